This is an optimization exercise on Yosys and OpenROAD, whose aim is small area, a short achievable clock period and few clock cycles per item, not a production implementation. At most, simulation tests tie the RTL to the original design; equivalence was not proved. Order is by start time. A run may have started before the one above it ended, and the first run may already hold edits. Some runs may be left out. An edit can pass the tests and still lose a function that they never use. Function not checked in runs 3 to 7, 10 to 15 and 20: the RTL went through the layout flow alone. Power figures rest on the tool's default switching activity, not on a simulated workload.

<file path="flow/constraint.sdc">
create_clock -name core_clock -period 5.0 [get_ports {clk}]
set_input_delay 1.0000 -clock core_clock [delete_from_list [all_inputs] [get_ports {clk}]]
set_output_delay 1.0000 -clock core_clock [all_outputs]
set_load 0.01 [all_outputs]
</file>
<file path="flow/config.mk">
export PLATFORM = sky130hd
export DESIGN_NAME = nonpreemptive_priority_scheduler_unit
export DESIGN_NICKNAME = nonpreemptive_priority_scheduler_unit
export VERILOG_FILES = /design/flow/design.v
export SDC_FILE = /design/flow/constraint.sdc
export NUM_CORES = 4
export LEC_CHECK = 0
export CAP_MARGIN = 20
export CORE_MARGIN = 2
export CORE_UTILIZATION = 40
export PLACE_DENSITY = 0.6
export SLEW_MARGIN = 20
</file>
<file path="flow/run.sh">
#!/bin/bash
# synth_recipe.tcl (not shown) runs the flow's synth.tcl, then flattens the netlist and writes it again
# the make line also repeats each setting of config.mk as NAME=value (left out here)
make -C /OpenROAD-flow-scripts/flow DESIGN_CONFIG=/design/flow/config.mk WORK_HOME=/design/flow/orfs CLKGATE_MAP_FILE= SYNTH_SCRIPT=/design/flow/synth_recipe.tcl finish
</file>
<file path="flow/design.v">
package nps_pkg;
  localparam int unsigned DefQueueDepth = 16;
  localparam int unsigned IdW    = 16;
  localparam int unsigned BurstW = 16;
  localparam int unsigned PrioW  = 8;
  localparam int unsigned KindW  = 2;
  localparam int unsigned TimeW  = 20;
  localparam int unsigned SumW   = 24;
  localparam int unsigned DoneW  = 5;
  localparam logic [31:0] TimeMax = 32'h000F_FFFF;
  localparam logic [31:0] SumMax  = 32'h00FF_FFFF;
  localparam logic [31:0] DoneMax = 32'd31;
  localparam logic OP_ADD   = 1'b0;
  localparam logic OP_START = 1'b1;
  typedef enum logic [KindW-1:0] {
    KIND_EXEC    = 2'd0,
    KIND_ADDED   = 2'd1,
    KIND_DROPPED = 2'd2,
    KIND_EMPTY   = 2'd3
  } kind_t;
  typedef struct packed {
    logic [IdW-1:0]    id;
    logic [BurstW-1:0] burst;
    logic [PrioW-1:0]  prio;
  } job_t;
  typedef enum logic [2:0] {
    S_IDLE,
    S_ADD_RD,
    S_ADD_CMP,
    S_ADD_WR,
    S_ONE,
    S_DRN_RD,
    S_DRN_CALC,
    S_DRN_EMIT
  } state_t;
endpackage
import nps_pkg::*;
module nonpreemptive_priority_scheduler_unit #(
  parameter int unsigned QueueDepth = DefQueueDepth
) (
  input  logic              clk,
  input  logic              rst,
  input  logic              jobs_valid,
  output logic              jobs_ready,
  input  logic              jobs_op,
  input  logic [IdW-1:0]    jobs_job_id,
  input  logic [BurstW-1:0] jobs_burst_ms,
  input  logic [PrioW-1:0]  jobs_prio_level,
  output logic              results_valid,
  input  logic              results_ready,
  output logic [KindW-1:0]  results_kind,
  output logic [IdW-1:0]    results_out_id,
  output logic [BurstW-1:0] results_out_burst,
  output logic [PrioW-1:0]  results_out_prio,
  output logic [TimeW-1:0]  results_turnaround,
  output logic [TimeW-1:0]  results_waiting,
  output logic [SumW-1:0]   results_sum_turnaround,
  output logic [SumW-1:0]   results_sum_waiting,
  output logic [DoneW-1:0]  results_jobs_done,
  output logic              results_last
);
  localparam int unsigned AddrW = $clog2(QueueDepth);
  localparam int unsigned CntW  = $clog2(QueueDepth + 1);
  localparam int unsigned TatW  = BurstW + CntW;    
  localparam int unsigned AccW  = TatW + CntW;      
  logic [IdW+BurstW+PrioW-1:0] mem [0:QueueDepth-1];
  nps_pkg::job_t rd_data;
  nps_pkg::state_t            state;
  nps_pkg::state_t            state_next;
  logic [CntW-1:0]   occ;
  logic [AddrW-1:0]  pos;
  logic [AddrW-1:0]  idx;
  nps_pkg::job_t              nj;          
  nps_pkg::kind_t             res_kind;    
  nps_pkg::job_t              cur;         
  logic [TatW-1:0]   tat;
  logic [TatW-1:0]   tat_prev;
  logic [AccW-1:0]   stat;
  logic [AccW-1:0]   swt;
  logic              o_valid;
  nps_pkg::kind_t             o_kind;
  nps_pkg::job_t              o_job;
  logic [TimeW-1:0]  o_tat;
  logic [TimeW-1:0]  o_wait;
  logic [SumW-1:0]   o_stat;
  logic [SumW-1:0]   o_swt;
  logic [DoneW-1:0]  o_done;
  logic              o_last;
  logic              in_ready;
  logic              in_xfer;
  logic [AddrW-1:0]  raddr;
  logic              we;
  logic [AddrW-1:0]  waddr;
  nps_pkg::job_t              wdata;
  logic              emit;
  logic              load;
  logic              shift_down;
  logic              drn_last;
  logic [AccW-1:0]   stat_sum;
  logic [AccW-1:0]   swt_sum;
  logic [31:0]       tat_s;
  logic [31:0]       wait_s;
  logic [31:0]       stat_s;
  logic [31:0]       swt_s;
  logic [31:0]       done_s;
  nps_pkg::kind_t             r_kind;
  nps_pkg::job_t              r_job;
  logic [TimeW-1:0]  r_tat;
  logic [TimeW-1:0]  r_wait;
  logic [SumW-1:0]   r_stat;
  logic [SumW-1:0]   r_swt;
  logic [DoneW-1:0]  r_done;
  logic              r_last;
  assign in_xfer    = jobs_valid && in_ready;
  assign shift_down = rd_data.prio < nj.prio;
  assign drn_last   = (CntW'(idx) + CntW'(1)) == occ;
  assign stat_sum   = stat + AccW'(tat);
  assign swt_sum    = swt + AccW'(tat_prev);
  always_comb begin
    state_next = state;
    case (state)
      S_IDLE: begin
        if (in_xfer) begin
          if (jobs_op == OP_ADD) begin
            if (occ >= CntW'(QueueDepth)) begin
              state_next = S_ONE;
            end else if (occ == '0) begin
              state_next = S_ADD_WR;
            end else begin
              state_next = S_ADD_RD;
            end
          end else begin
            state_next = (occ == '0) ? S_ONE : S_DRN_RD;
          end
        end
      end
      S_ADD_RD:   state_next = S_ADD_CMP;
      S_ADD_CMP: begin
        if (shift_down && pos != AddrW'(1)) begin
          state_next = S_ADD_RD;
        end else begin
          state_next = S_ADD_WR;
        end
      end
      S_ADD_WR:   state_next = S_ONE;
      S_ONE: begin
        if (load) begin
          state_next = S_IDLE;
        end
      end
      S_DRN_RD:   state_next = S_DRN_CALC;
      S_DRN_CALC: state_next = S_DRN_EMIT;
      S_DRN_EMIT: begin
        if (load) begin
          state_next = drn_last ? S_IDLE : S_DRN_RD;
        end
      end
      default:    state_next = S_IDLE;
    endcase
  end
  always_comb begin
    in_ready = 1'b0;
    raddr    = idx;
    we       = 1'b0;
    waddr    = pos;
    wdata    = nj;
    emit     = 1'b0;
    tat_s    = (32'(tat) > TimeMax) ? TimeMax : 32'(tat);
    wait_s   = (32'(tat_prev) > TimeMax) ? TimeMax : 32'(tat_prev);
    stat_s   = (32'(stat_sum) > SumMax) ? SumMax : 32'(stat_sum);
    swt_s    = (32'(swt_sum) > SumMax) ? SumMax : 32'(swt_sum);
    done_s   = ((32'(idx) + 32'd1) > DoneMax) ? DoneMax : (32'(idx) + 32'd1);
    r_kind   = res_kind;
    r_job    = (res_kind == KIND_EMPTY) ? '0 : nj;
    r_tat    = '0;
    r_wait   = '0;
    r_stat   = '0;
    r_swt    = '0;
    r_done   = '0;
    r_last   = 1'b1;
    case (state)
      S_IDLE:   in_ready = 1'b1;
      S_ADD_RD: raddr = pos - AddrW'(1);
      S_ADD_CMP: begin
        if (shift_down) begin
          we    = 1'b1;
          wdata = rd_data;
        end
      end
      S_ADD_WR: we = 1'b1;
      S_ONE:    emit = 1'b1;
      S_DRN_EMIT: begin
        emit   = 1'b1;
        r_kind = KIND_EXEC;
        r_job  = cur;
        r_tat  = tat_s[TimeW-1:0];
        r_wait = wait_s[TimeW-1:0];
        r_stat = stat_s[SumW-1:0];
        r_swt  = swt_s[SumW-1:0];
        r_done = done_s[DoneW-1:0];
        r_last = drn_last;
      end
      default: begin
      end
    endcase
    load = emit && (!o_valid || results_ready);
  end
  always_ff @(posedge clk) begin
    if (we) begin
      mem[waddr] <= wdata;
    end
    rd_data <= mem[raddr];
  end
  always_ff @(posedge clk) begin
    if (rst) begin
      state   <= S_IDLE;
      occ     <= '0;
      o_valid <= 1'b0;
    end else begin
      state <= state_next;
      if (state == S_ADD_WR) begin
        occ <= occ + CntW'(1);
      end else if (state == S_DRN_EMIT && load && drn_last) begin
        occ <= '0;
      end
      if (load) begin
        o_valid <= 1'b1;
      end else if (results_ready) begin
        o_valid <= 1'b0;
      end
    end
  end
  always_ff @(posedge clk) begin
    if (in_xfer) begin
      nj.id    <= jobs_job_id;
      nj.burst <= jobs_burst_ms;
      nj.prio  <= jobs_prio_level;
      pos      <= occ[AddrW-1:0];
      idx      <= '0;
      tat      <= '0;
      tat_prev <= '0;
      stat     <= '0;
      swt      <= '0;
      if (jobs_op == OP_ADD) begin
        res_kind <= (occ >= CntW'(QueueDepth)) ? KIND_DROPPED : KIND_ADDED;
      end else begin
        res_kind <= KIND_EMPTY;
      end
    end
    if (state == S_ADD_CMP && shift_down) begin
      pos <= pos - AddrW'(1);
    end
    if (state == S_DRN_CALC) begin
      cur      <= rd_data;
      tat_prev <= tat;
      tat      <= tat + TatW'(rd_data.burst);
    end
    if (state == S_DRN_EMIT && load) begin
      stat <= stat_sum;
      swt  <= swt_sum;
      idx  <= idx + AddrW'(1);
    end
    if (load) begin
      o_kind <= r_kind;
      o_job  <= r_job;
      o_tat  <= r_tat;
      o_wait <= r_wait;
      o_stat <= r_stat;
      o_swt  <= r_swt;
      o_done <= r_done;
      o_last <= r_last;
    end
  end
  assign jobs_ready             = in_ready;
  assign results_valid          = o_valid;
  assign results_kind           = o_kind;
  assign results_out_id         = o_job.id;
  assign results_out_burst      = o_job.burst;
  assign results_out_prio       = o_job.prio;
  assign results_turnaround     = o_tat;
  assign results_waiting        = o_wait;
  assign results_sum_turnaround = o_stat;
  assign results_sum_waiting    = o_swt;
  assign results_jobs_done      = o_done;
  assign results_last           = o_last;
endmodule
</file>
==> results of run 1 <==
## per-layer routing
| metal | share of wire | wire, um | track usage |
|---|---|---|---|
| met5 | 0 | 0 | 0 |
| met1 | 0.44 | 41460 | 0.2467 |
| met3 | 0.051 | 4753 | 0.02598 |
| met2 | 0.49 | 45790 | 0.2924 |
| met4 | 0.021 | 1939 | 0.04750 |
## stage by stage
stage | power [uW] | util | cell area, sq um
2_1_floorplan | 18240 | - | 41280
6_report | 28950 | 0.4745 | 48420
4_1_cts | 29230 | 0.4744 | 48410
5_1_grt | 30410 | 0.4745 | 48410
3_3_place_gp | 21230 | 0.4404 | 44940
3_5_place_dp | 21420 | 0.4406 | 44950
## Yosys cell counts, drive strengths merged, types with 3 or more instances
cell type | count | area, sq um
inv | 29 | 108.9
a21oi | 95 | 494.2
o21a | 8 | 60.06
o21bai | 3 | 22.52
nand2b | 10 | 62.56
a21o | 24 | 180.2
nand3b | 3 | 22.52
ha | 72 | 900.9
clkbuf | 59 | 241.5
edfxtp | 960 | 28830
a211oi | 56 | 425.4
nor3b | 4 | 30.03
and2 | 6 | 40.04
nand2 | 144 | 545.5
xor2 | 33 | 289.0
o21ai | 79 | 474.2
or2 | 7 | 43.79
nand3 | 58 | 290.3
buf | 55 | 331.6
nand4 | 4 | 25.02
nor2 | 194 | 735.7
fa | 3 | 60.06
mux4 | 160 | 3603
nor3 | 16 | 80.08
o211ai | 13 | 116.4
and3 | 46 | 290.3
nor2b | 46 | 287.8
and4 | 4 | 35.03
mux2 | 43 | 484.2
o2111ai | 3 | 32.53
dfxtp | 49 | 980.9
o31a | 3 | 26.28
o31ai | 3 | 22.52
a31oi | 7 | 50.05
mux2i | 44 | 440.4
xnor2 | 36 | 315.3
a211o | 3 | 26.28
## state kept, by name, indices dropped and copies added (netlist names), 2 cells and up
register / cells
idx: 4
res_kind: 2
o_job: 40
cur: 40
rd_data: 40
tat: 21
state: 3
swt: 26
o_tat: 20
tat_prev: 21
o_done: 5
o_swt: 24
nj: 40
o_wait: 20
pos: 4
mem: 640
o_kind: 2
o_stat: 24
stat: 26
occ: 5
## kinds of logic (layout without fill, tap and decap cells)
group / count (synthesis) / in the layout / synth area share
buffers and inverters: 144 / 459 / 0.01679
other: 0 / 2 / 0
DFF: 1009 / 1009 / 0.7222
muxes: 247 / 247 / 0.1097
xor gates and xnor gates: 69 / 69 / 0.01464
AOI/OAI and AO/OA: 315 / 315 / 0.05156
adders and majority gates: 75 / 75 / 0.02328
and+or+nand+nor: 550 / 550 / 0.06184
## worst max-delay path, delay by kind of cell (launching register included)
family | cells | cell delay (ns)
AOI/OAI and AO/OA | 6 | 1.51
buffers and inverters | 2 | 0.36
and+or+nand+nor | 1 | 0.86
adders and majority gates | 1 | 0.22
DFF | 1 | 0.40
## worst max path at each step
| stage | endpoint | slack (ns) | from | depth (start not counted) |
|---|---|---|---|---|
| floorplan | o_done[0]$_SDFFCE_PN0P_ | 1.17 | results_ready | 3 |
| global placement | o_stat[2]$_SDFFCE_PN0P_ | 1.34 | tat[1]$_SDFFCE_PN0P_ | 9 |
| detailed placement | mem[10][15]$_DFFE_PP_ | 1.34 | nj[1]$_DFFE_PP_ | 10 |
| CTS | mem[10][22]$_DFFE_PP_ | 1.32 | nj[1]$_DFFE_PP_ | 10 |
| global route | mem[10][22]$_DFFE_PP_ | 1.12 | nj[1]$_DFFE_PP_ | 10 |
| finish | mem[10][20]$_DFFE_PP_ | 1.32 | nj[1]$_DFFE_PP_ | 10 |
## power breakdown
| group | internal [uW] | switching, uW |
|---|---|---|
| clock | 4470 | 3290 |
| combinational | 3650 | 5420 |
| sequential | 11400 | 730 |
## final cells by class
type                       instances  area share
antenna                            2   0.0001034
inverter                          29    0.002248
timing repair buffer             237     0.05088
multi-input combinational       1256      0.2244
clock inverter                    61     0.01504
clock buffer                     132     0.05631
tap                             1368     0.03535
sequential                      1009      0.6157
==> flow_summary.yaml, run 1 <==
detailed_routing:
  detail_route.first_pass.iterations: 5
  vias: 22180
  final_antenna_net_count: 0
  drc: 0
  first_iter_violations: 1920
  viasPerCell: 5.418
  wl_per_cell_um: 22.95
  wirelength_mm: 93.94
placement:
  preCtsSetupSlack_ns: 1.345
  dp_hpwl_mm: 60.00
  routabilityCongestion: 0.9065
  placedCellCount: 3899
  port_buffers: 182
synthesis:
  synth_ff_type: "edfxtp_1"
  async_flop_share: 0
  synth_warnings: 1
  synth.distinct_cells: 75
  syn_nets: 2529
  syn_area_sq_mm: 0.04128
  syn_avg_cell_area_sq_um: 17.13
  synth_enable_flop_cells: 960
  synth_seq_area_share: 0.7222
  synthCells: 2409
  ys_ff_latch: 1009
die:
  rows: 117
  die_area_sq_mm: 0.1058
  io_pins: 183
  dieHeight_um: 325.2
  design.core.area_sq_mm: 0.1020
  die_x_um: 325.2
  start_util: 0.4045
grt:
  antenna_found_initial: 1
  grt_usage: 0.1774
  gr-total-overflow: 0
  grt_first_pass_wirelength_mm: 143.5
  grt_pass1_vias: 22968
  grt_max_degree: 121
critical_path:
  critical_path_peak_fanout: 22
  cp-start-kind: "register"
  reg2reg_from: "nj[1]$_DFFE_PP_"
  crit_chain: "inv_1 > ha_1 > a21o_1 > a21o_1 > a21o_1 > a211o_1 > a211oi_1 > a311o_1 > and4b_2 > buf_12"
  cp_slowest_cell: "and4b_2"
  crit_required_ns: 5.37
  r2r_slack_ns: 1.32
  r2r-end: "mem[10][20]$_DFFE_PP_"
  cp-end-kind: "register"
  r2r_cells: 10
  arrival_ns: 4.05
  critPathMaxStageDelay_ns: 0.86
  worst-setup-path-type: "register to register"
  crit_path_frequent_cell: "a21o_1"
sta:
  finalCritPeriodShare: 0.7358
  tns_ns: 0
  relSlewSlack: 0.2770
  rsz0062_at_grt: "false"
  fin_crit_ns: 3.679
  fmax_mhz: 271.8
  fin_ws_ns: 1.321
  final_max_slew_viol_count: 0
  hold_viol_final: 0
  hold-worst-slack_ns: 0.4211
  max_slew.worst_pin.slew_ns: 1.085
  skew_ns: 0.04593
  setup_violations: 0
final_layout:
  n_fill_cell: 8515
  nets: 2756
  final_common_cell: "edfxtp_1"
  synthToLayoutAreaGrowth_pct: 17.30
  drive_above_1_share: 0.1685
  seqCellArea_sq_mm: 0.02981
  multiInputGateArea_sq_mm: 0.01086
  stdcell_count: 4094
  layout_common_cells: "edfxtp_1, nor2_1, clkdlybuf4s50_1"
flow_run:
  max_cap_viol_count: 0
worst_hold_path:
  min_path_type: "register to register"
  hold_start: "rd_data[26]$_DFF_P_"
  holdPathEnd: "cur[26]$_DFFE_PP_"
  min_delay_path_depth: 0
clocking:
  cts_sinks: 1009
  cts-buffers-inserted: 103
  cts_resized: 0
  cts_setup_buffers: 0
  h-tree-depth: 3
  cts_root_buffer: "clkbuf_16"
  tritoncts: "done"
  worstSkewPairLatency_ns: 0.70
  cts-hold-fix-buffers: 0
  cts.path.max_buffers: 3
  path_clk_slew_ns: 0.07
run_status:
  status: "complete, no violations"
power_and_ir_drop:
  p_leak_uw: 0.01640
  vdd_ir_drop_max_mv: 0.3635
  powerDensity_mw_per_mm2: 597.9
Testbench counts, summed over its fixed seeds: cycles 87,633, items 8,000.
==> inputs of run 2 (changes only) <==
==> flow/design.v (replaced) <==
package nps_pkg;
  localparam int unsigned DefQueueDepth = 16;
  localparam int unsigned IdW    = 16;
  localparam int unsigned BurstW = 16;
  localparam int unsigned PrioW  = 8;
  localparam int unsigned KindW  = 2;
  localparam int unsigned TimeW  = 20;
  localparam int unsigned SumW   = 24;
  localparam int unsigned DoneW  = 5;
  localparam int unsigned JobW   = IdW + BurstW + PrioW;
  localparam logic OP_ADD   = 1'b0;
  localparam logic OP_START = 1'b1;
  localparam logic [KindW-1:0] KIND_EXEC    = 2'd0;
  localparam logic [KindW-1:0] KIND_ADDED   = 2'd1;
  localparam logic [KindW-1:0] KIND_DROPPED = 2'd2;
  localparam logic [KindW-1:0] KIND_EMPTY   = 2'd3;
  localparam logic [1:0] TK_ADD   = 2'd0;
  localparam logic [1:0] TK_DROP  = 2'd1;
  localparam logic [1:0] TK_EMPTY = 2'd2;
  localparam logic [1:0] TK_START = 2'd3;
endpackage
import nps_pkg::*;
module nonpreemptive_priority_scheduler_unit (
  input  logic              clk,
  input  logic              rst,
  input  logic              jobs_valid,
  output logic              jobs_ready,
  input  logic              jobs_op,
  input  logic [IdW-1:0]    jobs_job_id,
  input  logic [BurstW-1:0] jobs_burst_ms,
  input  logic [PrioW-1:0]  jobs_prio_level,
  output logic              results_valid,
  input  logic              results_ready,
  output logic [KindW-1:0]  results_kind,
  output logic [IdW-1:0]    results_out_id,
  output logic [BurstW-1:0] results_out_burst,
  output logic [PrioW-1:0]  results_out_prio,
  output logic [TimeW-1:0]  results_turnaround,
  output logic [TimeW-1:0]  results_waiting,
  output logic [SumW-1:0]   results_sum_turnaround,
  output logic [SumW-1:0]   results_sum_waiting,
  output logic [DoneW-1:0]  results_jobs_done,
  output logic              results_last
);
  localparam int QD = 16;
  localparam int TD = 3;    
  logic            ready_q;
  logic            i_v;
  logic            i_op;
  logic [JobW-1:0] i_job;     
  always_ff @(posedge clk) begin
    i_op  <= jobs_op;
    i_job <= {jobs_job_id, jobs_burst_ms, jobs_prio_level};
    if (rst) i_v <= 1'b0;
    else     i_v <= jobs_valid & ready_q;
  end
  logic [JobW-1:0] q    [QD];
  logic [3:0]      rank [QD];
  logic [JobW-1:0] xq;               
  logic [QD-1:0]   vnew;             
  logic [QD-1:0]   dmask;            
  logic [QD-1:0]   pmask;            
  logic [4:0]      ncnt, dcnt, pcnt, ucnt;
  logic            pv, xv;
  logic i_add, i_start, full, do_wr, do_drop, do_hand;
  assign i_add   = i_v & (i_op == OP_ADD);
  assign i_start = i_v & (i_op == OP_START);
  assign full    = ncnt[4];
  assign do_wr   = i_add & ~full;
  assign do_drop = i_add & full;
  assign do_hand = i_start & (ncnt != 5'd0);
  logic [QD-1:0] freem;
  logic [3:0]    a_idx;
  logic [QD-1:0] a_oh;
  assign freem = ~(vnew | dmask | pmask);
  always_comb begin
    a_idx = 4'd0;
    for (int i = QD - 1; i >= 0; i--) begin
      if (freem[i]) a_idx = 4'(i);
    end
    a_oh = '0;
    a_oh[a_idx] = 1'b1;
  end
  logic [QD-1:0] ge;
  logic [QD-1:0] inc;
  logic [2:0]    pc [4];
  always_comb begin
    for (int i = 0; i < QD; i++) begin
      ge[i]  = vnew[i] & (q[i][PrioW-1:0] >= i_job[PrioW-1:0]);
      inc[i] = do_wr & vnew[i] & ~ge[i];
    end
    for (int g = 0; g < 4; g++) begin
      pc[g] = 3'(ge[4*g]) + 3'(ge[4*g+1]) + 3'(ge[4*g+2]) + 3'(ge[4*g+3]);
    end
  end
  logic       pr_v;
  logic [3:0] pr_idx;
  logic [2:0] pr_pc [4];
  logic [3:0] psum;
  assign psum = 4'(pr_pc[0]) + 4'(pr_pc[1]) + 4'(pr_pc[2]) + 4'(pr_pc[3]);
  always_ff @(posedge clk) begin
    if (rst) pr_v <= 1'b0;
    else     pr_v <= do_wr;
    pr_idx <= a_idx;
    for (int g = 0; g < 4; g++) pr_pc[g] <= pc[g];
  end
  always_ff @(posedge clk) begin
    for (int i = 0; i < QD; i++) begin
      if (do_wr && a_oh[i]) q[i] <= i_job;
      if ((pr_v && pr_idx == 4'(i)) || inc[i]) begin
        rank[i] <= ((pr_v && pr_idx == 4'(i)) ? psum : rank[i]) + 4'(inc[i]);
      end
    end
    if (do_drop) xq <= i_job;
  end
  logic [1:0] tk_cnt;
  logic [1:0] tk_type [TD];
  logic [3:0] tk_slot [TD];
  logic [1:0] n_type;
  logic       push, pop;
  assign push   = i_v;
  assign n_type = (i_op == OP_START) ? ((ncnt == 5'd0) ? TK_EMPTY : TK_START)
                                     : (full ? TK_DROP : TK_ADD);
  logic        h_v, h_add, h_drop, h_start;
  logic [3:0]  h_slot;
  logic [3:0]  k;
  logic        adv, r_adv, rd_go, drn_last, fin;
  logic [QD-1:0] rsel;
  logic [JobW-1:0] rdata;
  logic            r_v;
  logic [KindW-1:0] r_kind;
  logic [JobW-1:0] r_job;
  logic            r_last, r_first, r_exec;
  logic [DoneW-1:0] r_done;
  logic            o_v;
  logic [KindW-1:0] o_kind;
  logic [JobW-1:0] o_job;
  logic [TimeW-1:0] o_tat, o_wait;
  logic [SumW-1:0] o_stat, o_swt;
  logic [DoneW-1:0] o_done;
  logic            o_last;
  assign h_v     = (tk_cnt != 2'd0);
  assign h_add   = h_v & (tk_type[0] == TK_ADD);
  assign h_drop  = h_v & (tk_type[0] == TK_DROP);
  assign h_start = h_v & (tk_type[0] == TK_START);
  assign h_slot  = tk_slot[0];
  assign adv     = ~o_v | results_ready;
  assign r_adv   = ~r_v | adv;
  assign rd_go   = r_adv & h_v;
  assign drn_last = (dcnt == 5'd1);
  assign fin     = rd_go & h_start & drn_last;
  assign pop     = rd_go & (~h_start | drn_last);
  always_comb begin
    rdata = h_drop ? xq : '0;
    for (int i = 0; i < QD; i++) begin
      rsel[i] = (h_add & (h_slot == 4'(i))) | (h_start & dmask[i] & (rank[i] == k));
      rdata   = rdata | (rsel[i] ? q[i] : '0);
    end
  end
  logic [1:0]    tk_cnt_n;
  logic [QD-1:0] vnew_n, dmask_n, pmask_n;
  logic [4:0]    ncnt_n, dcnt_n, pcnt_n, ucnt_n;
  logic          pv_n, xv_n;
  always_comb begin
    tk_cnt_n = tk_cnt + 2'(push) - 2'(pop);
    vnew_n = vnew;
    ncnt_n = ncnt;
    if (i_start) begin
      vnew_n = '0;
      ncnt_n = 5'd0;
    end else if (do_wr) begin
      vnew_n = vnew | a_oh;
      ncnt_n = ncnt + 5'd1;
    end
    ucnt_n = ucnt + 5'(do_wr) - 5'(rd_go & h_start);
    dmask_n = dmask;
    dcnt_n  = dcnt;
    pmask_n = pmask;
    pcnt_n  = pcnt;
    pv_n    = pv;
    if (rd_go && h_start) begin
      dmask_n = dmask & ~rsel;
      dcnt_n  = dcnt - 5'd1;
    end
    if (fin && pv) begin
      dmask_n = pmask;
      dcnt_n  = pcnt;
      pmask_n = '0;
      pcnt_n  = 5'd0;
      pv_n    = 1'b0;
    end
    if (do_hand) begin
      if ((dcnt == 5'd0 || fin) && !pv) begin
        dmask_n = vnew;
        dcnt_n  = ncnt;
      end else begin
        pmask_n = vnew;
        pcnt_n  = ncnt;
        pv_n    = 1'b1;
      end
    end
    xv_n = xv;
    if (rd_go && h_drop) xv_n = 1'b0;
    if (do_drop)         xv_n = 1'b1;
  end
  logic acc, add_e, start_e, w_e, drop_e, full2, fifo_ok, slot_ok, pm_ok;
  always_comb begin
    acc     = jobs_valid & ready_q;
    add_e   = acc & (jobs_op == OP_ADD);
    start_e = acc & (jobs_op == OP_START);
    w_e     = add_e & ~ncnt_n[4];
    drop_e  = add_e & ncnt_n[4];
    full2   = ~start_e & (ncnt_n[4] | ((ncnt_n == 5'd15) & w_e));
    fifo_ok = (3'(tk_cnt_n) + 3'(acc)) <= 3'd2;
    slot_ok = full2 ? (~xv_n & ~drop_e) : ((ucnt_n + 5'(w_e)) <= 5'd15);
    pm_ok   = ~pv_n & ~(start_e & (dcnt_n != 5'd0));
  end
  always_ff @(posedge clk) begin
    if (rst) begin
      ready_q <= 1'b1;
      tk_cnt  <= 2'd0;
      vnew    <= '0;
      dmask   <= '0;
      pmask   <= '0;
      ncnt    <= 5'd0;
      dcnt    <= 5'd0;
      pcnt    <= 5'd0;
      ucnt    <= 5'd0;
      pv      <= 1'b0;
      xv      <= 1'b0;
      k       <= 4'd0;
    end else begin
      ready_q <= fifo_ok & slot_ok & pm_ok;
      tk_cnt  <= tk_cnt_n;
      vnew    <= vnew_n;
      dmask   <= dmask_n;
      pmask   <= pmask_n;
      ncnt    <= ncnt_n;
      dcnt    <= dcnt_n;
      pcnt    <= pcnt_n;
      ucnt    <= ucnt_n;
      pv      <= pv_n;
      xv      <= xv_n;
      if (rd_go && h_start) k <= drn_last ? 4'd0 : k + 4'd1;
    end
  end
  always_ff @(posedge clk) begin
    for (int j = 0; j < TD; j++) begin
      if (pop) begin
        if (j < TD - 1) begin
          tk_type[j] <= tk_type[j+1];
          tk_slot[j] <= tk_slot[j+1];
        end
      end
      if (push && (2'(j) == tk_cnt - 2'(pop))) begin
        tk_type[j] <= n_type;
        tk_slot[j] <= a_idx;
      end
    end
  end
  always_ff @(posedge clk) begin
    if (rst)        r_v <= 1'b0;
    else if (r_adv) r_v <= h_v;
    if (rd_go) begin
      r_job   <= rdata;
      r_last  <= ~h_start | drn_last;
      r_first <= (k == 4'd0);
      r_exec  <= h_start;
      r_done  <= h_start ? (5'(k) + 5'd1) : 5'd0;
      r_kind  <= h_start ? KIND_EXEC : (h_add ? KIND_ADDED : (h_drop ? KIND_DROPPED : KIND_EMPTY));
    end
  end
  logic [BurstW-1:0] r_burst;
  logic [TimeW-1:0]  base_t;
  logic [SumW-1:0]   base_s;
  assign r_burst = r_job[PrioW +: BurstW];
  assign base_t  = r_first ? '0 : o_tat;
  assign base_s  = r_first ? '0 : o_stat;
  always_ff @(posedge clk) begin
    if (rst)      o_v <= 1'b0;
    else if (adv) o_v <= r_v;
    if (adv && r_v) begin
      o_kind <= r_kind;
      o_job  <= r_job;
      o_last <= r_last;
      o_done <= r_done;
      if (r_exec) begin
        o_tat  <= base_t + TimeW'(r_burst);
        o_wait <= base_t;
        o_stat <= base_s + SumW'(base_t) + SumW'(r_burst);
        o_swt  <= base_s;
      end else begin
        o_tat  <= '0;
        o_wait <= '0;
        o_stat <= '0;
        o_swt  <= '0;
      end
    end
  end
  assign jobs_ready             = ready_q;
  assign results_valid          = o_v;
  assign results_kind           = o_kind;
  assign results_out_id         = o_job[BurstW+PrioW +: IdW];
  assign results_out_burst      = o_job[PrioW +: BurstW];
  assign results_out_prio       = o_job[PrioW-1:0];
  assign results_turnaround     = o_tat;
  assign results_waiting        = o_wait;
  assign results_sum_turnaround = o_stat;
  assign results_sum_waiting    = o_swt;
  assign results_jobs_done      = o_done;
  assign results_last           = o_last;
endmodule
==> run 2 against run 1 <==
  * Power shrank 17%
  * Via count grew 31%
  * Synthesized cell count grew 36%
  * Setup slack lost 0.49 ns
  * Highest routed layer unchanged
==> flow_summary.yaml, run 2 <==
run_status:
  status: "complete, no violations"
synthesis:
  synthCells: 3275
  synth.area.top_cells: "edfxtp_1, ha_1, dfxtp_1"
  syn_area_sq_mm: 0.04670
  ys_ff_latch: 1086
  syn_nets: 3581
  synth.distinct_cells: 90
  synth_seq_area_share: 0.6687
  synth.most_common_cell: "edfxtp_1"
  yosys-top-cells-count: "edfxtp_1, ha_1, a22oi_1"
  async_flop_share: 0
  syn_avg_cell_area_sq_um: 14.26
  synth_warnings: 7
  synth_enable_flop_cells: 948
  synth_top_cell_by_area: "edfxtp_1"
  netlist.area_leader.share: 0.6095
  synth_ff_type: "edfxtp_1"
sta:
  max_slew.worst_pin.slew_ns: 1.160
  fmax_mhz: 240.1
  skew_ns: 0.04719
  final_max_slew_viol_count: 0
  hold_viol_final: 0
  finalCritPeriodShare: 0.8331
  fin_crit_ns: 4.166
  rsz0062_at_grt: "false"
  relSlewSlack: 0.2267
  tns_ns: 0
  setup_violations: 0
detailed_routing:
  viasPerCell: 5.650
  drc: 0
  first_iter_violations: 3021
  wirelength_mm: 133.2
  wl_per_cell_um: 25.82
  vias: 29145
  final_antenna_net_count: 0
  detail_route.first_pass.iterations: 6
clocking:
  cts_root_buffer: "clkbuf_16"
  cts-buffers-inserted: 113
  cts-hold-fix-buffers: 0
  cts_sinks: 1086
  tritoncts: "done"
  cts_setup_buffers: 0
  h-tree-depth: 3
  cts.path.max_buffers: 3
  cts_resized: 0
  worstSkewPairLatency_ns: 0.73
  path_clk_slew_ns: 0.06
placement:
  placedCellCount: 4946
  port_buffers: 182
  routabilityCongestion: 0.8789
  dp_hpwl_mm: 80.46
  placed_area_sq_mm: 0.05121
final_layout:
  antennaDiodeCount: 0
  synthToLayoutAreaGrowth_pct: 17.86
  design_area_sq_mm: 0.05504
  largestRegisters: "q: 640 flops, rank: 64 flops"
  layout_common_cells: "edfxtp_1, ha_1, a22oi_1"
  largest_reg_flops: 640
  drive_above_1_share: 0.1106
  stdcell_count: 5158
  final_common_cell: "edfxtp_1"
  nets: 3843
  top_register: "q"
power_and_ir_drop:
  powerDensity_mw_per_mm2: 434.9
  p_leak_uw: 0.01919
  clkPwrFrac: 0.360
  p_seq_frac: 0.470
  vdd_ir_drop_max_mv: 0.3181
  switchingPower_uw: 6572
  swShare: 0.2746
  internal_power_uw: 17360
  p_comb_frac: 0.170
die:
  start_util: 0.4024
  rows: 125
  die_area_sq_mm: 0.1195
  dieHeight_um: 345.7
  io_pins: 183
  design.core.area_sq_mm: 0.1160
  die_x_um: 345.7
critical_path:
  cp-end-kind: "register"
  critical_path_peak_fanout: 13
  worst-setup-path-type: "register to register"
  r2r-end: "o_stat[23]$_SDFFCE_PN0P_"
  crit_required_ns: 5.56
  r2r_cells: 14
  arrival_ns: 4.73
  r2r_slack_ns: 0.83
  cp-start-kind: "register"
  critical_path.startpoint: "r_first$_DFFE_PP_"
  reg2reg_from: "r_first$_DFFE_PP_"
  cp-endpoint: "o_stat[23]$_SDFFCE_PN0P_"
worst_hold_path:
  min_path_type: "register to register"
grt:
  grt_pass1_vias: 28681
  antenna_found_initial: 1
  grt_first_pass_wirelength_mm: 193.8
  gr-total-overflow: 0
  grt_usage: 0.2184
  grt_max_degree: 93
flow_run:
  max_cap_viol_count: 0
run 2: cell count changes after synthesis, moves of 40 or more:
| cell | previous run | this run |
|---|---|---|
| mux4_2 | 160 | 0 |
| a22oi_1 | 2 | 211 |
| dfxtp_1 | 49 | 138 |
| xnor2_1 | 36 | 79 |
| a211oi_1 | 55 | 15 |
| a222oi_1 | 0 | 40 |
| ha_1 | 72 | 232 |
| inv_1 | 29 | 77 |
| a221oi_1 | 1 | 49 |
| and2_1 | 5 | 56 |
| nand2_1 | 142 | 196 |
| nand3_1 | 58 | 135 |
run 2: kinds of logic (layout without fill, tap and decap cells):
kind of cell	after synthesis	in the layout	share of synthesized area
AO/OA/AOI/OAI	664	664	0.1052
XOR/XNOR	138	138	0.02588
adder cells (fa/ha/maj)	261	261	0.07459
buffers and inverters	219	578	0.01958
flip-flops	1086	1086	0.6687
multiplexers	59	59	0.01361
AND/OR/NAND/NOR	848	848	0.09246
run 2: layout make-up:
| cell class | count | area (sq um) |
|---|---|---|
| Sequential cell | 1086 | 31230 |
| Tap cell | 1524 | 1907 |
| Multi-Input combinational cell | 1970 | 14900 |
| Fill cell | 10127 | 61010 |
| Inverter | 82 | 310.3 |
| Timing Repair Buffer | 284 | 2858 |
| Clock inverter | 65 | 737.0 |
| Clock buffer | 147 | 3099 |
run 2: critical path: stages (launching register included):
cell	delay, ns
edfxtp_1	0.59
nand2b_1	0.24
inv_1	0.10
fa_1	0.51
ha_1	0.19
inv_1	0.07
fa_1	0.44
nor2b_1	0.20
o31a_1	0.21
o21a_1	0.21
o21ai_2	0.11
o311ai_2	0.35
a31oi_1	0.21
or4b_1	0.53
nand2_1	0.08
run 2: power groups by stage:
stage	Combinational, uW	Clock [uW]	Sequential (uW)
final	4070	8610	11300
after global routing	4470	9100	11300
after CTS	4100	8760	11300
after detailed placement	4080	0	11500
after global placement	4050	0	11400
after floorplan	2290	0	11400
run 2: worst min path at each step:
stage	startpoint	endpoint	slack (ns)	depth (start not counted)
global placement	r_kind[1]$_SDFFCE_PP0P_	o_kind[1]$_DFFE_PP_	0.40	0
global route	r_done[3]$_SDFFCE_PP0P_	o_done[3]$_DFFE_PP_	0.43	0
finish	r_done[0]$_SDFFCE_PP0P_	o_done[0]$_DFFE_PP_	0.41	0
floorplan	r_done[0]$_SDFFCE_PP0P_	o_done[0]$_DFFE_PP_	0.40	0
CTS	r_done[0]$_SDFFCE_PP0P_	o_done[0]$_DFFE_PP_	0.42	0
detailed placement	r_job[0]$_DFFE_PP_	o_job[0]$_DFFE_PP_	0.41	0
run 2: metrics by stage:
| stage | utilization | total power, uW | worst slack (ns) | hold slack (ns) |
|---|---|---|---|---|
| after floorplan | - | 13650 | 0.2347 | 0.4003 |
| after global placement | 0.4413 | 15500 | 0.7745 | 0.4026 |
| after detailed placement | 0.4413 | 15530 | 0.7645 | 0.4054 |
| after CTS | 0.4743 | 24140 | 0.8015 | 0.4155 |
| after global routing | 0.4743 | 24900 | 0.4531 | 0.4271 |
| final | 0.4743 | 23940 | 0.8345 | 0.4131 |
run 2: per-layer routing:
layer,track usage,share of wire,vias up
met5,0,0,-
met3,0.03695,0.072,224
met2,0.3514,0.46,1175
met1,0.3030,0.43,14588
met4,0.06675,0.029,0
li1,-,-,13158
Testbench counts for the RTL of run 2, summed over its fixed seeds: cycles 14,628, items 8,000.
==> inputs of run 3 (changes only) <==
--- a/flow/design.v
+++ b/flow/design.v
@@ -45,4 +45,48 @@
   localparam int QD = 16;
   localparam int TD = 3;    
+  function automatic logic ge8(input logic [7:0] a, input logic [7:0] b);
+    logic r;
+    r = 1'b1;
+    for (int i = 0; i < 8; i++) r = (a[i] & ~b[i]) | (~(a[i] ^ b[i]) & r);
+    ge8 = r;
+  endfunction
+  function automatic logic [3:0] inc4(input logic [3:0] a, input logic c);
+    logic [3:0] r;
+    logic       t;
+    t = c;
+    for (int i = 0; i < 4; i++) begin
+      r[i] = a[i] ^ t;
+      t    = t & a[i];
+    end
+    inc4 = r;
+  endfunction
+  function automatic logic [19:0] add20(input logic [19:0] a, input logic [19:0] b);
+    logic [19:0] p, g, pp, gg;
+    p  = a ^ b;
+    g  = a & b;
+    pp = p;
+    gg = g;
+    for (int d = 1; d < 20; d = d * 2) begin
+      for (int i = 19; i >= d; i--) begin
+        gg[i] = gg[i] | (pp[i] & gg[i-d]);
+        pp[i] = pp[i] & pp[i-d];
+      end
+    end
+    add20 = p ^ {gg[18:0], 1'b0};
+  endfunction
+  function automatic logic [23:0] add24(input logic [23:0] a, input logic [23:0] b);
+    logic [23:0] p, g, pp, gg;
+    p  = a ^ b;
+    g  = a & b;
+    pp = p;
+    gg = g;
+    for (int d = 1; d < 24; d = d * 2) begin
+      for (int i = 23; i >= d; i--) begin
+        gg[i] = gg[i] | (pp[i] & gg[i-d]);
+        pp[i] = pp[i] & pp[i-d];
+      end
+    end
+    add24 = p ^ {gg[22:0], 1'b0};
+  endfunction
   logic            ready_q;
   logic            i_v;
@@ -71,14 +115,18 @@
   assign do_hand = i_start & (ncnt != 5'd0);
   logic [QD-1:0] freem;
-  logic [3:0]    a_idx;
-  logic [QD-1:0] a_oh;
-  assign freem = ~(vnew | dmask | pmask);
+  logic [3:0]    a_idx, a_idx_n;
+  logic [QD-1:0] a_oh, a_oh_n;
+  assign freem = ~(vnew | dmask | pmask | (do_wr ? a_oh : '0));
   always_comb begin
-    a_idx = 4'd0;
+    a_idx_n = 4'd0;
     for (int i = QD - 1; i >= 0; i--) begin
-      if (freem[i]) a_idx = 4'(i);
+      if (freem[i]) a_idx_n = 4'(i);
     end
-    a_oh = '0;
-    a_oh[a_idx] = 1'b1;
+    a_oh_n = '0;
+    a_oh_n[a_idx_n] = 1'b1;
+  end
+  always_ff @(posedge clk) begin
+    a_idx <= a_idx_n;
+    a_oh  <= a_oh_n;
   end
   logic [QD-1:0] ge;
@@ -87,5 +135,5 @@
   always_comb begin
     for (int i = 0; i < QD; i++) begin
-      ge[i]  = vnew[i] & (q[i][PrioW-1:0] >= i_job[PrioW-1:0]);
+      ge[i]  = vnew[i] & ge8(q[i][PrioW-1:0], i_job[PrioW-1:0]);
       inc[i] = do_wr & vnew[i] & ~ge[i];
     end
@@ -109,5 +157,5 @@
       if (do_wr && a_oh[i]) q[i] <= i_job;
       if ((pr_v && pr_idx == 4'(i)) || inc[i]) begin
-        rank[i] <= ((pr_v && pr_idx == 4'(i)) ? psum : rank[i]) + 4'(inc[i]);
+        rank[i] <= inc4((pr_v && pr_idx == 4'(i)) ? psum : rank[i], inc[i]);
       end
     end
@@ -131,5 +179,5 @@
   logic [KindW-1:0] r_kind;
   logic [JobW-1:0] r_job;
-  logic            r_last, r_first, r_exec;
+  logic            r_last, r_exec;
   logic [DoneW-1:0] r_done;
   logic            o_v;
@@ -205,14 +253,22 @@
   end
   logic acc, add_e, start_e, w_e, drop_e, full2, fifo_ok, slot_ok, pm_ok;
+  logic n16, n15, rd_drn;
+  logic [2:0] cpp;
   always_comb begin
     acc     = jobs_valid & ready_q;
     add_e   = acc & (jobs_op == OP_ADD);
     start_e = acc & (jobs_op == OP_START);
-    w_e     = add_e & ~ncnt_n[4];
-    drop_e  = add_e & ncnt_n[4];
-    full2   = ~start_e & (ncnt_n[4] | ((ncnt_n == 5'd15) & w_e));
-    fifo_ok = (3'(tk_cnt_n) + 3'(acc)) <= 3'd2;
-    slot_ok = full2 ? (~xv_n & ~drop_e) : ((ucnt_n + 5'(w_e)) <= 5'd15);
-    pm_ok   = ~pv_n & ~(start_e & (dcnt_n != 5'd0));
+    rd_drn  = rd_go & h_start;
+    n16     = ~i_start & (full | ((ncnt == 5'd15) & do_wr));
+    n15     = ~i_start & (((ncnt == 5'd15) & ~do_wr) | ((ncnt == 5'd14) & do_wr));
+    w_e     = add_e & ~n16;
+    drop_e  = add_e & n16;
+    full2   = ~start_e & (n16 | (n15 & w_e));
+    cpp     = 3'(tk_cnt) + 3'(push);
+    fifo_ok = (cpp <= 3'd1) | ((cpp == 3'd2) & (pop | ~acc)) | ((cpp == 3'd3) & pop & ~acc);
+    slot_ok = full2 ? (~xv_n & ~drop_e)
+                    : ((ucnt <= 5'd13) | ((ucnt == 5'd14) & ~(do_wr & w_e)) |
+                       ((ucnt == 5'd15) & ~do_wr & ~w_e));
+    pm_ok   = ~pv_n & ~(start_e & (do_hand | pv | (dcnt >= 5'd2) | ((dcnt == 5'd1) & ~rd_drn)));
   end
   always_ff @(posedge clk) begin
@@ -265,5 +321,4 @@
       r_job   <= rdata;
       r_last  <= ~h_start | drn_last;
-      r_first <= (k == 4'd0);
       r_exec  <= h_start;
       r_done  <= h_start ? (5'(k) + 5'd1) : 5'd0;
@@ -272,9 +327,15 @@
   end
   logic [BurstW-1:0] r_burst;
-  logic [TimeW-1:0]  base_t;
-  logic [SumW-1:0]   base_s;
+  logic [TimeW-1:0]  n_tat;
+  logic [SumW-1:0]   cs_s, cs_c, n_stat;
   assign r_burst = r_job[PrioW +: BurstW];
-  assign base_t  = r_first ? '0 : o_tat;
-  assign base_s  = r_first ? '0 : o_stat;
+  assign n_tat   = add20(o_tat, TimeW'(r_burst));
+  logic [SumW-1:0]   op_t, op_b, cs_m;
+  assign op_t    = SumW'(o_tat);
+  assign op_b    = SumW'(r_burst);
+  assign cs_s    = o_stat ^ op_t ^ op_b;
+  assign cs_m    = (o_stat & op_t) | (o_stat & op_b) | (op_t & op_b);
+  assign cs_c    = {cs_m[SumW-2:0], 1'b0};
+  assign n_stat  = add24(cs_s, cs_c);
   always_ff @(posedge clk) begin
     if (rst)      o_v <= 1'b0;
@@ -285,15 +346,13 @@
       o_last <= r_last;
       o_done <= r_done;
-      if (r_exec) begin
-        o_tat  <= base_t + TimeW'(r_burst);
-        o_wait <= base_t;
-        o_stat <= base_s + SumW'(base_t) + SumW'(r_burst);
-        o_swt  <= base_s;
-      end else begin
-        o_tat  <= '0;
-        o_wait <= '0;
-        o_stat <= '0;
-        o_swt  <= '0;
-      end
+      o_wait <= r_exec ? o_tat : '0;
+      o_swt  <= r_exec ? o_stat : '0;
+    end
+    if (rst) begin
+      o_tat  <= '0;
+      o_stat <= '0;
+    end else if (adv && r_v) begin
+      o_tat  <= r_exec ? n_tat : '0;
+      o_stat <= r_exec ? n_stat : '0;
     end
   end
--- a/flow/config.mk
+++ b/flow/config.mk
@@ -6,7 +6,9 @@
 export NUM_CORES = 4
 export LEC_CHECK = 0
+export ABC_CLOCK_PERIOD_IN_PS = 2500
 export CAP_MARGIN = 20
 export CORE_MARGIN = 2
 export CORE_UTILIZATION = 40
 export PLACE_DENSITY = 0.6
+export SETUP_SLACK_MARGIN = 2.4
 export SLEW_MARGIN = 20
==> run 3 against run 2 <==
  * Wire length up 9.9%
  * Die area shrank 0.95%
  * Clock skew increased by 0.011 ns
  * Fmax increased by 16%
  * Sequential cell count is 19 higher
  * Critical path depth is 3 lower
  * Via count up 7.2%
  * First-iteration DRC count increased by 14%
  * Largest power group unchanged
  * Design area grew 11%
  * Core utilization increased by 5.8 points
  * Synthesized cell count decreased by 1.1%
  * Clock power is 1% lower
==> flow_summary.yaml, run 3 <==
run_status:
  status: "complete, no violations"
synthesis:
  synth_top_cell_by_area: "edfxtp_1"
  async_flop_share: 0
  netlist.area_leader.share: 0.5862
  syn_avg_cell_area_sq_um: 14.28
  synth_ff_type: "edfxtp_1"
  syn_area_sq_mm: 0.04626
  synth_warnings: 7
  ys_ff_latch: 1105
  synthCells: 3240
  synth_seq_area_share: 0.6736
  yosys-top-cells-count: "edfxtp_1, ha_1, a22oi_1"
  syn_nets: 3550
  synth.area.top_cells: "edfxtp_1, dfxtp_1, ha_1"
  synth.most_common_cell: "edfxtp_1"
  synth.distinct_cells: 76
  synth_enable_flop_cells: 903
sta:
  rsz0062_at_grt: "true"
  max_slew.worst_pin.slew_ns: 1.227
  setup_violations: 0
  relSlewSlack: 0.1817
  hold-worst-slack_ns: 0.4174
  fmax_mhz: 279.0
  skew_ns: 0.05815
  final_max_slew_viol_count: 0
  fin_crit_ns: 3.584
  hold_viol_final: 0
  finalCritPeriodShare: 0.7168
  tns_ns: 0
grt:
  grt_max_degree: 60
  gr-total-overflow: 0
  grt_pass1_vias: 30206
  grt_first_pass_wirelength_mm: 206.8
  grt_usage: 0.2390
  antenna_found_initial: 5
power_and_ir_drop:
  p_leak_uw: 0.02188
  clkPwrFrac: 0.352
  vdd_ir_drop_max_mv: 0.2796
  internal_power_uw: 17410
  swShare: 0.2783
  switchingPower_uw: 6716
  p_seq_frac: 0.467
  p_comb_frac: 0.181
  powerDensity_mw_per_mm2: 395.7
die:
  rows: 124
  io_pins: 183
  die_area_sq_mm: 0.1184
  die_x_um: 344.1
  start_util: 0.4040
  design.core.area_sq_mm: 0.1145
  dieHeight_um: 344.1
flow_run:
  max_cap_viol_count: 0
critical_path:
  crit_required_ns: 5.58
  critPathMaxStageDelay_ns: 0.51
  critical_path_peak_fanout: 4
  r2r_slack_ns: 1.42
  cp_slowest_cell: "edfxtp_1"
  worst-path-buf-inv: 0
  cp-end-kind: "register"
  crit_chain: "fa_2 > ha_4 > fa_2 > a211o_1 > a2111oi_4 > nor3_2 > o41ai_2 > o21ai_2 > a31oi_4 > nor4_1 > a311o_1"
  cp-start-kind: "register"
  reg2reg_from: "r_job[8]$_DFFE_PP_"
  critPathTopFamily: "compound AO/OA/AOI/OAI gates"
  crit_path_frequent_cell: "fa_2"
  r2r-end: "o_stat[19]$_SDFFE_PP0P_"
  r2r_cells: 11
  arrival_ns: 4.17
  worst-setup-path-type: "register to register"
worst_hold_path:
  hold_start: "r_job[29]$_DFFE_PP_"
  holdPathEnd: "o_job[29]$_DFFE_PP_"
  min_delay_path_depth: 0
  min_path_type: "register to register"
placement:
  dp_hpwl_mm: 83.50
  routabilityCongestion: 0.8653
  port_buffers: 182
  placedCellCount: 4891
clocking:
  cts-hold-fix-buffers: 0
  h-tree-depth: 3
  cts-buffers-inserted: 113
  cts_root_buffer: "clkbuf_16"
  worstSkewPairLatency_ns: 0.73
  path_clk_slew_ns: 0.06
  tritoncts: "done"
  cts_sinks: 1105
  cts.path.max_buffers: 3
final_layout:
  layout_common_cells: "edfxtp_1, nand2_1, buf_4"
  stdcell_count: 5382
  largest_reg_flops: 640
  top_register: "q"
  largestRegisters: "q: 640 flops, rank: 64 flops"
  synthToLayoutAreaGrowth_pct: 31.85
  drive_above_1_share: 0.2892
  n_fill_cell: 9374
  final_common_cell: "edfxtp_1"
  nets: 4078
detailed_routing:
  detail_route.first_pass.iterations: 6
  wl_per_cell_um: 27.19
  final_antenna_net_count: 0
  viasPerCell: 5.807
  first_iter_violations: 3444
  drc: 0
  vias: 31254
  wirelength_mm: 146.4
-- run 3: kinds of logic (layout without fill, tap and decap cells) --
| group | count (synthesis) | in the layout | synth area share |
|---|---|---|---|
| AOI/OAI and AO/OA | 724 | 724 | 0.1152 |
| muxes | 58 | 58 | 0.01363 |
| adders and majority gates | 265 | 265 | 0.07639 |
| xor gates and xnor gates | 123 | 123 | 0.02345 |
| and+or+nand+nor | 779 | 781 | 0.08161 |
| buffers and inverters | 186 | 813 | 0.01604 |
| DFF | 1105 | 1105 | 0.6736 |
| other | 0 | 1 | 0 |
-- run 3: cell type report --
class	count	area [sq um]	area share
sequential	1105	31250	0.5124
multi-input combinational	1951	17830	0.2924
timing repair buffer	546	5989	0.09821
clock buffer	166	3267	0.05357
tap	1512	1892	0.03102
clock inverter	50	506.7	0.008309
inverter	50	241.5	0.003960
timing repair inverter	1	8.758	0.0001436
antenna	1	2.502	0.00004103
-- run 3: metal layers --
| metal | vias up | global-route usage | routed length, um |
|---|---|---|---|
| li1 | 13667 | - | - |
| met1 | 15804 | 0.3337 | 60730 |
| met2 | 1510 | 0.3856 | 68440 |
| met3 | 269 | 0.03527 | 12030 |
| met4 | 4 | 0.07500 | 5137 |
| met5 | - | 0 | 27 |
-- run 3: worst max-delay path by stage --
| stage | startpoint | endpoint | depth (start not counted) |
|---|---|---|---|
| 2_1_floorplan | results_ready | tk_slot[1][0]$_DFFE_PP_ | 8 |
| 3_3_place_gp | results_ready | ucnt[4]$_SDFF_PP0_ | 15 |
| 3_5_place_dp | results_ready | ucnt[4]$_SDFF_PP0_ | 15 |
| 4_1_cts | r_job[10]$_DFFE_PP_ | o_stat[19]$_SDFFE_PP0P_ | 10 |
| 5_1_grt | r_job[8]$_DFFE_PP_ | o_stat[23]$_SDFFE_PP0P_ | 12 |
| 6_report | r_job[8]$_DFFE_PP_ | o_stat[19]$_SDFFE_PP0P_ | 11 |
-- run 3: repair_timing --
action / 4_1_cts / 5_1_grt
endpoints found under the setup margin: 942 / 339
setup buffers: 192 / 65
resized for setup: 600 / 254
cloned: 12 / 5
pin swaps: 212 / 218
-- run 3: through the flow --
stage | instance area [sq um] | power, uW | worst slack [ns] | utilization
floorplan | 47030 | 13310 | 1.467 | -
global placement | 51170 | 14900 | 1.131 | 0.4469
detailed placement | 51170 | 14920 | 1.131 | 0.4469
CTS | 59180 | 23910 | 1.355 | 0.5168
global route | 60980 | 25000 | 1.323 | 0.5326
finish | 60990 | 24130 | 1.416 | 0.5326
-- run 3: power by group through the flow --
stage | sequential [uW] | clock, uW | combinational [uW]
finish | 11300 | 8500 | 4360
global route | 11300 | 8960 | 4690
CTS | 11300 | 8610 | 4020
detailed placement | 11500 | 0 | 3450
global placement | 11500 | 0 | 3430
floorplan | 11300 | 0 | 1990
==> inputs of run 4 (changes only) <==
--- a/flow/design.v
+++ b/flow/design.v
@@ -45,9 +45,17 @@
   localparam int QD = 16;
   localparam int TD = 3;    
+  function automatic logic [1:0] cmp_join(input logic [1:0] hi, input logic [1:0] lo);
+    cmp_join = {hi[1] | (hi[0] & lo[1]), hi[0] & lo[0]};
+  endfunction
   function automatic logic ge8(input logic [7:0] a, input logic [7:0] b);
-    logic r;
-    r = 1'b1;
-    for (int i = 0; i < 8; i++) r = (a[i] & ~b[i]) | (~(a[i] ^ b[i]) & r);
-    ge8 = r;
+    logic [1:0] l0 [8];
+    logic [1:0] l1 [4];
+    logic [1:0] l2 [2];
+    logic [1:0] l3;
+    for (int i = 0; i < 8; i++) l0[i] = {a[i] & ~b[i], ~(a[i] ^ b[i])};
+    for (int i = 0; i < 4; i++) l1[i] = cmp_join(l0[2*i+1], l0[2*i]);
+    for (int i = 0; i < 2; i++) l2[i] = cmp_join(l1[2*i+1], l1[2*i]);
+    l3 = cmp_join(l2[1], l2[0]);
+    ge8 = l3[1] | l3[0];
   endfunction
   function automatic logic [3:0] inc4(input logic [3:0] a, input logic c);
@@ -61,4 +69,11 @@
     inc4 = r;
   endfunction
+  function automatic logic [3:0] cnt8(input logic [7:0] v);
+    logic [1:0] s1 [4];
+    logic [2:0] s2 [2];
+    for (int i = 0; i < 4; i++) s1[i] = {1'b0, v[2*i]} + {1'b0, v[2*i+1]};
+    for (int i = 0; i < 2; i++) s2[i] = {1'b0, s1[2*i]} + {1'b0, s1[2*i+1]};
+    cnt8 = {1'b0, s2[0]} + {1'b0, s2[1]};
+  endfunction
   function automatic logic [19:0] add20(input logic [19:0] a, input logic [19:0] b);
     logic [19:0] p, g, pp, gg;
@@ -130,32 +145,44 @@
     a_oh  <= a_oh_n;
   end
-  logic [QD-1:0] ge;
-  logic [QD-1:0] inc;
-  logic [2:0]    pc [4];
+  logic [QD-1:0] cmp_n, cmp_q;
+  logic          c2_v, c3_v;
+  logic [3:0]    c2_idx, c3_idx;
+  logic [QD-1:0] c2_oh, c3_oh;
+  logic [QD-1:0] ge2, inc;
+  logic [3:0]    ph_lo, ph_hi;
+  logic [3:0]    psum;
+  logic          pz;
   always_comb begin
-    for (int i = 0; i < QD; i++) begin
-      ge[i]  = vnew[i] & ge8(q[i][PrioW-1:0], i_job[PrioW-1:0]);
-      inc[i] = do_wr & vnew[i] & ~ge[i];
-    end
-    for (int g = 0; g < 4; g++) begin
-      pc[g] = 3'(ge[4*g]) + 3'(ge[4*g+1]) + 3'(ge[4*g+2]) + 3'(ge[4*g+3]);
-    end
+    for (int i = 0; i < QD; i++) cmp_n[i] = ge8(q[i][PrioW-1:0], i_job[PrioW-1:0]);
+  end
+  always_comb begin
+    c2_oh = '0;
+    c2_oh[c2_idx] = 1'b1;
+    c3_oh = '0;
+    c3_oh[c3_idx] = 1'b1;
+    ge2  = vnew & ~c2_oh & cmp_q;
+    inc  = (c2_v ? (vnew & ~c2_oh & ~cmp_q) : '0);
+    psum = ph_lo + ph_hi;
+    pz   = (ph_lo == 4'd0) && (ph_hi == 4'd0);
   end
-  logic       pr_v;
-  logic [3:0] pr_idx;
-  logic [2:0] pr_pc [4];
-  logic [3:0] psum;
-  assign psum = 4'(pr_pc[0]) + 4'(pr_pc[1]) + 4'(pr_pc[2]) + 4'(pr_pc[3]);
   always_ff @(posedge clk) begin
-    if (rst) pr_v <= 1'b0;
-    else     pr_v <= do_wr;
-    pr_idx <= a_idx;
-    for (int g = 0; g < 4; g++) pr_pc[g] <= pc[g];
+    if (rst) begin
+      c2_v <= 1'b0;
+      c3_v <= 1'b0;
+    end else begin
+      c2_v <= do_wr;
+      c3_v <= c2_v;
+    end
+    cmp_q  <= cmp_n;
+    c2_idx <= a_idx;
+    c3_idx <= c2_idx;
+    ph_lo  <= cnt8(ge2[7:0]);
+    ph_hi  <= cnt8(ge2[15:8]);
   end
   always_ff @(posedge clk) begin
     for (int i = 0; i < QD; i++) begin
       if (do_wr && a_oh[i]) q[i] <= i_job;
-      if ((pr_v && pr_idx == 4'(i)) || inc[i]) begin
-        rank[i] <= inc4((pr_v && pr_idx == 4'(i)) ? psum : rank[i], inc[i]);
+      if ((c3_v && c3_oh[i]) || inc[i]) begin
+        rank[i] <= inc4((c3_v && c3_oh[i]) ? psum : rank[i], inc[i]);
       end
     end
@@ -173,19 +200,25 @@
   logic [3:0]  h_slot;
   logic [3:0]  k;
-  logic        adv, r_adv, rd_go, drn_last, fin;
+  logic        adv, r_adv, p_adv, rd_go, drn_last, fin;
   logic [QD-1:0] rsel;
   logic [JobW-1:0] rdata;
-  logic            r_v;
+  logic             p_v;
+  logic [KindW-1:0] p_kind;
+  logic [JobW-1:0]  p_job;
+  logic             p_last, p_exec;
+  logic [DoneW-1:0] p_done;
+  logic             r_v;
   logic [KindW-1:0] r_kind;
-  logic [JobW-1:0] r_job;
-  logic            r_last, r_exec;
+  logic [JobW-1:0]  r_job;
+  logic             r_last, r_exec;
   logic [DoneW-1:0] r_done;
-  logic            o_v;
+  logic [TimeW-1:0] r_tat;
+  logic             o_v;
   logic [KindW-1:0] o_kind;
-  logic [JobW-1:0] o_job;
+  logic [JobW-1:0]  o_job;
   logic [TimeW-1:0] o_tat, o_wait;
-  logic [SumW-1:0] o_stat, o_swt;
+  logic [SumW-1:0]  o_stat, o_swt;
   logic [DoneW-1:0] o_done;
-  logic            o_last;
+  logic             o_last;
   assign h_v     = (tk_cnt != 2'd0);
   assign h_add   = h_v & (tk_type[0] == TK_ADD);
@@ -195,5 +228,6 @@
   assign adv     = ~o_v | results_ready;
   assign r_adv   = ~r_v | adv;
-  assign rd_go   = r_adv & h_v;
+  assign p_adv   = ~p_v | r_adv;
+  assign rd_go   = p_adv & h_v;
   assign drn_last = (dcnt == 5'd1);
   assign fin     = rd_go & h_start & drn_last;
@@ -202,5 +236,6 @@
     rdata = h_drop ? xq : '0;
     for (int i = 0; i < QD; i++) begin
-      rsel[i] = (h_add & (h_slot == 4'(i))) | (h_start & dmask[i] & (rank[i] == k));
+      rsel[i] = (h_add & (h_slot == 4'(i))) |
+                (h_start & dmask[i] & ((c3_v && c3_oh[i]) ? ((k == 4'd0) & pz) : (rank[i] == k)));
       rdata   = rdata | (rsel[i] ? q[i] : '0);
     end
@@ -316,26 +351,30 @@
   end
   always_ff @(posedge clk) begin
-    if (rst)        r_v <= 1'b0;
-    else if (r_adv) r_v <= h_v;
+    if (rst)        p_v <= 1'b0;
+    else if (p_adv) p_v <= h_v;
     if (rd_go) begin
-      r_job   <= rdata;
-      r_last  <= ~h_start | drn_last;
-      r_exec  <= h_start;
-      r_done  <= h_start ? (5'(k) + 5'd1) : 5'd0;
-      r_kind  <= h_start ? KIND_EXEC : (h_add ? KIND_ADDED : (h_drop ? KIND_DROPPED : KIND_EMPTY));
-    end
-  end
-  logic [BurstW-1:0] r_burst;
-  logic [TimeW-1:0]  n_tat;
-  logic [SumW-1:0]   cs_s, cs_c, n_stat;
-  assign r_burst = r_job[PrioW +: BurstW];
-  assign n_tat   = add20(o_tat, TimeW'(r_burst));
-  logic [SumW-1:0]   op_t, op_b, cs_m;
-  assign op_t    = SumW'(o_tat);
-  assign op_b    = SumW'(r_burst);
-  assign cs_s    = o_stat ^ op_t ^ op_b;
-  assign cs_m    = (o_stat & op_t) | (o_stat & op_b) | (op_t & op_b);
-  assign cs_c    = {cs_m[SumW-2:0], 1'b0};
-  assign n_stat  = add24(cs_s, cs_c);
+      p_job  <= rdata;
+      p_last <= ~h_start | drn_last;
+      p_exec <= h_start;
+      p_done <= h_start ? (5'(k) + 5'd1) : 5'd0;
+      p_kind <= h_start ? KIND_EXEC : (h_add ? KIND_ADDED : (h_drop ? KIND_DROPPED : KIND_EMPTY));
+    end
+  end
+  always_ff @(posedge clk) begin
+    if (rst)        r_v <= 1'b0;
+    else if (r_adv) r_v <= p_v;
+    if (r_adv && p_v) begin
+      r_job  <= p_job;
+      r_last <= p_last;
+      r_exec <= p_exec;
+      r_done <= p_done;
+      r_kind <= p_kind;
+    end
+    if (rst) begin
+      r_tat <= '0;
+    end else if (r_adv && p_v) begin
+      r_tat <= p_exec ? add20(r_tat, TimeW'(p_job[PrioW +: BurstW])) : '0;
+    end
+  end
   always_ff @(posedge clk) begin
     if (rst)      o_v <= 1'b0;
@@ -346,13 +385,12 @@
       o_last <= r_last;
       o_done <= r_done;
+      o_tat  <= r_tat;
       o_wait <= r_exec ? o_tat : '0;
       o_swt  <= r_exec ? o_stat : '0;
     end
     if (rst) begin
-      o_tat  <= '0;
       o_stat <= '0;
     end else if (adv && r_v) begin
-      o_tat  <= r_exec ? n_tat : '0;
-      o_stat <= r_exec ? n_stat : '0;
+      o_stat <= r_exec ? add24(o_stat, SumW'(r_tat)) : '0;
     end
   end
--- a/flow/config.mk
+++ b/flow/config.mk
@@ -6,9 +6,11 @@
 export NUM_CORES = 4
 export LEC_CHECK = 0
-export ABC_CLOCK_PERIOD_IN_PS = 2500
 export CAP_MARGIN = 20
 export CORE_MARGIN = 2
 export CORE_UTILIZATION = 40
+export CTS_BUF_LIST = sky130_fd_sc_hd__clkbuf_16
+export CTS_CLUSTER_DIAMETER = 60
+export CTS_CLUSTER_SIZE = 30
 export PLACE_DENSITY = 0.6
-export SETUP_SLACK_MARGIN = 2.4
+export SETUP_SLACK_MARGIN = 2.2
 export SLEW_MARGIN = 20
==> run 4 against run 3 <==
  * Clock power about the same
  * Still clean on timing, DRC and antenna
  * Critical path type unchanged
  * Non-clock buffer count increased by 48
  * Area after synthesis grew 16%
  * Sequential cell count rose by 87
  * Fmax down 1.5%
  * Sequential power increased by 7%
==> flow_summary.yaml, run 4 <==
run_status:
  status: "complete, no violations"
sta:
  skew_ns: 0.06182
  max_slew.worst_pin.slew_ns: 1.243
  final_max_slew_viol_count: 0
  relSlewSlack: 0.1717
  tns_ns: 0
  rsz0062_at_grt: "true"
  fin_crit_ns: 3.637
  hold_viol_final: 0
  finalCritPeriodShare: 0.7274
  hold-worst-slack_ns: 0.4091
  setup_violations: 0
  fmax_mhz: 275.0
power_and_ir_drop:
  swShare: 0.3155
  clkPwrFrac: 0.330
  internal_power_uw: 17660
  p_comb_frac: 0.200
  vdd_ir_drop_max_mv: 0.2595
  switchingPower_uw: 8141
  p_seq_frac: 0.471
  powerDensity_mw_per_mm2: 376.2
  p_leak_uw: 0.02399
synthesis:
  synth.distinct_cells: 94
  async_flop_share: 0
  syn_area_sq_mm: 0.05361
  syn_avg_cell_area_sq_um: 13.45
  synth_warnings: 57
  synth_ff_type: "edfxtp_1"
  synth.area.top_cells: "edfxtp_1, dfxtp_1, ha_1"
  synth_enable_flop_cells: 972
  syn_nets: 4300
  synth.most_common_cell: "edfxtp_1"
  synthCells: 3987
  ys_ff_latch: 1192
  synth_seq_area_share: 0.6266
  synth_top_cell_by_area: "edfxtp_1"
  yosys-top-cells-count: "edfxtp_1, a22oi_1, ha_1"
  netlist.area_leader.share: 0.5444
die:
  dieHeight_um: 370.1
  design.core.area_sq_mm: 0.1333
  start_util: 0.4022
  die_x_um: 370.1
  io_pins: 183
  rows: 134
  die_area_sq_mm: 0.1370
detailed_routing:
  wirelength_mm: 209.6
  viasPerCell: 6.534
  wl_per_cell_um: 33.05
  drc: 0
  first_iter_violations: 7020
  vias: 41430
  final_antenna_net_count: 0
  detail_route.first_pass.iterations: 9
grt:
  grt_max_degree: 56
  grt_pass1_vias: 39116
  grt_first_pass_wirelength_mm: 284.7
  grt_usage: 0.2902
  gr-total-overflow: 0
  antenna_found_initial: 8
critical_path:
  critPathMaxStageDelay_ns: 0.57
  reg2reg_from: "c2_idx[0]$_DFF_P_"
  cp-start-kind: "register"
  worst-setup-path-type: "register to register"
  crit_required_ns: 5.63
  crit_chain: "nor2_4 > xnor2_2 > buf_4 > o31ai_4 > a21boi_2 > and2_4 > fa_1 > inv_2 > fa_1 > fa_1 > inv_2 > ha_4 > fa_2 > xor2_1"
  r2r_slack_ns: 1.36
  critical_path_peak_fanout: 4
  cp_slowest_cell: "fa_1"
  r2r-end: "ph_hi[2]$_DFF_P_"
  cp-end-kind: "register"
  r2r_cells: 14
  crit_path_frequent_cell: "fa_1"
  arrival_ns: 4.26
final_layout:
  largestRegisters: "q: 640 flops, rank: 64 flops"
  seqCellArea_sq_mm: 0.03364
  n_fill_cell: 10990
  synthToLayoutAreaGrowth_pct: 27.92
  final_common_cell: "edfxtp_1"
  nets: 4794
  multiInputGateArea_sq_mm: 0.02204
  top_register: "q"
  layout_common_cells: "edfxtp_1, a22oi_1, buf_4"
  largest_reg_flops: 640
  drive_above_1_share: 0.2511
worst_hold_path:
  holdPathEnd: "c3_idx[1]$_DFF_P_"
  hold_start: "c2_idx[1]$_DFF_P_"
  min_path_type: "register to register"
  min_delay_path_depth: 0
clocking:
  path_clk_slew_ns: 0.07
  cts_sinks: 1192
  worstSkewPairLatency_ns: 0.77
  h-tree-depth: 3
  tritoncts: "done"
  cts-hold-fix-buffers: 0
  cts.path.max_buffers: 3
  cts_root_buffer: "clkbuf_16"
  cts-buffers-inserted: 103
flow_run:
  max_cap_viol_count: 0
placement:
  routabilityCongestion: 0.9130
  dp_hpwl_mm: 113.8
  port_buffers: 182
==> run 4: changes by cell type in the layout (fill, tap and decap cells not counted), moves of 39 or more <==
cell,previous run,this run
dlygate4sd2_1,89,0
clkdlybuf4s50_1,62,181
edfxtp_1,903,972
o21a_1,7,101
a22oi_1,162,242
dfxtp_1,155,200
a22o_1,26,141
a21o_1,77,16
ha_1,152,201
o21ai_0,23,68
nand4_1,22,80
a221oi_2,42,81
==> run 4: worst max-delay path by stage <==
stage	startpoint	end	slack [ns]	depth (start not counted)
finish	c2_idx[0]$_DFF_P_	ph_hi[2]$_DFF_P_	1.36	14
global route	c2_idx[0]$_DFF_P_	ph_hi[2]$_DFF_P_	1.27	14
CTS	c2_idx[0]$_DFF_P_	ph_lo[1]$_DFF_P_	1.37	15
detailed placement	c2_idx[0]$_DFF_P_	ph_lo[1]$_DFF_P_	1.10	14
global placement	k[0]$_SDFFE_PP0P_	p_job[2]$_DFFE_PP_	1.13	11
floorplan	c2_idx[1]$_DFF_P_	ph_lo[2]$_DFF_P_	1.46	15
==> run 4: power groups by stage <==
| stage | sequential, uW | combinational, uW | clock [uW] |
|---|---|---|---|
| 6_report | 12100 | 5150 | 8510 |
| 4_1_cts | 12200 | 4700 | 8570 |
| 3_3_place_gp | 12400 | 4010 | 0 |
| 5_1_grt | 12200 | 5300 | 8940 |
| 2_1_floorplan | 12100 | 2480 | 0 |
| 3_5_place_dp | 12400 | 4050 | 0 |
==> run 4: layout make-up <==
class	count	share of cell area
flip-flops and latches	1192	0.4905
diodes	2	0.00007298
inverters	83	0.004926
well taps	1768	0.03226
clock buffers	105	0.03831
clock inverters	90	0.01356
multi-input cells	2507	0.3214
repair buffers	594	0.09899
==> run 4: cell families (layout without fill, tap and decap cells) <==
logic type | Yosys count | after routing | synth area share
buffers and inverters | 302 | 872 | 0.02334
AO/OA/AOI/OAI | 1090 | 1096 | 0.1568
other | 0 | 2 | 0
multiplexers | 107 | 107 | 0.02149
XOR/XNOR | 131 | 131 | 0.02168
AND/OR/NAND/NOR | 895 | 903 | 0.08549
flip-flops | 1192 | 1192 | 0.6266
adder cells (fa/ha/maj) | 270 | 270 | 0.06460
==> run 4: per-layer routing <==
metal | global-route usage | vias to the layer above | wire (um)
li1 | - | 16894 | -
met1 | 0.3702 | 20140 | 75700
met2 | 0.4274 | 3445 | 88400
met3 | 0.09312 | 933 | 29960
met4 | 0.1775 | 18 | 15200
met5 | 0.01294 | - | 328
==> run 4: worst max-delay path, delay by kind of cell, from the launching register on <==
family / cells / cell delay [ns]
fa+ha+maj: 5 / 2.04
flops: 1 / 0.36
compound gates: 2 / 0.36
simple gates: 2 / 0.27
xor+xnor: 2 / 0.24
buf+inv: 3 / 0.24
==> run 4: timing repair <==
item,in CTS,in global routing
setup endpoints to repair,166,149
setup buffers,195,60
hold endpoints to repair,0,0
pin swaps,166,106
gates cloned,37,11
gates resized for setup,507,203
==> run 4: stage by stage <==
stage / setup WS [ns] / util / area, sq um / std cells / power (uW)
final: 1.363 / 0.5145 / 68580 / 6341 / 25800
after global routing: 1.267 / 0.5145 / 68580 / 6339 / 26430
after CTS: 1.365 / 0.5017 / 66870 / 6268 / 25440
after detailed placement: 1.104 / 0.4382 / 58410 / 5841 / 16460
after global placement: 1.126 / 0.4382 / 58400 / 5841 / 16410
after floorplan: 1.460 / - / 54080 / 3987 / 14530
==> inputs of run 5 (changes only) <==
--- a/flow/config.mk
+++ b/flow/config.mk
@@ -6,4 +6,5 @@
 export NUM_CORES = 4
 export LEC_CHECK = 0
+export ABC_AREA = 1
 export CAP_MARGIN = 20
 export CORE_MARGIN = 2
@@ -13,4 +14,3 @@
 export CTS_CLUSTER_SIZE = 30
 export PLACE_DENSITY = 0.6
-export SETUP_SLACK_MARGIN = 2.2
 export SLEW_MARGIN = 20
==> run 5 against run 4 <==
  * Design area fell by 16%
  * Clock power decreased by 2.8%
  * Setup slack worse by 0.80 ns
  * Final cell count down 3.7%
  * Clock skew fell by 0.024 ns
  * Sequential cell count unchanged
  * Register-to-register slack lost 0.80 ns
  * First-iteration DRC count shrank 54%
  * Critical endpoint unchanged
  * Largest power group unchanged
  * Highest routed layer is now met4
==> flow_summary.yaml, run 5 <==
grt:
  grt_pass1_vias: 31183
  grt_first_pass_wirelength_mm: 199.9
  gr-total-overflow: 0
  grt_max_degree: 81
  antenna_found_initial: 2
  grt_usage: 0.2088
final_layout:
  final_common_cell: "nand2_1"
  design_area_sq_mm: 0.05768
  largest_reg_flops: 640
  top_register: "q"
  synthToLayoutAreaGrowth_pct: 15.49
  layout_common_cells: "nand2_1, edfxtp_1, inv_1"
  drive_above_1_share: 0.07231
  largestRegisters: "q: 640 flops, rank: 64 flops"
  nets: 4700
  final_util: 0.4660
critical_path:
  arrival_ns: 5.04
  cp-end-kind: "register"
  crit_required_ns: 5.60
  cp-start-kind: "register"
  r2r_slack_ns: 0.56
  critical_path_peak_fanout: 9
  worst-setup-path-type: "register to register"
placement:
  placed_area_sq_mm: 0.05423
  port_buffers: 182
  routabilityCongestion: 0.9043
  dp_hpwl_mm: 83.31
die:
  io_pins: 183
  start_util: 0.4035
  die_area_sq_mm: 0.1277
  design.core.area_sq_mm: 0.1238
  die_x_um: 357.4
  dieHeight_um: 357.4
  rows: 129
sta:
  skew_ns: 0.03826
  max_slew.worst_pin.slew_ns: 1.183
  setup_violations: 0
  fmax_mhz: 225.1
  hold_viol_final: 0
  finalCritPeriodShare: 0.8883
  rsz0062_at_grt: "false"
  relSlewSlack: 0.2085
  final_max_slew_viol_count: 0
  tns_ns: 0
  fin_crit_ns: 4.442
clocking:
  cts_root_buffer: "clkbuf_16"
  cts_sinks: 1192
  cts-buffers-inserted: 92
  path_clk_slew_ns: 0.08
  cts-hold-fix-buffers: 0
  h-tree-depth: 3
  tritoncts: "done"
  cts_setup_buffers: 0
  cts.path.max_buffers: 3
  worstSkewPairLatency_ns: 0.70
  cts_resized: 0
synthesis:
  synth.area.top_cells: "edfxtp_1, dfxtp_1, nand2_1"
  ys_ff_latch: 1192
  netlist.area_leader.share: 0.5844
  synth.distinct_cells: 57
  synth_warnings: 57
  syn_avg_cell_area_sq_um: 11.98
  synth.most_common_cell: "nand2_1"
  syn_nets: 4483
  synth_ff_type: "edfxtp_1"
  yosys-top-cells-count: "nand2_1, edfxtp_1, inv_1"
  async_flop_share: 0
  synth_enable_flop_cells: 972
  synth_seq_area_share: 0.6725
  syn_area_sq_mm: 0.04995
  synthCells: 4170
  synth_top_cell_by_area: "edfxtp_1"
detailed_routing:
  detail_route.first_pass.iterations: 5
  wirelength_mm: 134.4
  viasPerCell: 5.300
  final_antenna_net_count: 0
  drc: 0
  vias: 32355
  first_iter_violations: 3220
  wl_per_cell_um: 22.01
worst_hold_path:
  min_path_type: "register to register"
power_and_ir_drop:
  swShare: 0.2849
  p_comb_frac: 0.122
  switchingPower_uw: 6602
  vdd_ir_drop_max_mv: 0.2958
  powerDensity_mw_per_mm2: 401.8
  p_leak_uw: 0.02155
  clkPwrFrac: 0.357
  p_seq_frac: 0.521
  internal_power_uw: 16570
run_status:
  status: "complete, no violations"
flow_run:
  max_cap_viol_count: 0
[run 5: cell types whose count changed after synthesis, sizes merged, moves of 82 or more]
cell,previous run,this run
inv,82,289
a21oi,110,237
o21a,115,6
and2,82,0
a221oi,120,28
nand2,200,1043
o21ai,84,199
a22o,142,31
a22oi,268,6
[run 5: kinds of logic after synthesis]
| kind of cell | count (synthesis) | share of synthesized area |
|---|---|---|
| DFF | 1192 | 0.6725 |
| muxes | 14 | 0.002805 |
| xor gates and xnor gates | 81 | 0.01495 |
| AOI/OAI and AO/OA | 645 | 0.07788 |
| buffers and inverters | 424 | 0.03394 |
| and+or+nand+nor | 1546 | 0.1290 |
| adders and majority gates | 268 | 0.06894 |
[run 5: worst paths after layout]
kind | cells after the start | start | end
setup / recovery | 13 | c2_idx[2]$_DFF_P_ | ph_hi[2]$_DFF_P_
hold / removal | 0 | c2_idx[3]$_DFF_P_ | c3_idx[3]$_DFF_P_
setup reg to reg | 13 | c2_idx[2]$_DFF_P_ | ph_hi[2]$_DFF_P_
hold reg to reg | 0 | c2_idx[3]$_DFF_P_ | c3_idx[3]$_DFF_P_
[run 5: per-layer routing]
metal  GRT usage  up-vias  wire [um]
met5           0        -          0
met4     0.05782        0       3644
met1      0.2942    15874      59970
met2      0.3381     1040      61930
met3     0.02929      193       8807
li1            -    15248          -
[run 5: critical path, cell delays in order, from the launching register on]
cell and delay [ns]:
dfxtp_1 0.35, or4_1 0.56, nand2_1 0.26, inv_1 0.21, o31ai_1 0.47, nor2_1 0.12
fa_1 0.52, inv_1 0.05, fa_1 0.46, fa_1 0.50, inv_1 0.04, ha_1 0.21
fa_1 0.43, xor2_1 0.15
[run 5: metrics by stage]
stage	setup WS [ns]	cells	total power, uW	hold WS, ns
floorplan	0.08423	4170	13750	0.3467
detailed placement	0.6103	5930	15140	0.3802
global placement	0.7284	5927	15090	0.3771
CTS	0.6071	6104	23360	0.3945
finish	0.5584	6105	23180	0.3999
global route	0.3712	6104	24080	0.4115
[run 5: cell type report]
cell class	count	area (sq um)
Fill cell	11033	66110
Sequential cell	1192	33590
Multi-Input combinational cell	2554	14880
Timing Repair Buffer	254	2597
Clock buffer	96	2402
Tap cell	1637	2048
Inverter	293	1106
Clock inverter	78	1054
Antenna cell	1	2.502
[run 5: power groups by stage]
stage / clock, uW / combinational [uW] / sequential, uW
finish: 8270 / 2820 / 12100
global route: 8780 / 3150 / 12200
CTS: 8420 / 2850 / 12100
detailed placement: 0 / 2830 / 12300
global placement: 0 / 2780 / 12300
floorplan: 0 / 1640 / 12100
==> inputs of run 6 (changes only) <==
--- a/flow/design.v
+++ b/flow/design.v
@@ -107,11 +107,10 @@
   logic            i_v;
   logic            i_op;
-  logic [JobW-1:0] i_job;     
-  always_ff @(posedge clk) begin
-    i_op  <= jobs_op;
-    i_job <= {jobs_job_id, jobs_burst_ms, jobs_prio_level};
-    if (rst) i_v <= 1'b0;
-    else     i_v <= jobs_valid & ready_q;
-  end
+  logic [PrioW-1:0] i_prio;
+  logic [3:0]      i_slot;
+  logic [JobW-1:0] in_job;
+  logic            acc;
+  assign in_job = {jobs_job_id, jobs_burst_ms, jobs_prio_level};
+  assign acc    = jobs_valid & ready_q & ~rst;
   logic [JobW-1:0] q    [QD];
   logic [3:0]      rank [QD];
@@ -123,4 +122,6 @@
   logic            pv, xv;
   logic i_add, i_start, full, do_wr, do_drop, do_hand;
+  logic n16, wr_now, drop_now;
+  logic [QD-1:0] i_oh;
   assign i_add   = i_v & (i_op == OP_ADD);
   assign i_start = i_v & (i_op == OP_START);
@@ -129,8 +130,22 @@
   assign do_drop = i_add & full;
   assign do_hand = i_start & (ncnt != 5'd0);
+  assign n16      = ~i_start & (full | ((ncnt == 5'd15) & do_wr));
+  assign wr_now   = acc & (jobs_op == OP_ADD) & ~n16;
+  assign drop_now = acc & (jobs_op == OP_ADD) & n16;
+  always_comb begin
+    i_oh = '0;
+    i_oh[i_slot] = 1'b1;
+  end
+  always_ff @(posedge clk) begin
+    i_op   <= jobs_op;
+    i_prio <= jobs_prio_level;
+    i_slot <= a_idx;
+    if (rst) i_v <= 1'b0;
+    else     i_v <= acc;
+  end
   logic [QD-1:0] freem;
   logic [3:0]    a_idx, a_idx_n;
   logic [QD-1:0] a_oh, a_oh_n;
-  assign freem = ~(vnew | dmask | pmask | (do_wr ? a_oh : '0));
+  assign freem = ~(vnew | dmask | pmask | (do_wr ? i_oh : '0) | (wr_now ? a_oh : '0));
   always_comb begin
     a_idx_n = 4'd0;
@@ -145,22 +160,19 @@
     a_oh  <= a_oh_n;
   end
-  logic [QD-1:0] cmp_n, cmp_q;
+  logic [QD-1:0] ge_n, ge_q;
   logic          c2_v, c3_v;
-  logic [3:0]    c2_idx, c3_idx;
+  logic [3:0]    c2_slot;
   logic [QD-1:0] c2_oh, c3_oh;
-  logic [QD-1:0] ge2, inc;
+  logic [QD-1:0] inc;
   logic [3:0]    ph_lo, ph_hi;
   logic [3:0]    psum;
   logic          pz;
   always_comb begin
-    for (int i = 0; i < QD; i++) cmp_n[i] = ge8(q[i][PrioW-1:0], i_job[PrioW-1:0]);
+    for (int i = 0; i < QD; i++) ge_n[i] = vnew[i] & ge8(q[i][PrioW-1:0], i_prio);
   end
   always_comb begin
     c2_oh = '0;
-    c2_oh[c2_idx] = 1'b1;
-    c3_oh = '0;
-    c3_oh[c3_idx] = 1'b1;
-    ge2  = vnew & ~c2_oh & cmp_q;
-    inc  = (c2_v ? (vnew & ~c2_oh & ~cmp_q) : '0);
+    c2_oh[c2_slot] = 1'b1;
+    inc  = c2_v ? (vnew & ~c2_oh & ~ge_q) : '0;
     psum = ph_lo + ph_hi;
     pz   = (ph_lo == 4'd0) && (ph_hi == 4'd0);
@@ -174,18 +186,18 @@
       c3_v <= c2_v;
     end
-    cmp_q  <= cmp_n;
-    c2_idx <= a_idx;
-    c3_idx <= c2_idx;
-    ph_lo  <= cnt8(ge2[7:0]);
-    ph_hi  <= cnt8(ge2[15:8]);
+    ge_q    <= ge_n;
+    c2_slot <= i_slot;
+    c3_oh   <= c2_oh;
+    ph_lo   <= cnt8(ge_q[7:0]);
+    ph_hi   <= cnt8(ge_q[15:8]);
   end
   always_ff @(posedge clk) begin
     for (int i = 0; i < QD; i++) begin
-      if (do_wr && a_oh[i]) q[i] <= i_job;
+      if (wr_now && a_oh[i]) q[i] <= in_job;
       if ((c3_v && c3_oh[i]) || inc[i]) begin
         rank[i] <= inc4((c3_v && c3_oh[i]) ? psum : rank[i], inc[i]);
       end
     end
-    if (do_drop) xq <= i_job;
+    if (drop_now) xq <= in_job;
   end
   logic [1:0] tk_cnt;
@@ -253,5 +265,5 @@
       ncnt_n = 5'd0;
     end else if (do_wr) begin
-      vnew_n = vnew | a_oh;
+      vnew_n = vnew | i_oh;
       ncnt_n = ncnt + 5'd1;
     end
@@ -285,15 +297,13 @@
     xv_n = xv;
     if (rd_go && h_drop) xv_n = 1'b0;
-    if (do_drop)         xv_n = 1'b1;
+    if (drop_now)        xv_n = 1'b1;
   end
-  logic acc, add_e, start_e, w_e, drop_e, full2, fifo_ok, slot_ok, pm_ok;
-  logic n16, n15, rd_drn;
+  logic add_e, start_e, w_e, drop_e, full2, fifo_ok, slot_ok, pm_ok;
+  logic n15, rd_drn;
   logic [2:0] cpp;
   always_comb begin
-    acc     = jobs_valid & ready_q;
     add_e   = acc & (jobs_op == OP_ADD);
     start_e = acc & (jobs_op == OP_START);
     rd_drn  = rd_go & h_start;
-    n16     = ~i_start & (full | ((ncnt == 5'd15) & do_wr));
     n15     = ~i_start & (((ncnt == 5'd15) & ~do_wr) | ((ncnt == 5'd14) & do_wr));
     w_e     = add_e & ~n16;
@@ -302,5 +312,5 @@
     cpp     = 3'(tk_cnt) + 3'(push);
     fifo_ok = (cpp <= 3'd1) | ((cpp == 3'd2) & (pop | ~acc)) | ((cpp == 3'd3) & pop & ~acc);
-    slot_ok = full2 ? (~xv_n & ~drop_e)
+    slot_ok = full2 ? ~xv_n
                     : ((ucnt <= 5'd13) | ((ucnt == 5'd14) & ~(do_wr & w_e)) |
                        ((ucnt == 5'd15) & ~do_wr & ~w_e));
@@ -346,5 +356,5 @@
       if (push && (2'(j) == tk_cnt - 2'(pop))) begin
         tk_type[j] <= n_type;
-        tk_slot[j] <= a_idx;
+        tk_slot[j] <= i_slot;
       end
     end
--- a/flow/config.mk
+++ b/flow/config.mk
@@ -6,5 +6,4 @@
 export NUM_CORES = 4
 export LEC_CHECK = 0
-export ABC_AREA = 1
 export CAP_MARGIN = 20
 export CORE_MARGIN = 2
==> run 6 against run 5 <==
  * Die area fell by 1.6%
  * Area after synthesis decreased by 1.6%
  * Still clean on timing, DRC and antenna
  * Sequential share of layout area grew 0.18 points
==> flow_summary.yaml, run 6 <==
synthesis:
  synth.most_common_cell: "edfxtp_1"
  yosys-top-cells-count: "edfxtp_1, nand2_1, ha_1"
  async_flop_share: 0
  synth_seq_area_share: 0.6771
  synth.distinct_cells: 94
  synthAdderAreaFrac: 0.06952
  synth_mux_area_frac: 0.01090
  netlist.area_leader.share: 0.5940
  synth_compound_area_frac: 0.1181
  synth.area.top_cells: "edfxtp_1, dfxtp_1, ha_1"
  syn_area_sq_mm: 0.04914
  synth_top_cell_by_area: "edfxtp_1"
  syn_nets: 3783
  synth_warnings: 57
  synthCells: 3473
  synth_enable_flop_cells: 972
  syn_avg_cell_area_sq_um: 14.15
  ys_ff_latch: 1176
  synth_ff_type: "edfxtp_1"
  synth_comb_area_leader: "compound AO/OA/AOI/OAI gates"
  synth-simple-area-share: 0.08296
  synth_xor_area_frac: 0.02353
grt:
  gr-total-overflow: 0
  grt_pass1_vias: 29689
  grt_usage: 0.2066
  grt_max_degree: 97
  antenna_found_initial: 9
  grt_first_pass_wirelength_mm: 195.2
sta:
  fin_crit_ns: 4.342
  final_max_slew_viol_count: 0
  relSlewSlack: 0.2617
  setup_violations: 0
  finalCritPeriodShare: 0.8683
  max_slew.worst_pin.slew_ns: 1.102
  fmax_mhz: 230.3
  hold_viol_final: 0
  skew_ns: 0.05982
  rsz0062_at_grt: "false"
  tns_ns: 0
final_layout:
  drive_above_1_share: 0.09621
  multiInputGateArea_sq_mm: 0.01508
  layout_common_cells: "edfxtp_1, nand2_1, ha_1"
  final_common_cell: "edfxtp_1"
  top_register: "q"
  stdcell_count: 5401
  largest_reg_flops: 640
  synthToLayoutAreaGrowth_pct: 15.92
  nets: 3998
  largestRegisters: "q: 640 flops, rank: 64 flops"
  n_fill_cell: 10672
  seqCellArea_sq_mm: 0.03327
clocking:
  tritoncts: "done"
  cts_resized: 0
  cts_root_buffer: "clkbuf_16"
  h-tree-depth: 3
  path_clk_slew_ns: 0.08
  worstSkewPairLatency_ns: 0.73
  cts-hold-fix-buffers: 0
  cts.path.max_buffers: 3
  cts-buffers-inserted: 98
  cts_setup_buffers: 0
  cts_sinks: 1176
placement:
  port_buffers: 182
  routabilityCongestion: 0.8840
  placedCellCount: 5213
  dp_hpwl_mm: 80.45
power_and_ir_drop:
  powerDensity_mw_per_mm2: 403.8
  p_leak_uw: 0.01990
  vdd_ir_drop_max_mv: 0.3177
detailed_routing:
  wirelength_mm: 132.0
  final_antenna_net_count: 0
  drc: 0
  vias: 30204
  wl_per_cell_um: 24.44
  viasPerCell: 5.592
  first_iter_violations: 2931
  detail_route.first_pass.iterations: 9
critical_path:
  cp-start-kind: "register"
  r2r_cells: 15
  crit_chain: "ha_1 > and3_1 > ha_1 > a21oi_1 > o21a_1 > buf_4 > a211oi_1 > a211oi_1 > o221a_1 > o22a_1 > a21o_1 > inv_1 > ha_1 > nand2b_1 > nor4b_4"
  worst-setup-path-type: "register to register"
  cp_slowest_cell: "a21oi_1"
  crit_path_frequent_cell: "ha_1"
  r2r_slack_ns: 0.66
  critPathMaxStageDelay_ns: 0.51
  critical_path_peak_fanout: 17
  cp-end-kind: "register"
  crit_required_ns: 5.63
  arrival_ns: 4.97
die:
  rows: 128
  design.core.area_sq_mm: 0.1219
  die_x_um: 354.5
  die_area_sq_mm: 0.1257
  dieHeight_um: 354.5
  start_util: 0.4032
  io_pins: 183
worst_hold_path:
  min_path_type: "register to register"
  min_delay_path_depth: 0
flow_run:
  max_cap_viol_count: 0
run_status:
  status: "complete, no violations"
[run 6: cell count changes after synthesis, moves of 78 or more]
cell     previous run  this run
nand2_1          1031       260
o21ai_0           184       106
a22oi_1             6       225
o21a_1              6        88
inv_1             287        78
a21oi_1           237       109
nand4_1           113        18
[run 6: stage by stage]
step	total power (uW)	setup slack [ns]	hold slack (ns)	util	instance area, sq um
floorplan	13640	0.2494	0.3096	-	49150
global placement	14910	0.4136	0.3168	0.4380	53380
detailed placement	14930	0.2668	0.3136	0.4380	53380
CTS	23190	0.6872	0.3293	0.4672	56940
global route	23900	0.4090	0.3316	0.4673	56950
finish	23000	0.6583	0.3283	0.4673	56960
[run 6: cell type report]
class | count | share of cell area
inverter | 81 | 0.005492
multi-input combinational | 2069 | 0.2648
antenna | 3 | 0.0001318
tap | 1625 | 0.03570
sequential | 1176 | 0.5842
clock inverter | 85 | 0.01850
clock buffer | 100 | 0.04394
timing repair buffer | 262 | 0.04732
[run 6: where the power goes]
| group | internal [uW] | total [uW] | switching (uW) |
|---|---|---|---|
| logic | 1040 | 2920 | 1880 |
| clock network | 4120 | 8290 | 4170 |
| registers | 11400 | 11800 | 344 |
[run 6: final timing paths]
path                                      startpoint                 to
worst max register to register  ncnt[1]$_SDFFE_PP0P_    a_oh[0]$_DFF_P_
worst max-delay path            ncnt[1]$_SDFFE_PP0P_    a_oh[0]$_DFF_P_
worst min register to register      a_idx[1]$_DFF_P_  i_slot[1]$_DFF_P_
worst min-delay path                a_idx[1]$_DFF_P_  i_slot[1]$_DFF_P_
[run 6: cell families (layout without fill, tap and decap cells)]
group                    after synthesis  count (layout)
flip-flops                          1176            1176
AND/OR/NAND/NOR                      825             825
adder cells (fa/ha/maj)              266             266
multiplexers                          48              48
other                                  0               3
XOR/XNOR                             132             132
AO/OA/AOI/OAI                        798             798
buffers and inverters                228             528
[run 6: worst max-delay path: cells and delay by family (launching register included)]
family                   cells  cell delay (ns)
AND/OR/NAND/NOR              3             0.68
AO/OA/AOI/OAI                7             2.03
buffers and inverters        2             0.35
adder cells (fa/ha/maj)      3             0.85
flip-flops                   1             0.38
[run 6: layer usage]
layer	track usage	wire, um	vias up
li1	-	-	13873
met1	0.2909	58100	15056
met2	0.3356	61790	1074
met3	0.03244	9084	191
met4	0.05025	2987	10
met5	0	58	-
==> inputs of run 7 (changes only) <==
--- a/flow/config.mk
+++ b/flow/config.mk
@@ -10,6 +10,7 @@
 export CORE_UTILIZATION = 40
 export CTS_BUF_LIST = sky130_fd_sc_hd__clkbuf_16
-export CTS_CLUSTER_DIAMETER = 60
+export CTS_CLUSTER_DIAMETER = 100
 export CTS_CLUSTER_SIZE = 30
 export PLACE_DENSITY = 0.6
+export SETUP_SLACK_MARGIN = 2.0
 export SLEW_MARGIN = 20
==> run 7 against run 6 <==
  * Still clean on timing, DRC and antenna
  * Worst hold slack improved by 0.030 ns
  * Sequential share of layout area increased by 0.14 points
  * Clock power decreased by 41%
  * Clock skew decreased by 0.020 ns
  * Synthesized cell count unchanged
  * Register-to-register slack improved by 1.0 ns
  * Sequential cell count unchanged
  * Critical path type unchanged
  * Largest power group unchanged
==> flow_summary.yaml, run 7 <==
run_status:
  status: "complete, no violations"
sta:
  skew_ns: 0.03951
  tns_ns: 0
  relSlewSlack: 0.2616
  hold_viol_final: 0
  fmax_mhz: 300.4
  rsz0062_at_grt: "true"
  fin_crit_ns: 3.329
  finalCritPeriodShare: 0.6658
  setup_violations: 0
  max_slew.worst_pin.slew_ns: 1.108
  final_max_slew_viol_count: 0
  fin_ws_ns: 1.671
critical_path:
  r2r_cells: 13
  crit_required_ns: 5.62
  r2r_slack_ns: 1.67
  cp-start-kind: "register"
  arrival_ns: 3.95
  cp-end-kind: "register"
  reg2reg_from: "i_slot[1]$_DFF_P_"
  r2r-end: "a_oh[10]$_DFF_P_"
  critical_path_peak_fanout: 4
  worst-setup-path-type: "register to register"
synthesis:
  syn_nets: 3783
  synth_top_cell_by_area: "edfxtp_1"
  async_flop_share: 0
  synth_ff_type: "edfxtp_1"
  synth_seq_area_share: 0.6771
  syn_area_sq_mm: 0.04914
  synth_enable_flop_cells: 972
  synth.area.top_cells: "edfxtp_1, dfxtp_1, ha_1"
  ys_ff_latch: 1176
  yosys-top-cells-count: "edfxtp_1, nand2_1, ha_1"
  syn_avg_cell_area_sq_um: 14.15
  synth.most_common_cell: "edfxtp_1"
  synth_warnings: 57
  synthCells: 3473
  netlist.area_leader.share: 0.5940
  synth.distinct_cells: 94
die:
  dieHeight_um: 354.5
  rows: 128
  start_util: 0.4032
  design.core.area_sq_mm: 0.1219
  io_pins: 183
  die_area_sq_mm: 0.1257
  die_x_um: 354.5
placement:
  port_buffers: 182
  preCtsSetupSlack_ns: 0.4507
  routabilityCongestion: 0.8872
  dp_hpwl_mm: 80.36
final_layout:
  drive_above_1_share: 0.1302
  top_register: "q"
  largest_reg_flops: 640
  largestRegisters: "q: 640 flops, rank: 64 flops"
  synthToLayoutAreaGrowth_pct: 15.78
  layout_common_cells: "edfxtp_1, nand2_1, ha_1"
  final_common_cell: "edfxtp_1"
  nets: 4051
clocking:
  cts.path.max_buffers: 3
  cts-hold-fix-buffers: 0
  tritoncts: "done"
  h-tree-depth: 2
  path_clk_slew_ns: 0.11
  cts-buffers-inserted: 47
  cts_root_buffer: "clkbuf_16"
  worstSkewPairLatency_ns: 0.71
  cts_sinks: 1176
worst_hold_path:
  holdPathEnd: "i_slot[1]$_DFF_P_"
  hold_start: "a_idx[1]$_DFF_P_"
  min_path_type: "register to register"
  min_delay_path_depth: 0
detailed_routing:
  drc: 0
  final_antenna_net_count: 0
  vias: 30685
  first_iter_violations: 3571
  detail_route.first_pass.iterations: 7
  wirelength_mm: 138.3
  viasPerCell: 5.685
  wl_per_cell_um: 25.61
grt:
  grt_first_pass_wirelength_mm: 197.1
  grt_usage: 0.2089
  grt_max_degree: 96
  grt_pass1_vias: 29451
  gr-total-overflow: 0
  antenna_found_initial: 8
power_and_ir_drop:
  p_leak_uw: 0.01974
  powerDensity_mw_per_mm2: 354.2
  vdd_ir_drop_max_mv: 0.3152
flow_run:
  max_cap_viol_count: 0
[run 7: changes by cell type in the layout (fill, tap and decap cells not counted), sizes merged]
cell | before | now
a32o | 16 | 19
buf | 81 | 174
bufinv | 3 | 0
clkbuf | 100 | 54
clkdlybuf4s50 | 181 | 180
clkinv | 38 | 10
clkinvlp | 6 | 5
dlygate4sd2 | 0 | 1
inv | 119 | 98
[run 7: area by class of cell]
cell class	count	area, sq um
diodes	3	7.507
clock buffers	48	1201
clock inverters	30	198.9
fillers	10689	64990
inverters	81	341.6
multi-input cells	2072	16020
flip-flops and latches	1176	33310
well taps	1625	2033
repair buffers	361	3759
repair inverters	2	15.01
[run 7: logic make-up (layout without fill, tap and decap cells)]
group | after synthesis | after routing | synth area share
other | 0 | 3 | 0
flip-flops | 1176 | 1176 | 0.6771
adder cells (fa/ha/maj) | 266 | 266 | 0.06952
buffers and inverters | 228 | 522 | 0.01790
multiplexers | 48 | 48 | 0.01090
AND/OR/NAND/NOR | 825 | 825 | 0.08296
AO/OA/AOI/OAI | 798 | 801 | 0.1181
XOR/XNOR | 132 | 132 | 0.02353
[run 7: stage by stage]
step           instances  hold WS [ns]    util  area [sq um]  power, uW
2_1_floorplan       3473        0.3096       -         49470      13770
3_3_place_gp        5210        0.3464  0.4398         53600      15050
3_5_place_dp        5210        0.3424  0.4398         53600      15080
4_1_cts             5344        0.3547  0.4582         55840      20040
5_1_grt             5396        0.3551  0.4667         56880      20900
6_report            5398        0.3578  0.4668         56890      20150
[run 7: worst max-delay path by stage]
stage | from | to | slack (ns) | depth (start not counted)
finish | i_slot[1]$_DFF_P_ | a_oh[10]$_DFF_P_ | 1.67 | 13
CTS | ncnt[0]$_SDFFE_PP0P_ | a_oh[10]$_DFF_P_ | 1.73 | 14
global route | ncnt[1]$_SDFFE_PP0P_ | a_oh[10]$_DFF_P_ | 1.60 | 15
detailed placement | jobs_op | a_oh[15]$_DFF_P_ | 0.45 | 14
global placement | jobs_op | a_oh[15]$_DFF_P_ | 0.51 | 14
floorplan | rst | a_oh[0]$_DFF_P_ | 1.25 | 15
[run 7: power breakdown]
part           leakage, uW  total (uW)  switching [uW]  internal (uW)
Clock             0.000752        4870            3060           1810
Combinational      0.00858        3460            2110           1340
Sequential          0.0104       11800             378          11400
Total               0.0197       20100            5550          14600
[run 7: repair_timing]
item,CTS,global route
setup buffers,53,43
hold endpoints to repair,0,0
resized for setup,98,91
cloned,3,8
setup endpoints to repair,613,94
pin swaps,38,48
[run 7: worst max-delay path, cell delays in order, from the launching register on]
cell and delay, ns:
dfxtp_4 0.39, inv_1 0.10, ha_4 0.28, or2_4 0.12, nor3_2 0.05, a221o_1 0.40
or4_4 0.49, o221a_1 0.26, o22a_1 0.21, a21o_4 0.23, buf_12 0.12, a211oi_4 0.31
buf_4 0.18, nor2b_1 0.12
[run 7: layer usage]
layer	global-route usage	vias up	share of wire
li1	-	13907	-
met1	0.2960	15367	0.43
met2	0.3415	1245	0.47
met3	0.03080	154	0.078
met4	0.04441	12	0.019
met5	0	-	0.00045
==> inputs of run 8 (changes only) <==
--- a/flow/design.v
+++ b/flow/design.v
@@ -76,4 +76,10 @@
     cnt8 = {1'b0, s2[0]} + {1'b0, s2[1]};
   endfunction
+  function automatic logic [15:0] lowest16(input logic [15:0] v);
+    logic [15:0] below;
+    below[0] = 1'b0;
+    for (int i = 1; i < 16; i++) below[i] = below[i-1] | v[i-1];
+    lowest16 = v & ~below;
+  endfunction
   function automatic logic [19:0] add20(input logic [19:0] a, input logic [19:0] b);
     logic [19:0] p, g, pp, gg;
@@ -121,4 +127,5 @@
   logic [4:0]      ncnt, dcnt, pcnt, ucnt;
   logic            pv, xv;
+  logic            f_n15, f_n14, f_u13, f_u14, f_u15, f_d1, f_d2;
   logic i_add, i_start, full, do_wr, do_drop, do_hand;
   logic n16, wr_now, drop_now;
@@ -130,5 +137,5 @@
   assign do_drop = i_add & full;
   assign do_hand = i_start & (ncnt != 5'd0);
-  assign n16      = ~i_start & (full | ((ncnt == 5'd15) & do_wr));
+  assign n16      = ~i_start & (full | (f_n15 & do_wr));
   assign wr_now   = acc & (jobs_op == OP_ADD) & ~n16;
   assign drop_now = acc & (jobs_op == OP_ADD) & n16;
@@ -149,10 +156,11 @@
   assign freem = ~(vnew | dmask | pmask | (do_wr ? i_oh : '0) | (wr_now ? a_oh : '0));
   always_comb begin
-    a_idx_n = 4'd0;
-    for (int i = QD - 1; i >= 0; i--) begin
-      if (freem[i]) a_idx_n = 4'(i);
+    a_oh_n = lowest16(freem);
+    for (int b = 0; b < 4; b++) begin
+      a_idx_n[b] = 1'b0;
+      for (int i = 0; i < QD; i++) begin
+        if (((i >> b) & 1) == 1) a_idx_n[b] = a_idx_n[b] | a_oh_n[i];
+      end
     end
-    a_oh_n = '0;
-    a_oh_n[a_idx_n] = 1'b1;
   end
   always_ff @(posedge clk) begin
@@ -233,8 +241,11 @@
   logic [DoneW-1:0] o_done;
   logic             o_last;
-  assign h_v     = (tk_cnt != 2'd0);
-  assign h_add   = h_v & (tk_type[0] == TK_ADD);
-  assign h_drop  = h_v & (tk_type[0] == TK_DROP);
-  assign h_start = h_v & (tk_type[0] == TK_START);
+  logic        h_v_q, h_add_q, h_drop_q, h_start_q;
+  logic        h_v_n;
+  logic [1:0]  h_type_n;
+  assign h_v     = h_v_q;
+  assign h_add   = h_add_q;
+  assign h_drop  = h_drop_q;
+  assign h_start = h_start_q;
   assign h_slot  = tk_slot[0];
   assign adv     = ~o_v | results_ready;
@@ -242,5 +253,5 @@
   assign p_adv   = ~p_v | r_adv;
   assign rd_go   = p_adv & h_v;
-  assign drn_last = (dcnt == 5'd1);
+  assign drn_last = f_d1;
   assign fin     = rd_go & h_start & drn_last;
   assign pop     = rd_go & (~h_start | drn_last);
@@ -259,4 +270,8 @@
   always_comb begin
     tk_cnt_n = tk_cnt + 2'(push) - 2'(pop);
+    h_v_n    = (tk_cnt_n != 2'd0);
+    if (tk_cnt == 2'(pop))  h_type_n = n_type;
+    else if (pop)           h_type_n = tk_type[1];
+    else                    h_type_n = tk_type[0];
     vnew_n = vnew;
     ncnt_n = ncnt;
@@ -286,5 +301,5 @@
     end
     if (do_hand) begin
-      if ((dcnt == 5'd0 || fin) && !pv) begin
+      if ((~f_d1 & ~f_d2 || fin) && !pv) begin
         dmask_n = vnew;
         dcnt_n  = ncnt;
@@ -306,5 +321,5 @@
     start_e = acc & (jobs_op == OP_START);
     rd_drn  = rd_go & h_start;
-    n15     = ~i_start & (((ncnt == 5'd15) & ~do_wr) | ((ncnt == 5'd14) & do_wr));
+    n15     = ~i_start & ((f_n15 & ~do_wr) | (f_n14 & do_wr));
     w_e     = add_e & ~n16;
     drop_e  = add_e & n16;
@@ -313,7 +328,6 @@
     fifo_ok = (cpp <= 3'd1) | ((cpp == 3'd2) & (pop | ~acc)) | ((cpp == 3'd3) & pop & ~acc);
     slot_ok = full2 ? ~xv_n
-                    : ((ucnt <= 5'd13) | ((ucnt == 5'd14) & ~(do_wr & w_e)) |
-                       ((ucnt == 5'd15) & ~do_wr & ~w_e));
-    pm_ok   = ~pv_n & ~(start_e & (do_hand | pv | (dcnt >= 5'd2) | ((dcnt == 5'd1) & ~rd_drn)));
+                    : (f_u13 | (f_u14 & ~(do_wr & w_e)) | (f_u15 & ~do_wr & ~w_e));
+    pm_ok   = ~pv_n & ~(start_e & (do_hand | pv | f_d2 | (f_d1 & ~rd_drn)));
   end
   always_ff @(posedge clk) begin
@@ -331,5 +345,27 @@
       xv      <= 1'b0;
       k       <= 4'd0;
+      f_n15   <= 1'b0;
+      f_n14   <= 1'b0;
+      f_u13   <= 1'b1;
+      f_u14   <= 1'b0;
+      f_u15   <= 1'b0;
+      f_d1    <= 1'b0;
+      f_d2    <= 1'b0;
+      h_v_q     <= 1'b0;
+      h_add_q   <= 1'b0;
+      h_drop_q  <= 1'b0;
+      h_start_q <= 1'b0;
     end else begin
+      h_v_q     <= h_v_n;
+      h_add_q   <= h_v_n & (h_type_n == TK_ADD);
+      h_drop_q  <= h_v_n & (h_type_n == TK_DROP);
+      h_start_q <= h_v_n & (h_type_n == TK_START);
+      f_n15   <= (ncnt_n == 5'd15);
+      f_n14   <= (ncnt_n == 5'd14);
+      f_u13   <= (ucnt_n <= 5'd13);
+      f_u14   <= (ucnt_n == 5'd14);
+      f_u15   <= (ucnt_n == 5'd15);
+      f_d1    <= (dcnt_n == 5'd1);
+      f_d2    <= (dcnt_n >= 5'd2);
       ready_q <= fifo_ok & slot_ok & pm_ok;
       tk_cnt  <= tk_cnt_n;
--- a/flow/config.mk
+++ b/flow/config.mk
@@ -10,7 +10,7 @@
 export CORE_UTILIZATION = 40
 export CTS_BUF_LIST = sky130_fd_sc_hd__clkbuf_16
-export CTS_CLUSTER_DIAMETER = 100
+export CTS_CLUSTER_DIAMETER = 60
 export CTS_CLUSTER_SIZE = 30
 export PLACE_DENSITY = 0.6
-export SETUP_SLACK_MARGIN = 2.0
+export SETUP_SLACK_MARGIN = 2.3
 export SLEW_MARGIN = 20
==> run 8 against run 7 <==
  * Global-route usage is 2.6 points higher
  * Combinational power fell by 4%
  * Synthesized cell count shrank 1.0%
  * Sequential cell count grew 11
  * Critical endpoint is now p_job[18]$_DFFE_PP_
  * Via count grew 5.3%
  * Die area decreased by 0.16%
  * First-iteration DRC count grew 7.7%
==> flow_summary.yaml, run 8 <==
clocking:
  cts-buffers-inserted: 105
  path_clk_slew_ns: 0.08
  tritoncts: "done"
  cts_root_buffer: "clkbuf_16"
  worstSkewPairLatency_ns: 0.73
  cts.path.max_buffers: 3
  cts-hold-fix-buffers: 0
  cts_sinks: 1187
  h-tree-depth: 3
critical_path:
  crit_required_ns: 5.44
  critical_path_peak_fanout: 8
  arrival_ns: 3.37
  cp-end-kind: "register"
  cp-start-kind: "register"
  r2r_cells: 15
  worst-setup-path-type: "register to register"
placement:
  placed_area_sq_mm: 0.05354
  port_buffers: 182
  placedCellCount: 5172
  dp_hpwl_mm: 82.22
  routabilityCongestion: 0.8654
synthesis:
  synth.area.top_cells: "edfxtp_1, dfxtp_1, ha_1"
  async_flop_share: 0
  synth_enable_flop_cells: 970
  netlist.area_leader.share: 0.5938
  synthCells: 3437
  synth.most_common_cell: "edfxtp_1"
  synth_warnings: 57
  synth_ff_type: "edfxtp_1"
  synth-simple-area-share: 0.08468
  synth_mux_area_frac: 0.01293
  synth_compound_area_frac: 0.1120
  syn_area_sq_mm: 0.04906
  synth.distinct_cells: 80
  syn_nets: 3738
  synth_comb_area_leader: "compound AO/OA/AOI/OAI gates"
  synthAdderAreaFrac: 0.06733
  synth_xor_area_frac: 0.02285
  yosys-top-cells-count: "edfxtp_1, ha_1, nand2_1"
  syn_avg_cell_area_sq_um: 14.27
  synth_seq_area_share: 0.6823
  ys_ff_latch: 1187
  synth_top_cell_by_area: "edfxtp_1"
final_layout:
  final_util: 0.5089
  largest_reg_flops: 640
  final_common_cell: "edfxtp_1"
  largestRegisters: "q: 640 flops, rank: 64 flops"
  top_register: "q"
  stdcell_count: 5589
  n_fill_cell: 10117
  design_area_sq_mm: 0.06195
  layout_common_cells: "edfxtp_1, nand2_1, ha_1"
  synthToLayoutAreaGrowth_pct: 26.27
  nets: 4172
  drive_above_1_share: 0.2160
die:
  dieHeight_um: 354.2
  start_util: 0.4030
  io_pins: 183
  die_x_um: 354.2
  die_area_sq_mm: 0.1255
  design.core.area_sq_mm: 0.1217
  rows: 128
grt:
  antenna_found_initial: 10
  gr-total-overflow: 0
  grt_first_pass_wirelength_mm: 216.1
  grt_max_degree: 94
  grt_pass1_vias: 31105
  grt_usage: 0.2344
power_and_ir_drop:
  p_comb_frac: 0.138
  clkPwrFrac: 0.369
  switchingPower_uw: 6763
  p_leak_uw: 0.02197
  internal_power_uw: 17330
  vdd_ir_drop_max_mv: 0.3181
  powerDensity_mw_per_mm2: 389.0
  p_total_uw: 24090
  swShare: 0.2807
  p_seq_frac: 0.492
sta:
  fmax_mhz: 341.0
  tns_ns: 0
  hold_viol_final: 0
  fin_crit_ns: 2.933
  finalCritPeriodShare: 0.5866
  rsz0062_at_grt: "true"
  setup_violations: 0
  skew_ns: 0.04460
  max_slew.worst_pin.slew_ns: 1.080
  final_max_slew_viol_count: 0
  relSlewSlack: 0.2768
detailed_routing:
  final_antenna_net_count: 0
  detail_route.first_pass.iterations: 8
  drc: 0
  wirelength_mm: 152.1
  vias: 32311
  first_iter_violations: 3846
  wl_per_cell_um: 27.21
  viasPerCell: 5.781
worst_hold_path:
  min_path_type: "register to register"
  min_delay_path_depth: 0
flow_run:
  max_cap_viol_count: 0
run_status:
  status: "complete, no violations"
[run 8: power groups by stage]
| stage | registers [uW] | logic, uW | clock network, uW |
|---|---|---|---|
| floorplan | 11900 | 1700 | 0 |
| global placement | 12100 | 2670 | 0 |
| detailed placement | 12100 | 2700 | 0 |
| CTS | 11900 | 3130 | 9020 |
| global route | 11900 | 3560 | 9370 |
| finish | 11900 | 3330 | 8900 |
[run 8: cell families after synthesis]
| logic type | after synthesis |
|---|---|
| flops | 1187 |
| simple gates | 817 |
| compound gates | 765 |
| fa+ha+maj | 257 |
| buf+inv | 224 |
| xor+xnor | 128 |
| mux | 59 |
[run 8: worst paths after layout]
check	startpoint	to	slack, ns
setup / recovery	k[1]$_SDFFE_PP0P_	p_job[18]$_DFFE_PP_	2.07
hold / removal	a_idx[1]$_DFF_P_	i_slot[1]$_DFF_P_	0.33
setup reg to reg	k[1]$_SDFFE_PP0P_	p_job[18]$_DFFE_PP_	2.07
hold reg to reg	a_idx[1]$_DFF_P_	i_slot[1]$_DFF_P_	0.33
[run 8: area by class of cell]
type                            instances  area (sq um)  area share
Antenna cell                            1         2.502  0.00004040
Clock buffer                          108          2703     0.04363
Clock inverter                         91          1165     0.01880
Inverter                               80         342.8    0.005534
Multi-Input combinational cell       2029         16670      0.2691
Sequential cell                      1187         33560      0.5418
Tap cell                             1625          2033     0.03282
Timing Repair Buffer                  467          5464     0.08821
Timing Repair inverter                  1         8.758   0.0001414
[run 8: repair_timing]
item,4_1_cts,5_1_grt
cloned,34,3
setup buffers,117,63
setup endpoints to repair,810,309
pin swaps,149,112
gates resized for setup,339,112
[run 8: critical path, cell delays in order, from the launching register on]
cell and delay (ns):
dfxtp_2 0.36, inv_2 0.05, ha_4 0.18, nor4b_4 0.13, nand3_1 0.10, buf_6 0.14
buf_16 0.13, buf_12 0.12, mux2i_4 0.06, a32o_4 0.43, buf_12 0.17, buf_16 0.14
a22oi_1 0.14, nand2_1 0.09, a221oi_1 0.26, nand3_1 0.15
[run 8: routing by layer]
metal	vias up	wire length [um]	track usage	share of wire
met5	-	101	0	0.00066
li1	14295	-	-	-
met2	1571	70550	0.3747	0.46
met4	16	5186	0.07763	0.034
met3	282	13750	0.04473	0.090
met1	16147	62510	0.3218	0.41
[run 8: per-stage QoR]
stage | worst slack [ns] | hold WS [ns]
finish | 2.067 | 0.3292
global route | 1.997 | 0.3381
CTS | 2.127 | 0.3312
detailed placement | 1.163 | 0.3143
global placement | 1.180 | 0.3149
floorplan | 1.217 | 0.3096
Testbench counts for the RTL of run 8, summed over its fixed seeds: cycles 14,636, items 8,000.
==> inputs of run 9 (changes only) <==
==> flow/flow/run.sh (new file) <==
#!/bin/bash
# The standard layout (standard.sh), with two changes passed to ORFS through its
# own variables: the port buffers use a plain buffer cell, and clock tree
# synthesis inserts no dummy loads. Everything else is the standard flow.
set -euo pipefail
export BUFFER_PORTS_ARGS="-buffer_cell sky130_fd_sc_hd__buf_4"
export CTS_ARGS="-sink_clustering_enable -repair_clock_nets -dont_use_dummy_load -buf_list sky130_fd_sc_hd__clkbuf_16 -sink_clustering_size 30 -sink_clustering_max_diameter 60"
bash standard.sh > standard_flow.log 2>&1
==> flow/standard.sh (new file) <==
#!/bin/bash
# synth_recipe.tcl (not shown) runs the flow's synth.tcl, then flattens the netlist and writes it again
# the make line also repeats each setting of config.mk as NAME=value (left out here)
make -C /OpenROAD-flow-scripts/flow DESIGN_CONFIG=/design/flow/config.mk WORK_HOME=/design/flow/orfs CLKGATE_MAP_FILE= SYNTH_SCRIPT=/design/flow/synth_recipe.tcl "${@:-finish}"
--- a/flow/config.mk
+++ b/flow/config.mk
@@ -9,7 +9,4 @@
 export CORE_MARGIN = 2
 export CORE_UTILIZATION = 40
-export CTS_BUF_LIST = sky130_fd_sc_hd__clkbuf_16
-export CTS_CLUSTER_DIAMETER = 60
-export CTS_CLUSTER_SIZE = 30
 export PLACE_DENSITY = 0.6
 export SETUP_SLACK_MARGIN = 2.3
removed: flow/run.sh
==> run 9 against run 8 <==
  * Largest power group unchanged
  * Fmax increased by 5.9%
  * Wire length decreased by 4.6%
  * Still clean on timing, DRC and antenna
  * First-iteration DRC count shrank 10%
  * Sequential cell count did not move
  * Design area fell by 6.9%
  * Combinational power is 13% lower
  * Sequential power about the same
  * Largest cell class unchanged
  * Die area did not move
  * Clock-buffer cell count decreased by 10
  * Non-clock buffer count down 128
  * Worst hold slack lost 0.012 ns
  * Core utilization decreased by 3.5 points
==> flow_summary.yaml, run 9 <==
run_status:
  status: "complete, no violations"
critical_path:
  worst-setup-path-type: "register to register"
  critPathTopFamily: "adder cells"
  critPathMaxStageDelay_ns: 0.54
  worst-path-buf-inv: 4
  cp_slowest_cell: "fa_1"
  cp-end-kind: "register"
  crit_chain: "fa_1 > inv_1 > fa_1 > fa_1 > inv_2 > ha_4 > inv_2 > fa_2 > inv_2"
  cp-start-kind: "register"
  crit_required_ns: 5.55
  critical_path_peak_fanout: 2
  arrival_ns: 3.32
die:
  die_x_um: 354.2
  rows: 128
  design.core.area_sq_mm: 0.1217
  start_util: 0.4030
  dieHeight_um: 354.2
  io_pins: 183
  die_area_sq_mm: 0.1255
synthesis:
  synth.area.top_cells: "edfxtp_1, dfxtp_1, ha_1"
  synth_enable_flop_cells: 970
  async_flop_share: 0
  synth_seq_area_share: 0.6823
  synthCells: 3437
  synth.distinct_cells: 80
  ys_ff_latch: 1187
  yosys-top-cells-count: "edfxtp_1, ha_1, nand2_1"
  syn_area_sq_mm: 0.04906
  synth_warnings: 57
  synth_ff_type: "edfxtp_1"
  synth_top_cell_by_area: "edfxtp_1"
  syn_avg_cell_area_sq_um: 14.27
  synth.most_common_cell: "edfxtp_1"
  netlist.area_leader.share: 0.5938
  syn_nets: 3738
flow_run:
  max_cap_viol_count: 0
placement:
  dp_hpwl_mm: 83.04
  placedCellCount: 5164
  port_buffers: 182
  routabilityCongestion: 0.8642
grt:
  grt_max_degree: 58
  grt_usage: 0.2166
  antenna_found_initial: 9
  grt_first_pass_wirelength_mm: 201.6
  gr-total-overflow: 0
  grt_pass1_vias: 29583
clocking:
  cts_root_buffer: "clkbuf_16"
  h-tree-depth: 3
  tritoncts: "done"
  worstSkewPairLatency_ns: 0.72
  cts_sinks: 1187
  cts.path.max_buffers: 3
  cts-hold-fix-buffers: 0
  path_clk_slew_ns: 0.07
  cts-buffers-inserted: 98
final_layout:
  largest_reg_flops: 640
  top_register: "q"
  drive_above_1_share: 0.1944
  nets: 4037
  stdcell_count: 5360
  final_util: 0.4737
  layout_common_cells: "edfxtp_1, buf_4, nand2_1"
  largestRegisters: "q: 640 flops, rank: 64 flops"
  synthToLayoutAreaGrowth_pct: 17.54
  final_common_cell: "edfxtp_1"
sta:
  hold-worst-slack_ns: 0.3174
  finalCritPeriodShare: 0.5536
  final_max_slew_viol_count: 0
  max_slew.worst_pin.slew_ns: 1.116
  rsz0062_at_grt: "true"
  fin_crit_ns: 2.768
  fmax_mhz: 361.2
  relSlewSlack: 0.2560
  skew_ns: 0.1034
  hold_viol_final: 0
  setup_violations: 0
  tns_ns: 0
worst_hold_path:
  min_path_type: "register to register"
detailed_routing:
  vias: 30973
  first_iter_violations: 3443
  wl_per_cell_um: 27.06
  detail_route.first_pass.iterations: 6
  viasPerCell: 5.779
  drc: 0
  final_antenna_net_count: 0
  wirelength_mm: 145.0
power_and_ir_drop:
  vdd_ir_drop_max_mv: 0.3333
  powerDensity_mw_per_mm2: 373.8
  p_leak_uw: 0.02034
-- run 9: cell types whose count changed in the layout (fill, tap and decap cells not counted), moves of 15 or more --
cell	previous run	this run
buf_12	48	30
buf_16	31	1
inv_12	16	0
a22oi_1	143	183
buf_6	37	9
buf_4	159	283
clkinv_8	16	1
a221oi_1	5	28
clkdlybuf4s50_1	158	0
a221oi_2	61	46
a22oi_2	45	5
-- run 9: timing repair --
action,in CTS,in global routing
setup buffers,36,43
cloned,5,13
gates resized for setup,96,126
pin swaps,32,53
endpoints found under the setup margin,730,124
-- run 9: layout make-up --
type | instances | area (sq um)
Fill cell | 10542 | 64060
Sequential cell | 1187 | 33530
Multi-Input combinational cell | 2029 | 16050
Timing Repair Buffer | 339 | 3239
Clock buffer | 98 | 2452
Tap cell | 1625 | 2033
Inverter | 80 | 342.8
Timing Repair inverter | 1 | 8.758
Antenna cell | 1 | 2.502
-- run 9: worst paths after layout --
kind	from	slack, ns	to	depth (start not counted)
max reg2reg	ge_q[1]$_DFF_P_	2.23	ph_lo[1]$_DFF_P_	9
min reg2reg	a_idx[0]$_DFF_P_	0.32	i_slot[0]$_DFF_P_	0
max	ge_q[1]$_DFF_P_	2.23	ph_lo[1]$_DFF_P_	9
min	a_idx[0]$_DFF_P_	0.32	i_slot[0]$_DFF_P_	0
-- run 9: power breakdown --
part	switching (uW)	internal, uW	leakage [uW]	total [uW]
clock network	3270	3430	0.00121	6700
registers	490	11500	0.0105	12000
logic	1800	1100	0.00862	2900
total	5560	16000	0.0203	21600
-- run 9: metrics by stage --
step	worst slack (ns)	power, uW	area [sq um]
CTS	2.169	21480	56400
global route	2.118	22270	57660
floorplan	1.217	13580	49650
global placement	1.535	14720	53010
detailed placement	1.513	14740	53030
finish	2.232	21560	57660
-- run 9: metal layers --
| metal | part of all wire | GRT usage |
|---|---|---|
| met4 | 0.027 | 0.05508 |
| met2 | 0.46 | 0.3505 |
| met5 | 0.00033 | 0 |
| met3 | 0.088 | 0.03620 |
| met1 | 0.42 | 0.3038 |
-- run 9: kinds of logic (layout without fill, tap and decap cells) --
kind of cell | count (synthesis) | in the layout | share of synthesized area
compound gates | 765 | 766 | 0.1120
xor+xnor | 128 | 128 | 0.02285
buf+inv | 224 | 518 | 0.01785
mux | 59 | 59 | 0.01293
flops | 1187 | 1187 | 0.6823
simple gates | 817 | 819 | 0.08468
other cells | 0 | 1 | 0
fa+ha+maj | 257 | 257 | 0.06733
==> inputs of run 10 (changes only) <==
--- a/flow/design.v
+++ b/flow/design.v
@@ -88,8 +88,10 @@
     pp = p;
     gg = g;
-    for (int d = 1; d < 20; d = d * 2) begin
-      for (int i = 19; i >= d; i--) begin
-        gg[i] = gg[i] | (pp[i] & gg[i-d]);
-        pp[i] = pp[i] & pp[i-d];
+    for (int l = 0; l < 5; l++) begin
+      for (int i = 0; i < 20; i++) begin
+        if (((i >> l) & 1) == 1) begin
+          gg[i] = gg[i] | (pp[i] & gg[((i >> l) << l) - 1]);
+          pp[i] = pp[i] & pp[((i >> l) << l) - 1];
+        end
       end
     end
@@ -102,13 +104,17 @@
     pp = p;
     gg = g;
-    for (int d = 1; d < 24; d = d * 2) begin
-      for (int i = 23; i >= d; i--) begin
-        gg[i] = gg[i] | (pp[i] & gg[i-d]);
-        pp[i] = pp[i] & pp[i-d];
+    for (int l = 0; l < 5; l++) begin
+      for (int i = 0; i < 24; i++) begin
+        if (((i >> l) & 1) == 1) begin
+          gg[i] = gg[i] | (pp[i] & gg[((i >> l) << l) - 1]);
+          pp[i] = pp[i] & pp[((i >> l) << l) - 1];
+        end
       end
     end
     add24 = p ^ {gg[22:0], 1'b0};
   endfunction
-  logic            ready_q;
+  logic            ready_q;      
+  logic            ready_s_q;    
+  logic            in_ready;
   logic            i_v;
   logic            i_op;
@@ -118,5 +124,6 @@
   logic            acc;
   assign in_job = {jobs_job_id, jobs_burst_ms, jobs_prio_level};
-  assign acc    = jobs_valid & ready_q & ~rst;
+  assign in_ready = ready_q | (ready_s_q & (jobs_op == OP_START));
+  assign acc      = jobs_valid & in_ready & ~rst;
   logic [JobW-1:0] q    [QD];
   logic [3:0]      rank [QD];
@@ -334,4 +341,5 @@
     if (rst) begin
       ready_q <= 1'b1;
+      ready_s_q <= 1'b1;
       tk_cnt  <= 2'd0;
       vnew    <= '0;
@@ -369,4 +377,5 @@
       f_d2    <= (dcnt_n >= 5'd2);
       ready_q <= fifo_ok & slot_ok & pm_ok;
+      ready_s_q <= fifo_ok & pm_ok;
       tk_cnt  <= tk_cnt_n;
       vnew    <= vnew_n;
@@ -441,5 +450,5 @@
     end
   end
-  assign jobs_ready             = ready_q;
+  assign jobs_ready             = in_ready;
   assign results_valid          = o_v;
   assign results_kind           = o_kind;
==> flow/flow/run.sh (replaced) <==
#!/bin/bash
# The standard layout (standard.sh), with two changes passed to ORFS through its
# own variables: the port buffers use a plain buffer cell, and clock tree
# synthesis inserts no dummy loads. Everything else is the standard flow.
set -euo pipefail
export BUFFER_PORTS_ARGS="-buffer_cell sky130_fd_sc_hd__buf_4"
export CTS_ARGS="-sink_clustering_enable -repair_clock_nets -dont_use_dummy_load -buf_list sky130_fd_sc_hd__clkbuf_16 -sink_clustering_size 30 -sink_clustering_max_diameter 70"
bash standard.sh > standard_flow.log 2>&1
--- a/flow/config.mk
+++ b/flow/config.mk
@@ -10,4 +10,4 @@
 export CORE_UTILIZATION = 40
 export PLACE_DENSITY = 0.6
-export SETUP_SLACK_MARGIN = 2.3
+export SETUP_SLACK_MARGIN = 2.6
 export SLEW_MARGIN = 20
==> run 10 against run 9 <==
  * Combinational power grew 21%
  * Clock power is 17% lower
  * Power is 2.2% lower
  * Sequential power barely moved
  * Via count is 1.2% higher
  * Critical path type unchanged
  * Core utilization is 2.8 points higher
  * Clock skew is 0.010 ns higher
  * Synthesized cell count is 2.4% lower
  * Largest cell class unchanged
  * Global-route usage increased by 1.2 points
  * Area after synthesis is 0.50% lower
==> flow_summary.yaml, run 10 <==
critical_path:
  cp_slowest_cell: "edfxtp_1"
  crit_path_frequent_cell: "a21o_1"
  critical_path_peak_fanout: 3
  worst-setup-path-type: "register to register"
  crit_required_ns: 5.56
  crit_chain: "ha_2 > fa_2 > a21o_1 > a21o_1 > a2111oi_4 > nor3_4 > o211a_1 > o31a_1 > or2_4 > ha_4 > nor2b_1 > o21ai_1 > a21oi_1"
  critPathMaxStageDelay_ns: 0.52
  arrival_ns: 3.87
  cp-start-kind: "register"
  cp-end-kind: "register"
  worst-path-buf-inv: 0
  critPathTopFamily: "compound AO/OA/AOI/OAI gates"
synthesis:
  synth.distinct_cells: 75
  synth_enable_flop_cells: 970
  synthCells: 3355
  yosys-top-cells-count: "edfxtp_1, nand2_1, ha_1"
  syn_area_sq_mm: 0.04881
  synth_warnings: 57
  async_flop_share: 0
  synth.area.top_cells: "edfxtp_1, dfxtp_1, ha_1"
  synth_seq_area_share: 0.6861
  synth.most_common_cell: "edfxtp_1"
  synth_ff_type: "edfxtp_1"
  ys_ff_latch: 1188
  netlist.area_leader.share: 0.5967
  syn_nets: 3662
  synth_top_cell_by_area: "edfxtp_1"
  syn_avg_cell_area_sq_um: 14.55
final_layout:
  largestRegisters: "q: 640 flops, rank: 64 flops"
  largest_reg_flops: 640
  top_register: "q"
  synthToLayoutAreaGrowth_pct: 24.80
  final_common_cell: "edfxtp_1"
  layout_common_cells: "edfxtp_1, buf_4, nand2_1"
  design_area_sq_mm: 0.06092
  nets: 4109
  drive_above_1_share: 0.2924
power_and_ir_drop:
  p_seq_frac: 0.568
  clkPwrFrac: 0.265
  internal_power_uw: 15450
  swShare: 0.2669
  vdd_ir_drop_max_mv: 0.2995
  powerDensity_mw_per_mm2: 345.9
  p_total_uw: 21070
  p_comb_frac: 0.167
  switchingPower_uw: 5624
  p_leak_uw: 0.02150
sta:
  fin_crit_ns: 3.311
  final_max_slew_viol_count: 0
  relSlewSlack: 0.2870
  tns_ns: 0
  setup_violations: 0
  hold_viol_final: 0
  max_slew.worst_pin.slew_ns: 1.064
  fmax_mhz: 302.0
  finalCritPeriodShare: 0.6622
  rsz0062_at_grt: "true"
  skew_ns: 0.1138
  fin_ws_ns: 1.689
placement:
  dp_hpwl_mm: 80.17
  placed_area_sq_mm: 0.05300
  port_buffers: 182
  preCtsSetupSlack_ns: 1.191
  routabilityCongestion: 0.8658
grt:
  grt_max_degree: 74
  grt_pass1_vias: 29927
  gr-total-overflow: 0
  grt_first_pass_wirelength_mm: 210.2
  antenna_found_initial: 6
  grt_usage: 0.2287
clocking:
  worstSkewPairLatency_ns: 0.70
  cts-buffers-inserted: 70
  cts.path.max_buffers: 3
  cts-hold-fix-buffers: 0
  cts_sinks: 1188
  cts_root_buffer: "clkbuf_16"
  tritoncts: "done"
  h-tree-depth: 3
  path_clk_slew_ns: 0.11
detailed_routing:
  detail_route.first_pass.iterations: 8
  final_antenna_net_count: 0
  wl_per_cell_um: 27.60
  viasPerCell: 5.777
  drc: 0
  vias: 31346
  first_iter_violations: 3682
  wirelength_mm: 149.8
die:
  rows: 128
  die_x_um: 353.3
  start_util: 0.4021
  die_area_sq_mm: 0.1248
  dieHeight_um: 353.3
  design.core.area_sq_mm: 0.1214
  io_pins: 183
worst_hold_path:
  min_path_type: "register to register"
run_status:
  status: "complete, no violations"
flow_run:
  max_cap_viol_count: 0
-- run 10: cell count changes in the layout (fill, tap and decap cells not counted), sizes merged, moves of 7 or more --
cell,previous run,this run
a21oi,124,96
a31oi,16,9
and2,79,71
and3,55,44
buf,326,504
clkbuf,109,79
fa,12,19
nand2,240,247
nand2b,25,9
nand3b,3,10
nor2,155,115
o21a,35,128
o21ai,115,60
xnor2,96,88
-- run 10: routing by layer --
layer / vias up / routed length, um / GRT usage
met3: 248 / 14050 / 0.04496
met1: 15717 / 62420 / 0.3228
met4: 6 / 5030 / 0.06604
li1: 13878 / - / -
met2: 1497 / 68230 / 0.3591
met5: - / 38 / 0
-- run 10: what timing repair did --
action	4_1_cts	5_1_grt
setup buffers	162	61
pin swaps	167	205
hold endpoints to repair	0	0
endpoints found under the setup margin	1003	270
cloned	31	11
gates resized for setup	435	234
-- run 10: per-stage QoR --
stage | instances | hold slack (ns) | utilization
global route | 5425 | 0.3380 | 0.5018
CTS | 5353 | 0.3347 | 0.4870
finish | 5426 | 0.3324 | 0.5018
floorplan | 3355 | 0.3096 | -
detailed placement | 5090 | 0.3121 | 0.4366
global placement | 5090 | 0.3122 | 0.4366
-- run 10: kinds of logic after synthesis --
kind of cell / share of synthesized area
muxes: 0.01341
AOI/OAI and AO/OA: 0.1131
adders and majority gates: 0.07028
and+or+nand+nor: 0.07728
buffers and inverters: 0.01792
DFF: 0.6861
xor gates and xnor gates: 0.02189
-- run 10: worst paths after layout --
kind / from / end / slack (ns) / depth (start not counted)
worst max register to register: p_job[8]$_DFFE_PP_ / r_tat[17]$_SDFFE_PP0P_ / 1.69 / 13
worst min-delay path: a_idx[2]$_DFF_P_ / i_slot[2]$_DFF_P_ / 0.33 / 0
worst max-delay path: p_job[8]$_DFFE_PP_ / r_tat[17]$_SDFFE_PP0P_ / 1.69 / 13
worst min register to register: a_idx[2]$_DFF_P_ / i_slot[2]$_DFF_P_ / 0.33 / 0
-- run 10: final cells by class --
type                       count  area [sq um]
fill                       10182         60480
timing repair inverter         1         8.758
sequential                  1188         33540
antenna                        1         2.502
inverter                      80         344.1
timing repair buffer         516          5991
clock buffer                  70          1752
tap                         1625          2033
multi-input combinational   1945         17250
-- run 10: worst reg2reg max path: stages, from the launching register on --
cell and delay, ns:
edfxtp_1 0.52, ha_2 0.24, fa_2 0.34, a21o_1 0.17, a21o_1 0.19, a2111oi_4 0.40, nor3_4 0.08, o211a_1 0.25
o31a_1 0.28, or2_4 0.24, ha_4 0.15, nor2b_1 0.10, o21ai_1 0.06, a21oi_1 0.15
-- run 10: power groups by stage --
| stage | Combinational [uW] | Sequential (uW) | Clock, uW |
|---|---|---|---|
| 2_1_floorplan | 1770 | 11900 | 0 |
| 3_3_place_gp | 2650 | 12200 | 0 |
| 3_5_place_dp | 2690 | 12100 | 0 |
| 4_1_cts | 3300 | 12000 | 5670 |
| 5_1_grt | 3780 | 12000 | 5970 |
| 6_report | 3520 | 12000 | 5570 |
==> inputs of run 11 (changes only) <==
--- a/flow/config.mk
+++ b/flow/config.mk
@@ -8,6 +8,6 @@
 export CAP_MARGIN = 20
 export CORE_MARGIN = 2
-export CORE_UTILIZATION = 40
-export PLACE_DENSITY = 0.6
+export CORE_UTILIZATION = 55
+export PLACE_DENSITY = 0.7
 export SETUP_SLACK_MARGIN = 2.6
 export SLEW_MARGIN = 20
==> run 11 against run 10 <==
  * Register-to-register slack better by 0.06 ns
  * Non-clock buffer count is 3 higher
  * Setup slack better by 0.056 ns
  * Critical path type unchanged
==> flow_summary.yaml, run 11 <==
sta:
  relSlewSlack: 0.1973
  setup_violations: 0
  finalCritPeriodShare: 0.6510
  fmax_mhz: 307.2
  rsz0062_at_grt: "true"
  tns_ns: 0
  fin_ws_ns: 1.745
  max_slew.worst_pin.slew_ns: 1.204
  skew_ns: 0.1058
  fin_crit_ns: 3.255
  final_max_slew_viol_count: 0
  hold_viol_final: 0
grt:
  grt_usage: 0.3285
  antenna_found_initial: 3
  grt_pass1_vias: 32605
  grt_first_pass_wirelength_mm: 217.8
  gr-total-overflow: 0
  grt_max_degree: 84
synthesis:
  synth_enable_flop_cells: 970
  synth.area.top_cells: "edfxtp_1, dfxtp_1, ha_1"
  syn_area_sq_mm: 0.04881
  ys_ff_latch: 1188
  synth_warnings: 57
  synthCells: 3355
  syn_avg_cell_area_sq_um: 14.55
  synth_ff_type: "edfxtp_1"
  synth_seq_area_share: 0.6861
  yosys-top-cells-count: "edfxtp_1, nand2_1, ha_1"
  synth.distinct_cells: 75
  synth.most_common_cell: "edfxtp_1"
  syn_nets: 3662
  netlist.area_leader.share: 0.5967
  async_flop_share: 0
  synth_top_cell_by_area: "edfxtp_1"
die:
  dieHeight_um: 301.9
  rows: 109
  start_util: 0.5541
  design.core.area_sq_mm: 0.08810
  die_x_um: 301.9
  die_area_sq_mm: 0.09115
  io_pins: 183
clocking:
  path_clk_slew_ns: 0.11
  cts_root_buffer: "clkbuf_16"
  cts_sinks: 1188
  cts-hold-fix-buffers: 0
  tritoncts: "done"
  worstSkewPairLatency_ns: 0.70
  h-tree-depth: 2
  cts-buffers-inserted: 55
  cts.path.max_buffers: 3
detailed_routing:
  wl_per_cell_um: 30.84
  first_iter_violations: 4465
  detail_route.first_pass.iterations: 8
  drc: 0
  final_antenna_net_count: 0
  viasPerCell: 6.694
  vias: 33315
  wirelength_mm: 153.5
placement:
  placed_area_sq_mm: 0.05239
  port_buffers: 182
  placedCellCount: 4618
  preCtsSetupSlack_ns: 1.164
  routabilityCongestion: 0.9001
  dp_hpwl_mm: 77.01
final_layout:
  largestRegisters: "q: 640 flops, rank: 64 flops"
  stdcell_count: 4977
  nets: 4120
  largest_reg_flops: 640
  final_common_cell: "edfxtp_1"
  top_register: "q"
  drive_above_1_share: 0.2826
  layout_common_cells: "edfxtp_1, buf_4, nand2_1"
  final_util: 0.6820
  synthToLayoutAreaGrowth_pct: 23.09
  design_area_sq_mm: 0.06008
critical_path:
  crit_required_ns: 5.60
  crit_chain: "ha_2 > fa_2 > a21o_1 > a21o_1 > a2111oi_4 > nor3_2 > o211a_1 > o31a_1 > or2_4 > ha_4 > nand3_2 > a21oi_1"
  critPathTopFamily: "compound AO/OA/AOI/OAI gates"
  arrival_ns: 3.85
  worst-path-buf-inv: 0
  cp-end-kind: "register"
  crit_path_frequent_cell: "a21o_1"
  critPathMaxStageDelay_ns: 0.56
  cp-start-kind: "register"
  worst-setup-path-type: "register to register"
  cp_slowest_cell: "edfxtp_1"
  critical_path_peak_fanout: 3
flow_run:
  max_cap_viol_count: 0
power_and_ir_drop:
  vdd_ir_drop_max_mv: 0.3153
  p_leak_uw: 0.02140
  powerDensity_mw_per_mm2: 344.4
  switchingPower_uw: 5675
  swShare: 0.2742
  internal_power_uw: 15020
  p_seq_frac: 0.581
  p_comb_frac: 0.183
  clkPwrFrac: 0.236
worst_hold_path:
  min_path_type: "register to register"
run_status:
  status: "complete, no violations"
[run 11: per-stage QoR]
stage               hold WS [ns]  total power (uW)
finish                    0.3351             20690
global route              0.3455             21260
CTS                       0.3375             20350
detailed placement        0.3178             14780
global placement          0.3224             14680
floorplan                 0.3096             13680
[run 11: power by group through the flow]
stage,Clock [uW],Sequential [uW],Combinational [uW]
2_1_floorplan,0,11900,1770
3_3_place_gp,0,12200,2510
3_5_place_dp,0,12200,2600
4_1_cts,4890,12000,3450
5_1_grt,5210,12100,3980
6_report,4890,12000,3780
[run 11: area by class of cell]
class                   instances  area (sq um)
diodes                          1         2.502
clock buffers                  55          1376
fillers                      5720         28020
inverters                      80         347.8
multi-input cells            1967         17600
flip-flops and latches       1188         33560
well taps                    1165          1458
repair buffers                519          5728
repair inverters                2         17.52
[run 11: what timing repair did]
action                                 in CTS  in global routing
setup endpoints to repair                 907                347
pin swaps                                 220                188
endpoints found under the hold margin       0                  0
setup buffers                             192                 59
gates resized for setup                   454                155
cloned                                     48                  4
[run 11: path summary, 6_finish.rpt]
path	startpoint	to	slack (ns)	cells past startpoint
setup / recovery	p_job[8]$_DFFE_PP_	r_tat[16]$_SDFFE_PP0P_	1.74	12
hold / removal	a_idx[3]$_DFF_P_	i_slot[3]$_DFF_P_	0.34	0
setup reg to reg	p_job[8]$_DFFE_PP_	r_tat[16]$_SDFFE_PP0P_	1.74	12
hold reg to reg	a_idx[3]$_DFF_P_	i_slot[3]$_DFF_P_	0.34	0
[run 11: kinds of logic (layout without fill, tap and decap cells)]
family | count (synthesis) | count (layout) | share of synthesized area
DFF | 1188 | 1188 | 0.6861
adders and majority gates | 263 | 263 | 0.07028
buffers and inverters | 228 | 656 | 0.01792
muxes | 61 | 61 | 0.01341
other | 0 | 1 | 0
xor gates and xnor gates | 122 | 122 | 0.02189
and+or+nand+nor | 750 | 754 | 0.07728
AOI/OAI and AO/OA | 743 | 767 | 0.1131
[run 11: per-layer routing]
metal | wire [um] | GRT usage | up-vias
met3 | 18660 | 0.07764 | 545
met1 | 55360 | 0.4258 | 16485
li1 | - | - | 13976
met4 | 8886 | 0.1578 | 2
met2 | 70560 | 0.5251 | 2307
met5 | 13 | 0 | -
==> inputs of run 12 (changes only) <==
--- a/flow/design.v
+++ b/flow/design.v
@@ -88,10 +88,8 @@
     pp = p;
     gg = g;
-    for (int l = 0; l < 5; l++) begin
-      for (int i = 0; i < 20; i++) begin
-        if (((i >> l) & 1) == 1) begin
-          gg[i] = gg[i] | (pp[i] & gg[((i >> l) << l) - 1]);
-          pp[i] = pp[i] & pp[((i >> l) << l) - 1];
-        end
+    for (int d = 1; d < 20; d = d * 2) begin
+      for (int i = 19; i >= d; i--) begin
+        gg[i] = gg[i] | (pp[i] & gg[i-d]);
+        pp[i] = pp[i] & pp[i-d];
       end
     end
@@ -104,10 +102,8 @@
     pp = p;
     gg = g;
-    for (int l = 0; l < 5; l++) begin
-      for (int i = 0; i < 24; i++) begin
-        if (((i >> l) & 1) == 1) begin
-          gg[i] = gg[i] | (pp[i] & gg[((i >> l) << l) - 1]);
-          pp[i] = pp[i] & pp[((i >> l) << l) - 1];
-        end
+    for (int d = 1; d < 24; d = d * 2) begin
+      for (int i = 23; i >= d; i--) begin
+        gg[i] = gg[i] | (pp[i] & gg[i-d]);
+        pp[i] = pp[i] & pp[i-d];
       end
     end
==> flow/flow/run.sh (replaced) <==
#!/bin/bash
# The standard layout (standard.sh), with two changes passed to ORFS through its
# own variables: the port buffers use a plain buffer cell, and clock tree
# synthesis inserts no dummy loads. Everything else is the standard flow.
set -euo pipefail
export BUFFER_PORTS_ARGS="-buffer_cell sky130_fd_sc_hd__buf_4"
export CTS_ARGS="-sink_clustering_enable -repair_clock_nets -dont_use_dummy_load -buf_list sky130_fd_sc_hd__clkbuf_16 -sink_clustering_size 30 -sink_clustering_max_diameter 60"
bash standard.sh > standard_flow.log 2>&1
--- a/flow/config.mk
+++ b/flow/config.mk
@@ -8,6 +8,6 @@
 export CAP_MARGIN = 20
 export CORE_MARGIN = 2
-export CORE_UTILIZATION = 55
-export PLACE_DENSITY = 0.7
-export SETUP_SLACK_MARGIN = 2.6
+export CORE_UTILIZATION = 40
+export PLACE_DENSITY = 0.6
+export SETUP_SLACK_MARGIN = 2.3
 export SLEW_MARGIN = 20
==> run 12 against run 11 <==
  * Sequential power about the same
  * Clock skew down 0.032 ns
  * Highest routed layer unchanged
  * Non-clock buffer count down 84
  * Design area down 0.94%
  * Final cell count up 9.6%
  * Worst hold slack worse by 0.0055 ns
  * Via count down 4.7%
  * Still clean
  * Critical path depth down 2
  * Fmax up 9.2%
  * Critical endpoint is now o_stat[18]$_SDFFE_PP0P_
  * First-iteration DRC count down 16%
  * Synthesized cell count up 2.8%
  * Core utilization down 19 points
==> flow_summary.yaml, run 12 <==
synthesis:
  synth.distinct_cells: 89
  netlist.area_leader.share: 0.5927
  async_flop_share: 0
  yosys-top-cells-count: "edfxtp_1, ha_1, nand2_1"
  ys_ff_latch: 1188
  synth_compound_area_frac: 0.1138
  synth_xor_area_frac: 0.02335
  synth_enable_flop_cells: 970
  synth_top_cell_by_area: "edfxtp_1"
  syn_area_sq_mm: 0.04914
  synthCells: 3448
  synth_comb_area_leader: "compound AO/OA/AOI/OAI gates"
  synth_seq_area_share: 0.6815
  synth_warnings: 57
  synth_mux_area_frac: 0.01214
  syn_avg_cell_area_sq_um: 14.25
  synth.area.top_cells: "edfxtp_1, dfxtp_1, ha_1"
  syn_nets: 3749
  synthAdderAreaFrac: 0.06721
  synth-simple-area-share: 0.08244
  synth.most_common_cell: "edfxtp_1"
  synth_ff_type: "edfxtp_1"
critical_path:
  critPathMaxStageDelay_ns: 0.38
  r2r-end: "o_stat[18]$_SDFFE_PP0P_"
  reg2reg_from: "r_tat[0]$_SDFFE_PP0P_"
  cp.depth: 10
  cp-start-kind: "register"
  worst-setup-path-type: "register to register"
  crit_chain: "ha_4 > fa_2 > a211o_1 > a2111oi_4 > o31ai_2 > a2111oi_2 > or2_4 > nor2_2 > or3_1 > a32o_1"
  r2r_slack_ns: 2.02
  crit_required_ns: 5.56
  cp-end-kind: "register"
  arrival_ns: 3.55
  worst-path-buf-inv: 0
  critical_path.startpoint: "r_tat[0]$_SDFFE_PP0P_"
  critPathTopFamily: "compound AO/OA/AOI/OAI gates"
  r2r_cells: 10
  cp_slowest_cell: "a2111oi_4"
  critical_path_peak_fanout: 3
die:
  start_util: 0.4032
  die_area_sq_mm: 0.1257
  dieHeight_um: 354.5
  rows: 128
  design.core.area_sq_mm: 0.1219
  die_x_um: 354.5
  io_pins: 183
clocking:
  tritoncts: "done"
  cts-hold-fix-buffers: 0
  cts-buffers-inserted: 89
  path_clk_slew_ns: 0.08
  cts.path.max_buffers: 3
  cts_root_buffer: "clkbuf_16"
  cts_sinks: 1188
  h-tree-depth: 3
  worstSkewPairLatency_ns: 0.71
final_layout:
  largest_reg_flops: 640
  top_register: "q"
  synthToLayoutAreaGrowth_pct: 21.11
  multiInputGateArea_sq_mm: 0.01670
  layout_common_cells: "edfxtp_1, buf_4, ha_1"
  final_common_cell: "edfxtp_1"
  seqCellArea_sq_mm: 0.03355
  final_util: 0.4883
  drive_above_1_share: 0.2315
  nets: 4130
  n_fill_cell: 10337
  largestRegisters: "q: 640 flops, rank: 64 flops"
grt:
  gr-total-overflow: 0
  grt_max_degree: 77
  grt_usage: 0.2222
  grt_first_pass_wirelength_mm: 206.4
  antenna_found_initial: 13
  grt_pass1_vias: 30100
sta:
  hold_viol_final: 0
  setup_violations: 0
  max_slew.worst_pin.slew_ns: 1.008
  fin_crit_ns: 2.982
  rsz0062_at_grt: "true"
  finalCritPeriodShare: 0.5963
  fmax_mhz: 335.4
  tns_ns: 0
  skew_ns: 0.07407
  final_max_slew_viol_count: 0
  relSlewSlack: 0.3246
power_and_ir_drop:
  p_leak_uw: 0.02111
  powerDensity_mw_per_mm2: 363.8
  vdd_ir_drop_max_mv: 0.2894
  p_total_uw: 21650
detailed_routing:
  final_antenna_net_count: 0
  wirelength_mm: 148.5
  drc: 0
  viasPerCell: 5.821
  detail_route.first_pass.iterations: 6
  first_iter_violations: 3742
  vias: 31747
  wl_per_cell_um: 27.23
placement:
  dp_hpwl_mm: 82.32
  port_buffers: 182
  routabilityCongestion: 0.8588
worst_hold_path:
  min_path_type: "register to register"
  holdPathEnd: "i_slot[1]$_DFF_P_"
  min_delay_path_depth: 0
  hold_start: "a_idx[1]$_DFF_P_"
flow_run:
  max_cap_viol_count: 0
run_status:
  status: "complete, no violations"
run 12: per-layer routing:
layer  wire length, um  GRT usage  up-vias
met3             12710    0.04165      265
met1             62610     0.3110    15965
met4              4792    0.06356       16
li1                  -          -    14065
met5                86          0        -
met2             68320     0.3536     1436
run 12: kinds of logic (layout without fill, tap and decap cells):
family | count (synthesis) | after routing
AOI/OAI and AO/OA | 782 | 782
xor gates and xnor gates | 131 | 131
buffers and inverters | 232 | 610
adders and majority gates | 257 | 257
and+or+nand+nor | 803 | 804
DFF | 1188 | 1188
other | 0 | 2
muxes | 55 | 55
run 12: worst max-delay path by stage:
stage                                         end
after floorplan                  a_idx[0]$_DFF_P_
after global placement           a_idx[0]$_DFF_P_
after detailed placement         a_idx[0]$_DFF_P_
after CTS                 o_stat[18]$_SDFFE_PP0P_
after global routing      o_stat[18]$_SDFFE_PP0P_
final                     o_stat[18]$_SDFFE_PP0P_
run 12: through the flow:
| stage | hold WS (ns) | cells | cell area, sq um | worst slack (ns) |
|---|---|---|---|---|
| after floorplan | 0.3096 | 3448 | 49690 | 1.283 |
| after detailed placement | 0.3175 | 5183 | 53240 | 1.204 |
| after global routing | 0.3313 | 5454 | 59520 | 1.903 |
| after CTS | 0.3303 | 5379 | 57790 | 2.003 |
| final | 0.3296 | 5454 | 59520 | 2.018 |
| after global placement | 0.3234 | 5183 | 53240 | 1.296 |
run 12: timing repair:
item                                    in CTS  in global routing
endpoints found under the setup margin     775                125
pin swaps                                   90                124
setup buffers                               96                 57
gates resized for setup                    236                164
gates cloned                                11                 16
run 12: final cells by class:
type	count	share of cell area
timing repair inverter	1	0.0001892
sequential	1188	0.5636
tap	1625	0.03416
antenna	2	0.00008409
clock buffer	89	0.03742
multi-input combinational	2029	0.2807
inverter	85	0.006349
timing repair buffer	435	0.07749
run 12: worst reg2reg max path, stage by stage, from the launching register on:
cell and delay, ns:
dfxtp_4 0.37, ha_4 0.17, fa_2 0.34, a211o_1 0.31, a2111oi_4 0.38, o31ai_2 0.14, a2111oi_2 0.37, or2_4 0.22
nor2_2 0.05, or3_1 0.30, a32o_1 0.25
run 12: where the power goes:
part	switching, uW	internal, uW
Sequential	462	11500
Combinational	2030	1290
Clock	3240	3130
Total	5740	15900
==> inputs of run 13 (changes only) <==
--- a/flow/config.mk
+++ b/flow/config.mk
@@ -8,6 +8,6 @@
 export CAP_MARGIN = 20
 export CORE_MARGIN = 2
-export CORE_UTILIZATION = 40
-export PLACE_DENSITY = 0.6
-export SETUP_SLACK_MARGIN = 2.3
+export CORE_UTILIZATION = 50
+export PLACE_DENSITY = 0.65
+export SETUP_SLACK_MARGIN = 2.5
 export SLEW_MARGIN = 20
==> run 13 against run 12 <==
  * Combinational power fell by 2%
  * Core utilization increased by 12 points
  * Area after synthesis did not move
==> flow_summary.yaml, run 13 <==
final_layout:
  synthToLayoutAreaGrowth_pct: 20.07
  largestRegisters: "q: 640 flops, rank: 64 flops"
  multiInputGateArea_sq_mm: 0.01681
  n_fill_cell: 7308
  largest_reg_flops: 640
  drive_above_1_share: 0.2390
  top_register: "q"
  seqCellArea_sq_mm: 0.03356
  nets: 4135
  layout_common_cells: "edfxtp_1, buf_4, ha_1"
  final_common_cell: "edfxtp_1"
critical_path:
  crit_path_frequent_cell: "a2111oi_4"
  cp_slowest_cell: "a2111oi_4"
  crit_chain: "ha_4 > fa_2 > a211o_1 > a2111oi_4 > o31ai_4 > a2111oi_4 > or2_4 > nor2_1 > or3_1 > a32o_1"
  arrival_ns: 3.49
  reg2reg_from: "r_tat[0]$_SDFFE_PP0P_"
  critical_path.startpoint: "r_tat[0]$_SDFFE_PP0P_"
  critPathMaxStageDelay_ns: 0.39
  crit_required_ns: 5.52
  cp-end-kind: "register"
  worst-setup-path-type: "register to register"
  cp-start-kind: "register"
  critical_path_peak_fanout: 3
synthesis:
  netlist.area_leader.share: 0.5927
  synth_top_cell_by_area: "edfxtp_1"
  synthAdderAreaFrac: 0.06721
  synth_ff_type: "edfxtp_1"
  syn_area_sq_mm: 0.04914
  yosys-top-cells-count: "edfxtp_1, ha_1, nand2_1"
  synth_seq_area_share: 0.6815
  synth-simple-area-share: 0.08244
  synthCells: 3448
  synth_enable_flop_cells: 970
  ys_ff_latch: 1188
  synth_compound_area_frac: 0.1138
  synth_xor_area_frac: 0.02335
  synth_warnings: 57
  synth.distinct_cells: 89
  syn_avg_cell_area_sq_um: 14.25
  syn_nets: 3749
  async_flop_share: 0
  synth.area.top_cells: "edfxtp_1, dfxtp_1, ha_1"
  synth.most_common_cell: "edfxtp_1"
  synth_mux_area_frac: 0.01214
  synth_comb_area_leader: "compound AO/OA/AOI/OAI gates"
die:
  die_area_sq_mm: 0.1008
  start_util: 0.5067
  rows: 114
  io_pins: 183
  die_x_um: 317.5
  dieHeight_um: 317.5
  design.core.area_sq_mm: 0.09699
grt:
  grt_usage: 0.2690
  grt_first_pass_wirelength_mm: 202.0
  grt_max_degree: 68
  grt_pass1_vias: 30312
  antenna_found_initial: 5
  gr-total-overflow: 0
power_and_ir_drop:
  vdd_ir_drop_max_mv: 0.3054
  powerDensity_mw_per_mm2: 366.9
  p_total_uw: 21650
  p_leak_uw: 0.02105
detailed_routing:
  dr_wl_met2_mm: 65.94
  drc: 0
  wirelength_met1_mm: 57.49
  final_antenna_net_count: 0
  detail_route.first_pass.iterations: 6
  wirelength_mm: 140.3
  routed.top_layer: "met5"
  vias: 31462
  viasPerCell: 6.157
  wl_met3_mm: 12.83
  first_iter_violations: 3862
  wl_per_cell_um: 27.46
sta:
  finalCritPeriodShare: 0.5932
  max_slew.worst_pin.slew_ns: 1.106
  tns_ns: 0
  skew_ns: 0.08917
  fin_crit_ns: 2.966
  hold_viol_final: 0
  rsz0062_at_grt: "true"
  fmax_mhz: 337.2
  relSlewSlack: 0.2629
  final_max_slew_viol_count: 0
  setup_violations: 0
clocking:
  h-tree-depth: 3
  cts_sinks: 1188
  cts_root_buffer: "clkbuf_16"
  worstSkewPairLatency_ns: 0.69
  cts-buffers-inserted: 90
  tritoncts: "done"
  path_clk_slew_ns: 0.09
  cts-hold-fix-buffers: 0
  cts.path.max_buffers: 3
run_status:
  status: "complete, no violations"
placement:
  routabilityCongestion: 0.8789
  port_buffers: 182
  dp_hpwl_mm: 77.75
worst_hold_path:
  hold_start: "a_idx[3]$_DFF_P_"
  min_path_type: "register to register"
flow_run:
  max_cap_viol_count: 0
-- run 13: changes by cell type in the layout (fill, tap and decap cells not counted), moves of 10 or more --
| cell | before | now |
|---|---|---|
| buf_4 | 307 | 330 |
| a221oi_1 | 15 | 30 |
| a211oi_1 | 20 | 7 |
| a221oi_2 | 56 | 43 |
| a21oi_1 | 140 | 128 |
| a211oi_2 | 7 | 18 |
| xor2_2 | 11 | 1 |
-- run 13: cell families (layout without fill, tap and decap cells) --
group	Yosys count	count (layout)
adders and majority gates	257	257
buffers and inverters	232	614
other	0	2
muxes	55	55
AOI/OAI and AO/OA	782	782
DFF	1188	1188
and+or+nand+nor	803	805
xor gates and xnor gates	131	131
-- run 13: cell type report --
cell class	instances	share of cell area
Clock buffer	90	0.03817
Antenna cell	2	0.00008482
Timing Repair Buffer	438	0.07430
Tap cell	1276	0.02706
Sequential cell	1188	0.5688
Multi-Input combinational cell	2030	0.2850
Timing Repair inverter	1	0.0001484
Inverter	85	0.006467
-- run 13: per-layer routing --
metal / track usage / vias up
li1: - / 14055
met4: 0.07619 / 4
met5: 0 / -
met3: 0.04302 / 236
met2: 0.4353 / 1604
met1: 0.3782 / 15563
-- run 13: worst paths after layout --
| path | slack [ns] | cells past startpoint | to |
|---|---|---|---|
| setup / recovery | 2.03 | 10 | o_stat[18]$_SDFFE_PP0P_ |
| setup reg to reg | 2.03 | 10 | o_stat[18]$_SDFFE_PP0P_ |
| hold / removal | 0.32 | 0 | i_slot[3]$_DFF_P_ |
| hold reg to reg | 0.32 | 0 | i_slot[3]$_DFF_P_ |
-- run 13: worst max-delay path, delay by kind of cell, from the launching register on --
| family | cells | cell delay [ns] |
|---|---|---|
| compound gates | 5 | 1.45 |
| simple gates | 3 | 0.56 |
| fa+ha+maj | 2 | 0.50 |
| flops | 1 | 0.35 |
-- run 13: per-stage QoR --
stage	setup slack (ns)	hold WS [ns]	std cells	util	instance area [sq um]
after floorplan	1.283	0.3096	3448	-	49820
after global placement	1.399	0.3136	4823	0.5439	52760
after detailed placement	1.408	0.3121	4824	0.5441	52770
after CTS	2.029	0.3200	5046	0.5956	57770
after global routing	1.897	0.3306	5109	0.6083	59000
final	2.034	0.3213	5110	0.6084	59010
-- run 13: what timing repair did --
item | in CTS | in global routing
setup endpoints to repair | 884 | 231
hold endpoints to repair | 0 | 0
pin swaps | 138 | 118
setup buffers | 114 | 56
cloned | 18 | 6
resized for setup | 295 | 135
-- run 13: where the power goes --
part / total (uW) / switching [uW] / leakage (uW) / internal (uW)
registers: 12000 / 543 / 0.0105 / 11500
logic: 3270 / 1920 / 0.00943 / 1350
clock network: 6340 / 3170 / 0.00111 / 3170
total: 21600 / 5640 / 0.0210 / 16000
==> inputs of run 14 (changes only) <==
--- a/flow/design.v
+++ b/flow/design.v
@@ -70,9 +70,30 @@
   endfunction
   function automatic logic [3:0] cnt8(input logic [7:0] v);
-    logic [1:0] s1 [4];
-    logic [2:0] s2 [2];
-    for (int i = 0; i < 4; i++) s1[i] = {1'b0, v[2*i]} + {1'b0, v[2*i+1]};
-    for (int i = 0; i < 2; i++) s2[i] = {1'b0, s1[2*i]} + {1'b0, s1[2*i+1]};
-    cnt8 = {1'b0, s2[0]} + {1'b0, s2[1]};
+    logic [7:0] s;
+    logic       t;
+    s = v;
+    t = s[0] & s[1]; s[0] = s[0] | s[1]; s[1] = t;
+    t = s[2] & s[3]; s[2] = s[2] | s[3]; s[3] = t;
+    t = s[4] & s[5]; s[4] = s[4] | s[5]; s[5] = t;
+    t = s[6] & s[7]; s[6] = s[6] | s[7]; s[7] = t;
+    t = s[0] & s[2]; s[0] = s[0] | s[2]; s[2] = t;
+    t = s[1] & s[3]; s[1] = s[1] | s[3]; s[3] = t;
+    t = s[4] & s[6]; s[4] = s[4] | s[6]; s[6] = t;
+    t = s[5] & s[7]; s[5] = s[5] | s[7]; s[7] = t;
+    t = s[1] & s[2]; s[1] = s[1] | s[2]; s[2] = t;
+    t = s[5] & s[6]; s[5] = s[5] | s[6]; s[6] = t;
+    t = s[0] & s[4]; s[0] = s[0] | s[4]; s[4] = t;
+    t = s[1] & s[5]; s[1] = s[1] | s[5]; s[5] = t;
+    t = s[2] & s[6]; s[2] = s[2] | s[6]; s[6] = t;
+    t = s[3] & s[7]; s[3] = s[3] | s[7]; s[7] = t;
+    t = s[2] & s[4]; s[2] = s[2] | s[4]; s[4] = t;
+    t = s[3] & s[5]; s[3] = s[3] | s[5]; s[5] = t;
+    t = s[1] & s[2]; s[1] = s[1] | s[2]; s[2] = t;
+    t = s[3] & s[4]; s[3] = s[3] | s[4]; s[4] = t;
+    t = s[5] & s[6]; s[5] = s[5] | s[6]; s[6] = t;
+    cnt8[3] = s[7];
+    cnt8[2] = s[3] & ~s[7];
+    cnt8[1] = (s[1] & ~s[3]) | (s[5] & ~s[7]);
+    cnt8[0] = (s[0] & ~s[1]) | (s[2] & ~s[3]) | (s[4] & ~s[5]) | (s[6] & ~s[7]);
   endfunction
   function automatic logic [15:0] lowest16(input logic [15:0] v);
--- a/flow/config.mk
+++ b/flow/config.mk
@@ -8,6 +8,6 @@
 export CAP_MARGIN = 20
 export CORE_MARGIN = 2
-export CORE_UTILIZATION = 50
-export PLACE_DENSITY = 0.65
-export SETUP_SLACK_MARGIN = 2.5
+export CORE_UTILIZATION = 40
+export PLACE_DENSITY = 0.6
+export SETUP_SLACK_MARGIN = 2.3
 export SLEW_MARGIN = 20
==> run 14 against run 13 <==
  * First-iteration DRC count shrank 14%
  * Sequential share of layout area fell by 0.69 points
  * Setup slack got worse by 0.20 ns
  * Register-to-register slack got worse by 0.20 ns
  * Die area increased by 25%
  * Worst hold slack better by 0.0047 ns
  * Fmax down 6.5%
  * Wire length rose by 5.8%
  * Global-route usage fell by 4.2 points
  * Largest power group unchanged
==> flow_summary.yaml, run 14 <==
grt:
  grt_pass1_vias: 30901
  grt_max_degree: 56
  gr-total-overflow: 0
  grt_usage: 0.2269
  grt_first_pass_wirelength_mm: 211.3
  antenna_found_initial: 8
final_layout:
  multiInputGateArea_sq_mm: 0.01703
  top_register: "q"
  drive_above_1_share: 0.2415
  largestRegisters: "q: 640 flops, rank: 64 flops"
  nets: 4202
  synthToLayoutAreaGrowth_pct: 21.24
  layout_common_cells: "edfxtp_1, buf_4, nand2_1"
  seqCellArea_sq_mm: 0.03353
  final_common_cell: "edfxtp_1"
  final_util: 0.4896
  largest_reg_flops: 640
  n_fill_cell: 10299
synthesis:
  synthAdderAreaFrac: 0.06274
  synth_ff_type: "edfxtp_1"
  synth.distinct_cells: 79
  syn_nets: 3794
  synth_compound_area_frac: 0.1160
  synth_enable_flop_cells: 970
  synth.most_common_cell: "edfxtp_1"
  syn_avg_cell_area_sq_um: 14.04
  synth_mux_area_frac: 0.01444
  synth_comb_area_leader: "compound AO/OA/AOI/OAI gates"
  ys_ff_latch: 1188
  async_flop_share: 0
  netlist.area_leader.share: 0.5918
  synth.area.top_cells: "edfxtp_1, dfxtp_1, ha_1"
  synth-simple-area-share: 0.08755
  synth_top_cell_by_area: "edfxtp_1"
  synth_xor_area_frac: 0.02224
  synth_seq_area_share: 0.6804
  yosys-top-cells-count: "edfxtp_1, nand2_1, ha_1"
  synthCells: 3507
  synth_warnings: 53
  syn_area_sq_mm: 0.04922
sta:
  finalCritPeriodShare: 0.6341
  tns_ns: 0
  max_slew.worst_pin.slew_ns: 1.108
  setup_violations: 0
  skew_ns: 0.08513
  hold-worst-slack_ns: 0.3261
  final_max_slew_viol_count: 0
  relSlewSlack: 0.2575
  fin_crit_ns: 3.171
  hold_viol_final: 0
  fmax_mhz: 315.4
  rsz0062_at_grt: "true"
detailed_routing:
  wirelength_mm: 148.5
  final_antenna_net_count: 0
  detail_route.first_pass.iterations: 7
  wl_per_cell_um: 26.81
  vias: 32160
  drc: 0
  first_iter_violations: 3304
  viasPerCell: 5.806
critical_path:
  r2r-end: "a_idx[1]$_DFF_P_"
  cp_slowest_cell: "or4_4"
  critical_path_peak_fanout: 5
  reg2reg_from: "i_slot[1]$_DFF_P_"
  cp-start-kind: "register"
  worst-setup-path-type: "register to register"
  r2r_cells: 11
  cp-end-kind: "register"
  arrival_ns: 3.81
  crit_required_ns: 5.64
  critPathMaxStageDelay_ns: 0.54
  crit_chain: "buf_6 > inv_4 > ha_4 > or3b_4 > a2111oi_4 > a2111oi_4 > or4_4 > or4_4 > and4bb_1 > nor4_2 > or4b_1"
  r2r_slack_ns: 1.83
  critical_path.startpoint: "i_slot[1]$_DFF_P_"
power_and_ir_drop:
  p_leak_uw: 0.02128
  clkPwrFrac: 0.307
  swShare: 0.2620
  vdd_ir_drop_max_mv: 0.2905
  p_comb_frac: 0.153
  p_seq_frac: 0.540
  switchingPower_uw: 5815
  internal_power_uw: 16380
  powerDensity_mw_per_mm2: 372.0
die:
  die_area_sq_mm: 0.1259
  design.core.area_sq_mm: 0.1219
  rows: 128
  dieHeight_um: 354.8
  io_pins: 183
  start_util: 0.4039
  die_x_um: 354.8
flow_run:
  max_cap_viol_count: 0
placement:
  port_buffers: 182
  dp_hpwl_mm: 83.76
  routabilityCongestion: 0.8561
worst_hold_path:
  holdPathEnd: "i_slot[2]$_DFF_P_"
  min_path_type: "register to register"
  hold_start: "a_idx[2]$_DFF_P_"
  min_delay_path_depth: 0
clocking:
  cts.path.max_buffers: 3
  cts_sinks: 1188
  tritoncts: "done"
  cts_root_buffer: "clkbuf_16"
  worstSkewPairLatency_ns: 0.73
  cts-buffers-inserted: 101
  path_clk_slew_ns: 0.07
  h-tree-depth: 3
  cts-hold-fix-buffers: 0
run_status:
  status: "complete, no violations"
run 14: area by class of cell:
type,instances,area share
repair inverters,1,0.0001468
well taps,1625,0.03407
clock buffers,101,0.04235
inverters,61,0.004780
diodes,1,0.00004193
flip-flops and latches,1188,0.5619
repair buffers,449,0.07135
multi-input cells,2113,0.2854
run 14: worst max-delay path by stage:
stage	end	slack (ns)	depth (start not counted)
after floorplan	a_idx[1]$_DFF_P_	0.74	10
after global placement	a_idx[1]$_DFF_P_	1.20	10
after detailed placement	a_idx[1]$_DFF_P_	1.18	10
after CTS	a_idx[1]$_DFF_P_	1.83	11
after global routing	a_idx[1]$_DFF_P_	1.75	11
final	a_idx[1]$_DFF_P_	1.83	11
run 14: power by group through the flow:
stage | logic (uW) | registers [uW] | clock network [uW]
6_report | 3390 | 12000 | 6820
5_1_grt | 3650 | 12000 | 7280
4_1_cts | 3100 | 12000 | 6930
3_5_place_dp | 2690 | 12200 | 0
3_3_place_gp | 2670 | 12200 | 0
2_1_floorplan | 1730 | 11900 | 0
run 14: layer usage:
| metal | GRT usage | vias to the layer above | share of wire |
|---|---|---|---|
| met5 | 0 | - | 0.00055 |
| met4 | 0.06881 | 14 | 0.032 |
| met3 | 0.04544 | 264 | 0.087 |
| met2 | 0.3587 | 1367 | 0.46 |
| met1 | 0.3162 | 16106 | 0.42 |
| li1 | - | 14409 | - |
run 14: critical path: cells and delay by family (launching register included):
family / cells / cell delay, ns
flip-flops: 1 / 0.32
adder cells (fa/ha/maj): 1 / 0.15
buffers and inverters: 2 / 0.19
AND/OR/NAND/NOR: 6 / 1.98
AO/OA/AOI/OAI: 2 / 0.53
run 14: per-stage QoR:
| step | setup WS [ns] | power [uW] | std cells | instance area [sq um] |
|---|---|---|---|---|
| after floorplan | 0.7389 | 13650 | 3507 | 50200 |
| after global placement | 1.201 | 14840 | 5244 | 53660 |
| after detailed placement | 1.176 | 14860 | 5245 | 53670 |
| after CTS | 1.825 | 22030 | 5475 | 58550 |
| after global routing | 1.749 | 22950 | 5538 | 59670 |
| final | 1.829 | 22200 | 5539 | 59680 |
run 14: cells by family after synthesis:
kind of cell / Yosys count
AND/OR/NAND/NOR: 858
AO/OA/AOI/OAI: 811
multiplexers: 66
adder cells (fa/ha/maj): 245
buffers and inverters: 214
XOR/XNOR: 125
flip-flops: 1188
run 14: what timing repair did:
item,in CTS,in global routing
resized for setup,222,111
cloned,10,7
pin swaps,118,123
setup endpoints to repair,425,377
setup buffers,119,56
==> inputs of run 15 (changes only) <==
--- a/flow/design.v
+++ b/flow/design.v
@@ -103,31 +103,33 @@
     lowest16 = v & ~below;
   endfunction
-  function automatic logic [19:0] add20(input logic [19:0] a, input logic [19:0] b);
-    logic [19:0] p, g, pp, gg;
+  function automatic logic [12:0] add12c(input logic [11:0] a, input logic [11:0] b,
+                                         input logic ci);
+    logic [11:0] p, g, pp, gg;
     p  = a ^ b;
     g  = a & b;
+    g[0] = g[0] | (p[0] & ci);
     pp = p;
     gg = g;
-    for (int d = 1; d < 20; d = d * 2) begin
-      for (int i = 19; i >= d; i--) begin
+    for (int d = 1; d < 12; d = d * 2) begin
+      for (int i = 11; i >= d; i--) begin
         gg[i] = gg[i] | (pp[i] & gg[i-d]);
         pp[i] = pp[i] & pp[i-d];
       end
     end
-    add20 = p ^ {gg[18:0], 1'b0};
+    add12c = {gg[11], p ^ {gg[10:0], ci}};
+  endfunction
+  function automatic logic [19:0] add20(input logic [19:0] a, input logic [19:0] b);
+    logic [12:0] lo, h0, h1;
+    lo = add12c({2'b00, a[9:0]}, {2'b00, b[9:0]}, 1'b0);
+    h0 = add12c({2'b00, a[19:10]}, {2'b00, b[19:10]}, 1'b0);
+    h1 = add12c({2'b00, a[19:10]}, {2'b00, b[19:10]}, 1'b1);
+    add20 = {(lo[10] ? h1[9:0] : h0[9:0]), lo[9:0]};
   endfunction
   function automatic logic [23:0] add24(input logic [23:0] a, input logic [23:0] b);
-    logic [23:0] p, g, pp, gg;
-    p  = a ^ b;
-    g  = a & b;
-    pp = p;
-    gg = g;
-    for (int d = 1; d < 24; d = d * 2) begin
-      for (int i = 23; i >= d; i--) begin
-        gg[i] = gg[i] | (pp[i] & gg[i-d]);
-        pp[i] = pp[i] & pp[i-d];
-      end
-    end
-    add24 = p ^ {gg[22:0], 1'b0};
+    logic [12:0] lo, h0, h1;
+    lo = add12c(a[11:0], b[11:0], 1'b0);
+    h0 = add12c(a[23:12], b[23:12], 1'b0);
+    h1 = add12c(a[23:12], b[23:12], 1'b1);
+    add24 = {(lo[12] ? h1[11:0] : h0[11:0]), lo[11:0]};
   endfunction
   logic            ready_q;      
==> run 15 against run 14 <==
  * Setup slack better by 0.096 ns
  * Global-route usage is 0.31 points higher
  * Non-clock buffer count is 19 higher
  * Final cell count hardly changed
  * Via count is 1.1% higher
  * Register-to-register slack better by 0.096 ns
==> flow_summary.yaml, run 15 <==
synthesis:
  syn_nets: 3778
  synth_seq_area_share: 0.6810
  async_flop_share: 0
  synth_compound_area_frac: 0.1177
  netlist.area_leader.share: 0.5923
  synthAdderAreaFrac: 0.06330
  synthCells: 3489
  synth_ff_type: "edfxtp_1"
  ys_ff_latch: 1188
  synth.most_common_cell: "edfxtp_1"
  synth.distinct_cells: 90
  syn_area_sq_mm: 0.04918
  syn_avg_cell_area_sq_um: 14.10
  synth_warnings: 53
  synth_comb_area_leader: "compound AO/OA/AOI/OAI gates"
  synth_top_cell_by_area: "edfxtp_1"
  synth_enable_flop_cells: 970
  synth.area.top_cells: "edfxtp_1, dfxtp_1, ha_1"
  synth_xor_area_frac: 0.02348
  synth_mux_area_frac: 0.01030
  yosys-top-cells-count: "edfxtp_1, nand2_1, ha_1"
  synth-simple-area-share: 0.08467
sta:
  hold_viol_final: 0
  fin_crit_ns: 3.075
  setup_violations: 0
  fmax_mhz: 325.2
  max_slew.worst_pin.slew_ns: 1.230
  tns_ns: 0
  skew_ns: 0.09483
  rsz0062_at_grt: "true"
  finalCritPeriodShare: 0.6149
  final_max_slew_viol_count: 0
  relSlewSlack: 0.1802
  hold-worst-slack_ns: 0.3166
clocking:
  cts_sinks: 1188
  tritoncts: "done"
  worstSkewPairLatency_ns: 0.71
  cts-buffers-inserted: 102
  h-tree-depth: 3
  cts.path.max_buffers: 3
  cts_root_buffer: "clkbuf_16"
  path_clk_slew_ns: 0.09
final_layout:
  final_common_cell: "edfxtp_1"
  largest_reg_flops: 640
  multiInputGateArea_sq_mm: 0.01668
  largestRegisters: "q: 640 flops, rank: 64 flops"
  top_register: "q"
  synthToLayoutAreaGrowth_pct: 22.82
  seqCellArea_sq_mm: 0.03353
  n_fill_cell: 10293
  stdcell_count: 5538
  drive_above_1_share: 0.2410
  layout_common_cells: "edfxtp_1, buf_4, nand2_1"
  nets: 4200
power_and_ir_drop:
  powerDensity_mw_per_mm2: 366.2
  p_seq_frac: 0.543
  p_total_uw: 22120
  p_comb_frac: 0.145
  p_leak_uw: 0.02155
  vdd_ir_drop_max_mv: 0.2945
  switchingPower_uw: 5784
  clkPwrFrac: 0.312
  swShare: 0.2614
  internal_power_uw: 16340
die:
  start_util: 0.4035
  io_pins: 183
  rows: 128
  design.core.area_sq_mm: 0.1219
  die_area_sq_mm: 0.1258
  die_x_um: 354.6
  dieHeight_um: 354.6
critical_path:
  arrival_ns: 3.62
  cp-start-kind: "register"
  crit_path_frequent_cell: "buf_4"
  critical_path_peak_fanout: 3
  worst-setup-path-type: "register to register"
  worst-path-buf-inv: 2
  critPathMaxStageDelay_ns: 0.55
  crit_required_ns: 5.54
  crit_chain: "ha_2 > fa_2 > a211oi_2 > o21bai_2 > o2111ai_2 > buf_4 > a221oi_4 > buf_4 > or3_4 > a31oi_4 > xor2_1 > o22ai_1"
  critPathTopFamily: "compound AO/OA/AOI/OAI gates"
  cp-end-kind: "register"
  cp_slowest_cell: "edfxtp_1"
flow_run:
  max_cap_viol_count: 0
grt:
  grt_usage: 0.2299
  antenna_found_initial: 10
  gr-total-overflow: 0
  grt_first_pass_wirelength_mm: 212.2
  grt_pass1_vias: 30413
  grt_max_degree: 120
placement:
  routabilityCongestion: 0.8532
  port_buffers: 182
  placedCellCount: 5209
  dp_hpwl_mm: 84.17
detailed_routing:
  viasPerCell: 5.872
  wirelength_mm: 154.3
  detail_route.first_pass.iterations: 6
  wl_per_cell_um: 27.85
  first_iter_violations: 4120
  drc: 0
  vias: 32518
  final_antenna_net_count: 0
worst_hold_path:
  min_path_type: "register to register"
run_status:
  status: "complete, no violations"
==> run 15: cell count changes after synthesis, moves of 16 or more <==
cell      change
clkbuf_1     -38
a211oi_1     -33
nand3_1      +16
nand2_1      +20
mux2i_1      -17
nor3_1       -23
buf_2        +45
==> run 15: repair_timing <==
item / 4_1_cts / 5_1_grt
cloned: 24 / 15
setup buffers: 91 / 93
pin swaps: 114 / 147
gates resized for setup: 251 / 190
endpoints found under the setup margin: 282 / 190
hold buffers: 0 / 0
endpoints found under the hold margin: 0 / 0
==> run 15: power by group through the flow <==
stage / registers, uW / clock network [uW] / logic (uW)
floorplan: 11900 / 0 / 1620
global placement: 12200 / 0 / 2440
detailed placement: 12200 / 0 / 2470
CTS: 12000 / 6970 / 2880
global route: 12100 / 7340 / 3420
finish: 12000 / 6900 / 3200
==> run 15: per-layer routing <==
metal	GRT usage	vias to the layer above	wire length, um
met2	0.3668	1690	71130
li1	-	14322	-
met1	0.3214	16199	62820
met4	0.06881	6	5167
met5	0	-	43
met3	0.04051	301	15100
==> run 15: worst paths after layout <==
check / from / end / slack, ns / cells past startpoint
max: p_job[8]$_DFFE_PP_ / r_tat[14]$_SDFFE_PP0P_ / 1.93 / 12
min: a_idx[2]$_DFF_P_ / i_slot[2]$_DFF_P_ / 0.32 / 0
max reg2reg: p_job[8]$_DFFE_PP_ / r_tat[14]$_SDFFE_PP0P_ / 1.93 / 12
min reg2reg: a_idx[2]$_DFF_P_ / i_slot[2]$_DFF_P_ / 0.32 / 0
==> run 15: area by class of cell <==
cell class	instances	area share
well taps	1625	0.03366
diodes	4	0.0001657
inverters	74	0.005841
flip-flops and latches	1188	0.5552
multi-input cells	2077	0.2762
clock buffers	102	0.04226
repair buffers	468	0.08669
==> run 15: logic make-up (layout without fill, tap and decap cells) <==
| family | after synthesis | in the layout |
|---|---|---|
| xor+xnor | 131 | 131 |
| simple gates | 841 | 842 |
| mux | 46 | 46 |
| flops | 1188 | 1188 |
| other cells | 0 | 4 |
| compound gates | 807 | 811 |
| buf+inv | 229 | 644 |
| fa+ha+maj | 247 | 247 |
==> run 15: metrics by stage <==
stage | util | instance area [sq um] | setup slack, ns
floorplan | - | 49480 | 1.679
global placement | 0.4340 | 52890 | 1.360
detailed placement | 0.4341 | 52910 | 1.312
CTS | 0.4773 | 58170 | 1.889
global route | 0.4956 | 60400 | 1.815
finish | 0.4956 | 60400 | 1.925
==> run 15: worst reg2reg max path, delay by kind of cell (launching register included) <==
family,cells,cell delay [ns]
AO/OA/AOI/OAI,6,0.87
adder cells (fa/ha/maj),2,0.64
flip-flops,1,0.55
buffers and inverters,2,0.35
AND/OR/NAND/NOR,1,0.35
XOR/XNOR,1,0.15
==> inputs of run 16 (changes only) <==
--- a/flow/design.v
+++ b/flow/design.v
@@ -99,6 +99,8 @@
   function automatic logic [15:0] lowest16(input logic [15:0] v);
     logic [15:0] below;
-    below[0] = 1'b0;
-    for (int i = 1; i < 16; i++) below[i] = below[i-1] | v[i-1];
+    below = {v[14:0], 1'b0};
+    for (int d = 1; d < 16; d = d * 2) begin
+      for (int i = 15; i >= d; i--) below[i] = below[i] | below[i-d];
+    end
     lowest16 = v & ~below;
   endfunction
@@ -166,12 +168,9 @@
   assign wr_now   = acc & (jobs_op == OP_ADD) & ~n16;
   assign drop_now = acc & (jobs_op == OP_ADD) & n16;
-  always_comb begin
-    i_oh = '0;
-    i_oh[i_slot] = 1'b1;
-  end
   always_ff @(posedge clk) begin
     i_op   <= jobs_op;
     i_prio <= jobs_prio_level;
     i_slot <= a_idx;
+    i_oh   <= a_oh;
     if (rst) i_v <= 1'b0;
     else     i_v <= acc;
==> run 16 against run 15 <==
  * Clock power shrank 7.5%
  * Sequential power is essentially flat
  * Sequential cell count grew 16
  * Wire length is 5.6% lower
  * Critical endpoint is now o_stat[17]$_SDFFE_PP0P_
  * Largest cell class unchanged
  * Setup slack better by 0.080 ns
  * Die area barely moved
==> flow_summary.yaml, run 16 <==
die:
  rows: 128
  dieHeight_um: 354.7
  die_area_sq_mm: 0.1258
  io_pins: 183
  start_util: 0.4037
  design.core.area_sq_mm: 0.1219
  die_x_um: 354.7
detailed_routing:
  first_iter_violations: 3945
  wirelength_mm: 145.5
  final_antenna_net_count: 0
  vias: 31213
  drc: 0
  detail_route.first_pass.iterations: 7
  viasPerCell: 5.789
  wl_per_cell_um: 26.99
clocking:
  cts-hold-fix-buffers: 0
  cts.path.max_buffers: 3
  path_clk_slew_ns: 0.08
  worstSkewPairLatency_ns: 0.72
  h-tree-depth: 3
  cts_sinks: 1204
  tritoncts: "done"
  cts_root_buffer: "clkbuf_16"
  cts-buffers-inserted: 89
critical_path:
  cp-start-kind: "register"
  crit_required_ns: 5.56
  reg2reg_from: "r_tat[0]$_SDFFE_PP0P_"
  arrival_ns: 3.55
  r2r_slack_ns: 2.01
  r2r-end: "o_stat[17]$_SDFFE_PP0P_"
  r2r_cells: 12
  worst-setup-path-type: "register to register"
  cp-end-kind: "register"
  critical_path_peak_fanout: 7
sta:
  setup_violations: 0
  finalCritPeriodShare: 0.5990
  hold-worst-slack_ns: 0.3317
  max_slew.worst_pin.slew_ns: 1.025
  final_max_slew_viol_count: 0
  rsz0062_at_grt: "true"
  relSlewSlack: 0.3132
  skew_ns: 0.08499
  hold_viol_final: 0
  fin_crit_ns: 2.995
  tns_ns: 0
  fmax_mhz: 333.9
placement:
  port_buffers: 182
  dp_hpwl_mm: 81.46
  routabilityCongestion: 0.8341
synthesis:
  synth_top_cell_by_area: "edfxtp_1"
  synth.area.top_cells: "edfxtp_1, dfxtp_1, ha_1"
  async_flop_share: 0
  synth_warnings: 53
  netlist.area_leader.share: 0.5920
  ys_ff_latch: 1204
  syn_nets: 3737
  syn_avg_cell_area_sq_um: 14.25
  synthCells: 3452
  synth_xor_area_frac: 0.02279
  synth_compound_area_frac: 0.1149
  syn_area_sq_mm: 0.04920
  synth_enable_flop_cells: 970
  synth.most_common_cell: "edfxtp_1"
  synth_ff_type: "edfxtp_1"
  synth_seq_area_share: 0.6872
  synthAdderAreaFrac: 0.06226
  synth.distinct_cells: 84
  synth_mux_area_frac: 0.01111
  yosys-top-cells-count: "edfxtp_1, nand2_1, ha_1"
  synth-simple-area-share: 0.08329
  synth_comb_area_leader: "compound AO/OA/AOI/OAI gates"
power_and_ir_drop:
  powerDensity_mw_per_mm2: 368.8
  swShare: 0.2577
  p_comb_frac: 0.135
  vdd_ir_drop_max_mv: 0.3142
  p_seq_frac: 0.566
  switchingPower_uw: 5503
  p_leak_uw: 0.02056
  clkPwrFrac: 0.299
  internal_power_uw: 15850
worst_hold_path:
  holdPathEnd: "i_slot[2]$_DFF_P_"
  min_delay_path_depth: 0
  hold_start: "a_idx[2]$_DFF_P_"
  min_path_type: "register to register"
final_layout:
  synthToLayoutAreaGrowth_pct: 17.66
  nets: 4051
  largestRegisters: "q: 640 flops, rank: 64 flops"
  drive_above_1_share: 0.2001
  final_common_cell: "edfxtp_1"
  layout_common_cells: "edfxtp_1, buf_4, nand2_1"
  top_register: "q"
  n_fill_cell: 10558
  largest_reg_flops: 640
grt:
  grt_max_degree: 68
  gr-total-overflow: 0
  grt_usage: 0.2210
  grt_pass1_vias: 29602
  antenna_found_initial: 12
  grt_first_pass_wirelength_mm: 205.2
run_status:
  status: "complete, no violations"
flow_run:
  max_cap_viol_count: 0
-- run 16: changes by cell type after synthesis, sizes merged, moves of 8 or more --
cell / previous run / this run
a2111o: 1 / 9
a21o: 16 / 25
a22o: 46 / 54
a31oi: 16 / 4
a32o: 17 / 5
buf: 66 / 74
clkbuf: 89 / 75
dfxtp: 218 / 234
inv: 72 / 64
nor2: 161 / 143
nor3: 30 / 39
o2111ai: 13 / 0
o21ai: 139 / 125
-- run 16: worst max-delay path, stage by stage (launching register included) --
cell      delay (ns)
dfxtp_4         0.35
ha_4            0.16
fa_2            0.41
a211oi_4        0.28
nor4_1          0.08
nor2_1          0.12
buf_4           0.14
mux2_4          0.31
o21ai_4         0.16
o22ai_4         0.13
o21a_1          0.21
or3_1           0.30
a32o_1          0.24
-- run 16: final cells by class --
type | instances | area (sq um) | share of cell area
tap | 1625 | 2033 | 0.03512
inverter | 66 | 287.8 | 0.004971
antenna | 3 | 7.507 | 0.0001297
multi-input combinational | 2045 | 16010 | 0.2765
timing repair inverter | 1 | 8.758 | 0.0001513
clock buffer | 89 | 2227 | 0.03847
sequential | 1204 | 33850 | 0.5847
timing repair buffer | 359 | 3467 | 0.05989
-- run 16: cells by family (layout without fill, tap and decap cells) --
family                     after synthesis  after routing
buffers and inverters                  215            515
adders and majority gates              243            243
and+or+nand+nor                        830            835
AOI/OAI and AO/OA                      783            790
xor gates and xnor gates               128            128
muxes                                   49             49
DFF                                   1204           1204
other                                    0              3
-- run 16: worst max path at each step --
| stage | startpoint | endpoint | slack [ns] | cells past startpoint |
|---|---|---|---|---|
| 2_1_floorplan | results_ready | f_u14$_SDFF_PP0_ | 1.06 | 14 |
| 3_3_place_gp | k[3]$_SDFFE_PP0P_ | p_job[4]$_DFFE_PP_ | 1.21 | 9 |
| 3_5_place_dp | k[3]$_SDFFE_PP0P_ | p_job[3]$_DFFE_PP_ | 1.14 | 9 |
| 4_1_cts | r_tat[0]$_SDFFE_PP0P_ | o_stat[17]$_SDFFE_PP0P_ | 2.00 | 12 |
| 5_1_grt | o_stat[0]$_SDFFE_PP0P_ | o_stat[17]$_SDFFE_PP0P_ | 1.89 | 12 |
| 6_report | r_tat[0]$_SDFFE_PP0P_ | o_stat[17]$_SDFFE_PP0P_ | 2.01 | 12 |
-- run 16: metrics by stage --
step                      instances    util  worst slack, ns  cell area (sq um)  total power, uW
after floorplan                3452       -            1.062              49520            13560
after global placement         5162  0.4332            1.210              52800            14710
after detailed placement       5162  0.4332            1.140              52800            14720
after CTS                      5315  0.4614            2.001              56230            21190
after global routing           5389  0.4749            1.892              57880            22070
final                          5392  0.4750            2.005              57890            21350
-- run 16: repair_timing --
action | in CTS | in global routing
gates resized for setup | 130 | 171
cloned | 12 | 11
setup buffers | 52 | 63
setup endpoints to repair | 410 | 169
pin swaps | 38 | 70
hold endpoints to repair | 0 | 0
-- run 16: power by group through the flow --
| stage | clock [uW] | combinational, uW | sequential, uW |
|---|---|---|---|
| floorplan | 0 | 1540 | 12000 |
| global placement | 0 | 2400 | 12300 |
| detailed placement | 0 | 2430 | 12300 |
| CTS | 6460 | 2630 | 12100 |
| global route | 6800 | 3130 | 12100 |
| finish | 6380 | 2880 | 12100 |
-- run 16: routing by layer --
layer  global-route usage  up-vias  share of wire  routed length (um)
met3              0.03635      238          0.093               13520
met5                    0        -        0.00071                 103
met4              0.05229       16          0.026                3856
met1               0.3157    15515           0.42               61080
li1                     -    13940              -                   -
met2               0.3532     1504           0.46               66990
Testbench counts for the RTL of run 16, summed over its fixed seeds: cycles 14,488, items 8,000.
==> inputs of run 17 (changes only) <==
--- a/flow/config.mk
+++ b/flow/config.mk
@@ -10,4 +10,4 @@
 export CORE_UTILIZATION = 40
 export PLACE_DENSITY = 0.6
-export SETUP_SLACK_MARGIN = 2.3
+export SETUP_SLACK_MARGIN = 2.5
 export SLEW_MARGIN = 20
==> run 17 against run 16 <==
  * Fmax down 0.13%
  * Register-to-register slack about the same
  * Sequential power about the same
  * Global-route usage up 2.6 points
  * Sequential cell count unchanged
  * Largest cell class unchanged
  * Area after synthesis unchanged
  * Worst hold slack better by 0.024 ns
  * Clock power up 3%
  * Wire length up 11%
==> flow_summary.yaml, run 17 <==
clocking:
  tritoncts: "done"
  worstSkewPairLatency_ns: 0.74
  cts-hold-fix-buffers: 0
  cts.path.max_buffers: 3
  path_clk_slew_ns: 0.07
  cts-buffers-inserted: 92
  cts_sinks: 1204
  h-tree-depth: 3
  cts_root_buffer: "clkbuf_16"
placement:
  routabilityCongestion: 0.8346
  port_buffers: 182
  dp_hpwl_mm: 82.65
  preCtsSetupSlack_ns: 1.024
sta:
  rsz0062_at_grt: "true"
  final_max_slew_viol_count: 0
  skew_ns: 0.1060
  fmax_mhz: 333.5
  tns_ns: 0
  relSlewSlack: 0.1615
  fin_crit_ns: 2.999
  max_slew.worst_pin.slew_ns: 1.258
  hold_viol_final: 0
  setup_violations: 0
  hold-worst-slack_ns: 0.3553
  fin_ws_ns: 2.001
  finalCritPeriodShare: 0.5997
detailed_routing:
  drc: 0
  final_antenna_net_count: 0
  wirelength_mm: 161.2
  vias: 33232
  first_iter_violations: 4418
  detail_route.first_pass.iterations: 9
  viasPerCell: 5.978
  wl_per_cell_um: 29.01
power_and_ir_drop:
  p_leak_uw: 0.02208
  internal_power_uw: 16270
  switchingPower_uw: 5836
  p_seq_frac: 0.547
  clkPwrFrac: 0.296
  p_comb_frac: 0.156
  vdd_ir_drop_max_mv: 0.2915
  swShare: 0.2640
  powerDensity_mw_per_mm2: 359.1
final_layout:
  largestRegisters: "q: 640 flops, rank: 64 flops"
  n_fill_cell: 10062
  nets: 4219
  drive_above_1_share: 0.2701
  synthToLayoutAreaGrowth_pct: 25.12
  layout_common_cells: "edfxtp_1, buf_4, nand2_1"
  final_util: 0.5051
  final_common_cell: "edfxtp_1"
  largest_reg_flops: 640
  top_register: "q"
synthesis:
  synthCells: 3452
  yosys-top-cells-count: "edfxtp_1, nand2_1, ha_1"
  synth.area.top_cells: "edfxtp_1, dfxtp_1, ha_1"
  synth_top_cell_by_area: "edfxtp_1"
  synth_seq_area_share: 0.6872
  synth_ff_type: "edfxtp_1"
  async_flop_share: 0
  ys_ff_latch: 1204
  syn_nets: 3737
  synth_warnings: 53
  synth_enable_flop_cells: 970
  syn_avg_cell_area_sq_um: 14.25
  synth.distinct_cells: 84
  synth.most_common_cell: "edfxtp_1"
  netlist.area_leader.share: 0.5920
  syn_area_sq_mm: 0.04920
critical_path:
  critical_path_peak_fanout: 6
  worst-setup-path-type: "register to register"
  cp-end-kind: "register"
  r2r-end: "o_stat[17]$_SDFFE_PP0P_"
  reg2reg_from: "r_tat[0]$_SDFFE_PP0P_"
  arrival_ns: 3.57
  r2r_cells: 12
  crit_required_ns: 5.57
  cp-start-kind: "register"
  r2r_slack_ns: 2.00
grt:
  grt_max_degree: 74
  grt_pass1_vias: 31384
  antenna_found_initial: 9
  grt_usage: 0.2467
  gr-total-overflow: 0
  grt_first_pass_wirelength_mm: 225.3
die:
  die_x_um: 354.7
  io_pins: 183
  dieHeight_um: 354.7
  design.core.area_sq_mm: 0.1219
  rows: 128
  die_area_sq_mm: 0.1258
  start_util: 0.4037
run_status:
  status: "complete, no violations"
worst_hold_path:
  min_path_type: "register to register"
  hold_start: "a_oh[11]$_DFF_P_"
  min_delay_path_depth: 0
  holdPathEnd: "i_oh[11]$_DFF_P_"
flow_run:
  max_cap_viol_count: 0
run 17: cell counts after synthesis:
No cell type changed its count.
run 17: area by class of cell:
cell class                 count  area (sq um)  area share
antenna                        2         5.005  0.00008130
inverter                      66         297.8    0.004837
timing repair buffer         522          6105     0.09916
clock buffer                  92          2302     0.03740
multi-input combinational   2047         16940      0.2752
timing repair inverter         1         8.758   0.0001423
sequential                  1204         33870      0.5501
tap                         1625          2033     0.03303
run 17: logic make-up (layout without fill, tap and decap cells):
group,Yosys count,after routing,share of synthesized area
other,0,2,0
xor gates and xnor gates,128,128,0.02279
buffers and inverters,215,681,0.01836
AOI/OAI and AO/OA,783,795,0.1149
and+or+nand+nor,830,832,0.08329
DFF,1204,1204,0.6872
muxes,49,49,0.01111
adders and majority gates,243,243,0.06226
run 17: timing repair:
action,4_1_cts,5_1_grt
setup buffers,175,62
setup endpoints to repair,677,188
pin swaps,180,143
gates resized for setup,394,174
gates cloned,49,9
run 17: worst max-delay path, cell delays in order (launching register included):
cell and delay [ns]:
dfxtp_4 0.36, ha_4 0.16, fa_2 0.39, a211oi_4 0.30
nor4_1 0.07, nor2_1 0.11, buf_4 0.14, mux2_4 0.31
o21ai_4 0.16, o22ai_4 0.14, o21a_1 0.21, or3_1 0.31
a32o_1 0.25
run 17: how the worst max path moves through the flow:
stage / startpoint / endpoint / slack, ns
after floorplan: results_ready / f_u14$_SDFF_PP0_ / 1.06
after global placement: k[2]$_SDFFE_PP0P_ / p_job[14]$_DFFE_PP_ / 1.06
after detailed placement: k[2]$_SDFFE_PP0P_ / p_job[38]$_DFFE_PP_ / 1.02
after CTS: r_tat[0]$_SDFFE_PP0P_ / o_stat[17]$_SDFFE_PP0P_ / 2.03
after global routing: r_tat[0]$_SDFFE_PP0P_ / o_stat[17]$_SDFFE_PP0P_ / 1.86
final: r_tat[0]$_SDFFE_PP0P_ / o_stat[17]$_SDFFE_PP0P_ / 2.00
run 17: power by group through the flow:
| stage | Combinational [uW] | Clock (uW) | Sequential (uW) |
|---|---|---|---|
| floorplan | 1550 | 0 | 12000 |
| global placement | 2420 | 0 | 12300 |
| detailed placement | 2470 | 0 | 12300 |
| CTS | 3220 | 6600 | 12100 |
| global route | 3690 | 6930 | 12100 |
| finish | 3460 | 6550 | 12100 |
run 17: metal layers:
metal  up-vias  GRT usage  routed length, um
met3       303    0.05234              17560
met4         8    0.07415               5424
met5         -          0                 46
met2      1897     0.3880              73360
met1     16677     0.3438              64860
li1      14347          -                  -
run 17: metrics by stage:
stage	power [uW]	instances	cell area [sq um]
2_1_floorplan	13570	3452	49560
3_3_place_gp	14710	5169	52920
3_5_place_dp	14740	5170	52950
4_1_cts	21900	5486	60040
5_1_grt	22770	5557	61560
6_report	22110	5559	61560
==> inputs of run 18 (changes only) <==
==> flow/design.v: back to that of run 8 <==
--- a/flow/config.mk
+++ b/flow/config.mk
@@ -6,8 +6,9 @@
 export NUM_CORES = 4
 export LEC_CHECK = 0
+export ABC_AREA = 1
 export CAP_MARGIN = 20
 export CORE_MARGIN = 2
 export CORE_UTILIZATION = 40
 export PLACE_DENSITY = 0.6
-export SETUP_SLACK_MARGIN = 2.5
+export SETUP_SLACK_MARGIN = 2.3
 export SLEW_MARGIN = 20
==> run 18 against run 17 <==
  * Power decreased by 2.9%
  * Worst hold slack got worse by 0.036 ns
  * Via count decreased by 2.6%
  * Combinational power decreased by 14%
  * Final cell count increased by 9.2%
  * First-iteration DRC count decreased by 30%
  * Still clean on timing, DRC and antenna
  * Core utilization decreased by 3.9 points
==> flow_summary.yaml, run 18 <==
run_status:
  status: "complete, no violations"
clocking:
  cts_root_buffer: "clkbuf_16"
  path_clk_slew_ns: 0.08
  cts.path.max_buffers: 3
  worstSkewPairLatency_ns: 0.72
  cts-buffers-inserted: 99
  cts_sinks: 1187
  cts-hold-fix-buffers: 0
  tritoncts: "done"
  h-tree-depth: 3
critical_path:
  critPathTopFamily: "adder cells"
  reg2reg_from: "ge_q[0]$_DFF_P_"
  crit_chain: "fa_1 > inv_1 > fa_1 > fa_1 > inv_2 > ha_4 > inv_2 > fa_2 > inv_1"
  r2r-end: "ph_lo[1]$_DFF_P_"
  worst-path-buf-inv: 4
  r2r_cells: 9
  cp-start-kind: "register"
  worst-setup-path-type: "register to register"
  crit_required_ns: 5.61
  critPathMaxStageDelay_ns: 0.59
  critical_path_peak_fanout: 2
  crit_path_frequent_cell: "fa_1"
  cp_slowest_cell: "fa_1"
  cp-end-kind: "register"
  r2r_slack_ns: 2.22
  arrival_ns: 3.38
grt:
  grt_first_pass_wirelength_mm: 198.6
  antenna_found_initial: 12
  grt_max_degree: 115
  grt_pass1_vias: 30567
  gr-total-overflow: 0
  grt_usage: 0.2100
final_layout:
  final_util: 0.4661
  antennaDiodeCount: 0
  largestRegisters: "q: 640 flops, rank: 64 flops"
  stdcell_count: 6068
  nets: 4734
  largest_reg_flops: 640
  layout_common_cells: "nand2_1, edfxtp_1, inv_1"
  top_register: "q"
  final_common_cell: "nand2_1"
  drive_above_1_share: 0.1447
  synthToLayoutAreaGrowth_pct: 15.55
detailed_routing:
  wl_per_cell_um: 22.68
  viasPerCell: 5.336
  first_iter_violations: 3088
  wirelength_mm: 137.7
  vias: 32380
  drc: 0
  final_antenna_net_count: 0
  detail_route.first_pass.iterations: 5
sta:
  finalCritPeriodShare: 0.5551
  hold_viol_final: 0
  relSlewSlack: 0.3531
  fmax_mhz: 360.3
  tns_ns: 0
  fin_crit_ns: 2.775
  skew_ns: 0.09891
  hold-worst-slack_ns: 0.3191
  setup_violations: 0
  final_max_slew_viol_count: 0
  max_slew.worst_pin.slew_ns: 0.9704
  rsz0062_at_grt: "true"
die:
  start_util: 0.4034
  die_x_um: 357.3
  rows: 129
  design.core.area_sq_mm: 0.1238
  io_pins: 183
  dieHeight_um: 357.3
  die_area_sq_mm: 0.1277
worst_hold_path:
  min_path_type: "register to register"
  holdPathEnd: "i_slot[0]$_DFF_P_"
  hold_start: "a_idx[0]$_DFF_P_"
  min_delay_path_depth: 0
placement:
  routabilityCongestion: 0.8786
  port_buffers: 182
  placedCellCount: 5900
  dp_hpwl_mm: 81.07
flow_run:
  max_cap_viol_count: 0
synthesis:
  synth_top_cell_by_area: "edfxtp_1"
  synth_warnings: 57
  netlist.area_leader.share: 0.5833
  syn_nets: 4458
  yosys-top-cells-count: "nand2_1, edfxtp_1, inv_1"
  async_flop_share: 0
  syn_avg_cell_area_sq_um: 12.01
  synth_enable_flop_cells: 970
  syn_area_sq_mm: 0.04994
  synth.most_common_cell: "nand2_1"
  synth.area.top_cells: "edfxtp_1, dfxtp_1, nand2_1"
  synthCells: 4157
  synth_ff_type: "edfxtp_1"
  synth.distinct_cells: 58
  ys_ff_latch: 1187
  synth_seq_area_share: 0.6702
power_and_ir_drop:
  powerDensity_mw_per_mm2: 372.1
  p_total_uw: 21470
  vdd_ir_drop_max_mv: 0.3265
  p_leak_uw: 0.02204
[run 18: cell count changes after synthesis, sizes merged, moves of 40 or more]
| cell | change |
|---|---|
| a22oi | -177 |
| a222oi | -40 |
| o21ai | +75 |
| a221oi | -82 |
| nand3 | +112 |
| a211oi | +51 |
| xor2 | -52 |
| mux2 | -41 |
| nand4 | +54 |
| and3 | -47 |
| nand2 | +732 |
| inv | +230 |
| a21oi | +62 |
| and2 | -83 |
[run 18: layout make-up]
| cell class | instances | area [sq um] |
|---|---|---|
| fillers | 11002 | 66090 |
| flip-flops and latches | 1187 | 33500 |
| multi-input cells | 2546 | 15750 |
| repair buffers | 297 | 2623 |
| clock buffers | 99 | 2477 |
| well taps | 1637 | 2048 |
| inverters | 298 | 1274 |
| repair inverters | 4 | 30.03 |
[run 18: cell families (layout without fill, tap and decap cells)]
kind of cell / Yosys count / after routing / share of synthesized area
xor gates and xnor gates: 86 / 86 / 0.01508
muxes: 17 / 17 / 0.003432
adders and majority gates: 256 / 256 / 0.06594
AOI/OAI and AO/OA: 615 / 615 / 0.07451
buffers and inverters: 428 / 698 / 0.03417
DFF: 1187 / 1187 / 0.6702
and+or+nand+nor: 1568 / 1572 / 0.1366
[run 18: timing repair]
action	in CTS	in global routing
setup endpoints to repair	649	125
gates resized for setup	84	112
setup buffers	30	28
pin swaps	13	21
hold endpoints to repair	0	0
gates cloned	6	5
[run 18: worst max-delay path by stage]
| stage | from | endpoint | depth (start not counted) |
|---|---|---|---|
| finish | ge_q[0]$_DFF_P_ | ph_lo[1]$_DFF_P_ | 9 |
| detailed placement | rst | q[4][27]$_DFFE_PP_ | 9 |
| global placement | rst | q[4][39]$_DFFE_PP_ | 9 |
| floorplan | results_ready | o_stat[12]$_SDFFE_PP0P_ | 9 |
| CTS | ge_q[3]$_DFF_P_ | ph_lo[1]$_DFF_P_ | 9 |
| global route | ge_q[0]$_DFF_P_ | ph_lo[1]$_DFF_P_ | 9 |
[run 18: per-stage QoR]
step | area (sq um) | worst slack, ns
2_1_floorplan | 50260 | 1.422
3_3_place_gp | 53710 | 1.121
3_5_place_dp | 53730 | 1.060
4_1_cts | 56910 | 2.140
5_1_grt | 57700 | 2.156
6_report | 57700 | 2.225
[run 18: report_power, final]
group | total (uW) | switching (uW) | internal [uW]
Sequential | 11800 | 382 | 11400
Combinational | 2960 | 1990 | 967
Clock | 6730 | 3260 | 3460
[run 18: metal layers]
metal / track usage / up-vias / share of wire
met3: 0.04301 / 217 / 0.080
met1: 0.2964 / 15787 / 0.44
li1: - / 15219 / -
met4: 0.05193 / 24 / 0.026
met2: 0.3320 / 1133 / 0.45
met5: 0 / - / 0.0011
Testbench counts for the RTL of run 18, summed over its fixed seeds: cycles 14,636, items 8,000.
==> inputs of run 19 (changes only) <==
--- a/flow/config.mk
+++ b/flow/config.mk
@@ -6,9 +6,8 @@
 export NUM_CORES = 4
 export LEC_CHECK = 0
-export ABC_AREA = 1
 export CAP_MARGIN = 20
 export CORE_MARGIN = 2
-export CORE_UTILIZATION = 40
-export PLACE_DENSITY = 0.6
+export CORE_UTILIZATION = 50
+export PLACE_DENSITY = 0.65
 export SETUP_SLACK_MARGIN = 2.3
 export SLEW_MARGIN = 20
==> run 19 against run 18 <==
  * Non-clock buffer count rose by 120
  * Highest routed layer unchanged
  * Still clean on timing, DRC and antenna
  * Power rose by 0.73%
  * Core utilization rose by 14 points
  * Critical path depth did not move
  * Largest cell class unchanged
  * Clock-buffer cell count fell by 5
  * First-iteration DRC count rose by 32%
  * Worst hold slack improved by 0.033 ns
  * Area after synthesis fell by 1.8%
==> flow_summary.yaml, run 19 <==
critical_path:
  worst-path-buf-inv: 4
  arrival_ns: 3.41
  critical_path_peak_fanout: 2
  crit_required_ns: 5.55
  worst-setup-path-type: "register to register"
  cp_slowest_cell: "fa_1"
  cp-end-kind: "register"
  crit_chain: "fa_1 > inv_2 > fa_1 > fa_1 > inv_2 > ha_4 > inv_4 > fa_2 > inv_2"
  critPathMaxStageDelay_ns: 0.55
  critPathTopFamily: "adder cells"
  cp-start-kind: "register"
sta:
  fin_crit_ns: 2.859
  rsz0062_at_grt: "true"
  fmax_mhz: 349.8
  fin_ws_ns: 2.141
  hold_viol_final: 0
  final_max_slew_viol_count: 0
  relSlewSlack: 0.2415
  finalCritPeriodShare: 0.5718
  max_slew.worst_pin.slew_ns: 1.132
  setup_violations: 0
  tns_ns: 0
  hold-worst-slack_ns: 0.3525
  skew_ns: 0.09104
grt:
  grt_first_pass_wirelength_mm: 206.3
  gr-total-overflow: 0
  grt_max_degree: 64
  antenna_found_initial: 4
  grt_usage: 0.2814
  grt_pass1_vias: 30428
final_layout:
  layout_common_cells: "edfxtp_1, buf_4, ha_1"
  top_register: "q"
  nets: 4114
  largestRegisters: "q: 640 flops, rank: 64 flops"
  final_common_cell: "edfxtp_1"
  drive_above_1_share: 0.2262
  synthToLayoutAreaGrowth_pct: 19.13
  largest_reg_flops: 640
die:
  dieHeight_um: 317.2
  design.core.area_sq_mm: 0.09699
  io_pins: 183
  rows: 114
  die_x_um: 317.2
  die_area_sq_mm: 0.1006
  start_util: 0.5058
synthesis:
  syn_nets: 3738
  async_flop_share: 0
  synth_seq_area_share: 0.6823
  syn_area_sq_mm: 0.04906
  synth_enable_flop_cells: 970
  ys_ff_latch: 1187
  yosys-top-cells-count: "edfxtp_1, ha_1, nand2_1"
  synth_ff_type: "edfxtp_1"
  netlist.area_leader.share: 0.5938
  synth.distinct_cells: 80
  synth.area.top_cells: "edfxtp_1, dfxtp_1, ha_1"
  synth.most_common_cell: "edfxtp_1"
  syn_avg_cell_area_sq_um: 14.27
  synth_warnings: 57
  synth_top_cell_by_area: "edfxtp_1"
  synthCells: 3437
detailed_routing:
  final_antenna_net_count: 0
  drc: 0
  viasPerCell: 6.281
  wirelength_mm: 147.6
  detail_route.first_pass.iterations: 6
  first_iter_violations: 4081
  vias: 31964
  wl_per_cell_um: 29.00
clocking:
  cts.path.max_buffers: 3
  worstSkewPairLatency_ns: 0.72
  tritoncts: "done"
  cts_root_buffer: "clkbuf_16"
  path_clk_slew_ns: 0.07
  cts_sinks: 1187
  cts-buffers-inserted: 94
  h-tree-depth: 3
flow_run:
  max_cap_viol_count: 0
placement:
  routabilityCongestion: 0.8784
  preCtsSetupSlack_ns: 0.9213
  dp_hpwl_mm: 79.84
  port_buffers: 182
power_and_ir_drop:
  p_leak_uw: 0.02081
  powerDensity_mw_per_mm2: 370.1
  vdd_ir_drop_max_mv: 0.2470
worst_hold_path:
  min_path_type: "register to register"
run_status:
  status: "complete, no violations"
-- run 19: worst paths after layout --
path                         start           endpoint  slack (ns)  cells after the start
hold reg to reg   a_idx[0]$_DFF_P_  i_slot[0]$_DFF_P_        0.35                      0
hold / removal    a_idx[0]$_DFF_P_  i_slot[0]$_DFF_P_        0.35                      0
setup reg to reg   ge_q[1]$_DFF_P_   ph_lo[1]$_DFF_P_        2.14                      9
setup / recovery   ge_q[1]$_DFF_P_   ph_lo[1]$_DFF_P_        2.14                      9
-- run 19: timing repair --
action                                 4_1_cts  5_1_grt
pin swaps                                   61      110
setup buffers                               70       78
hold buffers                                 0        0
gates resized for setup                    203      171
gates cloned                                15       13
endpoints found under the hold margin        0        0
setup endpoints to repair                  787      331
-- run 19: power breakdown --
part	internal, uW	switching, uW
clock network	3300	3270
registers	11500	476
logic	1210	1910
-- run 19: cell families after synthesis --
kind of cell	share of synthesized area
xor gates and xnor gates	0.02285
adders and majority gates	0.06733
AOI/OAI and AO/OA	0.1120
and+or+nand+nor	0.08468
buffers and inverters	0.01785
DFF	0.6823
muxes	0.01293
-- run 19: layout make-up --
class	instances	area, sq um
fillers	7421	38550
flip-flops and latches	1187	33520
multi-input cells	2032	16510
repair buffers	417	4091
clock buffers	94	2352
well taps	1276	1597
inverters	80	350.3
repair inverters	1	8.758
diodes	2	5.005
-- run 19: layer usage --
layer,share of wire,track usage
met1,0.40,0.3814
met2,0.47,0.4586
met3,0.095,0.04937
met4,0.038,0.1005
met5,0.00035,0
-- run 19: stage by stage --
step | total power, uW | utilization | instances | cell area (sq um)
floorplan | 13580 | - | 3437 | 49650
finish | 21630 | 0.6025 | 5089 | 58440
global route | 22280 | 0.6025 | 5087 | 58430
CTS | 21440 | 0.5848 | 4996 | 56720
global placement | 14670 | 0.5409 | 4817 | 52460
detailed placement | 14710 | 0.5409 | 4817 | 52460
==> inputs of run 20 (changes only) <==
--- a/flow/design.v
+++ b/flow/design.v
@@ -110,5 +110,7 @@
     add24 = p ^ {gg[22:0], 1'b0};
   endfunction
-  logic            ready_q;
+  logic            ready_q;      
+  logic            ready_s_q;    
+  logic            in_ready;
   logic            i_v;
   logic            i_op;
@@ -118,5 +120,6 @@
   logic            acc;
   assign in_job = {jobs_job_id, jobs_burst_ms, jobs_prio_level};
-  assign acc    = jobs_valid & ready_q & ~rst;
+  assign in_ready = ready_q | (ready_s_q & (jobs_op == OP_START));
+  assign acc      = jobs_valid & in_ready & ~rst;
   logic [JobW-1:0] q    [QD];
   logic [3:0]      rank [QD];
@@ -334,4 +337,5 @@
     if (rst) begin
       ready_q <= 1'b1;
+      ready_s_q <= 1'b1;
       tk_cnt  <= 2'd0;
       vnew    <= '0;
@@ -369,4 +373,5 @@
       f_d2    <= (dcnt_n >= 5'd2);
       ready_q <= fifo_ok & slot_ok & pm_ok;
+      ready_s_q <= fifo_ok & pm_ok;
       tk_cnt  <= tk_cnt_n;
       vnew    <= vnew_n;
@@ -441,5 +446,5 @@
     end
   end
-  assign jobs_ready             = ready_q;
+  assign jobs_ready             = in_ready;
   assign results_valid          = o_v;
   assign results_kind           = o_kind;
--- a/flow/config.mk
+++ b/flow/config.mk
@@ -6,8 +6,9 @@
 export NUM_CORES = 4
 export LEC_CHECK = 0
+export ABC_AREA = 1
 export CAP_MARGIN = 20
 export CORE_MARGIN = 2
-export CORE_UTILIZATION = 50
-export PLACE_DENSITY = 0.65
+export CORE_UTILIZATION = 40
+export PLACE_DENSITY = 0.6
 export SETUP_SLACK_MARGIN = 2.3
 export SLEW_MARGIN = 20
==> run 20 against run 19 <==
  * Critical endpoint is now ph_hi[2]$_DFF_P_
  * Critical path type unchanged
  * Clock-buffer cell count rose by 9
  * Via count up 1.9%
  * Largest power group unchanged
  * Sequential power about the same
  * Still clean on timing, DRC and antenna
==> flow_summary.yaml, run 20 <==
critical_path:
  cp_slowest_cell: "fa_1"
  critical_path.startpoint: "ge_q[8]$_DFF_P_"
  critical_path_peak_fanout: 2
  cp-end-kind: "register"
  arrival_ns: 3.39
  crit_required_ns: 5.55
  critPathMaxStageDelay_ns: 0.57
  reg2reg_from: "ge_q[8]$_DFF_P_"
  cp-start-kind: "register"
  worst-setup-path-type: "register to register"
  crit_path_frequent_cell: "fa_1"
  crit_chain: "fa_1 > inv_2 > fa_1 > fa_1 > inv_2 > ha_4 > fa_2 > xor2_1"
sta:
  fin_crit_ns: 2.840
  max_slew.worst_pin.slew_ns: 0.9571
  setup_violations: 0
  relSlewSlack: 0.3620
  fin_ws_ns: 2.160
  rsz0062_at_grt: "true"
  hold_viol_final: 0
  hold-worst-slack_ns: 0.3260
  final_max_slew_viol_count: 0
  finalCritPeriodShare: 0.5680
  skew_ns: 0.08977
  tns_ns: 0
  fmax_mhz: 352.1
power_and_ir_drop:
  powerDensity_mw_per_mm2: 373.6
  vdd_ir_drop_max_mv: 0.3362
  p_leak_uw: 0.02221
final_layout:
  design_area_sq_mm: 0.05822
  antennaDiodeCount: 0
  nets: 4750
  top_register: "q"
  largest_reg_flops: 640
  drive_above_1_share: 0.1576
  layout_common_cells: "edfxtp_1, nand2_1, buf_4"
  stdcell_count: 6084
  final_common_cell: "edfxtp_1"
  largestRegisters: "q: 640 flops, rank: 64 flops"
  synthToLayoutAreaGrowth_pct: 17.01
clocking:
  h-tree-depth: 3
  cts.path.max_buffers: 3
  path_clk_slew_ns: 0.06
  cts-hold-fix-buffers: 0
  worstSkewPairLatency_ns: 0.72
  tritoncts: "done"
  cts_sinks: 1188
  cts-buffers-inserted: 103
  cts_root_buffer: "clkbuf_16"
die:
  die_area_sq_mm: 0.1272
  io_pins: 183
  design.core.area_sq_mm: 0.1236
  dieHeight_um: 356.7
  die_x_um: 356.7
  rows: 129
  start_util: 0.4025
synthesis:
  synth_top_cell_by_area: "edfxtp_1"
  syn_nets: 4421
  synth.area.top_cells: "edfxtp_1, dfxtp_1, nand2_1"
  netlist.area_leader.share: 0.5854
  synth_warnings: 57
  synth_enable_flop_cells: 970
  yosys-top-cells-count: "edfxtp_1, nand2_1, inv_1"
  async_flop_share: 0
  synth.distinct_cells: 58
  synth_seq_area_share: 0.6731
  ys_ff_latch: 1188
  syn_avg_cell_area_sq_um: 12.08
  synth_ff_type: "edfxtp_1"
  synthCells: 4120
  synth.most_common_cell: "edfxtp_1"
  syn_area_sq_mm: 0.04976
run_status:
  status: "complete, no violations"
worst_hold_path:
  hold_start: "a_idx[3]$_DFF_P_"
  min_path_type: "register to register"
flow_run:
  max_cap_viol_count: 0
grt:
  grt_max_degree: 115
  gr-total-overflow: 0
  grt_first_pass_wirelength_mm: 202.3
  antenna_found_initial: 11
  grt_pass1_vias: 30802
  grt_usage: 0.2133
placement:
  port_buffers: 182
  routabilityCongestion: 0.8713
  placedCellCount: 5880
  preCtsSetupSlack_ns: 1.221
  dp_hpwl_mm: 84.87
  placed_area_sq_mm: 0.05368
detailed_routing:
  detail_route.first_pass.iterations: 6
  wl_per_cell_um: 22.96
  viasPerCell: 5.355
  first_iter_violations: 2982
  drc: 0
  wirelength_mm: 139.7
  final_antenna_net_count: 0
  vias: 32578
-- run 20: cell count changes in the layout (fill, tap and decap cells not counted), sizes merged, moves of 45 or more --
cell    previous run  this run
inv               74       296
a21oi            124       203
buf              407       339
and3              55         1
a22oi            188         0
a221oi            74        29
nand3            108       200
and2              79         0
xnor2             96        39
nand2            240       935
o21ai            115       228
-- run 20: cell type report --
type,instances,area (sq um)
fill,11047,65410
clock buffer,103,2577
inverter,314,1287
sequential,1188,33540
timing repair buffer,346,3169
timing repair inverter,1,7.507
multi-input combinational,2495,15600
tap,1637,2048
-- run 20: per-layer routing --
metal	GRT usage	routed length, um	up-vias
met5	0	116	-
met4	0.04916	3245	18
met3	0.04138	11560	212
met2	0.3414	64180	1167
met1	0.3004	60580	15886
li1	-	-	15295
-- run 20: final timing paths --
| path | to | slack (ns) | cells past startpoint |
|---|---|---|---|
| max | ph_hi[2]$_DFF_P_ | 2.16 | 8 |
| min reg2reg | i_slot[3]$_DFF_P_ | 0.33 | 0 |
| max reg2reg | ph_hi[2]$_DFF_P_ | 2.16 | 8 |
| min | i_slot[3]$_DFF_P_ | 0.33 | 0 |
-- run 20: metrics by stage --
stage,utilization,total power (uW)
final,0.4709,21750
after global placement,0.4335,14670
after CTS,0.4634,21700
after floorplan,-,13500
after detailed placement,0.4341,14690
after global routing,0.4709,22570
-- run 20: report_power, final --
group / internal (uW) / switching, uW
registers: 11400 / 383
clock network: 3600 / 3320
logic: 1010 / 2020
total: 16000 / 5720
-- run 20: critical path, delay by kind of cell, from the launching register on --
kind,cells,cell delay (ns)
adders and majority gates,5,2.10
buffers and inverters,2,0.10
DFF,1,0.37
xor gates and xnor gates,1,0.14
-- run 20: repair_timing --
action	4_1_cts	5_1_grt
setup endpoints to repair	280	106
cloned	11	7
gates resized for setup	118	125
setup buffers	46	37
pin swaps	24	37
endpoints found under the hold margin	0	0
-- run 20: logic make-up (layout without fill, tap and decap cells) --
logic type,Yosys count,after routing,share of synthesized area
AND/OR/NAND/NOR,1471,1473,0.1275
multiplexers,15,15,0.003042
buffers and inverters,442,764,0.03470
XOR/XNOR,85,85,0.01496
adder cells (fa/ha/maj),256,256,0.06618
flip-flops,1188,1188,0.6731
AO/OA/AOI/OAI,663,666,0.08054
==> inputs of run 21 (changes only) <==
==> flow/design.v: back to that of run 16 <==
==> run 21 against run 20 <==
  * Highest routed layer unchanged
  * Setup slack improved by 0.21 ns
  * Still clean on timing, DRC and antenna
  * First-iteration DRC count increased by 10%
  * Combinational power decreased by 7.9%
  * Clock power shrank 2%
  * Non-clock buffer count is 56 lower
==> flow_summary.yaml, run 21 <==
run_status:
  status: "complete, no violations"
synthesis:
  synth_top_cell_by_area: "edfxtp_1"
  synth_mux_area_frac: 0.003328
  syn_avg_cell_area_sq_um: 10.85
  synth_enable_flop_cells: 970
  synth_compound_area_frac: 0.04105
  synth_ff_type: "edfxtp_1"
  synthCells: 4747
  synth-simple-area-share: 0.1824
  synth.most_common_cell: "nand2_1"
  synth_seq_area_share: 0.6565
  syn_area_sq_mm: 0.05151
  syn_nets: 5032
  ys_ff_latch: 1204
  async_flop_share: 0
  synth.area.top_cells: "edfxtp_1, nand2_1, dfxtp_1"
  netlist.area_leader.share: 0.5655
  synth.distinct_cells: 52
  yosys-top-cells-count: "nand2_1, edfxtp_1, inv_1"
  synth_warnings: 53
  synth_comb_area_leader: "simple AND/OR/NAND/NOR gates"
  synthAdderAreaFrac: 0.05888
  synth_xor_area_frac: 0.01732
clocking:
  worstSkewPairLatency_ns: 0.72
  path_clk_slew_ns: 0.09
  h-tree-depth: 3
  cts_root_buffer: "clkbuf_16"
  cts-hold-fix-buffers: 0
  cts-buffers-inserted: 99
  tritoncts: "done"
  cts_sinks: 1204
  cts.path.max_buffers: 3
detailed_routing:
  drc: 0
  detail_route.first_pass.iterations: 6
  vias: 34519
  wirelength_mm: 137.4
  wl_per_cell_um: 20.58
  viasPerCell: 5.168
  first_iter_violations: 3291
  final_antenna_net_count: 0
final_layout:
  final_common_cell: "nand2_1"
  synthToLayoutAreaGrowth_pct: 13.80
  layout_common_cells: "nand2_1, edfxtp_1, inv_1"
  largest_reg_flops: 640
  stdcell_count: 6679
  top_register: "q"
  drive_above_1_share: 0.1138
  largestRegisters: "q: 640 flops, rank: 64 flops"
  nets: 5303
power_and_ir_drop:
  switchingPower_uw: 5603
  internal_power_uw: 15880
  swShare: 0.2608
  p_leak_uw: 0.02320
  clkPwrFrac: 0.316
  p_comb_frac: 0.130
  p_seq_frac: 0.554
  vdd_ir_drop_max_mv: 0.2851
  powerDensity_mw_per_mm2: 366.5
critical_path:
  r2r_cells: 12
  critPathTopFamily: "simple AND/OR/NAND/NOR gates"
  critPathMaxStageDelay_ns: 0.32
  cp-start-kind: "register"
  r2r_slack_ns: 2.37
  cp_slowest_cell: "dfxtp_1"
  worst-path-buf-inv: 2
  crit_required_ns: 5.53
  r2r-end: "p_job[15]$_DFFE_PP_"
  cp-end-kind: "register"
  crit_path_frequent_cell: "nand3_1"
  worst-setup-path-type: "register to register"
  arrival_ns: 3.15
  crit_chain: "buf_4 > or2_1 > nor2_1 > nand3_4 > nand3_1 > nand3b_1 > nand2_8 > buf_8 > nand2_1 > nand3_1 > nor2_1 > nand3_1"
  reg2reg_from: "k[2]$_SDFFE_PP0P_"
  critical_path_peak_fanout: 19
sta:
  tns_ns: 0
  fin_crit_ns: 2.627
  hold_viol_final: 0
  final_max_slew_viol_count: 0
  skew_ns: 0.08236
  setup_violations: 0
  max_slew.worst_pin.slew_ns: 1.106
  finalCritPeriodShare: 0.5254
  relSlewSlack: 0.2530
  fmax_mhz: 380.7
  rsz0062_at_grt: "true"
worst_hold_path:
  min_path_type: "register to register"
  min_delay_path_depth: 0
  holdPathEnd: "i_oh[0]$_DFF_P_"
  hold_start: "a_oh[0]$_DFF_P_"
flow_run:
  max_cap_viol_count: 0
die:
  dieHeight_um: 362.8
  io_pins: 183
  start_util: 0.4034
  design.core.area_sq_mm: 0.1277
  die_x_um: 362.8
  die_area_sq_mm: 0.1317
  rows: 131
placement:
  port_buffers: 182
  routabilityCongestion: 0.9300
  dp_hpwl_mm: 86.56
  placedCellCount: 6530
grt:
  grt_first_pass_wirelength_mm: 200.6
  grt_max_degree: 69
  grt_pass1_vias: 32315
  gr-total-overflow: 0
  antenna_found_initial: 3
  grt_usage: 0.2003
## run 21: cell types whose count changed in the layout (fill, tap and decap cells not counted), moves of 15 or more
cell	change
nand2_1	+482
dfxtp_1	+30
nor2_1	+225
o21ai_4	-15
a211oi_1	-32
nor3_1	-19
inv_1	+84
nand4_1	-26
o21ai_0	-25
a22o_1	-65
nand3_1	+109
buf_4	-30
a221oi_1	-24
nand3b_1	+31
## run 21: kinds of logic after synthesis
logic type                 count (synthesis)
AOI/OAI and AO/OA                        401
xor gates and xnor gates                 101
adders and majority gates                240
buffers and inverters                    521
DFF                                     1204
muxes                                     17
and+or+nand+nor                         2263
## run 21: how the worst max path moves through the flow
stage,slack [ns],from,endpoint,cells past startpoint
floorplan,1.52,results_ready,tk_slot[0][0]$_DFFE_PP_,15
global placement,1.40,rst,q[2][31]$_DFFE_PP_,7
detailed placement,1.34,rst,q[10][34]$_DFFE_PP_,7
CTS,2.24,rst,q[8][17]$_DFFE_PP_,7
global route,2.25,c2_slot[0]$_DFF_P_,rank[15][3]$_DFFE_PP_,11
finish,2.37,k[2]$_SDFFE_PP0P_,p_job[15]$_DFFE_PP_,12
## run 21: area by class of cell
| type | instances | area (sq um) |
|---|---|---|
| Antenna cell | 1 | 2.502 |
| Inverter | 392 | 1577 |
| Multi-Input combinational cell | 3026 | 16230 |
| Sequential cell | 1204 | 33820 |
| Timing Repair inverter | 5 | 25.02 |
| Tap cell | 1662 | 2079 |
| Fill cell | 11634 | 69070 |
| Clock buffer | 99 | 2477 |
| Timing Repair Buffer | 290 | 2395 |
## run 21: through the flow
stage / worst slack, ns / hold slack, ns / total power, uW / util / cell area [sq um]
floorplan: 1.517 / 0.3096 / 13630 / - / 51730
global placement: 1.395 / 0.3146 / 14780 / 0.4320 / 55160
detailed placement: 1.337 / 0.3121 / 14800 / 0.4320 / 55160
CTS: 2.237 / 0.3196 / 21550 / 0.4534 / 57890
global route: 2.246 / 0.3138 / 22300 / 0.4590 / 58610
finish: 2.373 / 0.3237 / 21480 / 0.4590 / 58610
## run 21: power groups by stage
stage               clock network [uW]  logic, uW  registers [uW]
global route                      7240       3110           12000
detailed placement                   0       2650           12100
finish                            6780       2790           11900
floorplan                            0       1670           12000
CTS                               6930       2680           11900
global placement                     0       2620           12200
## run 21: routing by layer
metal	GRT usage	share of wire	vias to the layer above
li1	-	-	16544
met1	0.2825	0.45	16703
met2	0.3289	0.46	1082
met3	0.02397	0.063	184
met4	0.04930	0.023	6
met5	0	0.00029	-
## run 21: what timing repair did
action | 4_1_cts | 5_1_grt
pin swaps | 1 | 9
cloned | 2 | 7
setup endpoints to repair | 272 | 270
resized for setup | 35 | 71
setup buffers | 7 | 33
Testbench counts for the RTL of run 21, summed over its fixed seeds: cycles 14,488, items 8,000.
==> inputs of run 22 (changes only) <==
--- a/flow/config.mk
+++ b/flow/config.mk
@@ -11,4 +11,4 @@
 export CORE_UTILIZATION = 40
 export PLACE_DENSITY = 0.6
-export SETUP_SLACK_MARGIN = 2.3
+export SETUP_SLACK_MARGIN = 2.5
 export SLEW_MARGIN = 20
==> run 22 against run 21 <==
  * First-iteration DRC count fell by 12%
  * Power rose by 2.1%
  * Critical path depth fell by 5
  * Register-to-register slack improved by 0.11 ns
  * Wire length rose by 1.9%
  * Clock-buffer cell count rose by 3
  * Combinational power rose by 8.6%
  * Final cell count rose by 0.63%
  * Critical path type is now primary input to register
==> flow_summary.yaml, run 22 <==
run_status:
  status: "complete, no violations"
worst_hold_path:
  min_path_type: "register to register"
  holdPathEnd: "i_slot[2]$_DFF_P_"
  hold_start: "a_idx[2]$_DFF_P_"
  min_delay_path_depth: 0
synthesis:
  synth.distinct_cells: 52
  syn_nets: 5032
  synthCells: 4747
  netlist.area_leader.share: 0.5655
  ys_ff_latch: 1204
  yosys-top-cells-count: "nand2_1, edfxtp_1, inv_1"
  synth.area.top_cells: "edfxtp_1, nand2_1, dfxtp_1"
  synth_seq_area_share: 0.6565
  synth_top_cell_by_area: "edfxtp_1"
  synth_warnings: 53
  async_flop_share: 0
  syn_avg_cell_area_sq_um: 10.85
  synth_ff_type: "edfxtp_1"
  synth_enable_flop_cells: 970
  syn_area_sq_mm: 0.05151
  synth.most_common_cell: "nand2_1"
final_layout:
  layout_common_cells: "nand2_1, edfxtp_1, inv_1"
  stdcell_count: 6721
  top_register: "q"
  nets: 5346
  final_util: 0.4680
  drive_above_1_share: 0.1346
  synthToLayoutAreaGrowth_pct: 16.02
  largestRegisters: "q: 640 flops, rank: 64 flops"
  antennaDiodeCount: 0
  final_common_cell: "nand2_1"
  largest_reg_flops: 640
sta:
  skew_ns: 0.07663
  fmax_mhz: 390.3
  finalCritPeriodShare: 0.5124
  rsz0062_at_grt: "true"
  hold_viol_final: 0
  relSlewSlack: 0.3522
  max_slew.worst_pin.slew_ns: 0.9592
  fin_crit_ns: 2.562
  tns_ns: 0
  final_max_slew_viol_count: 0
  setup_violations: 0
die:
  io_pins: 183
  start_util: 0.4034
  die_x_um: 362.8
  die_area_sq_mm: 0.1317
  design.core.area_sq_mm: 0.1277
  dieHeight_um: 362.8
  rows: 131
grt:
  grt_first_pass_wirelength_mm: 203.0
  grt_usage: 0.2032
  grt_max_degree: 75
  antenna_found_initial: 9
  gr-total-overflow: 0
  grt_pass1_vias: 32634
placement:
  routabilityCongestion: 0.8944
  dp_hpwl_mm: 87.41
  placedCellCount: 6527
  port_buffers: 182
detailed_routing:
  viasPerCell: 5.164
  final_antenna_net_count: 0
  first_iter_violations: 2900
  wirelength_mm: 140.0
  wl_per_cell_um: 20.84
  drc: 0
  detail_route.first_pass.iterations: 5
  vias: 34710
critical_path:
  worst-setup-path-type: "primary input to register"
  r2r-end: "rank[10][3]$_DFFE_PP_"
  r2r_slack_ns: 2.48
  r2r_cells: 10
  cp-start-kind: "primary input"
  crit_required_ns: 5.30
  cp-end-kind: "register"
  reg2reg_from: "c2_slot[1]$_DFF_P_"
  critical_path_peak_fanout: 21
  arrival_ns: 2.86
power_and_ir_drop:
  switchingPower_uw: 5760
  p_leak_uw: 0.02359
  clkPwrFrac: 0.314
  p_comb_frac: 0.138
  vdd_ir_drop_max_mv: 0.2864
  internal_power_uw: 16160
  swShare: 0.2628
  p_total_uw: 21920
  powerDensity_mw_per_mm2: 366.9
  p_seq_frac: 0.548
clocking:
  cts_sinks: 1204
  worstSkewPairLatency_ns: 0.72
  cts-buffers-inserted: 102
  cts-hold-fix-buffers: 0
  cts_root_buffer: "clkbuf_16"
  cts.path.max_buffers: 3
  path_clk_slew_ns: 0.06
  tritoncts: "done"
  h-tree-depth: 3
flow_run:
  max_cap_viol_count: 0
## run 22: cell counts after synthesis
No cell type changed its count.
## run 22: cell type report
type / instances / area (sq um)
tap: 1662 / 2079
inverter: 392 / 1618
timing repair inverter: 6 / 40.04
timing repair buffer: 324 / 2814
clock buffer: 102 / 2552
multi-input combinational: 3031 / 16810
sequential: 1204 / 33840
fill: 11510 / 67920
## run 22: through the flow
step	instance area [sq um]	hold slack [ns]	setup WS (ns)
6_report	59760	0.3271	2.438
5_1_grt	59760	0.3304	2.359
4_1_cts	58700	0.3254	2.339
3_5_place_dp	55180	0.3121	1.625
3_3_place_gp	55180	0.3127	1.658
2_1_floorplan	51810	0.3096	1.517
## run 22: routing by layer
layer | track usage | routed length (um) | vias to the layer above
met4 | 0.05646 | 4219 | 12
met2 | 0.3299 | 64060 | 1045
met1 | 0.2815 | 62380 | 16749
met3 | 0.03346 | 9287 | 246
met5 | 0 | 87 | -
li1 | - | - | 16658
## run 22: cell families (layout without fill, tap and decap cells)
group,after synthesis,after routing,synth area share
compound gates,401,401,0.04105
mux,17,17,0.003328
xor+xnor,101,101,0.01732
fa+ha+maj,240,240,0.05888
simple gates,2263,2272,0.1824
flops,1204,1204,0.6565
buf+inv,521,824,0.04057
## run 22: repair_timing
| item | 4_1_cts | 5_1_grt |
|---|---|---|
| cloned | 8 | 7 |
| endpoints found under the setup margin | 534 | 204 |
| resized for setup | 112 | 118 |
| pin swaps | 13 | 15 |
| setup buffers | 36 | 39 |
## run 22: worst max-delay path by stage
stage,start,to,slack (ns),cells after the start
after floorplan,results_ready,tk_slot[0][0]$_DFFE_PP_,1.52,15
after global placement,results_ready,r_tat[11]$_SDFFE_PP0P_,1.66,12
after detailed placement,results_ready,r_tat[11]$_SDFFE_PP0P_,1.62,12
after CTS,ncnt[4]$_SDFF_PP0_,q[7][29]$_DFFE_PP_,2.34,6
after global routing,i_v$_SDFF_PP0_,q[11][7]$_DFFE_PP_,2.36,8
final,rst,q[0][9]$_DFFE_PP_,2.44,7
## run 22: critical path, stage by stage
cell and delay, ns:
buf_4 0.17, nor2_4 0.14, nand2_4 0.08, nor2_4 0.21, nand3_1 0.18, clkinvlp_4 0.54, buf_4 0.52
## run 22: power by group through the flow
| stage | combinational (uW) | sequential, uW | clock [uW] |
|---|---|---|---|
| 2_1_floorplan | 1680 | 12000 | 0 |
| 6_report | 3030 | 12000 | 6880 |
| 3_5_place_dp | 2570 | 12200 | 0 |
| 4_1_cts | 2730 | 12000 | 7030 |
| 3_3_place_gp | 2540 | 12300 | 0 |
| 5_1_grt | 3350 | 12100 | 7360 |

## what the ideal ports hide
No port has a modelled driver above. Below, the same layouts with a new extraction and two added sets of constraints. Step 1 sets driving cells, clkbuf_16 on the clock port and buf_2 on the other inputs (assumed; they add their load-dependent delay and slew). Step 2, shift: input delay + t, output delay - t, t = (earliest + latest rising clock arrival at the registers) / 2. This alone moves slack from input paths to output paths. a / b / c = no drivers / after step 1 / after step 2; a / b = the first two.
run	shift t [ns]	slack for setup (ns)	worst data-port slew with drivers (ns)
run 1	0.747	1.321 / 1.321 / 1.321	0.09
run 2	0.775	0.834 / 0.834 / 0.789	0.04
run 3	0.768	1.416 / 1.416 / 1.416	0.10
run 4	0.809	1.363 / 1.363 / 1.363	0.07
run 5	0.753	0.558 / 0.558 / 0.558	0.06
run 6	0.774	0.658 / 0.658 / 0.243	0.18
run 7	0.760	1.671 / 1.671 / 0.980	0.17
run 8	0.774	2.067 / 2.067 / 1.635	0.16
run 9	0.744	2.232 / 2.232 / 1.653	0.17
run 10	0.699	1.689 / 1.689 / 1.483	0.16
run 11	0.714	1.745 / 1.745 / 1.399	0.11
run 12	0.746	2.018 / 2.018 / 1.609	0.14
run 13	0.720	2.034 / 2.034 / 1.798	0.12
run 14	0.752	1.829 / 1.829 / 1.201	0.16
run 15	0.734	1.925 / 1.925 / 1.551	0.18
run 16	0.738	2.005 / 2.005 / 1.599	0.14
run 17	0.750	2.001 / 2.001 / 1.753	0.16
run 18	0.741	2.225 / 2.225 / 1.585	0.16
run 19	0.748	2.141 / 2.141 / 1.619	0.13
run 20	0.744	2.160 / 2.160 / 1.651	0.15
run 21	0.746	2.373 / 2.373 / 1.687	0.18
run 22	0.752	2.438 / 2.484 / 1.737	0.16
After both steps setup and hold are still met in every run listed. The setup slack of run 22, which loses most, moves by +0.046 ns with the drivers and by -0.701 ns with both steps.
